Context: an optimization exercise on an open-source flow, tuned for small area, a short achievable clock period and few clock cycles. The choices shown serve that exercise and are no tape-out recipe.
Only simulation tests tie the RTL to the original design; equivalence was not proved.
The runs stand in the order in which they began. Some may have run side by side, so a run need not build on the results above it, and the first need not be the original design.
The series may have gaps, and a smaller design here may also do less where the tests do not look.
No activity file was given, so power comes from the tool's default toggle rates.

==> flow/design.v <==
`timescale 1ns/10ps
`default_nettype none
module cpu_core (
    input  logic        clk,
    input  logic        arst_n,
    output logic [15:0] imem_addr,
    input  logic [31:0] imem_rdata,
    output logic [15:0] dmem_addr,
    output logic [15:0] dmem_wdata,
    output logic        dmem_we,
    output logic        dmem_re,
    input  logic [15:0] dmem_rdata
);
    logic        boot;         
    logic [15:0] fa;           
    logic        kill;         
    logic        zf, tf;
    logic [15:0] regs [16];
    logic        e_v, e_we, e_fl, e_ld, e_st;
    logic        e_sub, e_and, e_or, e_slt, e_pass;
    logic [3:0]  e_wa;
    logic [15:0] e_a, e_b, e_sd;
    logic [15:0] ar, wd;
    logic        we_r, rd_v;
    logic [3:0]  rd_rt;
    logic        wb_v;
    logic [3:0]  wb_rt;
    logic [15:0] bx, sum, res;
    logic        lt;
    assign bx  = e_b ^ {16{e_sub | e_slt}};
    assign sum = e_a + bx + {15'd0, e_sub | e_slt};
    assign lt  = (e_a[15] & ~e_b[15]) | (~(e_a[15] ^ e_b[15]) & sum[15]);
    always_comb begin
        if (e_pass)     res = e_b;
        else if (e_and) res = e_a & e_b;
        else if (e_or)  res = e_a | e_b;
        else if (e_slt) res = {15'd0, lt};
        else            res = sum;
    end
    logic e_wr, e_fw;
    assign e_wr = e_v && e_we;
    assign e_fw = e_v && e_fl;
    logic [5:0]  op;
    logic [3:0]  rs, rt, rd;
    logic [15:0] imm;
    logic [5:0]  fn;
    assign op  = imem_rdata[31:26];
    assign rs  = imem_rdata[25:22];
    assign rt  = imem_rdata[21:18];
    assign imm = imem_rdata[15:0];
    assign rd  = imm[15:12];
    assign fn  = imm[5:0];
    logic is_r, r_alu, r_jr, is_load, is_store, is_j, is_jal, is_br, is_lit, is_alui;
    assign is_r     = (op == 6'h00);
    assign r_alu    = is_r && (fn == 6'h20 || fn == 6'h22 || fn == 6'h24 || fn == 6'h25 || fn == 6'h2a);
    assign r_jr     = is_r && (fn == 6'h08);
    assign is_load  = (op == 6'h01);
    assign is_store = (op == 6'h02);
    assign is_j     = (op == 6'h03);
    assign is_jal   = (op == 6'h04);
    assign is_br    = (op == 6'h05) || (op == 6'h06) || (op == 6'h07) || (op == 6'h08);
    assign is_lit   = (op == 6'h09);
    assign is_alui  = (op == 6'h0a) || (op == 6'h0b) || (op == 6'h0c) || (op == 6'h0d);
    logic        d_we;
    logic [3:0]  d_wa;
    assign d_we = r_alu || is_alui || is_lit || is_jal;
    assign d_wa = is_r ? rd : (is_jal ? 4'd15 : rt);
    logic [15:0] rs_rf, rt_rf, rs_v, rt_v;
    always_comb begin
        rs_rf = '0;
        rt_rf = '0;
        for (int i = 0; i < 16; i++) begin
            rs_rf = rs_rf | (regs[i] & {16{rs == 4'(i)}});
            rt_rf = rt_rf | (regs[i] & {16{rt == 4'(i)}});
        end
    end
    always_comb begin
        if (e_wr && e_wa == rs)      rs_v = res;
        else if (wb_v && wb_rt == rs) rs_v = dmem_rdata;
        else                          rs_v = rs_rf;
        if (e_wr && e_wa == rt)      rt_v = res;
        else if (wb_v && wb_rt == rt) rt_v = dmem_rdata;
        else                          rt_v = rt_rf;
    end
    logic dv, haz, dexec;
    assign dv    = !boot && !kill && !rd_v;
    assign haz   = e_v && e_ld && (rs == e_wa || rt == e_wa || (d_we && d_wa == e_wa));
    assign dexec = dv && !haz;
    logic zf_c, tf_c, cond, taken, redirect;
    assign zf_c = e_fw ? (res == 16'd0) : zf;
    assign tf_c = e_fw ? res[0] : tf;
    always_comb begin
        case (op[1:0])
            2'b01:   cond = zf_c;     
            2'b10:   cond = !zf_c;    
            2'b11:   cond = tf_c;     
            default: cond = !tf_c;    
        endcase
    end
    assign taken    = is_br && cond;
    assign redirect = is_j || is_jal || r_jr || taken;
    logic [15:0] target;
    always_comb begin
        if (is_j)                target = imm;
        else if (is_jal || r_jr) target = rs_v;
        else                     target = fa + imm;      
    end
    logic [15:0] fa_next;
    logic        kill_next;
    always_comb begin
        kill_next = 1'b0;
        if (boot) begin
            fa_next   = 16'd0;
            kill_next = 1'b1;
        end else if (dexec && redirect) begin
            fa_next   = target;
            kill_next = 1'b1;
        end else if (dv && haz) begin
            fa_next   = fa - 16'd1;      
            kill_next = 1'b1;
        end else if (e_v && e_ld) begin
            fa_next   = fa;              
        end else begin
            fa_next   = fa + 16'd1;
        end
    end
    logic        rwe;
    logic [3:0]  rwa;
    logic [15:0] rwd;
    assign rwe = boot || wb_v || e_wr;
    assign rwa = wb_v ? wb_rt : e_wa;
    assign rwd = boot ? 16'd0 : (wb_v ? dmem_rdata : res);
    always_ff @(posedge clk) begin
        for (int i = 0; i < 16; i++) begin
            if (boot || (rwe && rwa == 4'(i))) regs[i] <= rwd;
        end
    end
    always_ff @(posedge clk or negedge arst_n) begin
        if (!arst_n) boot <= 1'b1;
        else         boot <= 1'b0;
    end
    always_ff @(posedge clk) begin
        fa   <= fa_next;
        kill <= kill_next;
        if (boot) begin
            zf <= 1'b0;
            tf <= 1'b0;
        end else if (e_fw) begin
            zf <= (res == 16'd0);
            tf <= res[0];
        end
        e_v    <= dexec;
        e_we   <= d_we;
        e_wa   <= d_wa;
        e_fl   <= r_alu || is_alui;
        e_ld   <= is_load;
        e_st   <= is_store;
        e_sub  <= is_r && fn == 6'h22;
        e_and  <= is_r ? fn == 6'h24 : op == 6'h0b;
        e_or   <= is_r ? fn == 6'h25 : op == 6'h0c;
        e_slt  <= is_r ? fn == 6'h2a : op == 6'h0d;
        e_pass <= is_lit || is_jal;
        e_a    <= rs_v;
        e_b    <= is_r ? rt_v : (is_jal ? fa : imm);
        e_sd   <= rt_v;
        ar    <= sum;
        wd    <= e_sd;
        we_r  <= e_v && e_st && !boot;
        rd_v  <= e_v && e_ld && !boot;
        rd_rt <= e_wa;
        wb_v  <= rd_v && !boot;
        wb_rt <= rd_rt;
    end
    assign imem_addr  = fa;
    assign dmem_addr  = ar;
    assign dmem_wdata = wd;
    assign dmem_we    = we_r;
    assign dmem_re    = rd_v;
endmodule
`default_nettype wire
==> flow/run.sh <==
#!/bin/bash
# synth_recipe.tcl (not shown) runs the flow's synth.tcl, then flattens the netlist and writes it again
# the make line also repeats each setting of config.mk as NAME=value (left out here)
make -C /OpenROAD-flow-scripts/flow DESIGN_CONFIG=/design/flow/config.mk WORK_HOME=/design/flow/orfs CLKGATE_MAP_FILE= SYNTH_SCRIPT=/design/flow/synth_recipe.tcl finish
==> flow/config.mk <==
export PLATFORM = sky130hd
export DESIGN_NAME = cpu_core
export DESIGN_NICKNAME = cpu_core
export VERILOG_FILES = /design/flow/design.v
export SDC_FILE = /design/flow/constraint.sdc
export NUM_CORES = 4
export LEC_CHECK = 0
export CAP_MARGIN = 20
export CORE_MARGIN = 2
export CORE_UTILIZATION = 55
export SETUP_SLACK_MARGIN = 4.5
export SLEW_MARGIN = 20
==> flow/constraint.sdc <==
create_clock -name core_clock -period 9.0 [get_ports {clk}]
set_input_delay 1.8000 -clock core_clock [delete_from_list [all_inputs] [get_ports {clk}]]
set_output_delay 1.8000 -clock core_clock [all_outputs]
set_load 0.01 [all_outputs]
==> summary.md, run 1 <==
| Metric | Value |
|---|---|
| Final period utilization | `59.4%` |
| GRT Residual Overflow | `0` |
| Largest net degree at the start of global routing | `47` |
| Final Util | `65.8%` |
| Port buffer count | `97` |
| Design Area, Final | `22700 sq um` |
| Routed wire length per instance | `28.8 um` |
| Root buffer cell | `clkbuf_16` |
| Overall routing resource usage | `37.8%` |
| Setup ws final | `3650 ps` |
| Layout fillers | `2704` |
| Slew HR | `21.9%` |
| CP Max Fanout | `6` |
| Hold Buf Count CTS | `0` |
| Register bit total from synthesis | `381` |
| Worst path required time | `9460 ps` |
| Power share of the sequential group | `48.1%` |
| Maximum VDD drop | `0.196 mV` |
| Crit start category | `input pin` |
| Share of layout cells above drive strength 1 | `13.7%` |
| Clock skew | `16.7 ps` |
| Worst-Margin Slew | `1170 ps` |
| Area Growth Syn to Fin | `18.4%` |
| Total power density per cell area | `230 nW/um^2` |
| Final min period | `5350 ps` |
| Hold Slack | `321 ps` |
| CTS tree | `built` |
| Vias per Instance | `6.93` |
| Die Ht | `191 um` |
| Switching share of power | `31.3%` |
| Max Cap Viol | `0` |
| Synth warnings | `2` |
| Net count, final | `2002` |
| Status | `complete, no violations` |
| Slew Limit Fails | `0` |
| Fraction of registers with async set or reset after synthesis | `0.262%` |
| First-pass GRT wire length | `98.9 mm` |
| GP Congestion | `0.938` |
| Internal | `3580 uW` |
| Commonest non-fill, non-tap cell in the layout | `edfxtp_1` |
| Starting Density | `55.6%` |
| CTS Buffer Depth | `3` |
| Worst Hold Class | `reg2reg` |
| Sw power | `1630 uW` |
| Setup TNS | `0 ps` |
| DIE WIDTH | `191 um` |
| Syn_nets | `1891` |
| Via count | `16600` |
| Skew-Pair Late Insertion Delay | `570 ps` |
| Worst Setup SP | `imem_rdata[13]` |
| FP Rows | `68` |
| Mapped Area | `19200 sq um` |
| Clock sinks | `381` |
| DP Worst Slack | `1890 ps` |
| FF-to-FF Start | `e_slt$_DFF_P_` |
| CP endpoint | `fa[14]$_SDFFE_PP0P_` |
| Total CTS buffers | `41` |
| Post-DP HPWL | `43.2 mm` |
| Die area | `36400 sq um` |
| Synth Instances | `1790` |
| Number of I/O pins | `100` |
| FF-to-FF path depth | `17` |
| Worst EP arrival | `5800 ps` |
| Routed Antenna Nets | `0` |
| Clock power share | `30.1%` |
| Post-synthesis cell type count | `98` |
| Fmax | `187 MHz` |
| Leakage power | `0.00861 uW` |
| Core Area | `34500 sq um` |
| RSZ-0062 raised after global routing | `yes` |
| Final Hold Viols | `0` |
| Synthesized area per cell | `10.7 sq um` |
| Residual DRC count | `0` |
| DR iter-0 viols | `2337` |
| Comb pwr share | `21.8%` |
| Clk slew on worst S/H paths | `70 ps` |
| Area after DPL | `20900 sq um` |
| Commonest non-fill, non-tap cells in the layout | `256 x edfxtp_1, 182 x nor2_1, 147 x a22oi_1, 138 x a21oi_1, 123 x dfxtp_1` |
| RR Endpoint | `fa[6]$_SDFFE_PP0P_` |
| Final setup violation count | `0` |
| Total Wirelength | `68.8 mm` |
| DR pass1 iterations | `8` |
| H-tree Lvls | `2` |
| WS Path Type | `in2reg` |
| Sequential-to-total area share from yosys stat | `53.2%` |
| Number of global-route vias before repair | `15500` |
| Initial antenna violation count | `3` |
| Most used DFF post-synth | `edfxtp_1` |
| R2R setup slack | `4510 ps` |
| Number of synthesized flops with an enable pin | `256` |
| Crit end category | `register` |
-- cells by family after synthesis --
group / count (synthesis) / synth area share [%]
flops: 381 / 53.2
simple gates: 513 / 13.0
buf+inv: 157 / 3.41
fa+ha+maj: 51 / 3.45
mux: 46 / 2.64
other cells: 1 / 0.0196
xor+xnor: 63 / 2.88
compound gates: 578 / 21.4
-- through the flow --
| step | power (uW) | instances |
|---|---|---|
| final | 5210 | 2390 |
| after global placement | 3600 | 2289 |
| after CTS | 5170 | 2386 |
| after detailed placement | 3610 | 2290 |
| after floorplan | 3090 | 1790 |
| after global routing | 5380 | 2390 |
-- sequential cells by signal (all words and copies together) (netlist names), 4 cells and up --
| signal | cells |
|---|---|
| regs | 256 |
| ar | 16 |
| e_a | 16 |
| e_b | 16 |
| e_sd | 16 |
| fa | 16 |
| wd | 16 |
| e_wa | 4 |
| rd_rt | 4 |
| wb_rt | 4 |
-- worst min path at each step --
stage,start,to,cells past startpoint
global placement,rd_rt[2]$_DFF_P_,wb_rt[2]$_DFF_P_,0
global route,e_sd[13]$_DFF_P_,wd[13]$_DFF_P_,0
finish,e_sd[13]$_DFF_P_,wd[13]$_DFF_P_,0
CTS,e_sd[15]$_DFF_P_,wd[15]$_DFF_P_,0
floorplan,rd_rt[0]$_DFF_P_,wb_rt[0]$_DFF_P_,0
detailed placement,e_sd[15]$_DFF_P_,wd[15]$_DFF_P_,0
-- routing by layer --
metal	GRT usage, %	vias up	routed length [um]
met1	53.8	7891	27300
li1	-	7142	-
met5	0	-	0
met2	54.2	1275	28800
met4	17.1	0	3540
met3	9.61	255	9180
-- Yosys cell counts, types with 6 or more instances --
cell type / n / area share, %
a211oi_1: 15 / 0.59
a21o_1: 7 / 0.27
a21oi_1: 141 / 3.7
a221oi_1: 62 / 2.8
a22o_1: 59 / 2.7
a22oi_1: 147 / 5.8
and2_1: 6 / 0.20
and3_1: 6 / 0.20
buf_2: 10 / 0.26
clkbuf_1: 85 / 1.7
dfxtp_1: 124 / 13
edfxtp_1: 256 / 40
ha_1: 48 / 3.1
inv_1: 48 / 0.94
mux2_4: 8 / 0.63
mux2i_1: 33 / 1.7
nand2_1: 101 / 2.0
nand2b_1: 14 / 0.46
nand3_1: 53 / 1.4
nand4_1: 28 / 0.91
nor2_1: 188 / 3.7
nor2b_1: 15 / 0.49
nor3_1: 38 / 0.99
nor4_1: 9 / 0.29
nor4bb_1: 6 / 0.31
o211ai_1: 14 / 0.55
o21a_1: 7 / 0.27
o21ai_0: 51 / 1.3
o22ai_1: 14 / 0.46
or2_2: 6 / 0.20
xnor2_1: 40 / 1.8
xor2_1: 23 / 1.1
-- worst max-delay path, cell delays in order --
cell and delay, ps:
dlygate4sd2_1 450, inv_1 100, a221o_1 370, a221oi_2 340, nand3_2 170, a211oi_4 260
buf_12 160, inv_1 60, fa_2 360, nor2b_4 130, o21a_1 140, o21ai_1 70
nand2b_1 90, a31o_2 190, a41o_1 240, o41ai_4 90, o211ai_1 220, mux2i_1 220
nor3_1 60, mux2_4 270
-- final cells by class --
type | instances | area [sq um] | share of cell area, %
Clock inverter | 31 | 193 | 0.849
Multi-Input combinational cell | 1252 | 8820 | 38.9
Antenna cell | 2 | 5.00 | 0.0221
Clock buffer | 44 | 1050 | 4.62
Tap cell | 455 | 569 | 2.51
Timing Repair Buffer | 175 | 1670 | 7.37
Inverter | 50 | 188 | 0.827
Sequential cell | 381 | 10200 | 44.9
-- power groups by stage --
| stage | Clock [uW] | Sequential [uW] | Combinational, uW |
|---|---|---|---|
| floorplan | 0 | 2500 | 599 |
| global placement | 0 | 2530 | 1070 |
| detailed placement | 0 | 2530 | 1080 |
| CTS | 1580 | 2500 | 1100 |
| global route | 1640 | 2530 | 1210 |
| finish | 1570 | 2510 | 1140 |
-- repair_timing --
item                                    CTS  global route
endpoints found under the setup margin   30            77
gates cloned                              1             0
pin swaps                                28            30
setup buffers                            20             2
gates resized for setup                  67            49
Testbench counts, summed over its fixed seeds: cycles 10,800.
==> inputs of run 2 (changes only) <==
==> flow/design.v (replaced) <==
`timescale 1ns/10ps
`default_nettype none
module cpu_core (
    input  logic        clk,
    input  logic        arst_n,
    output logic [15:0] imem_addr,
    input  logic [31:0] imem_rdata,
    output logic [15:0] dmem_addr,
    output logic [15:0] dmem_wdata,
    output logic        dmem_we,
    output logic        dmem_re,
    input  logic [15:0] dmem_rdata
);
    logic        boot;         
    logic [15:0] fa;           
    logic        kill;         
    logic        zf, tf;
    logic [15:0] regs [16];
    logic        e_we, e_fl, e_ld, e_st, e_inv;
    logic        e_s_sum, e_s_and, e_s_or, e_s_slt, e_s_pass;
    logic [3:0]  e_wa;
    logic [15:0] e_a, e_b, e_sd;
    logic [15:0] ar, wd;
    logic        we_r, rd_v;
    logic [3:0]  rd_rt;
    logic        wb_v;
    logic [3:0]  wb_rt;
    logic [15:0] bx, sum, res;
    logic        lt;
    assign bx  = e_b ^ {16{e_inv}};
    assign sum = e_a + bx + {15'd0, e_inv};
    assign lt  = (e_a[15] & ~e_b[15]) | (~(e_a[15] ^ e_b[15]) & sum[15]);
    assign res = ({16{e_s_sum}}  & sum)
               | ({16{e_s_and}}  & (e_a & e_b))
               | ({16{e_s_or}}   & (e_a | e_b))
               | ({16{e_s_pass}} & e_b)
               | {15'd0, e_s_slt & lt};
    logic [15:0] zk;
    logic        z_sum, zf_new, tf_new;
    assign zk     = (e_a ^ bx) ^ {e_a[14:0] | bx[14:0], e_inv};
    assign z_sum  = ~|zk;
    assign zf_new = (e_s_sum & z_sum)
                  | (e_s_and & ~|(e_a & e_b))
                  | (e_s_or  & ~|(e_a | e_b))
                  | (e_s_slt & ~lt);
    assign tf_new = res[0];
    logic [5:0]  op;
    logic [3:0]  rs, rt, rd;
    logic [15:0] imm;
    logic [5:0]  fn;
    assign op  = imem_rdata[31:26];
    assign rs  = imem_rdata[25:22];
    assign rt  = imem_rdata[21:18];
    assign imm = imem_rdata[15:0];
    assign rd  = imm[15:12];
    assign fn  = imm[5:0];
    logic is_r, r_alu, r_jr, is_load, is_store, is_j, is_jal, is_br, is_lit, is_alui;
    assign is_r     = (op == 6'h00);
    assign r_alu    = is_r && (fn == 6'h20 || fn == 6'h22 || fn == 6'h24 || fn == 6'h25 || fn == 6'h2a);
    assign r_jr     = is_r && (fn == 6'h08);
    assign is_load  = (op == 6'h01);
    assign is_store = (op == 6'h02);
    assign is_j     = (op == 6'h03);
    assign is_jal   = (op == 6'h04);
    assign is_br    = (op == 6'h05) || (op == 6'h06) || (op == 6'h07) || (op == 6'h08);
    assign is_lit   = (op == 6'h09);
    assign is_alui  = (op == 6'h0a) || (op == 6'h0b) || (op == 6'h0c) || (op == 6'h0d);
    logic        d_we;
    logic [3:0]  d_wa;
    assign d_we = r_alu || is_alui || is_lit || is_jal;
    assign d_wa = is_r ? rd : (is_jal ? 4'd15 : rt);
    logic [15:0] rs_rf, rt_rf, rs_v, rt_v;
    always_comb begin
        rs_rf = '0;
        rt_rf = '0;
        for (int i = 0; i < 16; i++) begin
            rs_rf = rs_rf | (regs[i] & {16{rs == 4'(i)}});
            rt_rf = rt_rf | (regs[i] & {16{rt == 4'(i)}});
        end
    end
    logic rs_e, rs_w, rt_e, rt_w;
    assign rs_e = e_we && e_wa == rs;
    assign rs_w = !rs_e && wb_v && wb_rt == rs;
    assign rt_e = e_we && e_wa == rt;
    assign rt_w = !rt_e && wb_v && wb_rt == rt;
    assign rs_v = ({16{rs_e}} & res) | ({16{rs_w}} & dmem_rdata) | ({16{!rs_e && !rs_w}} & rs_rf);
    assign rt_v = ({16{rt_e}} & res) | ({16{rt_w}} & dmem_rdata) | ({16{!rt_e && !rt_w}} & rt_rf);
    logic dv, haz, dexec;
    assign dv    = !boot && !kill && !rd_v;
    assign haz   = e_ld && (rs == e_wa || rt == e_wa || (d_we && d_wa == e_wa));
    assign dexec = dv && !haz;
    logic zf_c, tf_c, cond, taken;
    assign zf_c = e_fl ? zf_new : zf;
    assign tf_c = e_fl ? tf_new : tf;
    always_comb begin
        case (op[1:0])
            2'b01:   cond = zf_c;     
            2'b10:   cond = !zf_c;    
            2'b11:   cond = tf_c;     
            default: cond = !tf_c;    
        endcase
    end
    assign taken = dexec && is_br && cond;
    logic        jmp;
    logic [15:0] bt, fa_other, fa_next;
    logic        kill_next;
    assign jmp = dexec && (is_j || is_jal || r_jr);
    assign bt  = fa + imm;
    always_comb begin
        if (boot)            fa_other = 16'd0;
        else if (jmp)        fa_other = is_j ? imm : rs_v;
        else if (dv && haz)  fa_other = fa - 16'd1;      
        else if (e_ld)       fa_other = fa;              
        else                 fa_other = fa + 16'd1;
    end
    assign fa_next   = (taken && !boot) ? bt : fa_other;
    assign kill_next = boot || jmp || taken || (dv && haz);
    logic [15:0] rwd;
    assign rwd = res | ({16{wb_v}} & dmem_rdata);
    always_ff @(posedge clk) begin
        for (int i = 0; i < 16; i++) begin
            if (boot || (wb_v && wb_rt == 4'(i)) || (e_we && e_wa == 4'(i))) regs[i] <= rwd;
        end
    end
    always_ff @(posedge clk or negedge arst_n) begin
        if (!arst_n) boot <= 1'b1;
        else         boot <= 1'b0;
    end
    always_ff @(posedge clk) begin
        fa   <= fa_next;
        kill <= kill_next;
        if (boot) begin
            zf <= 1'b0;
            tf <= 1'b0;
        end else if (e_fl) begin
            zf <= zf_new;
            tf <= tf_new;
        end
        e_we     <= dexec && d_we;
        e_wa     <= d_wa;
        e_fl     <= dexec && (r_alu || is_alui);
        e_ld     <= dexec && is_load;
        e_st     <= dexec && is_store;
        e_inv    <= (is_r && (fn == 6'h22 || fn == 6'h2a)) || op == 6'h0d;
        e_s_and  <= dexec && (is_r ? (fn == 6'h24 && r_alu) : op == 6'h0b);
        e_s_or   <= dexec && (is_r ? (fn == 6'h25 && r_alu) : op == 6'h0c);
        e_s_slt  <= dexec && (is_r ? (fn == 6'h2a && r_alu) : op == 6'h0d);
        e_s_pass <= dexec && (is_lit || is_jal);
        e_s_sum  <= dexec && (is_r ? (r_alu && (fn == 6'h20 || fn == 6'h22))
                                   : (op == 6'h0a));
        e_a      <= rs_v;
        e_b      <= is_r ? rt_v : (is_jal ? fa : imm);
        e_sd     <= rt_v;
        ar    <= sum;
        wd    <= e_sd;
        we_r  <= e_st && !boot;
        rd_v  <= e_ld && !boot;
        rd_rt <= e_wa;
        wb_v  <= rd_v && !boot;
        wb_rt <= rd_rt;
    end
    assign imem_addr  = fa;
    assign dmem_addr  = ar;
    assign dmem_wdata = wd;
    assign dmem_we    = we_r;
    assign dmem_re    = rd_v;
endmodule
`default_nettype wire
==> run 2 against run 1 <==
Effect of this change: critical endpoint is now fa[15]$_DFFE_PP_; final area up 3.9%; largest power group unchanged; die area increased by 2.3%; first-iteration DRC count rose by 14%; flip-flop and latch count did not move; still clean on timing, DRC and antenna; critical path type unchanged; highest routed layer is now met5; register-to-register slack worse by 200 ps.
==> summary.md, run 2 <==
| Metric | Value |
|---|---|
| Synth top cells by count | `272 x edfxtp_1, 153 x nor2_1, 130 x a22oi_1` |
| Post-DP HPWL | `46.4 mm (+7.5%)` |
| Fmax | `180 MHz (-3.5%)` |
| Crit end category | `register` |
| H-tree Lvls | `2 (unchanged)` |
| Comb pwr share | `15.1% (-6.7 points)` |
| Final Hold Viols | `0 (unchanged)` |
| Worst Hold Class | `reg2reg` |
| Reg with most FFs | `regs` |
| Port buffer count | `97 (unchanged)` |
| RSZ-0062 raised after global routing | `yes` |
| Die area | `37200 sq um (+2.3%)` |
| First-pass GRT wire length | `104 mm (+5.6%)` |
| Clock power share | `38.5% (+8.4 points)` |
| Max Cap Viol | `0 (unchanged)` |
| Maximum VDD drop | `0.193 mV (-1.8%)` |
| Worst stage delay on the critical path | `550 ps (+100 ps)` |
| Final Util | `66.6% (+0.74 points)` |
| Routed Antenna Nets | `0 (unchanged)` |
| CTS Buffer Depth | `3 (unchanged)` |
| DIE WIDTH | `193 um (+1.2%)` |
| Worst path required time | `9320 ps (-140 ps)` |
| Crit-path cells | `buf_12 -> or4_4 -> buf_6 -> nor2_4 -> buf_6 -> o221a_4 -> a2111oi_4 -> a31oi_4 -> nor3b_4 -> buf_8 -> buf_6 -> ha_4 -> a211o_1 -> a2111oi_4 -> nor3_2 -> a2111oi_4 -> a21oi_2 -> a31oi_2 -> o21ai_1 -> xnor2_1 -> o22ai_1 -> mux2_4` |
| Initial antenna violation count | `3 (unchanged)` |
| Via count | `17100 (+3.0%)` |
| Sw power | `1190 uW (-27%)` |
| DR pass1 iterations | `6 (-2)` |
| Total CTS buffers | `41 (unchanged)` |
| Count leader, synth | `edfxtp_1` |
| DR iter-0 viols | `2669 (+14%)` |
| Number of I/O pins | `100 (unchanged)` |
| Leakage power | `0.00924 uW (+7.3%)` |
| Synth top area share | `41.6% (+1.5 points)` |
| Slowest stage cell on the critical path | `or4_4` |
| Worst EP arrival | `5860 ps (+60 ps)` |
| Core Area | `35400 sq um (+2.7%)` |
| Skew-Pair Late Insertion Delay | `590 ps (+20 ps)` |
| FP Rows | `69 (+1.5%)` |
| Layout fillers | `2773 (+2.6%)` |
| Synthesized area per cell | `11.0 sq um (+2.7%)` |
| Internal | `3280 uW (-8.6%)` |
| GRT Residual Overflow | `0 (unchanged)` |
| Clock sinks | `381 (unchanged)` |
| Register bit total from synthesis | `381 (unchanged)` |
| Fraction of registers with async set or reset after synthesis | `0.262% (unchanged)` |
| Number of global-route vias before repair | `16000 (+3.0%)` |
| Syn_nets | `1899 (+0.42%)` |
| Area Growth Syn to Fin | `20.1%` |
| Number of synthesized flops with an enable pin | `272 (+6.3%)` |
| Vias per Instance | `7.10 (+2.4%)` |
| Commonest non-fill, non-tap cell in the layout | `edfxtp_1` |
| Most used DFF post-synth | `edfxtp_1` |
| Worst-Margin Slew | `1180 ps (+6.94 ps)` |
| Status | `complete, no violations` |
| Final setup violation count | `0 (unchanged)` |
| Slew HR | `21.6% (-0.27 points)` |
| Routed wire length per instance | `30.6 um (+6.4%)` |
| Total Wirelength | `73.7 mm (+7.1%)` |
| Largest net degree at the start of global routing | `38 (-19%)` |
| Total power density per cell area | `190 nW/um^2 (-17%)` |
| Synth Instances | `1785 (-0.28%)` |
| Share of layout cells above drive strength 1 | `13.9% (+0.23 points)` |
| Final min period | `5540 ps (+196 ps)` |
| Power share of the sequential group | `46.4% (-1.7 points)` |
| Clk slew on worst S/H paths | `60 ps (about the same)` |
| Synth warnings | `2 (unchanged)` |
| Overall routing resource usage | `39.2% (+1.5 points)` |
| Switching share of power | `26.7% (-4.5 points)` |
| Root buffer cell | `clkbuf_16` |
| Slew Limit Fails | `0 (unchanged)` |
| Mapped Area | `19600 sq um (+2.4%)` |
| Commonest non-fill, non-tap cells in the layout | `272 x edfxtp_1, 149 x nor2_1, 130 x a22oi_1, 107 x dfxtp_1, 82 x buf_4` |
| Crit start category | `input pin` |
| Setup TNS | `0 ps (unchanged)` |
| Max reg flops | `256 (unchanged)` |
| Buf+Inv Stages, Crit Path | `5 (+1)` |
| GP Congestion | `0.974 (+3.9%)` |
| Largest delay share family, worst path | `compound AO/OA/AOI/OAI gates` |
| Net count, final | `2028 (+1.3%)` |
| Largest cells by area after synthesis | `edfxtp_1 42%, dfxtp_1 11%, a22oi_1 5.0%` |
| CTS tree | `built` |
| Clock skew | `30.6 ps (+13.9 ps)` |
| Starting Density | `55.5% (-0.18 points)` |
| WS Path Type | `in2reg` |
| Sequential-to-total area share from yosys stat | `52.8% (-0.42 points)` |
| Residual DRC count | `0 (unchanged)` |
| Die Ht | `193 um (+1.2%)` |
| Post-synthesis cell type count | `85 (-13%)` |
| Post-synth top area cell | `edfxtp_1` |
| Final period utilization | `61.6% (+2.2 points)` |
| Antenna diode count | `0 (-2)` |
| CP Max Fanout | `5 (-1)` |
run 2: routing by layer:
layer	track usage [%]	share of wire, %
met4	18.5	5.1
met5	1.46	0.053
met1	55.8	39
met3	10.2	13
met2	55.8	42
run 2: final cells by class:
| class | count | area [sq um] | area share (%) |
|---|---|---|---|
| repair buffers | 197 | 1930 | 8.21 |
| inverters | 63 | 236 | 1.00 |
| clock buffers | 55 | 1140 | 4.85 |
| multi-input cells | 1230 | 9100 | 38.6 |
| flip-flops and latches | 381 | 10400 | 43.9 |
| clock inverters | 18 | 219 | 0.929 |
| well taps | 461 | 577 | 2.45 |
run 2: path summary, 6_finish.rpt:
kind	startpoint	endpoint	cells after the start	slack (ps)
worst max-delay path	imem_rdata[27]	fa[15]$_DFFE_PP_	22	3460
worst min-delay path	rd_rt[0]$_DFF_P_	wb_rt[0]$_DFF_P_	0	320
worst max register to register	e_inv$_DFF_P_	fa[6]$_DFFE_PP_	14	4310
worst min register to register	rd_rt[0]$_DFF_P_	wb_rt[0]$_DFF_P_	0	320
max in group asynchronous	arst_n	boot$_DFF_PN1_	1	7430
min in group asynchronous	arst_n	boot$_DFF_PN1_	1	1550
run 2: kinds of logic after synthesis:
logic type,after synthesis,synth area share (%)
AO/OA/AOI/OAI,532,20.3
AND/OR/NAND/NOR,501,13.0
flip-flops,381,52.8
buffers and inverters,176,3.49
XOR/XNOR,84,3.75
adder cells (fa/ha/maj),64,4.19
multiplexers,46,2.48
other,1,0.0191
run 2: stage by stage:
stage / instance area [sq um] / total power [uW] / instances / hold WS, ps / setup WS [ps]
6_report: 23600 / 4470 / 2405 / 323 / 3460
5_1_grt: 23600 / 4590 / 2405 / 323 / 3300
4_1_cts: 23400 / 4450 / 2396 / 322 / 3430
3_5_place_dp: 21400 / 2730 / 2282 / 312 / 1600
3_3_place_gp: 21400 / 2730 / 2282 / 310 / 1580
2_1_floorplan: 19700 / 2430 / 1785 / 310 / 2870
run 2: repair_timing:
item,4_1_cts,5_1_grt
cloned,5,2
setup buffers,36,7
hold buffers,0,0
endpoints found under the setup margin,104,60
pin swaps,41,19
resized for setup,104,24
run 2: power by group through the flow:
stage	sequential, uW	combinational (uW)	clock, uW
global route	2090	710	1800
CTS	2070	649	1730
floorplan	2100	335	0
detailed placement	2110	627	0
finish	2080	673	1720
global placement	2110	620	0
Testbench counts for the RTL of run 2, summed over its fixed seeds: cycles 10,800.
==> inputs of run 3 (changes only) <==
--- a/flow/design.v
+++ b/flow/design.v
@@ -29,5 +29,5 @@
     logic        lt;
-    assign bx  = e_b ^ {16{e_inv}};
+    assign bx  = e_b;
     assign sum = e_a + bx + {15'd0, e_inv};
-    assign lt  = (e_a[15] & ~e_b[15]) | (~(e_a[15] ^ e_b[15]) & sum[15]);
+    assign lt  = (e_a[15] & bx[15]) | ((e_a[15] ^ bx[15]) & sum[15]);
     assign res = ({16{e_s_sum}}  & sum)
@@ -103,14 +103,24 @@
     assign taken = dexec && is_br && cond;
-    logic        jmp;
-    logic [15:0] bt, fa_other, fa_next;
+    logic        jmp, refetch, s_imm, s_rs, s_dec, s_hold, s_inc;
+    logic [15:0] bt, fa_inc, fa_dec, fa_other, fa_next;
     logic        kill_next;
-    assign jmp = dexec && (is_j || is_jal || r_jr);
-    assign bt  = fa + imm;
+    assign jmp     = dexec && (is_j || is_jal || r_jr);
+    assign refetch = dv && haz;                       
+    assign bt      = fa + imm;
     always_comb begin
-        if (boot)            fa_other = 16'd0;
-        else if (jmp)        fa_other = is_j ? imm : rs_v;
-        else if (dv && haz)  fa_other = fa - 16'd1;      
-        else if (e_ld)       fa_other = fa;              
-        else                 fa_other = fa + 16'd1;
+        for (int i = 0; i < 16; i++) begin
+            fa_inc[i] = fa[i] ^ (&(fa | ~((16'd1 << i) - 16'd1)));
+            fa_dec[i] = fa[i] ^ (~|(fa & ((16'd1 << i) - 16'd1)));
+        end
     end
+    assign s_imm  = jmp && is_j;
+    assign s_rs   = jmp && !is_j;
+    assign s_dec  = refetch;
+    assign s_hold = !boot && !jmp && !refetch && e_ld;      
+    assign s_inc  = !boot && !jmp && !refetch && !e_ld;
+    assign fa_other = ({16{s_imm}}  & imm)
+                    | ({16{s_rs}}   & rs_v)
+                    | ({16{s_dec}}  & fa_dec)
+                    | ({16{s_hold}} & fa)
+                    | ({16{s_inc}}  & fa_inc);
     assign fa_next   = (taken && !boot) ? bt : fa_other;
@@ -151,3 +161,4 @@
         e_a      <= rs_v;
-        e_b      <= is_r ? rt_v : (is_jal ? fa : imm);
+        e_b      <= (is_r ? rt_v : (is_jal ? fa : imm))
+                    ^ {16{(is_r && (fn == 6'h22 || fn == 6'h2a)) || op == 6'h0d}};
         e_sd     <= rt_v;
==> run 3 against run 2 <==
Effect of this change: still clean; register-to-register slack gained 380 ps; combinational power grew about 30%; final area shrank 4.1%; sequential share of layout area grew 1.2 points; wire length shrank 3.6%; die area shrank 2.6%; critical path type unchanged; largest cell class unchanged.
==> summary.md, run 3 <==
| Metric | Value |
|---|---|
| Status | `complete, no violations` |
| Number of global-route vias before repair | `15200 (-4.7%)` |
| Residual DRC count | `0 (unchanged)` |
| GRT Residual Overflow | `0 (unchanged)` |
| Slew HR | `29.9% (+8.3 points)` |
| Total power density per cell area | `206 nW/um^2 (+8.6%)` |
| Hold Path Cell Cnt | `0 (unchanged)` |
| Routed wire length per instance | `31.0 um (+1.2%)` |
| Clock skew | `24.8 ps (-5.83 ps)` |
| Total Wirelength | `71.1 mm (-3.6%)` |
| CP Max Fanout | `31 (+26)` |
| Slew Limit Fails | `0 (unchanged)` |
| RR Endpoint | `fa[14]$_DFF_P_` |
| Synthesized area per cell | `11.2 sq um (+1.7%)` |
| Root buffer cell | `clkbuf_16` |
| FF-to-FF path depth | `18 (+4)` |
| Final setup violation count | `0 (unchanged)` |
| Vias per Instance | `7.09 (about the same)` |
| Leakage power | `0.00844 uW (-8.7%)` |
| FP Rows | `68 (-1.4%)` |
| WS Path Type | `in2reg` |
| Commonest non-fill, non-tap cell in the layout | `edfxtp_1` |
| Reg with most FFs | `regs` |
| Area after DPL | `20900 sq um (-2.6%)` |
| Maximum VDD drop | `0.221 mV (+15%)` |
| Register bit total from synthesis | `381 (unchanged)` |
| Synth Instances | `1708 (-4.3%)` |
| Hold path start | `e_sd[11]$_DFF_P_` |
| Sequential standard cell area | `10200 sq um (-1.6%)` |
| RSZ-0062 raised after global routing | `yes` |
| Overall routing resource usage | `38.8% (-0.47 points)` |
| Layout fillers | `2666 (-3.9%)` |
| Final min period | `4540 ps (-1000 ps)` |
| H-tree Lvls | `2 (unchanged)` |
| Area Growth Syn to Fin | `18.3%` |
| Crit start category | `input pin` |
| Clock sinks | `381 (unchanged)` |
| Fraction of registers with async set or reset after synthesis | `0.262% (unchanged)` |
| Synth top cells by count | `256 x edfxtp_1, 124 x dfxtp_1, 112 x nand2_1` |
| Clk slew on worst S/H paths | `60 ps (about the same)` |
| Sequential-to-total area share from yosys stat | `53.4% (+0.61 points)` |
| Largest net degree at the start of global routing | `33 (-13%)` |
| Mapped Area | `19100 sq um (-2.7%)` |
| Post-synth top area cell | `edfxtp_1` |
| Number of I/O pins | `100 (unchanged)` |
| CTS tree | `built` |
| Post-DP HPWL | `45.0 mm (-3.2%)` |
| CTS Buffer Depth | `3 (unchanged)` |
| R2R setup slack | `4690 ps (+380 ps)` |
| Largest cells by area after synthesis | `edfxtp_1 40%, dfxtp_1 13%, a221oi_1 4.7%` |
| Most used DFF post-synth | `edfxtp_1` |
| Max Cap Viol | `0 (unchanged)` |
| Worst Setup SP | `imem_rdata[24]` |
| Port buffer count | `97 (unchanged)` |
| Worst-Margin Slew | `1050 ps (-125 ps)` |
| Worst EP arrival | `5040 ps (-820 ps)` |
| GP Congestion | `0.975 (about the same)` |
| Net count, final | `1915 (-5.6%)` |
| Total power | `4660 uW (+4.2%)` |
| Via count | `16300 (-4.7%)` |
| Setup TNS | `0 ps (unchanged)` |
| Synth warnings | `2 (unchanged)` |
| Commonest non-fill, non-tap cells in the layout | `256 x edfxtp_1, 124 x dfxtp_1, 111 x nand2_1, 99 x a22oi_1, 98 x a221oi_1` |
| Worst Hold Class | `reg2reg` |
| DIE WIDTH | `190 um (-1.3%)` |
| Skew-Pair Late Insertion Delay | `580 ps (about the same)` |
| Starting Density | `55.6% (+0.13 points)` |
| Max reg flops | `256 (unchanged)` |
| Number of synthesized flops with an enable pin | `256 (-5.9%)` |
| Die area | `36200 sq um (-2.6%)` |
| Die Ht | `190 um (-1.3%)` |
| Design Area, Final | `22600 sq um (-4.1%)` |
| Final Hold Viols | `0 (unchanged)` |
| Endpoint, Worst Hold | `wd[11]$_DFF_P_` |
| Syn_nets | `1817 (-4.3%)` |
| First-pass GRT wire length | `101 mm (-3.0%)` |
| FF-to-FF Start | `e_a[0]$_DFF_P_` |
| Count leader, synth | `edfxtp_1` |
| Final period utilization | `50.4% (-11 points)` |
| Post-synthesis cell type count | `86 (+1.2%)` |
| Routed Antenna Nets | `0 (unchanged)` |
| Synth top area share | `40.2% (-1.4 points)` |
| Core Area | `34400 sq um (-2.9%)` |
| Initial antenna violation count | `0 (-3)` |
| Hold Slack | `326 ps (+2.24 ps)` |
| Worst path required time | `9510 ps (+190 ps)` |
| DR pass1 iterations | `6 (unchanged)` |
| Multi-input gate area | `8700 sq um (-4.4%)` |
| Total CTS buffers | `41 (unchanged)` |
| Crit end category | `register` |
| Fmax | `220 MHz (+22%)` |
| DR iter-0 viols | `2244 (-16%)` |
| Share of layout cells above drive strength 1 | `13.1% (-0.88 points)` |
==> run 3: cell types whose count changed after synthesis, sizes merged, moves of 19 or more <==
| cell | before | now |
|---|---|---|
| nor2 | 155 | 89 |
| a221oi | 64 | 102 |
| nand2 | 79 | 113 |
| a22oi | 130 | 99 |
| o21ai | 51 | 78 |
| xor2 | 50 | 26 |
| mux2i | 35 | 12 |
| nand3 | 54 | 33 |
| a21oi | 79 | 60 |
| a22o | 56 | 75 |
==> run 3: per-stage QoR <==
step | utilization (%) | setup WS, ps | instances
final | 65.8 | 4460 | 2293
after global routing | 65.8 | 4450 | 2292
after CTS | 65.0 | 4500 | 2279
after detailed placement | 60.7 | 3110 | 2199
after global placement | 60.7 | 3130 | 2199
after floorplan | - | 4900 | 1708
==> run 3: worst max path at each step <==
stage	to	slack, ps	depth (start not counted)
after detailed placement	fa[15]$_DFF_P_	3110	10
after floorplan	fa[10]$_DFF_P_	4900	11
after global routing	fa[5]$_DFF_P_	4450	11
after global placement	e_b[9]$_DFF_P_	3130	11
after CTS	fa[5]$_DFF_P_	4500	11
final	fa[5]$_DFF_P_	4460	12
==> run 3: timing repair <==
| item | 4_1_cts | 5_1_grt |
|---|---|---|
| pin swaps | 4 | 11 |
| hold buffers | 0 | 0 |
| cloned | 0 | 1 |
| resized for setup | 43 | 37 |
| endpoints found under the hold margin | 0 | 0 |
| endpoints found under the setup margin | 56 | 19 |
| setup buffers | 6 | 12 |
==> run 3: layer usage <==
metal,share of wire [%],vias to the layer above,GRT usage (%)
met1,36,7872,48.2
met4,6.6,0,24.7
met3,11,291,9.33
met5,0,-,0
met2,45,1141,60.8
li1,-,6953,-
==> run 3: critical path, stage by stage <==
cell and delay (ps):
clkdlybuf4s50_1 470, buf_6 300, nor4bb_4 530, buf_4 390, a22o_1 180, a221oi_1 50
nand4_1 240, mux2_2 210, nor2_1 40, a21oi_1 460, a222oi_1 170, a21oi_1 170
==> run 3: kinds of logic after synthesis <==
logic type,share of synthesized area (%)
and+or+nand+nor,12.9
xor gates and xnor gates,3.48
adders and majority gates,4.02
other,0.0196
AOI/OAI and AO/OA,21.3
buffers and inverters,3.55
muxes,1.34
DFF,53.4
==> run 3: final cells by class <==
cell class | instances | share of cell area [%]
diodes | 1 | 0.0111
clock buffers | 52 | 5.00
clock inverters | 22 | 0.780
inverters | 58 | 0.974
multi-input cells | 1154 | 38.5
flip-flops and latches | 381 | 45.1
well taps | 455 | 2.52
repair buffers | 170 | 7.12
==> run 3: power breakdown <==
part / switching (uW) / total (uW) / internal [uW]
Clock: 705 / 1660 / 950
Sequential: 117 / 2130 / 2010
Combinational: 505 / 877 / 371
Testbench counts for the RTL of run 3, summed over its fixed seeds: cycles 10,800.
==> inputs of run 4 (changes only) <==
--- a/flow/design.v
+++ b/flow/design.v
@@ -18,3 +18,6 @@
     logic [15:0] regs [16];
-    logic        e_we, e_fl, e_ld, e_st, e_inv;
+    logic        e_v;
+    logic        e_we_d, e_fl_d, e_ld_d, e_st_d, e_inv;
+    logic        e_sum_d, e_and_d, e_or_d, e_slt_d, e_pass_d;
+    logic        e_we, e_fl, e_ld, e_st;
     logic        e_s_sum, e_s_and, e_s_or, e_s_slt, e_s_pass;
@@ -27,2 +30,11 @@
     logic [3:0]  wb_rt;
+    assign e_we     = e_v && e_we_d;
+    assign e_fl     = e_v && e_fl_d;
+    assign e_ld     = e_v && e_ld_d;
+    assign e_st     = e_v && e_st_d;
+    assign e_s_sum  = e_v && e_sum_d;
+    assign e_s_and  = e_v && e_and_d;
+    assign e_s_or   = e_v && e_or_d;
+    assign e_s_slt  = e_v && e_slt_d;
+    assign e_s_pass = e_v && e_pass_d;
     logic [15:0] bx, sum, res;
@@ -89,3 +101,3 @@
     assign dv    = !boot && !kill && !rd_v;
-    assign haz   = e_ld && (rs == e_wa || rt == e_wa || (d_we && d_wa == e_wa));
+    assign haz   = e_ld && (rs == e_wa || rt == e_wa);
     assign dexec = dv && !haz;
@@ -148,14 +160,14 @@
         end
-        e_we     <= dexec && d_we;
+        e_v      <= dexec;
+        e_we_d   <= d_we;
         e_wa     <= d_wa;
-        e_fl     <= dexec && (r_alu || is_alui);
-        e_ld     <= dexec && is_load;
-        e_st     <= dexec && is_store;
+        e_fl_d   <= r_alu || is_alui;
+        e_ld_d   <= is_load;
+        e_st_d   <= is_store;
         e_inv    <= (is_r && (fn == 6'h22 || fn == 6'h2a)) || op == 6'h0d;
-        e_s_and  <= dexec && (is_r ? (fn == 6'h24 && r_alu) : op == 6'h0b);
-        e_s_or   <= dexec && (is_r ? (fn == 6'h25 && r_alu) : op == 6'h0c);
-        e_s_slt  <= dexec && (is_r ? (fn == 6'h2a && r_alu) : op == 6'h0d);
-        e_s_pass <= dexec && (is_lit || is_jal);
-        e_s_sum  <= dexec && (is_r ? (r_alu && (fn == 6'h20 || fn == 6'h22))
-                                   : (op == 6'h0a));
+        e_and_d  <= is_r ? (fn == 6'h24) : op == 6'h0b;
+        e_or_d   <= is_r ? (fn == 6'h25) : op == 6'h0c;
+        e_slt_d  <= is_r ? (fn == 6'h2a) : op == 6'h0d;
+        e_pass_d <= is_lit || is_jal;
+        e_sum_d  <= is_r ? (fn == 6'h20 || fn == 6'h22) : (op == 6'h0a);
         e_a      <= rs_v;
@@ -169,3 +181,3 @@
         rd_rt <= e_wa;
-        wb_v  <= rd_v && !boot;
+        wb_v  <= rd_v && !boot && !(e_we && e_wa == rd_rt);    
         wb_rt <= rd_rt;
--- a/flow/config.mk
+++ b/flow/config.mk
@@ -7,6 +7,7 @@
 export LEC_CHECK = 0
+export ABC_AREA = 1
 export CAP_MARGIN = 20
 export CORE_MARGIN = 2
-export CORE_UTILIZATION = 55
-export SETUP_SLACK_MARGIN = 4.5
+export CORE_UTILIZATION = 70
+export SETUP_SLACK_MARGIN = 5
 export SLEW_MARGIN = 20
==> run 4 against run 3 <==
Effect of this change: worst setup slack improved by 600 ps; wire length increased by 14%; hold slack got worse by 7.2 ps; still clean; largest cell class unchanged; cell count increased by 37%; highest routed layer is now met5.
==> summary.md, run 4 <==
| Metric | Value |
|---|---|
| CP Max Fanout | `9 (-71%)` |
| Clock sinks | `382 (+0.26%)` |
| Synthesized area per cell | `7.99 sq um (-29%)` |
| Final period utilization | `43.8% (-6.6 points)` |
| Post-synth top area cell | `edfxtp_1` |
| Clk slew on worst S/H paths | `60 ps (about the same)` |
| FF-to-FF Start | `e_b[6]$_DFF_P_` |
| Clock skew | `28.4 ps (+3.67 ps)` |
| Max Cap Viol | `0 (unchanged)` |
| Overall routing resource usage | `51.9% (+13 points)` |
| Number of I/O pins | `100 (unchanged)` |
| Via count | `21400 (+31%)` |
| FP Rows | `62 (-8.8%)` |
| Die area | `31000 sq um (-15%)` |
| Vias per Instance | `6.79 (-4.2%)` |
| Largest net degree at the start of global routing | `21 (-36%)` |
| XOR/XNOR Fraction of Synth Area | `1.82% (-1.7 points)` |
| Hold path start | `e_sd[2]$_DFF_P_` |
| Fmax | `254 MHz (+15%)` |
| Mux contribution to synthesized area | `0.0483% (-1.3 points)` |
| Adder-cell share of the synthesized area | `3.71% (-0.31 points)` |
| Crit start category | `input pin` |
| Crit end category | `register` |
| Maximum VDD drop | `0.195 mV (-12%)` |
| WS Path Type | `in2reg` |
| Final Util | `83.4% (+18 points)` |
| Max reg flops | `256 (unchanged)` |
| Root buffer cell | `clkbuf_16` |
| H-tree Lvls | `2 (unchanged)` |
| Starting Density | `71.6% (+16 points)` |
| Slew HR | `12.8% (-17 points)` |
| Commonest non-fill, non-tap cells in the layout | `806 x nand2_1, 308 x inv_1, 256 x edfxtp_1, 248 x nor2_1, 146 x o21ai_0` |
| Post-DP HPWL | `53.1 mm (+18%)` |
| GRT Residual Overflow | `0 (unchanged)` |
| Total power density per cell area | `189 nW/um^2 (-8.1%)` |
| Die Ht | `176 um (-7.5%)` |
| Setup TNS | `0 ps (unchanged)` |
| Worst Hold Class | `reg2reg` |
| Skew-Pair Late Insertion Delay | `560 ps (-20 ps)` |
| Area Growth Syn to Fin | `16.5%` |
| Status | `complete, no violations` |
| Synth top area share | `37.1% (-3.1 points)` |
| Count leader, synth | `nand2_1` |
| Share of layout cells above drive strength 1 | `9.38% (-3.7 points)` |
| Routed wire length per instance | `25.8 um (-17%)` |
| GP Congestion | `1.04 (+6.5%)` |
| Total Wirelength | `81.1 mm (+14%)` |
| First-pass GRT wire length | `118 mm (+17%)` |
| Final Hold Viols | `0 (unchanged)` |
| Most used DFF post-synth | `edfxtp_1` |
| Crit-path cells | `dlymetal6s2s_1 -> inv_2 -> nand2_1 -> o21ai_0 -> inv_1 -> nand2_1 -> nor2_1 -> nand2_1 -> inv_1 -> nand2_1 -> nand3_1 -> nand2_1 -> nand3_1 -> nand2_1 -> inv_1` |
| Port buffer count | `97 (unchanged)` |
| DIE WIDTH | `176 um (-7.5%)` |
| Slew Limit Fails | `0 (unchanged)` |
| Slowest stage cell on the critical path | `dlymetal6s2s_1` |
| Worst EP arrival | `4420 ps (-620 ps)` |
| Worst Setup SP | `imem_rdata[25]` |
| Synth warnings | `2 (unchanged)` |
| Sequential-to-total area share from yosys stat | `49.3% (-4.1 points)` |
| CTS tree | `built` |
| Largest family of logic cells by synthesized area | `simple AND/OR/NAND/NOR gates` |
| DR iter-0 viols | `5034 (+120%)` |
| Worst stage delay on the critical path | `420 ps (-110 ps)` |
| Number of synthesized flops with an enable pin | `256 (unchanged)` |
| Fraction of registers with async set or reset after synthesis | `0.262% (-0.00069 points)` |
| Number of global-route vias before repair | `20300 (+33%)` |
| Simple-gate share of the synthesized area | `27.1% (+14 points)` |
| Layout fillers | `1691 (-37%)` |
| Compound-Gate Fraction of Synth Area | `10.4% (-11 points)` |
| Synth top cells by count | `824 x nand2_1, 313 x inv_1, 266 x nor2_1` |
| Sequential standard cell area | `10200 sq um (+0.20%)` |
| Reg with most FFs | `regs` |
| Final setup violation count | `0 (unchanged)` |
| Residual DRC count | `0 (unchanged)` |
| DR pass1 iterations | `12 (+6)` |
| Core Area | `28900 sq um (-16%)` |
| Total CTS buffers | `39 (-4.9%)` |
| Syn_nets | `2701 (+49%)` |
| Initial antenna violation count | `5 (+5)` |
| CTS Buffer Depth | `3 (unchanged)` |
| Net count, final | `2840 (+48%)` |
| Post-synthesis cell type count | `58 (-33%)` |
| Routed Antenna Nets | `0 (unchanged)` |
| RSZ-0062 raised after global routing | `no` |
| Register bit total from synthesis | `382 (+0.26%)` |
| Multi-input gate area | `9330 sq um (+7.2%)` |
| Largest cells by area after synthesis | `edfxtp_1 37%, nand2_1 15%, dfxtp_1 12%` |
| Mapped Area | `20700 sq um (+8.4%)` |
| Worst-Margin Slew | `1300 ps (+251 ps)` |
| Worst path required time | `9480 ps (-30 ps)` |
| Leakage power | `0.0106 uW (+26%)` |
| Commonest non-fill, non-tap cell in the layout | `nand2_1` |
| Final min period | `3940 ps (-596 ps)` |
| CP most frequent cell | `nand2_1` |
| Synth Instances | `2592 (+52%)` |
-- run 4: cell type report --
class	count	share of cell area, %
well taps	384	1.99
clock buffers	50	4.38
multi-input cells	1820	38.6
diodes	2	0.0207
clock inverters	21	1.36
inverters	337	5.34
flip-flops and latches	382	42.3
repair buffers	151	5.96
-- run 4: metrics by stage --
stage	power (uW)	setup slack [ps]	hold WS (ps)	instances	instance area [sq um]
floorplan	2470	5490	310	2592	20700
global placement	2750	3990	312	3041	22200
detailed placement	2780	3970	312	3044	22200
CTS	4490	4930	315	3135	23900
global route	4670	4990	324	3145	24100
finish	4570	5060	318	3147	24100
-- run 4: layer usage --
metal,part of all wire [%],vias to the layer above,global-route usage (%)
li1,-,8842,-
met1,31,9446,64.1
met2,40,2340,73.2
met3,20,735,24.3
met4,9.7,4,33.2
met5,0.11,-,0.641
-- run 4: critical path, delay by kind of cell --
kind	cells	cell delay [ps]
buffers and inverters	5	1080
AO/OA/AOI/OAI	1	80
AND/OR/NAND/NOR	9	1460
-- run 4: timing repair --
item / 4_1_cts / 5_1_grt
resized for setup: 48 / 45
setup endpoints to repair: 42 / 39
hold buffers: 0 / 0
setup buffers: 18 / 8
pin swaps: 3 / 3
gates cloned: 2 / 0
-- run 4: kinds of logic after synthesis --
kind of cell               count (synthesis)
AOI/OAI and AO/OA                        362
adders and majority gates                 59
DFF                                      382
muxes                                      1
and+or+nand+nor                         1352
buffers and inverters                    392
xor gates and xnor gates                  43
other                                      1
-- run 4: power by group --
group          switching (uW)  internal (uW)  leakage [uW]
clock                     713           1040      0.000674
combinational             499            261       0.00626
sequential               68.0           1990       0.00370
-- run 4: final timing paths --
kind / to / slack, ps / cells after the start
max in group asynchronous: boot$_DFF_PN1_ / 7410 / 1
min in group asynchronous: boot$_DFF_PN1_ / 1570 / 1
worst min register to register: wd[2]$_DFF_P_ / 320 / 0
worst min-delay path: wd[2]$_DFF_P_ / 320 / 0
worst max-delay path: fa[8]$_DFF_P_ / 5060 / 15
worst max register to register: fa[8]$_DFF_P_ / 5170 / 21
Testbench counts for the RTL of run 4, summed over its fixed seeds: cycles 10,799.
==> inputs of run 5 (changes only) <==
==> flow/flow/run.sh (new file) <==
#!/bin/bash
# Layout flow: the standard ORFS flow (standard.sh) with two changes:
#  - the port buffers are sky130_fd_sc_hd__buf_2 instead of the default pick;
#  - repair_timing aims at a setup margin of 5.8 ns instead of config.mk's 5.
# The SDC, floorplan, power grid, synthesis and all other steps are the standard ones.
# ORFS writes each step's full tool output to orfs/logs/; make's own output goes to
# standard.log here.
set -o pipefail
bash standard.sh \
    "BUFFER_PORTS_ARGS=-buffer_cell sky130_fd_sc_hd__buf_2" \
    SETUP_SLACK_MARGIN=5.8 \
    finish > standard.log 2>&1
==> flow/standard.sh (new file) <==
#!/bin/bash
# synth_recipe.tcl (not shown) runs the flow's synth.tcl, then flattens the netlist and writes it again
# the make line also repeats each setting of config.mk as NAME=value (left out here)
make -C /OpenROAD-flow-scripts/flow DESIGN_CONFIG=/design/flow/config.mk WORK_HOME=/design/flow/orfs CLKGATE_MAP_FILE= SYNTH_SCRIPT=/design/flow/synth_recipe.tcl "${@:-finish}"
--- a/flow/config.mk
+++ b/flow/config.mk
@@ -10,3 +10,3 @@
 export CORE_MARGIN = 2
-export CORE_UTILIZATION = 70
+export CORE_UTILIZATION = 60
 export SETUP_SLACK_MARGIN = 5
removed: flow/run.sh
==> run 5 against run 4 <==
Effect of this change: still clean; first-iteration DRC count down 35%; final area up 7.0%; combinational power up 11%; area after synthesis unchanged; sequential share of layout area down 2.6 points; wire length down 0.91%; sequential power about the same; non-clock buffer count up 88; critical path type unchanged; largest cell class is now multi-input combinational cells; largest power group unchanged; highest routed layer unchanged.
==> summary.md, run 5 <==
| Metric | Value |
|---|---|
| Residual DRC count | `0 (unchanged)` |
| Core Area | `34300 sq um (+18%)` |
| Number of I/O pins | `100 (unchanged)` |
| Initial antenna violation count | `1 (-4)` |
| Hold path start | `e_sd[8]$_DFF_P_` |
| Adder-cell share of the synthesized area | `3.71% (unchanged)` |
| Simple-gate share of the synthesized area | `27.1% (unchanged)` |
| Sequential standard cell area | `10300 sq um (+0.37%)` |
| # placed instances | `3106 (+2.0%)` |
| Share of layout cells above drive strength 1 | `22.2% (+13 points)` |
| Routed Antenna Nets | `0 (unchanged)` |
| XOR/XNOR Fraction of Synth Area | `1.82% (unchanged)` |
| Slew HR | `21.6% (+8.8 points)` |
| Commonest non-fill, non-tap cell in the layout | `nand2_1` |
| Switching share of power | `29.0% (+1.0 points)` |
| Worst-Margin Slew | `1170 ps (-131 ps)` |
| Fraction of registers with async set or reset after synthesis | `0.262% (unchanged)` |
| Vias per Instance | `6.23 (-8.2%)` |
| Commonest non-fill, non-tap cells in the layout | `736 x nand2_1, 283 x inv_1, 256 x edfxtp_1, 228 x nor2_1, 136 x o21ai_0` |
| Setup TNS | `0 ps (unchanged)` |
| Total CTS buffers | `41 (+5.1%)` |
| Fmax | `301 MHz (+18%)` |
| Crit end category | `register` |
| Area Growth Syn to Fin | `24.7%` |
| WS Path Type | `in2reg` |
| Synth top cells by count | `824 x nand2_1, 313 x inv_1, 266 x nor2_1` |
| Synthesized area per cell | `7.99 sq um (unchanged)` |
| Leakage power | `0.0114 uW (+7.1%)` |
| Die Ht | `190 um (+7.8%)` |
| Comb pwr share | `18.1% (+1.5 points)` |
| Register bit total from synthesis | `382 (unchanged)` |
| Worst EP arrival | `3800 ps (-620 ps)` |
| FP Rows | `68 (+9.7%)` |
| Root buffer cell | `clkbuf_16` |
| Mapped Area | `20700 sq um (unchanged)` |
| Final setup violation count | `0 (unchanged)` |
| Total power density per cell area | `182 nW/um^2 (-4.1%)` |
| Clock power share | `38.2% (-0.2 points)` |
| DR pass1 iterations | `8 (-4)` |
| Slew Limit Fails | `0 (unchanged)` |
| RSZ-0062 raised after global routing | `yes` |
| Routed wire length per instance | `24.3 um (-5.8%)` |
| Antenna diode count | `0 (-2)` |
| FF-to-FF path depth | `21 (unchanged)` |
| FF-to-FF Start | `e_a[0]$_DFF_P_` |
| Hold Path Cell Cnt | `0 (unchanged)` |
| CTS tree | `built` |
| Internal | `3330 uW (+1.1%)` |
| Sw power | `1360 uW (+6.4%)` |
| Final Hold Viols | `0 (unchanged)` |
| Mux contribution to synthesized area | `0.0483% (unchanged)` |
| Post-DP HPWL | `52.4 mm (-1.4%)` |
| Status | `complete, no violations` |
| First-pass GRT wire length | `114 mm (-3.9%)` |
| R2R setup slack | `5820 ps (+650 ps)` |
| Die area | `36000 sq um (+16%)` |
| Sequential-to-total area share from yosys stat | `49.3% (unchanged)` |
| GP Congestion | `1.03 (-0.94%)` |
| Clock skew | `26.5 ps (-1.98 ps)` |
| Number of synthesized flops with an enable pin | `256 (unchanged)` |
| Clk slew on worst S/H paths | `60 ps (about the same)` |
| Max Cap Viol | `0 (unchanged)` |
| Clock sinks | `382 (unchanged)` |
| Worst path required time | `9470 ps (about the same)` |
| Skew-Pair Late Insertion Delay | `600 ps (+40 ps)` |
| Overall routing resource usage | `43.2% (-8.7 points)` |
| GRT Residual Overflow | `0 (unchanged)` |
| Multi-input gate area | `10400 sq um (+11%)` |
| Number of global-route vias before repair | `18600 (-8.4%)` |
| CTS Buffer Depth | `3 (unchanged)` |
| Worst Hold Class | `reg2reg` |
| Post-synthesis cell type count | `58 (unchanged)` |
| Starting Density | `60.4% (-11 points)` |
| Syn_nets | `2701 (unchanged)` |
| Layout fillers | `2471 (+46%)` |
| Crit start category | `input pin` |
| Largest family of logic cells by synthesized area | `simple AND/OR/NAND/NOR gates` |
| Count leader, synth | `nand2_1` |
| DR iter-0 viols | `3261 (-35%)` |
| Final period utilization | `37.0% (-6.8 points)` |
| H-tree Lvls | `2 (unchanged)` |
| Total Wirelength | `80.4 mm (-0.91%)` |
| Layout Cells excl Fill | `3310 (+5.2%)` |
| DIE WIDTH | `190 um (+7.8%)` |
| Power share of the sequential group | `43.7% (-1.3 points)` |
| Via count | `20600 (-3.4%)` |
| Synth warnings | `2 (unchanged)` |
| Final min period | `3330 ps (-614 ps)` |
| CP Max Fanout | `7 (-2)` |
| Reg with most FFs | `regs` |
| Port buffer count | `97 (unchanged)` |
| Maximum VDD drop | `0.205 mV (+5.1%)` |
| Largest cells by area after synthesis | `edfxtp_1 37%, nand2_1 15%, dfxtp_1 12%` |
| Largest net degree at the start of global routing | `21 (unchanged)` |
| Most used DFF post-synth | `edfxtp_1` |
| Net count, final | `2932 (+3.2%)` |
| Synth top area share | `37.1% (unchanged)` |
| RR Endpoint | `fa[5]$_DFF_P_` |
| Post-synth top area cell | `edfxtp_1` |
| Endpoint, Worst Hold | `wd[8]$_DFF_P_` |
| Synth Instances | `2592 (unchanged)` |
| Compound-Gate Fraction of Synth Area | `10.4% (unchanged)` |
| Max reg flops | `256 (unchanged)` |
-- run 5: cell counts after synthesis --
No cell type changed its count.
-- run 5: power by group through the flow --
stage	Sequential (uW)	Combinational, uW	Clock, uW
detailed placement	2080	652	0
finish	2050	847	1790
global placement	2080	644	0
CTS	2050	715	1790
floorplan	2090	384	0
global route	2060	894	1860
-- run 5: area by class of cell --
cell class,count,share of cell area (%)
sequential,382,39.7
clock buffer,50,4.31
timing repair buffer,239,7.14
multi-input combinational,1822,40.1
tap,455,2.20
inverter,337,5.31
clock inverter,25,1.23
-- run 5: logic make-up (layout without fill, tap and decap cells) --
| group | after synthesis | after routing |
|---|---|---|
| DFF | 382 | 382 |
| AOI/OAI and AO/OA | 362 | 362 |
| other | 1 | 1 |
| adders and majority gates | 59 | 59 |
| buffers and inverters | 392 | 651 |
| xor gates and xnor gates | 43 | 43 |
| and+or+nand+nor | 1352 | 1356 |
| muxes | 1 | 1 |
-- run 5: worst max-delay path by stage --
stage                           end  cells after the start           start  slack (ps)
finish                fa[5]$_DFF_P_                     14  imem_rdata[23]        5670
global route          fa[4]$_DFF_P_                     21  e_a[6]$_DFF_P_        5630
CTS                   fa[8]$_DFF_P_                     13  imem_rdata[23]        5770
detailed placement  e_b[14]$_DFF_P_                     15  imem_rdata[19]        4390
global placement    e_b[14]$_DFF_P_                     14  imem_rdata[20]        4340
floorplan            fa[10]$_DFF_P_                     14   imem_rdata[0]        5660
-- run 5: repair_timing --
| item | 4_1_cts | 5_1_grt |
|---|---|---|
| pin swaps | 22 | 86 |
| cloned | 3 | 2 |
| gates resized for setup | 186 | 212 |
| setup endpoints to repair | 80 | 66 |
| hold buffers | 0 | 0 |
| setup buffers | 42 | 78 |
-- run 5: metal layers --
layer / vias to the layer above / wire length [um] / GRT usage (%)
met5: - / 10 / 0
met4: 2 / 5650 / 24.6
met3: 409 / 12300 / 11.6
met2: 1757 / 32900 / 62.1
met1: 9423 / 29600 / 59.2
li1: 9044 / - / -
-- run 5: metrics by stage --
| step | area (sq um) | setup slack (ps) | hold slack (ps) | util [%] | total power (uW) |
|---|---|---|---|---|---|
| global route | 25800 | 5630 | 333 | 75.3 | 4820 |
| CTS | 24400 | 5770 | 326 | 71.2 | 4550 |
| floorplan | 20800 | 5660 | 310 | - | 2470 |
| global placement | 21800 | 4340 | 312 | 63.7 | 2720 |
| finish | 25800 | 5670 | 322 | 75.3 | 4690 |
| detailed placement | 21800 | 4390 | 312 | 63.7 | 2730 |
-- run 5: worst max-delay path, stage by stage --
cell and delay [ps]:
buf_6 140, inv_6 100, o21ai_0 80, nor2_1 270, nand3_1 190, nand2_4 150, clkinvlp_4 130, buf_12 160
o21ai_1 180, nand3_2 190, nand2_1 120, nand4_1 130, nand2_2 90, nand2_1 40
==> inputs of run 6 (changes only) <==
--- a/flow/flow/run.sh
+++ b/flow/flow/run.sh
@@ -3,3 +3,3 @@
 #  - the port buffers are sky130_fd_sc_hd__buf_2 instead of the default pick;
-#  - repair_timing aims at a setup margin of 5.8 ns instead of config.mk's 5.
+#  - repair_timing aims at a setup margin of 5.6 ns instead of config.mk's 5.
 # The SDC, floorplan, power grid, synthesis and all other steps are the standard ones.
@@ -10,3 +10,3 @@
     "BUFFER_PORTS_ARGS=-buffer_cell sky130_fd_sc_hd__buf_2" \
-    SETUP_SLACK_MARGIN=5.8 \
+    SETUP_SLACK_MARGIN=5.6 \
     finish > standard.log 2>&1
==> run 6 against run 5 <==
Effect of this change: still clean on timing, DRC and antenna; flip-flop and latch count did not move; power is 0.78% lower; hold slack improved by 3.2 ps; worst setup slack got worse by 150 ps; final area down 4.3%; sequential power is essentially flat; critical endpoint is now fa[3]$_DFF_P_; highest routed layer unchanged.
==> summary.md, run 6 <==
| Metric | Value |
|---|---|
| Final setup violation count | `0 (unchanged)` |
| Net count, final | `2866 (-2.3%)` |
| FF-to-FF Start | `e_b[12]$_DFF_P_` |
| Mux contribution to synthesized area | `0.0483% (unchanged)` |
| Via count | `20200 (-2.1%)` |
| Largest family of logic cells by synthesized area | `simple AND/OR/NAND/NOR gates` |
| Status | `complete, no violations` |
| Adder-cell share of the synthesized area | `3.71% (unchanged)` |
| Setup ws final | `5530 ps (-146 ps)` |
| RSZ-0062 raised after global routing | `yes` |
| DR iter-0 viols | `3441 (+5.5%)` |
| Final Util | `72.1% (-3.2 points)` |
| CP Max Fanout | `7 (unchanged)` |
| CTS Buffer Depth | `3 (unchanged)` |
| DR pass1 iterations | `7 (-1)` |
| Synthesized area per cell | `7.99 sq um (unchanged)` |
| Worst EP arrival | `4010 ps (+210 ps)` |
| Hold Buf Count CTS | `0 (unchanged)` |
| FP Rows | `68 (unchanged)` |
| FF-to-FF path depth | `21 (unchanged)` |
| Maximum VDD drop | `0.186 mV (-9.4%)` |
| Final min period | `3470 ps (+146 ps)` |
| Simple-gate share of the synthesized area | `27.1% (unchanged)` |
| Worst path required time | `9540 ps (+70 ps)` |
| Post-synthesis cell type count | `58 (unchanged)` |
| RR Endpoint | `fa[0]$_DFF_P_` |
| Clock sinks | `382 (unchanged)` |
| WS Path Type | `in2reg` |
| H-tree Lvls | `2 (unchanged)` |
| Layout fillers | `2635 (+6.6%)` |
| Vias per Instance | `6.23 (about the same)` |
| Initial antenna violation count | `2 (+1)` |
| Worst Hold Class | `reg2reg` |
| Die area | `36000 sq um (unchanged)` |
| Antenna diode count | `0 (unchanged)` |
| Mapped Area | `20700 sq um (unchanged)` |
| Worst-Margin Slew | `1220 ps (+47.7 ps)` |
| GRT Residual Overflow | `0 (unchanged)` |
| Number of I/O pins | `100 (unchanged)` |
| Synth top cells by count | `824 x nand2_1, 313 x inv_1, 266 x nor2_1` |
| Residual DRC count | `0 (unchanged)` |
| Commonest non-fill, non-tap cells in the layout | `776 x nand2_1, 302 x inv_1, 256 x edfxtp_1, 234 x nor2_1, 143 x o21ai_0` |
| Setup TNS | `0 ps (unchanged)` |
| Final Hold Viols | `0 (unchanged)` |
| Post-synth top area cell | `edfxtp_1` |
| Core Area | `34300 sq um (unchanged)` |
| Total Wirelength | `79.2 mm (-1.6%)` |
| Largest cells by area after synthesis | `edfxtp_1 37%, nand2_1 15%, dfxtp_1 12%` |
| Most used DFF post-synth | `edfxtp_1` |
| Crit end category | `register` |
| Max Cap Viol | `0 (unchanged)` |
| R2R setup slack | `5680 ps (-140 ps)` |
| CP endpoint | `fa[3]$_DFF_P_` |
| Synth Instances | `2592 (unchanged)` |
| XOR/XNOR Fraction of Synth Area | `1.82% (unchanged)` |
| Clock skew | `26.8 ps (+0.306 ps)` |
| Final period utilization | `38.6% (+1.6 points)` |
| DIE WIDTH | `190 um (unchanged)` |
| First-pass GRT wire length | `113 mm (-0.97%)` |
| CTS tree | `built` |
| Crit start category | `input pin` |
| Slew Limit Fails | `0 (unchanged)` |
| Slew HR | `18.7% (-2.8 points)` |
| Skew-Pair Late Insertion Delay | `600 ps (about the same)` |
| Syn_nets | `2701 (unchanged)` |
| Post-DP HPWL | `53.3 mm (+1.9%)` |
| Reg with most FFs | `regs` |
| Root buffer cell | `clkbuf_16` |
| GP Congestion | `1.03 (about the same)` |
| Synth top area share | `37.1% (unchanged)` |
| Register bit total from synthesis | `382 (unchanged)` |
| Share of layout cells above drive strength 1 | `16.9% (-5.4 points)` |
| Port buffer count | `97 (unchanged)` |
| Leakage power | `0.0110 uW (-3.7%)` |
| Fraction of registers with async set or reset after synthesis | `0.262% (unchanged)` |
| Number of synthesized flops with an enable pin | `256 (unchanged)` |
| Clk slew on worst S/H paths | `60 ps (about the same)` |
| Worst Setup SP | `imem_rdata[23]` |
| Synth warnings | `2 (unchanged)` |
| Sequential-to-total area share from yosys stat | `49.3% (unchanged)` |
| Die Ht | `190 um (unchanged)` |
| Routed Antenna Nets | `0 (unchanged)` |
| Compound-Gate Fraction of Synth Area | `10.4% (unchanged)` |
| Total CTS buffers | `41 (unchanged)` |
| Starting Density | `60.4% (unchanged)` |
| Largest net degree at the start of global routing | `21 (unchanged)` |
| Fmax | `288 MHz (-4.2%)` |
| DP Worst Slack | `4300 ps (-88.2 ps)` |
| Number of global-route vias before repair | `18600 (-0.20%)` |
| Area Growth Syn to Fin | `19.4%` |
| Routed wire length per instance | `24.4 um (+0.48%)` |
| Commonest non-fill, non-tap cell in the layout | `nand2_1` |
| Total power density per cell area | `188 nW/um^2 (+3.6%)` |
| Max reg flops | `256 (unchanged)` |
| Hold Slack | `325 ps (+3.16 ps)` |
| Overall routing resource usage | `42.8% (-0.42 points)` |
| Count leader, synth | `nand2_1` |
==> run 6: changes by cell type in the layout (fill, tap and decap cells not counted), moves of 12 or more <==
| cell | before | now |
|---|---|---|
| dfxtp_2 | 24 | 12 |
| nand2_1 | 736 | 776 |
| nand2_2 | 60 | 38 |
| buf_6 | 13 | 1 |
| buf_4 | 116 | 67 |
| inv_1 | 283 | 302 |
| dfxtp_1 | 99 | 113 |
==> run 6: power breakdown <==
part	internal (uW)	leakage, uW	switching [uW]	total [uW]
Sequential	1990	0.00370	60.5	2050
Combinational	261	0.00656	522	783
Clock	1080	0.000703	740	1820
==> run 6: worst max-delay path: stages <==
cell	delay, ps
clkbuf_4	200
inv_2	140
nand2_2	170
nor2_2	620
nand2_1	150
o21ai_0	120
nor2_1	70
nand4_1	90
nand2_1	60
nand2_1	200
nand2_1	100
nand3b_1	140
nand2_1	80
nand2_1	60
==> run 6: worst min path at each step <==
stage | cells past startpoint | end | startpoint | slack (ps)
floorplan | 0 | wd[0]$_DFF_P_ | e_sd[0]$_DFF_P_ | 310
global placement | 0 | wd[8]$_DFF_P_ | e_sd[8]$_DFF_P_ | 310
detailed placement | 0 | wd[14]$_DFF_P_ | e_sd[14]$_DFF_P_ | 310
CTS | 0 | wd[14]$_DFF_P_ | e_sd[14]$_DFF_P_ | 330
global route | 0 | wd[7]$_DFF_P_ | e_sd[7]$_DFF_P_ | 330
finish | 0 | wd[2]$_DFF_P_ | e_sd[2]$_DFF_P_ | 330
==> run 6: logic make-up after synthesis <==
| group | Yosys count |
|---|---|
| adders and majority gates | 59 |
| AOI/OAI and AO/OA | 362 |
| other | 1 |
| buffers and inverters | 392 |
| muxes | 1 |
| and+or+nand+nor | 1352 |
| xor gates and xnor gates | 43 |
| DFF | 382 |
==> run 6: routing by layer <==
layer,global-route usage [%],up-vias,wire length (um)
met3,12.5,431,12700
met2,60.7,1698,31600
met1,58.3,9154,28900
met5,0.275,-,54
li1,-,8923,-
met4,25.1,4,5990
==> run 6: area by class of cell <==
type	count	area (sq um)	area share, %
inverter	337	1320	5.35
clock inverter	24	294	1.19
multi-input combinational	1822	9970	40.3
clock buffer	50	1140	4.62
tap	455	569	2.30
timing repair buffer	173	1200	4.85
sequential	382	10200	41.4
==> run 6: through the flow <==
step                      cell area, sq um  power, uW  cells
final                                24700       4650   3243
after global routing                 24700       4760   3243
after CTS                            23700       4530   3200
after detailed placement             21800       2730   3105
after global placement               21800       2720   3104
after floorplan                      20700       2470   2592
==> run 6: timing repair <==
action,CTS,global route
cloned,1,4
resized for setup,92,151
hold endpoints to repair,0,0
pin swaps,3,33
setup endpoints to repair,61,53
setup buffers,20,34
==> inputs of run 7 (changes only) <==
--- a/flow/flow/run.sh
+++ b/flow/flow/run.sh
@@ -3,3 +3,3 @@
 #  - the port buffers are sky130_fd_sc_hd__buf_2 instead of the default pick;
-#  - repair_timing aims at a setup margin of 5.6 ns instead of config.mk's 5.
+#  - repair_timing aims at a setup margin of 5.7 ns instead of config.mk's 5.
 # The SDC, floorplan, power grid, synthesis and all other steps are the standard ones.
@@ -10,3 +10,3 @@
     "BUFFER_PORTS_ARGS=-buffer_cell sky130_fd_sc_hd__buf_2" \
-    SETUP_SLACK_MARGIN=5.6 \
+    SETUP_SLACK_MARGIN=5.7 \
     finish > standard.log 2>&1
--- a/flow/config.mk
+++ b/flow/config.mk
@@ -10,3 +10,5 @@
 export CORE_MARGIN = 2
-export CORE_UTILIZATION = 60
+export CORE_UTILIZATION = 65
+export CTS_CLUSTER_DIAMETER = 60
+export CTS_CLUSTER_SIZE = 30
 export SETUP_SLACK_MARGIN = 5
==> run 7 against run 6 <==
Effect of this change: die area decreased by 7.5%; global-route usage up 2.9 points; cell count down 1.5%; hold slack better by 6.6 ps; register-to-register slack improved by 80 ps; sequential power about the same; wire length rose by 1.1%; sequential share of layout area decreased by 0.18 points; final area is 0.48% higher; maximum frequency is 3.0% higher; area after synthesis did not move; critical endpoint is now fa[13]$_DFF_P_; largest cell class unchanged; largest power group unchanged.
==> summary.md, run 7 <==
| Metric | Value |
|---|---|
| Status | `complete, no violations` |
| Number of I/O pins | `100 (unchanged)` |
| Residual DRC count | `0 (unchanged)` |
| CTS Buffer Depth | `3 (unchanged)` |
| Sequential-to-total area share from yosys stat | `49.3% (unchanged)` |
| Post-DP HPWL | `52.6 mm (-1.5%)` |
| CP Max Fanout | `11 (+4)` |
| Initial antenna violation count | `0 (-2)` |
| Maximum VDD drop | `0.227 mV (+22%)` |
| Worst EP arrival | `3880 ps (-130 ps)` |
| Count leader, synth | `nand2_1` |
| Clock sinks | `382 (unchanged)` |
| Die area | `33300 sq um (-7.5%)` |
| Fraction of registers with async set or reset after synthesis | `0.262% (unchanged)` |
| Overall routing resource usage | `45.8% (+2.9 points)` |
| Largest cells by area after synthesis | `edfxtp_1 37%, nand2_1 15%, dfxtp_1 12%` |
| Final min period | `3370 ps (-100 ps)` |
| Fmax | `296 MHz (+3.0%)` |
| Number of global-route vias before repair | `18700 (+0.49%)` |
| Sw power | `1440 uW (+9.1%)` |
| Net count, final | `2872 (+0.21%)` |
| WS Path Type | `in2reg` |
| Syn_nets | `2701 (unchanged)` |
| Comb pwr share | `18.1% (+1.3 points)` |
| Share of layout cells above drive strength 1 | `18.8% (+1.9 points)` |
| Worst path required time | `9510 ps (-30 ps)` |
| Hold Slack | `332 ps (+6.62 ps)` |
| Max Cap Viol | `0 (unchanged)` |
| Skew-Pair Late Insertion Delay | `630 ps (+30 ps)` |
| Total Wirelength | `80.1 mm (+1.1%)` |
| Commonest non-fill, non-tap cell in the layout | `nand2_1` |
| RSZ-0062 raised after global routing | `yes` |
| Clock skew | `32.3 ps (+5.51 ps)` |
| Switching share of power | `32.5% (+4.0 points)` |
| Core Area | `31500 sq um (-8.2%)` |
| Post-synth top area cell | `edfxtp_1` |
| Reg with most FFs | `regs` |
| Slew Limit Fails | `0 (unchanged)` |
| DIE WIDTH | `183 um (-3.8%)` |
| Most used DFF post-synth | `edfxtp_1` |
| Port buffer count | `97 (unchanged)` |
| Synthesized area per cell | `7.99 sq um (unchanged)` |
| Clk slew on worst S/H paths | `80 ps (+20 ps)` |
| Layout fillers | `2150 (-18%)` |
| Synth top cells by count | `824 x nand2_1, 313 x inv_1, 266 x nor2_1` |
| Area Growth Syn to Fin | `19.9%` |
| CTS tree | `built` |
| Register bit total from synthesis | `382 (unchanged)` |
| Mapped Area | `20700 sq um (unchanged)` |
| Starting Density | `65.8% (+5.4 points)` |
| Vias per Instance | `6.54 (+5.0%)` |
| Total CTS buffers | `31 (-24%)` |
| Commonest non-fill, non-tap cells in the layout | `762 x nand2_1, 296 x inv_1, 256 x edfxtp_1, 229 x nor2_1, 141 x o21ai_0` |
| Number of synthesized flops with an enable pin | `256 (unchanged)` |
| Power share of the sequential group | `46.1% (+2.1 points)` |
| Setup TNS | `0 ps (unchanged)` |
| Largest net degree at the start of global routing | `30 (+43%)` |
| Clock power share | `35.7% (-3.4 points)` |
| DR iter-0 viols | `3671 (+6.7%)` |
| Routed wire length per instance | `25.1 um (+2.7%)` |
| Total power density per cell area | `179 nW/um^2 (-5.0%)` |
| Synth warnings | `2 (unchanged)` |
| Hold Buf Count CTS | `0 (unchanged)` |
| Die Ht | `183 um (-3.8%)` |
| Internal | `3000 uW (-9.9%)` |
| Leakage power | `0.0110 uW (+0.33%)` |
| First-pass GRT wire length | `112 mm (-0.14%)` |
| Worst Hold Class | `reg2reg` |
| Routed Antenna Nets | `0 (unchanged)` |
| Worst-Margin Slew | `1190 ps (-29.4 ps)` |
| Max reg flops | `256 (unchanged)` |
| Sequential standard cell area | `10200 sq um (about the same)` |
| FP Rows | `65 (-4.4%)` |
| Multi-input gate area | `10200 sq um (+2.3%)` |
| H-tree Lvls | `1 (-1)` |
| Crit start category | `input pin` |
| Crit end category | `register` |
| Via count | `20900 (+3.3%)` |
| Post-synthesis cell type count | `58 (unchanged)` |
| GRT Residual Overflow | `0 (unchanged)` |
| Synth Instances | `2592 (unchanged)` |
| GP Congestion | `1.05 (+2.1%)` |
| Final period utilization | `37.5% (-1.1 points)` |
| Final setup violation count | `0 (unchanged)` |
| Slew HR | `20.3% (+1.6 points)` |
| Final Hold Viols | `0 (unchanged)` |
| Synth top area share | `37.1% (unchanged)` |
| Root buffer cell | `clkbuf_16` |
| DR pass1 iterations | `17 (+10)` |
## run 7: cell counts after synthesis
No cell type changed its count.
## run 7: worst paths after layout
path | depth (start not counted) | from | slack [ps] | end
max | 14 | imem_rdata[22] | 5630 | fa[13]$_DFF_P_
min | 0 | e_sd[3]$_DFF_P_ | 330 | wd[3]$_DFF_P_
max reg2reg | 21 | e_b[6]$_DFF_P_ | 5760 | fa[11]$_DFF_P_
min reg2reg | 0 | e_sd[3]$_DFF_P_ | 330 | wd[3]$_DFF_P_
max in group asynchronous | 1 | arst_n | 7890 | boot$_DFF_PN1_
min in group asynchronous | 1 | arst_n | 1090 | boot$_DFF_PN1_
## run 7: cells by family after synthesis
| kind of cell | after synthesis | synth area share [%] |
|---|---|---|
| multiplexers | 1 | 0.0483 |
| AO/OA/AOI/OAI | 362 | 10.4 |
| adder cells (fa/ha/maj) | 59 | 3.71 |
| flip-flops | 382 | 49.3 |
| XOR/XNOR | 43 | 1.82 |
| buffers and inverters | 392 | 7.57 |
| AND/OR/NAND/NOR | 1352 | 27.1 |
| other | 1 | 0.0181 |
## run 7: area by class of cell
class	count	share of cell area, %
tap	402	2.02
sequential	382	41.2
inverter	337	5.42
timing repair inverter	1	0.0352
timing repair buffer	188	5.36
antenna	4	0.0403
clock buffer	32	3.22
clock inverter	25	1.67
multi-input combinational	1822	41.0
## run 7: repair_timing
| action | in CTS | in global routing |
|---|---|---|
| gates resized for setup | 135 | 183 |
| setup buffers | 32 | 39 |
| cloned | 2 | 3 |
| pin swaps | 10 | 52 |
| setup endpoints to repair | 57 | 50 |
## run 7: power groups by stage
stage | clock network, uW | registers (uW) | logic (uW)
finish | 1590 | 2050 | 807
global placement | 0 | 2080 | 637
detailed placement | 0 | 2080 | 650
CTS | 1570 | 2040 | 702
global route | 1640 | 2060 | 849
floorplan | 0 | 2090 | 384
## run 7: per-stage QoR
stage / std cells / total power (uW) / setup slack (ps) / area, sq um / utilization [%]
5_1_grt: 3189 / 4540 / 5610 / 24800 / 78.9
6_report: 3193 / 4440 / 5630 / 24800 / 79.0
2_1_floorplan: 2592 / 2470 / 5660 / 20700 / -
3_3_place_gp: 3051 / 2710 / 4460 / 21800 / 69.1
3_5_place_dp: 3051 / 2730 / 4460 / 21800 / 69.2
4_1_cts: 3142 / 4320 / 5700 / 23800 / 75.5
## run 7: critical path, cell delays in order
cell and delay [ps]:
clkbuf_4 240, nor2_4 120, nand2_4 270, inv_1 230, nand2_1 110, nand3_1 70, nor2_1 180, nand3_2 220
a21oi_1 220, nand2_2 130, nand2_1 80, nand3_1 80, nand2_1 60, nand2_1 40
## run 7: layer usage
layer / up-vias / GRT usage [%] / routed length, um
li1: 8922 / - / -
met1: 9473 / 61.7 / 27400
met2: 1987 / 66.7 / 32800
met3: 502 / 12.0 / 13600
met4: 0 / 27.3 / 6330
met5: - / 0 / 0
==> inputs of run 8 (changes only) <==
--- a/flow/config.mk
+++ b/flow/config.mk
@@ -10,5 +10,5 @@
 export CORE_MARGIN = 2
-export CORE_UTILIZATION = 65
-export CTS_CLUSTER_DIAMETER = 60
-export CTS_CLUSTER_SIZE = 30
+export CORE_UTILIZATION = 60
+export CTS_CLUSTER_DIAMETER = 100
+export CTS_CLUSTER_SIZE = 20
 export SETUP_SLACK_MARGIN = 5
==> run 8 against run 7 <==
Effect of this change: final area decreased by 1.9%; largest power group unchanged; combinational power decreased by 2%; die area increased by 8.1%; sequential share of layout area increased by 0.80 points; utilization decreased by 7.8 points; sequential power about the same; worst setup slack improved by 64 ps; hold slack improved by 0.66 ps; clock power decreased by 31%; first-iteration DRC count decreased by 7.1%; register-to-register slack improved by 20 ps; global-route usage decreased by 3.2 points.
==> summary.md, run 8 <==
| Metric | Value |
|---|---|
| Syn_nets | `2701 (unchanged)` |
| Routed Antenna Nets | `0 (unchanged)` |
| Share of layout cells above drive strength 1 | `17.5% (-1.3 points)` |
| First-pass GRT wire length | `112 mm (-0.25%)` |
| Sequential-to-total area share from yosys stat | `49.3% (unchanged)` |
| CTS Buffer Depth | `3 (unchanged)` |
| Maximum VDD drop | `0.181 mV (-20%)` |
| R2R setup slack | `5780 ps (+20 ps)` |
| Hold Slack | `333 ps (+0.662 ps)` |
| GP Congestion | `1.04 (-0.90%)` |
| FF-to-FF path depth | `21 (unchanged)` |
| Hold path start | `e_sd[3]$_DFF_P_` |
| Layout fillers | `2739 (+27%)` |
| DR iter-0 viols | `3410 (-7.1%)` |
| Hold Path Cell Cnt | `0 (unchanged)` |
| Commonest non-fill, non-tap cells in the layout | `764 x nand2_1, 292 x inv_1, 256 x edfxtp_1, 227 x nor2_1, 142 x o21ai_0` |
| Die Ht | `190 um (+4.0%)` |
| Most used DFF post-synth | `edfxtp_1` |
| Total CTS buffers | `23 (-26%)` |
| Worst path required time | `9480 ps (-30 ps)` |
| Hold Buf Count CTS | `0 (unchanged)` |
| Worst Hold Class | `reg2reg` |
| Final Hold Viols | `0 (unchanged)` |
| Starting Density | `60.4% (-5.4 points)` |
| RR Endpoint | `fa[0]$_DFF_P_` |
| Vias per Instance | `6.21 (-5.0%)` |
| Slew Limit Fails | `0 (unchanged)` |
| Number of global-route vias before repair | `18100 (-2.7%)` |
| Synth warnings | `2 (unchanged)` |
| Max Cap Viol | `0 (unchanged)` |
| Final setup violation count | `0 (unchanged)` |
| Worst Setup SP | `imem_rdata[20]` |
| Area Growth Syn to Fin | `17.7%` |
| Core Area | `34300 sq um (+8.9%)` |
| Number of synthesized flops with an enable pin | `256 (unchanged)` |
| Clk slew on worst S/H paths | `80 ps (about the same)` |
| Mapped Area | `20700 sq um (unchanged)` |
| Largest net degree at the start of global routing | `22 (-27%)` |
| Status | `complete, no violations` |
| FP Rows | `68 (+4.6%)` |
| Slew HR | `22.3% (+2.0 points)` |
| Final min period | `3310 ps (-63.5 ps)` |
| Synthesized area per cell | `7.99 sq um (unchanged)` |
| RSZ-0062 raised after global routing | `yes` |
| CTS tree | `built` |
| Clock sinks | `382 (unchanged)` |
| Sequential standard cell area | `10200 sq um (about the same)` |
| Die area | `36000 sq um (+8.1%)` |
| WS Path Type | `in2reg` |
| Post-synthesis cell type count | `58 (unchanged)` |
| Synth top cells by count | `824 x nand2_1, 313 x inv_1, 266 x nor2_1` |
| Worst EP arrival | `3790 ps (-90 ps)` |
| Clock skew | `40.1 ps (+7.79 ps)` |
| Leakage power | `0.0106 uW (-3.3%)` |
| Number of I/O pins | `100 (unchanged)` |
| GRT Residual Overflow | `0 (unchanged)` |
| Total power density per cell area | `161 nW/um^2 (-10%)` |
| Crit start category | `input pin` |
| Total Wirelength | `78.0 mm (-2.6%)` |
| H-tree Lvls | `1 (unchanged)` |
| DR pass1 iterations | `6 (-11)` |
| DIE WIDTH | `190 um (+4.0%)` |
| Multi-input gate area | `10200 sq um (+0.18%)` |
| Via count | `20100 (-4.0%)` |
| Fmax | `302 MHz (+1.9%)` |
| Worst-Margin Slew | `1170 ps (-24.1 ps)` |
| CP Max Fanout | `11 (unchanged)` |
| Overall routing resource usage | `42.6% (-3.2 points)` |
| Net count, final | `2862 (-0.35%)` |
| Register bit total from synthesis | `382 (unchanged)` |
| Initial antenna violation count | `2 (+2)` |
| Endpoint, Worst Hold | `wd[3]$_DFF_P_` |
| Synth top area share | `37.1% (unchanged)` |
| Skew-Pair Late Insertion Delay | `590 ps (-40 ps)` |
| Crit end category | `register` |
| Fraction of registers with async set or reset after synthesis | `0.262% (unchanged)` |
| Synth Instances | `2592 (unchanged)` |
| Post-synth top area cell | `edfxtp_1` |
| Largest cells by area after synthesis | `edfxtp_1 37%, nand2_1 15%, dfxtp_1 12%` |
| Reg with most FFs | `regs` |
| Setup TNS | `0 ps (unchanged)` |
| Commonest non-fill, non-tap cell in the layout | `nand2_1` |
| Residual DRC count | `0 (unchanged)` |
| Max reg flops | `256 (unchanged)` |
| Routed wire length per instance | `24.2 um (-3.6%)` |
| Root buffer cell | `clkbuf_16` |
| FF-to-FF Start | `e_a[0]$_DFF_P_` |
| Port buffer count | `97 (unchanged)` |
| Count leader, synth | `nand2_1` |
| Final period utilization | `36.8% (-0.71 points)` |
| Post-DP HPWL | `52.5 mm (about the same)` |
[run 8: layout make-up]
| class | count | area share [%] |
|---|---|---|
| Timing Repair inverter | 2 | 0.0462 |
| Timing Repair Buffer | 183 | 5.26 |
| Tap cell | 455 | 2.34 |
| Multi-Input combinational cell | 1824 | 41.9 |
| Antenna cell | 4 | 0.0411 |
| Clock inverter | 2 | 0.118 |
| Inverter | 337 | 5.70 |
| Sequential cell | 382 | 42.0 |
| Clock buffer | 39 | 2.61 |
[run 8: logic make-up after synthesis]
kind of cell	Yosys count	share of synthesized area (%)
flops	382	49.3
fa+ha+maj	59	3.71
simple gates	1352	27.1
mux	1	0.0483
compound gates	362	10.4
buf+inv	392	7.57
xor+xnor	43	1.82
other cells	1	0.0181
[run 8: worst max path at each step]
stage | cells past startpoint | to | slack (ps)
final | 17 | e_b[10]$_DFF_P_ | 5690
after global routing | 15 | e_b[11]$_DFF_P_ | 5660
after CTS | 14 | e_b[13]$_DFF_P_ | 5630
after detailed placement | 14 | e_b[14]$_DFF_P_ | 4270
after global placement | 14 | e_b[14]$_DFF_P_ | 4320
after floorplan | 14 | fa[10]$_DFF_P_ | 5660
[run 8: timing repair]
action,CTS,global route
setup buffers,27,35
endpoints found under the setup margin,73,50
resized for setup,163,167
pin swaps,16,45
cloned,5,3
[run 8: critical path, stage by stage]
cell and delay [ps]:
buf_4 200, nor2_4 90, buf_12 140, nand2_8 100, clkinvlp_4 90, buf_6 160
buf_4 150, nand2_1 60, nand2_1 60, nor2_1 100, nand2_1 60, o21ai_1 220
o211ai_2 220, nand2_2 150, nand2_1 60, nand2_1 60, nand2_1 40
[run 8: metal layers]
metal / vias up / routed length, um / GRT usage (%)
met5: - / 0 / 0
met4: 0 / 5370 / 22.6
met3: 342 / 11600 / 10.1
met2: 1631 / 32300 / 61.9
met1: 9170 / 28800 / 59.3
li1: 8913 / - / -
[run 8: power breakdown]
group / total, uW / switching (uW) / internal (uW)
clock: 1090 / 599 / 490
combinational: 789 / 527 / 262
sequential: 2040 / 58.4 / 1990
total: 3920 / 1180 / 2740
[run 8: stage by stage]
step | power [uW] | std cells | instance area, sq um | setup WS [ps] | utilization, %
CTS | 3830 | 3183 | 23400 | 5630 | 68.2
finish | 3920 | 3228 | 24400 | 5690 | 71.1
global route | 4040 | 3224 | 24400 | 5660 | 71.1
global placement | 2720 | 3108 | 21800 | 4320 | 63.7
floorplan | 2470 | 2592 | 20700 | 5660 | -
detailed placement | 2740 | 3110 | 21900 | 4270 | 63.7
==> inputs of run 9 (changes only) <==
--- a/flow/flow/run.sh
+++ b/flow/flow/run.sh
@@ -3,3 +3,3 @@
 #  - the port buffers are sky130_fd_sc_hd__buf_2 instead of the default pick;
-#  - repair_timing aims at a setup margin of 5.7 ns instead of config.mk's 5.
+#  - repair_timing aims at a setup margin of 5.8 ns instead of config.mk's 5.
 # The SDC, floorplan, power grid, synthesis and all other steps are the standard ones.
@@ -10,3 +10,3 @@
     "BUFFER_PORTS_ARGS=-buffer_cell sky130_fd_sc_hd__buf_2" \
-    SETUP_SLACK_MARGIN=5.7 \
+    SETUP_SLACK_MARGIN=5.8 \
     finish > standard.log 2>&1
--- a/flow/config.mk
+++ b/flow/config.mk
@@ -11,4 +11,4 @@
 export CORE_UTILIZATION = 60
-export CTS_CLUSTER_DIAMETER = 100
-export CTS_CLUSTER_SIZE = 20
+export CTS_CLUSTER_DIAMETER = 60
+export CTS_CLUSTER_SIZE = 30
 export SETUP_SLACK_MARGIN = 5
==> run 9 against run 8 <==
Effect of this change: maximum frequency hardly changed; sequential power barely moved; non-clock buffer count grew 57; cell count is 2.2% higher; hold slack worse by 13 ps; critical path type unchanged; largest cell class is now multi-input combinational cells.
==> summary.md, run 9 <==
| Metric | Value |
|---|---|
| Fraction of registers with async set or reset after synthesis | `0.262% (unchanged)` |
| Hold Buf Count CTS | `0 (unchanged)` |
| Residual DRC count | `0 (unchanged)` |
| Worst Hold Class | `reg2reg` |
| Max Cap Viol | `0 (unchanged)` |
| Synth top area share | `37.1% (unchanged)` |
| Max reg flops | `256 (unchanged)` |
| Most used DFF post-synth | `edfxtp_1` |
| Commonest non-fill, non-tap cell in the layout | `nand2_1` |
| Synth warnings | `2 (unchanged)` |
| Total Wirelength | `80.9 mm (+3.7%)` |
| Die Ht | `190 um (unchanged)` |
| Overall routing resource usage | `43.0% (+0.40 points)` |
| Total power density per cell area | `175 nW/um^2 (+8.8%)` |
| Post-synth top area cell | `edfxtp_1` |
| Layout fillers | `2478 (-9.5%)` |
| GP Congestion | `1.03 (-1.2%)` |
| Core Area | `34300 sq um (unchanged)` |
| Initial antenna violation count | `1 (-1)` |
| Fmax | `302 MHz (about the same)` |
| Final min period | `3310 ps (+1.52 ps)` |
| DIE WIDTH | `190 um (unchanged)` |
| Area after DPL | `21800 sq um (about the same)` |
| Maximum VDD drop | `0.230 mV (+27%)` |
| CP endpoint | `fa[5]$_DFF_P_` |
| FF-to-FF path depth | `20 (-4.8%)` |
| Synth Instances | `2592 (unchanged)` |
| Clk slew on worst S/H paths | `80 ps (about the same)` |
| RSZ-0062 raised after global routing | `yes` |
| CTS tree | `built` |
| Layout Cells excl Fill | `3298 (+2.2%)` |
| Routed Antenna Nets | `0 (unchanged)` |
| Routed wire length per instance | `24.5 um (+1.5%)` |
| Setup ws final | `5690 ps (-1.52 ps)` |
| Register bit total from synthesis | `382 (unchanged)` |
| Number of I/O pins | `100 (unchanged)` |
| DP Worst Slack | `4390 ps (+115 ps)` |
| Design Area, Final | `25800 sq um (+5.9%)` |
| Final period utilization | `36.8% (about the same)` |
| Vias per Instance | `6.30 (+1.4%)` |
| Post-synthesis cell type count | `58 (unchanged)` |
| Root buffer cell | `clkbuf_16` |
| Worst-Margin Slew | `1270 ps (+107 ps)` |
| Crit start category | `input pin` |
| Synth top cells by count | `824 x nand2_1, 313 x inv_1, 266 x nor2_1` |
| Worst Setup SP | `imem_rdata[25]` |
| Reg with most FFs | `regs` |
| Number of synthesized flops with an enable pin | `256 (unchanged)` |
| Number of global-route vias before repair | `18500 (+1.8%)` |
| DR pass1 iterations | `8 (+2)` |
| R2R setup slack | `5790 ps (about the same)` |
| Crit end category | `register` |
| FP Rows | `68 (unchanged)` |
| Skew-Pair Late Insertion Delay | `600 ps (about the same)` |
| Synthesized area per cell | `7.99 sq um (unchanged)` |
| Total CTS buffers | `34 (+48%)` |
| Status | `complete, no violations` |
| DR iter-0 viols | `3637 (+6.7%)` |
| Commonest non-fill, non-tap cells in the layout | `731 x nand2_1, 286 x inv_1, 256 x edfxtp_1, 227 x nor2_1, 133 x o21ai_0` |
| Setup TNS | `0 ps (unchanged)` |
| Largest cells by area after synthesis | `edfxtp_1 37%, nand2_1 15%, dfxtp_1 12%` |
| FF-to-FF Start | `e_a[6]$_DFF_P_` |
| Sequential-to-total area share from yosys stat | `49.3% (unchanged)` |
| Port buffer count | `97 (unchanged)` |
| WS Path Type | `in2reg` |
| Syn_nets | `2701 (unchanged)` |
| Slew Limit Fails | `0 (unchanged)` |
| CP Max Fanout | `6 (-5)` |
| CTS Buffer Depth | `3 (unchanged)` |
| Worst EP arrival | `3760 ps (-30 ps)` |
| Slew HR | `14.8% (-7.5 points)` |
| Post-DP HPWL | `52.4 mm (-0.29%)` |
| # placed instances | `3106 (-0.13%)` |
| Net count, final | `2928 (+2.3%)` |
| Count leader, synth | `nand2_1` |
| Mapped Area | `20700 sq um (unchanged)` |
| Clock sinks | `382 (unchanged)` |
| Antenna diode count | `0 (-4)` |
| Worst path required time | `9450 ps (-30 ps)` |
| Area Growth Syn to Fin | `24.6%` |
| First-pass GRT wire length | `113 mm (+0.60%)` |
| Final Hold Viols | `0 (unchanged)` |
| GRT Residual Overflow | `0 (unchanged)` |
| Die area | `36000 sq um (unchanged)` |
| H-tree Lvls | `2 (+1)` |
| Final setup violation count | `0 (unchanged)` |
| Starting Density | `60.4% (unchanged)` |
| Leakage power | `0.0114 uW (+6.9%)` |
| RR Endpoint | `fa[4]$_DFF_P_` |
| Clock skew | `51.6 ps (+11.6 ps)` |
| Largest net degree at the start of global routing | `24 (+9.1%)` |
| Via count | `20800 (+3.6%)` |
| Total power | `4520 uW (+15%)` |
| Share of layout cells above drive strength 1 | `22.4% (+5.0 points)` |
## run 9: per-layer routing
layer,vias to the layer above,GRT usage [%],share of wire [%],wire (um)
met4,2,23.1,6.8,5480
met2,1793,61.4,41,33100
met5,-,0,0.017,14
met3,421,11.2,16,12600
li1,9044,-,-,-
met1,9510,60.1,37,29700
## run 9: what timing repair did
action                     CTS  global route
setup buffers               43            79
pin swaps                   29            86
gates resized for setup    201           226
cloned                       4             2
setup endpoints to repair   81            51
hold endpoints to repair     0             0
## run 9: where the power goes
| group | switching (uW) | leakage, uW | internal (uW) |
|---|---|---|---|
| Clock | 802 | 0.000593 | 815 |
| Sequential | 60.0 | 0.00370 | 1990 |
| Combinational | 557 | 0.00708 | 296 |
## run 9: worst min path at each step
| stage | from | end | slack (ps) | cells past startpoint |
|---|---|---|---|---|
| CTS | e_sd[8]$_DFF_P_ | wd[8]$_DFF_P_ | 320 | 0 |
| global route | e_sd[8]$_DFF_P_ | wd[8]$_DFF_P_ | 330 | 0 |
| floorplan | e_sd[0]$_DFF_P_ | wd[0]$_DFF_P_ | 310 | 0 |
| global placement | e_sd[0]$_DFF_P_ | wd[0]$_DFF_P_ | 310 | 0 |
| finish | e_sd[8]$_DFF_P_ | wd[8]$_DFF_P_ | 320 | 0 |
| detailed placement | e_sd[6]$_DFF_P_ | wd[6]$_DFF_P_ | 310 | 0 |
## run 9: stage by stage
| step | util, % | hold slack (ps) |
|---|---|---|
| CTS | 70.8 | 316 |
| floorplan | - | 310 |
| global placement | 63.7 | 312 |
| finish | 75.3 | 320 |
| detailed placement | 63.7 | 312 |
| global route | 75.3 | 332 |
## run 9: critical path: stages
cell	delay, ps
buf_6	160
inv_4	100
nand2_1	80
nand2_1	70
nor2_2	160
nand3_4	160
nand2_4	150
clkinvlp_4	140
buf_12	170
o21ai_1	180
nand3_2	200
nand2_1	120
nand4_1	130
nand2_2	90
nand2_1	50
## run 9: final cells by class
type	count	area (sq um)	share of cell area, %
Multi-Input combinational cell	1823	10500	40.7
Sequential cell	382	10300	39.7
Timing Repair Buffer	240	1870	7.26
Inverter	337	1380	5.33
Clock buffer	34	851	3.30
Tap cell	455	569	2.21
Clock inverter	26	362	1.40
Timing Repair inverter	1	16.3	0.0630
## run 9: cells by family (layout without fill, tap and decap cells)
family	Yosys count	after routing	share of synthesized area, %
flops	382	382	49.3
xor+xnor	43	43	1.82
mux	1	1	0.0483
simple gates	1352	1357	27.1
other cells	1	1	0.0181
buf+inv	392	638	7.57
compound gates	362	362	10.4
fa+ha+maj	59	59	3.71
==> inputs of run 10 (changes only) <==
--- a/flow/design.v
+++ b/flow/design.v
@@ -44,6 +44,5 @@
     assign lt  = (e_a[15] & bx[15]) | ((e_a[15] ^ bx[15]) & sum[15]);
-    assign res = ({16{e_s_sum}}  & sum)
+    assign res = ({16{e_s_sum | e_s_pass}} & sum)
                | ({16{e_s_and}}  & (e_a & e_b))
                | ({16{e_s_or}}   & (e_a | e_b))
-               | ({16{e_s_pass}} & e_b)
                | {15'd0, e_s_slt & lt};
@@ -172,3 +171,3 @@
         e_sum_d  <= is_r ? (fn == 6'h20 || fn == 6'h22) : (op == 6'h0a);
-        e_a      <= rs_v;
+        e_a      <= rs_v & {16{!(is_lit || is_jal)}};
         e_b      <= (is_r ? rt_v : (is_jal ? fa : imm))
--- a/flow/flow/run.sh
+++ b/flow/flow/run.sh
@@ -3,3 +3,3 @@
 #  - the port buffers are sky130_fd_sc_hd__buf_2 instead of the default pick;
-#  - repair_timing aims at a setup margin of 5.8 ns instead of config.mk's 5.
+#  - repair_timing aims at a setup margin of 5.7 ns instead of config.mk's 5.
 # The SDC, floorplan, power grid, synthesis and all other steps are the standard ones.
@@ -10,3 +10,3 @@
     "BUFFER_PORTS_ARGS=-buffer_cell sky130_fd_sc_hd__buf_2" \
-    SETUP_SLACK_MARGIN=5.8 \
+    SETUP_SLACK_MARGIN=5.7 \
     finish > standard.log 2>&1
--- a/flow/config.mk
+++ b/flow/config.mk
@@ -11,4 +11,4 @@
 export CORE_UTILIZATION = 60
-export CTS_CLUSTER_DIAMETER = 60
-export CTS_CLUSTER_SIZE = 30
+export CTS_CLUSTER_DIAMETER = 100
+export CTS_CLUSTER_SIZE = 20
 export SETUP_SLACK_MARGIN = 5
==> run 10 against run 9 <==
Effect of this change: count of clock-buffer cells in the layout grew 5; wire length shrank 0.68%; via count shrank 1.2%; clock skew shrank 19 ps; utilization shrank 4.2 points; critical endpoint is now e_b[13]$_DFF_P_; clock power shrank 33%; area after synthesis grew 0.92%; register-to-register slack gained 20 ps; final area shrank 5.1%; sequential power is essentially flat; synthesized cell count grew 1.5%.
==> summary.md, run 10 <==
| Metric | Value |
|---|---|
| Status | `complete, no violations` |
| Largest cells by area after synthesis | `edfxtp_1 37%, nand2_1 15%, dfxtp_1 12%` |
| Number of global-route vias before repair | `18500 (+0.16%)` |
| Slowest stage cell on the critical path | `nand2_2` |
| DIE WIDTH | `191 um (+0.45%)` |
| Synth top cells by count | `838 x nand2_1, 325 x inv_1, 279 x nor2_1` |
| Largest net degree at the start of global routing | `22 (-8.3%)` |
| GP Congestion | `1.01 (-2.1%)` |
| Clock sinks | `382 (unchanged)` |
| Worst-Margin Slew | `1210 ps (-63.4 ps)` |
| Sequential-to-total area share from yosys stat | `48.9% (-0.45 points)` |
| Share of layout cells above drive strength 1 | `16.5% (-5.9 points)` |
| Setup TNS | `0 ps (unchanged)` |
| Count leader, synth | `nand2_1` |
| Crit start category | `input pin` |
| Starting Density | `60.7% (+0.26 points)` |
| Layout fillers | `2728 (+10%)` |
| Slew Limit Fails | `0 (unchanged)` |
| Post-synth top area cell | `edfxtp_1` |
| Net count, final | `2911 (-0.58%)` |
| Leakage power | `0.0108 uW (-4.6%)` |
| Syn_nets | `2741 (+1.5%)` |
| CTS tree | `built` |
| Root buffer cell | `clkbuf_16` |
| Residual DRC count | `0 (unchanged)` |
| Total CTS buffers | `23 (-32%)` |
| Skew-Pair Late Insertion Delay | `580 ps (-20 ps)` |
| DR pass1 iterations | `12 (+4)` |
| H-tree Lvls | `1 (-1)` |
| Max Cap Viol | `0 (unchanged)` |
| Synth warnings | `2 (unchanged)` |
| CTS Buffer Depth | `3 (unchanged)` |
| Die Ht | `191 um (+0.45%)` |
| Crit-path cells | `clkbuf_4 -> inv_2 -> nor2_1 -> nand2_2 -> o21ai_0 -> nor2_1 -> nand4_1 -> o21ai_1 -> nand3_1 -> nand2_1 -> nand2_1 -> nand2_1 -> nand2_1` |
| Clock skew | `32.2 ps (-19.5 ps)` |
| Setup ws final | `5630 ps (-64.0 ps)` |
| Port buffer count | `97 (unchanged)` |
| Post-DP HPWL | `53.4 mm (+2.1%)` |
| Total Wirelength | `80.4 mm (-0.68%)` |
| Via count | `20500 (-1.2%)` |
| Commonest non-fill, non-tap cell in the layout | `nand2_1` |
| Worst path required time | `9510 ps (+60 ps)` |
| Total power density per cell area | `159 nW/um^2 (-9.1%)` |
| Final period utilization | `37.5% (+0.71 points)` |
| Core Area | `34500 sq um (+0.50%)` |
| Worst stage delay on the critical path | `390 ps (+190 ps)` |
| Post-synthesis cell type count | `56 (-3.4%)` |
| Fraction of registers with async set or reset after synthesis | `0.262% (unchanged)` |
| DR iter-0 viols | `3561 (-2.1%)` |
| GRT Residual Overflow | `0 (unchanged)` |
| Register bit total from synthesis | `382 (unchanged)` |
| Largest delay share family, worst path | `simple AND/OR/NAND/NOR gates` |
| Crit end category | `register` |
| Reg with most FFs | `regs` |
| Fmax | `296 MHz (-1.9%)` |
| Max reg flops | `256 (unchanged)` |
| Number of I/O pins | `100 (unchanged)` |
| Routed wire length per instance | `24.5 um (about the same)` |
| Commonest non-fill, non-tap cells in the layout | `785 x nand2_1, 312 x inv_1, 256 x edfxtp_1, 241 x nor2_1, 144 x nand3_1` |
| Synthesized area per cell | `7.94 sq um (-0.61%)` |
| RSZ-0062 raised after global routing | `yes` |
| Busiest grt layer | `met2` |
| Area Growth Syn to Fin | `17.2%` |
| Die area | `36400 sq um (+0.90%)` |
| Final Hold Viols | `0 (unchanged)` |
| CP Max Fanout | `9 (+3)` |
| Slew HR | `19.4% (+4.6 points)` |
| Met1 usage | `58.6% (-1.5 points)` |
| Met2 Use GR | `60.5% (-0.85 points)` |
| Mapped Area | `20900 sq um (+0.92%)` |
| Routed Antenna Nets | `0 (unchanged)` |
| CP most frequent cell | `nand2_1` |
| Met3 Use GR | `13.6% (+2.4 points)` |
| Initial antenna violation count | `1 (unchanged)` |
| Worst EP arrival | `3890 ps (+130 ps)` |
| WS Path Type | `in2reg` |
| Synth Instances | `2632 (+1.5%)` |
| First-pass GRT wire length | `113 mm (+0.37%)` |
| Final min period | `3370 ps (+64.0 ps)` |
| FP Rows | `68 (unchanged)` |
| Number of synthesized flops with an enable pin | `256 (unchanged)` |
| Buf+Inv Stages, Crit Path | `2 (-2)` |
| Final setup violation count | `0 (unchanged)` |
| Worst Hold Class | `reg2reg` |
| Maximum VDD drop | `0.223 mV (-2.9%)` |
| Most used DFF post-synth | `edfxtp_1` |
| Synth top area share | `36.8% (-0.34 points)` |
| DP Worst Slack | `4370 ps (-19.6 ps)` |
| Vias per Instance | `6.27 (-0.46%)` |
| Overall routing resource usage | `42.9% (-0.15 points)` |
| Clk slew on worst S/H paths | `90 ps (about the same)` |
run 10: cell count changes in the layout (fill, tap and decap cells not counted), sizes merged, moves of 6 or more:
| cell | previous run | this run |
|---|---|---|
| xnor2 | 14 | 8 |
| a21oi | 49 | 66 |
| o22ai | 71 | 79 |
| nand4 | 38 | 55 |
| clkbuf | 37 | 46 |
| o21ai | 163 | 147 |
| buf | 237 | 187 |
| nor2 | 284 | 296 |
| o2111ai | 13 | 3 |
| nand2 | 841 | 853 |
| clkinv | 12 | 1 |
| o211ai | 23 | 10 |
run 10: layout make-up:
class / instances / area, sq um / area share, %
multi-input cells: 1852 / 10300 / 42.0
flip-flops and latches: 382 / 10200 / 41.8
inverters: 349 / 1380 / 5.64
repair buffers: 194 / 1360 / 5.54
clock buffers: 39 / 636 / 2.59
well taps: 455 / 569 / 2.32
clock inverters: 1 / 20.0 / 0.0817
diodes: 2 / 5.00 / 0.0204
run 10: worst paths after layout:
path	start	endpoint	slack, ps	cells after the start
worst max register to register	e_b[5]$_DFF_P_	fa[8]$_DFF_P_	5810	20
worst min register to register	e_sd[14]$_DFF_P_	wd[14]$_DFF_P_	330	0
worst min-delay path	e_sd[14]$_DFF_P_	wd[14]$_DFF_P_	330	0
min in group asynchronous	arst_n	boot$_DFF_PN1_	1140	1
max in group asynchronous	arst_n	boot$_DFF_PN1_	7840	1
worst max-delay path	imem_rdata[19]	e_b[13]$_DFF_P_	5630	13
run 10: power breakdown:
group / switching (uW) / leakage (uW) / internal (uW) / total [uW]
Sequential: 58.6 / 0.00369 / 1990 / 2050
Clock: 602 / 0.000312 / 489 / 1090
Combinational: 510 / 0.00684 / 251 / 760
run 10: metal layers:
metal	share of wire, %	routed length [um]
met5	0.073	59
met4	6.9	5520
met3	16	13000
met2	40	32500
met1	36	29300
run 10: metrics by stage:
stage	hold slack (ps)	cell area (sq um)	utilization (%)	power [uW]	cells
6_report	330	24500	71.1	3900	3274
4_1_cts	332	23500	68.2	3780	3234
2_1_floorplan	310	20900	-	2450	2632
3_5_place_dp	315	22100	64.1	2710	3155
3_3_place_gp	311	22100	64.1	2690	3155
5_1_grt	337	24500	71.1	4000	3272
run 10: cell families after synthesis:
| logic type | after synthesis | share of synthesized area (%) |
|---|---|---|
| AO/OA/AOI/OAI | 349 | 9.71 |
| XOR/XNOR | 37 | 1.55 |
| other | 1 | 0.0179 |
| flip-flops | 382 | 48.9 |
| adder cells (fa/ha/maj) | 59 | 3.67 |
| AND/OR/NAND/NOR | 1404 | 28.3 |
| buffers and inverters | 400 | 7.92 |
run 10: worst reg2reg max path: cells and delay by family, from the launching register on:
kind | cells | cell delay (ps)
compound gates | 2 | 460
fa+ha+maj | 2 | 560
buf+inv | 3 | 180
flops | 1 | 360
simple gates | 13 | 1540
run 10: repair_timing:
| item | CTS | global route |
|---|---|---|
| setup buffers | 37 | 34 |
| setup endpoints to repair | 61 | 37 |
| hold buffers | 0 | 0 |
| cloned | 2 | 0 |
| pin swaps | 12 | 33 |
| gates resized for setup | 125 | 161 |
Testbench counts for the RTL of run 10, summed over its fixed seeds: cycles 10,799.
==> inputs of run 11 (changes only) <==
--- a/flow/design.v
+++ b/flow/design.v
@@ -20,5 +20,5 @@
     logic        e_we_d, e_fl_d, e_ld_d, e_st_d, e_inv;
-    logic        e_sum_d, e_and_d, e_or_d, e_slt_d, e_pass_d;
+    logic        e_add_d, e_and_d, e_or_d, e_slt_d;
     logic        e_we, e_fl, e_ld, e_st;
-    logic        e_s_sum, e_s_and, e_s_or, e_s_slt, e_s_pass;
+    logic        e_s_add, e_s_and, e_s_or, e_s_slt;
     logic [3:0]  e_wa;
@@ -34,3 +34,3 @@
     assign e_st     = e_v && e_st_d;
-    assign e_s_sum  = e_v && e_sum_d;
+    assign e_s_add  = e_v && e_add_d;      
     assign e_s_and  = e_v && e_and_d;
@@ -38,3 +38,2 @@
     assign e_s_slt  = e_v && e_slt_d;
-    assign e_s_pass = e_v && e_pass_d;
     logic [15:0] bx, sum, res;
@@ -44,6 +43,5 @@
     assign lt  = (e_a[15] & bx[15]) | ((e_a[15] ^ bx[15]) & sum[15]);
-    assign res = ({16{e_s_sum | e_s_pass}} & sum)
-               | ({16{e_s_and}}  & (e_a & e_b))
-               | ({16{e_s_or}}   & (e_a | e_b))
-               | {15'd0, e_s_slt & lt};
+    logic [15:0] lgc;
+    assign lgc = ({16{e_s_and}} & (e_a & e_b)) | ({16{e_s_or}} & (e_a | e_b));
+    assign res = ({16{e_s_add}} & sum) | lgc | {15'd0, e_s_slt & lt};
     logic [15:0] zk;
@@ -52,5 +50,4 @@
     assign z_sum  = ~|zk;
-    assign zf_new = (e_s_sum & z_sum)
-                  | (e_s_and & ~|(e_a & e_b))
-                  | (e_s_or  & ~|(e_a | e_b))
+    assign zf_new = (e_s_add & z_sum)
+                  | ((e_s_and | e_s_or) & ~|lgc)
                   | (e_s_slt & ~lt);
@@ -169,4 +166,3 @@
         e_slt_d  <= is_r ? (fn == 6'h2a) : op == 6'h0d;
-        e_pass_d <= is_lit || is_jal;
-        e_sum_d  <= is_r ? (fn == 6'h20 || fn == 6'h22) : (op == 6'h0a);
+        e_add_d  <= is_r ? (fn == 6'h20 || fn == 6'h22) : (op == 6'h0a || is_lit || is_jal);
         e_a      <= rs_v & {16{!(is_lit || is_jal)}};
--- a/flow/config.mk
+++ b/flow/config.mk
@@ -11,4 +11,4 @@
 export CORE_UTILIZATION = 60
-export CTS_CLUSTER_DIAMETER = 100
-export CTS_CLUSTER_SIZE = 20
+export CTS_CLUSTER_DIAMETER = 150
+export CTS_CLUSTER_SIZE = 24
 export SETUP_SLACK_MARGIN = 5
==> run 11 against run 10 <==
Effect of this change: clock power decreased by 7%; hold slack got worse by 22 ps; area after synthesis decreased by 0.90%; maximum frequency grew 0.84%; wire length decreased by 0.26%; cell count up 0.31%; combinational power increased by 14%; non-clock buffer count increased by 11; sequential share of layout area down 0.22 points.
==> summary.md, run 11 <==
| Metric | Value |
|---|---|
| Syn_nets | `2742 (+0.036%)` |
| Max reg flops | `256 (unchanged)` |
| Worst path required time | `9470 ps (-40 ps)` |
| Commonest non-fill, non-tap cell in the layout | `nand2_1` |
| CP Max Fanout | `9 (unchanged)` |
| Slew Limit Fails | `0 (unchanged)` |
| Starting Density | `60.4% (-0.25 points)` |
| FP Rows | `68 (unchanged)` |
| GP Congestion | `1.02 (+0.87%)` |
| Total Wirelength | `80.2 mm (-0.26%)` |
| Status | `complete, no violations` |
| Skew-Pair Late Insertion Delay | `570 ps (about the same)` |
| Clock sinks | `381 (-0.26%)` |
| WS Path Type | `in2reg` |
| Post-DP HPWL | `53.8 mm (+0.65%)` |
| Synth warnings | `2 (unchanged)` |
| Total power density per cell area | `160 nW/um^2 (+0.70%)` |
| Routed wire length per instance | `24.4 um (-0.57%)` |
| Setup TNS | `0 ps (unchanged)` |
| Largest net degree at the start of global routing | `26 (+18%)` |
| Initial antenna violation count | `0 (-1)` |
| Worst stage delay on the critical path | `240 ps (-150 ps)` |
| Synthesized area per cell | `7.87 sq um (-0.94%)` |
| Final setup violation count | `0 (unchanged)` |
| Post-synthesis cell type count | `56 (unchanged)` |
| Fraction of registers with async set or reset after synthesis | `0.262% (+0.00069 points)` |
| Setup ws final | `5650 ps (+28.1 ps)` |
| Max Cap Viol | `0 (unchanged)` |
| Most used DFF post-synth | `edfxtp_1` |
| Die area | `36000 sq um (-0.88%)` |
| Port buffer count | `97 (unchanged)` |
| Crit end category | `register` |
| Clock skew | `35.5 ps (+3.33 ps)` |
| H-tree Lvls | `1 (unchanged)` |
| Via count | `20700 (+1.0%)` |
| Crit start category | `input pin` |
| Crit-path cells | `clkbuf_4 -> inv_2 -> nand2_2 -> nor2_4 -> buf_6 -> clkinvlp_4 -> o22ai_1 -> nor2_1 -> nand2_1 -> nor2_1 -> nor2_1 -> nor2_1 -> nand2_1 -> nand2_1 -> nand3_1 -> nand2_1` |
| GRT Residual Overflow | `0 (unchanged)` |
| Count leader, synth | `nand2_1` |
| Number of synthesized flops with an enable pin | `256 (unchanged)` |
| Commonest non-fill, non-tap cells in the layout | `800 x nand2_1, 340 x inv_1, 256 x edfxtp_1, 226 x nor2_1, 144 x nand3_1` |
| Synth top cells by count | `859 x nand2_1, 353 x inv_1, 260 x nor2_1` |
| DR iter-0 viols | `3287 (-7.7%)` |
| Root buffer cell | `clkbuf_16` |
| Sequential-to-total area share from yosys stat | `49.2% (+0.35 points)` |
| Final Hold Viols | `0 (unchanged)` |
| DP Worst Slack | `3940 ps (-426 ps)` |
| Hold Slack | `308 ps (-21.8 ps)` |
| Number of I/O pins | `100 (unchanged)` |
| Hold Buf Count CTS | `0 (unchanged)` |
| Worst EP arrival | `3820 ps (-70 ps)` |
| Net count, final | `2924 (+0.45%)` |
| Final period utilization | `37.2% (-0.31 points)` |
| R2R setup slack | `5770 ps (-40 ps)` |
| Die Ht | `190 um (-0.44%)` |
| DR pass1 iterations | `8 (-4)` |
| Clk slew on worst S/H paths | `110 ps (+20 ps)` |
| Reg with most FFs | `regs` |
| Mapped Area | `20700 sq um (-0.90%)` |
| Share of layout cells above drive strength 1 | `17.2% (+0.68 points)` |
| Register bit total from synthesis | `381 (-0.26%)` |
| Maximum VDD drop | `0.165 mV (-26%)` |
| Routed Antenna Nets | `0 (unchanged)` |
| RSZ-0062 raised after global routing | `yes` |
| Worst Hold Class | `reg2reg` |
| CTS tree | `built` |
| Total CTS buffers | `19 (-17%)` |
| Synth Instances | `2633 (+0.038%)` |
| DIE WIDTH | `190 um (-0.44%)` |
| Synth top area share | `37.1% (+0.34 points)` |
| Number of global-route vias before repair | `19100 (+3.5%)` |
| Area Growth Syn to Fin | `18.7%` |
| Slew HR | `18.4% (-1.0 points)` |
| CTS Buffer Depth | `3 (unchanged)` |
| First-pass GRT wire length | `115 mm (+1.4%)` |
| Post-synth top area cell | `edfxtp_1` |
| Overall routing resource usage | `43.2% (+0.39 points)` |
| Slowest stage cell on the critical path | `clkinvlp_4` |
| Final min period | `3350 ps (-28.1 ps)` |
| Largest cells by area after synthesis | `edfxtp_1 37%, nand2_1 16%, dfxtp_1 12%` |
| Vias per Instance | `6.31 (+0.71%)` |
| Worst-Margin Slew | `1220 ps (+15.0 ps)` |
| Residual DRC count | `0 (unchanged)` |
| Leakage power | `0.0110 uW (+1.0%)` |
| Core Area | `34300 sq um (-0.49%)` |
| Fmax | `299 MHz (+0.84%)` |
[run 11: cell count changes after synthesis, moves of 7 or more]
cell and delta:
xor2_1 -11, a21oi_1 -12, nand2_1 +21, inv_1 +28, o2111ai_1 +7, nor2_1 -19
o21ai_0 -18
[run 11: timing repair]
action | 4_1_cts | 5_1_grt
cloned | 3 | 1
setup endpoints to repair | 96 | 35
resized for setup | 187 | 153
setup buffers | 28 | 55
pin swaps | 16 | 60
[run 11: stage by stage]
step / instance area [sq um] / util [%] / total power (uW) / instances
floorplan: 20700 / - / 2520 / 2633
global placement: 21900 / 63.9 / 2790 / 3159
detailed placement: 21900 / 64.0 / 2810 / 3160
CTS: 23500 / 68.5 / 3820 / 3225
global route: 24600 / 71.7 / 4050 / 3283
finish: 24600 / 71.7 / 3940 / 3284
[run 11: cell families after synthesis]
logic type | count (synthesis) | synth area share [%]
xor gates and xnor gates | 28 | 1.18
and+or+nand+nor | 1405 | 28.2
buffers and inverters | 425 | 8.11
other | 1 | 0.0181
DFF | 381 | 49.2
AOI/OAI and AO/OA | 334 | 9.60
adders and majority gates | 59 | 3.71
[run 11: worst paths after layout]
check	from	endpoint	cells after the start
hold reg to reg	e_sd[2]$_DFF_P_	wd[2]$_DFF_P_	0
hold / removal	e_sd[2]$_DFF_P_	wd[2]$_DFF_P_	0
min in group asynchronous	arst_n	boot$_DFF_PN1_	1
max in group asynchronous	arst_n	boot$_DFF_PN1_	1
setup / recovery	imem_rdata[19]	e_b[13]$_DFF_P_	16
setup reg to reg	e_a[0]$_DFF_P_	fa[1]$_DFF_P_	20
[run 11: worst max-delay path: cells and delay by family]
family,cells,cell delay (ps)
AND/OR/NAND/NOR,11,1070
buffers and inverters,4,740
AO/OA/AOI/OAI,1,190
[run 11: layout make-up]
cell class / instances / area (sq um)
Tap cell: 455 / 569
Inverter: 377 / 1500
Antenna cell: 1 / 2.50
Sequential cell: 381 / 10200
Clock buffer: 32 / 524
Clock inverter: 2 / 38.8
Multi-Input combinational cell: 1830 / 10200
Timing Repair inverter: 1 / 6.26
Fill cell: 2699 / 9690
Timing Repair Buffer: 205 / 1530
[run 11: per-layer routing]
metal  vias to the layer above  wire length (um)  GRT usage, %
met5                         -                92             0
met4                         4              5130          24.3
met3                       371             12100          11.5
met2                      1753             33500          62.4
met1                      9575             29300          59.2
li1                       9030                 -             -
[run 11: where the power goes]
group	total, uW	switching, uW	internal (uW)
clock network	1010	576	435
logic	865	567	298
registers	2060	74.6	1990
total	3940	1220	2720
Testbench counts for the RTL of run 11, summed over its fixed seeds: cycles 10,799.
==> inputs of run 12 (changes only) <==
--- a/flow/config.mk
+++ b/flow/config.mk
@@ -11,4 +11,4 @@
 export CORE_UTILIZATION = 60
-export CTS_CLUSTER_DIAMETER = 150
-export CTS_CLUSTER_SIZE = 24
+export CTS_CLUSTER_DIAMETER = 100
+export CTS_CLUSTER_SIZE = 20
 export SETUP_SLACK_MARGIN = 5
==> run 12 against run 11 <==
Effect of this change: utilization increased by 0.55 points; global-route usage hardly changed; synthesized cell count unchanged; power is 3.0% higher; register-to-register slack hardly changed; clock power rose by 11%; hold slack better by 6.2 ps; maximum frequency down 0.99%; highest routed layer unchanged.
==> summary.md, run 12 <==
| Metric | Value |
|---|---|
| Status | `complete, no violations` |
| Total power density per cell area | `164 nW/um^2 (+2.2%)` |
| Root buffer cell | `clkbuf_16` |
| Worst stage delay on the critical path | `420 ps (+180 ps)` |
| Commonest non-fill, non-tap cells in the layout | `801 x nand2_1, 339 x inv_1, 256 x edfxtp_1, 224 x nor2_1, 145 x nand3_1` |
| Setup TNS | `0 ps (unchanged)` |
| Clk slew on worst S/H paths | `100 ps (about the same)` |
| Syn_nets | `2742 (unchanged)` |
| Leakage power | `0.0111 uW (+0.95%)` |
| Largest delay share family, worst path | `simple AND/OR/NAND/NOR gates` |
| Final setup violation count | `0 (unchanged)` |
| Slew Limit Fails | `0 (unchanged)` |
| Setup ws final | `5620 ps (-33.6 ps)` |
| Final period utilization | `37.6% (+0.37 points)` |
| Largest net degree at the start of global routing | `22 (-15%)` |
| Die area | `36000 sq um (unchanged)` |
| Slew HR | `21.9% (+3.5 points)` |
| Die Ht | `190 um (unchanged)` |
| Maximum VDD drop | `0.170 mV (+2.7%)` |
| Synthesized area per cell | `7.87 sq um (unchanged)` |
| Reg with most FFs | `regs` |
| Post-synth top area cell | `edfxtp_1` |
| Post-DP HPWL | `53.8 mm (unchanged)` |
| Vias per Instance | `6.34 (+0.35%)` |
| CTS Buffer Depth | `3 (unchanged)` |
| Layout fillers | `2669 (-1.1%)` |
| Max reg flops | `256 (unchanged)` |
| Via count | `20900 (+0.87%)` |
| Worst Hold Class | `reg2reg` |
| Number of synthesized flops with an enable pin | `256 (unchanged)` |
| Multi-input gate area | `10200 sq um (-0.47%)` |
| Clock skew | `27.7 ps (-7.82 ps)` |
| Port buffer count | `97 (unchanged)` |
| Number of I/O pins | `100 (unchanged)` |
| Fraction of registers with async set or reset after synthesis | `0.262% (unchanged)` |
| DIE WIDTH | `190 um (unchanged)` |
| Net count, final | `2938 (+0.48%)` |
| Count leader, synth | `nand2_1` |
| Clock sinks | `381 (unchanged)` |
| Commonest non-fill, non-tap cell in the layout | `nand2_1` |
| CP Max Fanout | `9 (unchanged)` |
| Slowest stage cell on the critical path | `nor2_4` |
| Largest cells by area after synthesis | `edfxtp_1 37%, nand2_1 16%, dfxtp_1 12%` |
| WS Path Type | `in2reg` |
| Sequential-to-total area share from yosys stat | `49.2% (unchanged)` |
| Crit start category | `input pin` |
| Synth warnings | `2 (unchanged)` |
| H-tree Lvls | `1 (unchanged)` |
| Register bit total from synthesis | `381 (unchanged)` |
| DP Worst Slack | `3940 ps (unchanged)` |
| Routed Antenna Nets | `0 (unchanged)` |
| Buf+Inv Stages, Crit Path | `3 (-1)` |
| Worst path required time | `9480 ps (about the same)` |
| Most used DFF post-synth | `edfxtp_1` |
| First-pass GRT wire length | `115 mm (about the same)` |
| CP most frequent cell | `nand2_1` |
| Overall routing resource usage | `43.3% (about the same)` |
| Crit-path cells | `clkbuf_4 -> nor2_4 -> nand2_8 -> clkinvlp_4 -> buf_4 -> nand2_1 -> nand3_1 -> nor2_1 -> nand3_1 -> a22oi_1 -> nand2_1 -> nand2_1 -> nand3_1 -> nand2_1` |
| Synth top area share | `37.1% (unchanged)` |
| Number of global-route vias before repair | `19300 (+0.86%)` |
| Fmax | `296 MHz (-0.99%)` |
| Crit end category | `register` |
| DR iter-0 viols | `3916 (+19%)` |
| Hold Buf Count CTS | `0 (unchanged)` |
| Final min period | `3380 ps (+33.6 ps)` |
| DR pass1 iterations | `14 (+6)` |
| Final Util | `72.3% (+0.55 points)` |
| Routed wire length per instance | `24.4 um (-0.19%)` |
| Synth Instances | `2633 (unchanged)` |
| Share of layout cells above drive strength 1 | `17.5% (+0.32 points)` |
| FP Rows | `68 (unchanged)` |
| Post-synthesis cell type count | `56 (unchanged)` |
| Total CTS buffers | `23 (+4)` |
| CTS tree | `built` |
| Worst EP arrival | `3860 ps (+40 ps)` |
| Synth top cells by count | `859 x nand2_1, 353 x inv_1, 260 x nor2_1` |
| Worst-Margin Slew | `1170 ps (-57.0 ps)` |
| Max Cap Viol | `0 (unchanged)` |
| Mapped Area | `20700 sq um (unchanged)` |
| Residual DRC count | `0 (unchanged)` |
| Total Wirelength | `80.4 mm (+0.33%)` |
| Final Hold Viols | `0 (unchanged)` |
| Core Area | `34300 sq um (unchanged)` |
| Initial antenna violation count | `1 (+1)` |
| Sequential standard cell area | `10200 sq um (about the same)` |
| GP Congestion | `1.02 (unchanged)` |
| GRT Residual Overflow | `0 (unchanged)` |
| Starting Density | `60.4% (unchanged)` |
| Area Growth Syn to Fin | `19.6%` |
| RSZ-0062 raised after global routing | `yes` |
| Skew-Pair Late Insertion Delay | `580 ps (about the same)` |
run 12: per-layer routing:
| layer | global-route usage (%) | up-vias | wire length (um) |
|---|---|---|---|
| li1 | - | 9059 | - |
| met1 | 58.8 | 9544 | 28600 |
| met2 | 62.1 | 1862 | 33000 |
| met3 | 11.8 | 447 | 12900 |
| met4 | 25.4 | 2 | 5880 |
| met5 | 0 | - | 13 |
run 12: area by class of cell:
cell class,instances,share of cell area (%)
multi-input cells,1830,41.0
diodes,1,0.0101
inverters,377,6.03
clock inverters,4,0.242
repair buffers,215,6.63
flip-flops and latches,381,41.2
repair inverters,1,0.0353
clock buffers,37,2.53
well taps,455,2.30
run 12: logic make-up after synthesis:
family	Yosys count	share of synthesized area, %
AND/OR/NAND/NOR	1405	28.2
adder cells (fa/ha/maj)	59	3.71
AO/OA/AOI/OAI	334	9.60
XOR/XNOR	28	1.18
buffers and inverters	425	8.11
other	1	0.0181
flip-flops	381	49.2
run 12: repair_timing:
item                       4_1_cts  5_1_grt
pin swaps                       20       52
setup endpoints to repair       96       34
cloned                           2        2
gates resized for setup        187      137
setup buffers                   33       59
run 12: stage by stage:
| stage | cells | hold WS (ps) | power (uW) | cell area (sq um) |
|---|---|---|---|---|
| detailed placement | 3160 | 312 | 2810 | 21900 |
| finish | 3301 | 315 | 4060 | 24800 |
| CTS | 3236 | 329 | 3930 | 23600 |
| floorplan | 2633 | 310 | 2520 | 20700 |
| global route | 3300 | 335 | 4160 | 24800 |
| global placement | 3159 | 312 | 2790 | 21900 |
run 12: path summary, 6_finish.rpt:
check | start | endpoint | slack (ps) | depth (start not counted)
setup / recovery | imem_rdata[20] | e_b[9]$_DFF_P_ | 5620 | 14
hold / removal | e_sd[2]$_DFF_P_ | wd[2]$_DFF_P_ | 310 | 0
setup reg to reg | e_a[12]$_DFF_P_ | fa[1]$_DFF_P_ | 5770 | 19
hold reg to reg | e_sd[2]$_DFF_P_ | wd[2]$_DFF_P_ | 310 | 0
max in group asynchronous | arst_n | boot$_DFF_PN1_ | 7830 | 1
min in group asynchronous | arst_n | boot$_DFF_PN1_ | 1150 | 1
run 12: power breakdown:
group,internal [uW],switching [uW],leakage [uW]
Sequential,1990,74.5,0.00369
Combinational,300,570,0.00705
Clock,515,609,0.000329
Total,2800,1250,0.0111
run 12: worst reg2reg max path: cells and delay by family (launching register included):
| kind | cells | cell delay, ps |
|---|---|---|
| fa+ha+maj | 2 | 640 |
| compound gates | 5 | 570 |
| buf+inv | 1 | 80 |
| simple gates | 11 | 1520 |
| flops | 1 | 370 |
==> inputs of run 13 (changes only) <==
--- a/flow/design.v
+++ b/flow/design.v
@@ -20,5 +20,5 @@
     logic        e_we_d, e_fl_d, e_ld_d, e_st_d, e_inv;
-    logic        e_add_d, e_and_d, e_or_d, e_slt_d;
+    logic        e_sum_d, e_and_d, e_or_d, e_slt_d, e_pass_d;
     logic        e_we, e_fl, e_ld, e_st;
-    logic        e_s_add, e_s_and, e_s_or, e_s_slt;
+    logic        e_s_sum, e_s_and, e_s_or, e_s_slt, e_s_pass;
     logic [3:0]  e_wa;
@@ -34,3 +34,3 @@
     assign e_st     = e_v && e_st_d;
-    assign e_s_add  = e_v && e_add_d;      
+    assign e_s_sum  = e_v && e_sum_d;
     assign e_s_and  = e_v && e_and_d;
@@ -38,2 +38,3 @@
     assign e_s_slt  = e_v && e_slt_d;
+    assign e_s_pass = e_v && e_pass_d;
     logic [15:0] bx, sum, res;
@@ -43,5 +44,7 @@
     assign lt  = (e_a[15] & bx[15]) | ((e_a[15] ^ bx[15]) & sum[15]);
-    logic [15:0] lgc;
-    assign lgc = ({16{e_s_and}} & (e_a & e_b)) | ({16{e_s_or}} & (e_a | e_b));
-    assign res = ({16{e_s_add}} & sum) | lgc | {15'd0, e_s_slt & lt};
+    assign res = ({16{e_s_sum}}  & sum)
+               | ({16{e_s_and}}  & (e_a & e_b))
+               | ({16{e_s_or}}   & (e_a | e_b))
+               | ({16{e_s_pass}} & e_b)
+               | {15'd0, e_s_slt & lt};
     logic [15:0] zk;
@@ -50,4 +53,5 @@
     assign z_sum  = ~|zk;
-    assign zf_new = (e_s_add & z_sum)
-                  | ((e_s_and | e_s_or) & ~|lgc)
+    assign zf_new = (e_s_sum & z_sum)
+                  | (e_s_and & ~|(e_a & e_b))
+                  | (e_s_or  & ~|(e_a | e_b))
                   | (e_s_slt & ~lt);
@@ -166,4 +170,5 @@
         e_slt_d  <= is_r ? (fn == 6'h2a) : op == 6'h0d;
-        e_add_d  <= is_r ? (fn == 6'h20 || fn == 6'h22) : (op == 6'h0a || is_lit || is_jal);
-        e_a      <= rs_v & {16{!(is_lit || is_jal)}};
+        e_pass_d <= is_lit || is_jal;
+        e_sum_d  <= is_r ? (fn == 6'h20 || fn == 6'h22) : (op == 6'h0a);
+        e_a      <= rs_v;
         e_b      <= (is_r ? rt_v : (is_jal ? fa : imm))
--- a/flow/flow/run.sh
+++ b/flow/flow/run.sh
@@ -3,3 +3,3 @@
 #  - the port buffers are sky130_fd_sc_hd__buf_2 instead of the default pick;
-#  - repair_timing aims at a setup margin of 5.7 ns instead of config.mk's 5.
+#  - repair_timing aims at a setup margin of 5.5 ns instead of config.mk's 5.
 # The SDC, floorplan, power grid, synthesis and all other steps are the standard ones.
@@ -10,3 +10,3 @@
     "BUFFER_PORTS_ARGS=-buffer_cell sky130_fd_sc_hd__buf_2" \
-    SETUP_SLACK_MARGIN=5.7 \
+    SETUP_SLACK_MARGIN=5.5 \
     finish > standard.log 2>&1
==> run 13 against run 12 <==
Effect of this change: worst setup slack worse by 220 ps; hold slack better by 18 ps; sequential power hardly changed; still clean; area after synthesis hardly changed; clock power is 4% lower; utilization is 3.8 points lower; critical path depth is 1 higher; sequential share of layout area is 2.3 points higher; count of clock-buffer cells in the layout is 10 lower; die area hardly changed; register-to-register slack worse by 130 ps; critical endpoint is now e_b[6]$_DFF_P_.
==> summary.md, run 13 <==
| Metric | Value |
|---|---|
| WS Path Type | `in2reg` |
| Comb pwr share | `19.2% (-2.2 points)` |
| Routed Antenna Nets | `0 (unchanged)` |
| Commonest non-fill, non-tap cells in the layout | `788 x nand2_1, 307 x inv_1, 256 x edfxtp_1, 239 x nor2_1, 143 x o21ai_0` |
| Most used DFF post-synth | `edfxtp_1` |
| Count leader, synth | `nand2_1` |
| Switching share of power | `30.2% (-0.67 points)` |
| Via count | `19900 (-4.7%)` |
| Largest cells by area after synthesis | `edfxtp_1 37%, nand2_1 15%, dfxtp_1 12%` |
| Register bit total from synthesis | `382 (+0.26%)` |
| Number of I/O pins | `100 (unchanged)` |
| Final Hold Viols | `0 (unchanged)` |
| Die area | `36000 sq um (about the same)` |
| Vias per Instance | `6.29 (-0.79%)` |
| Total power | `3860 uW (-4.8%)` |
| Total power density per cell area | `164 nW/um^2 (+0.48%)` |
| Hold Path Cell Cnt | `0 (unchanged)` |
| Post-synth top area cell | `edfxtp_1` |
| GRT Residual Overflow | `0 (unchanged)` |
| Net count, final | `2818 (-4.1%)` |
| RR Endpoint | `fa[2]$_DFF_P_` |
| FF-to-FF path depth | `21 (+2)` |
| Root buffer cell | `clkbuf_16` |
| GP Congestion | `1.03 (+1.4%)` |
| Synth top area share | `37.1% (about the same)` |
| Synth top cells by count | `824 x nand2_1, 313 x inv_1, 266 x nor2_1` |
| Total Wirelength | `77.9 mm (-3.1%)` |
| Commonest non-fill, non-tap cell in the layout | `nand2_1` |
| Clk slew on worst S/H paths | `100 ps (about the same)` |
| CTS tree | `built` |
| Clock power share | `27.8% (about the same)` |
| Initial antenna violation count | `1 (unchanged)` |
| Leakage power | `0.0104 uW (-6.2%)` |
| Crit start category | `input pin` |
| Synth Instances | `2592 (-1.6%)` |
| Layout Cells excl Fill | `3172 (-3.9%)` |
| Skew-Pair Late Insertion Delay | `590 ps (about the same)` |
| Crit end category | `register` |
| Maximum VDD drop | `0.183 mV (+7.9%)` |
| Slew Limit Fails | `0 (unchanged)` |
| Die Ht | `190 um (about the same)` |
| DR iter-0 viols | `3082 (-21%)` |
| Post-DP HPWL | `53.2 mm (-1.1%)` |
| Fmax | `278 MHz (-6.1%)` |
| Share of layout cells above drive strength 1 | `13.6% (-3.9 points)` |
| Reg with most FFs | `regs` |
| Post-synthesis cell type count | `58 (+3.6%)` |
| Area Growth Syn to Fin | `13.3%` |
| Max reg flops | `256 (unchanged)` |
| Residual DRC count | `0 (unchanged)` |
| Worst EP arrival | `4090 ps (+230 ps)` |
| DIE WIDTH | `190 um (about the same)` |
| R2R setup slack | `5640 ps (-130 ps)` |
| Max Cap Viol | `0 (unchanged)` |
| Status | `complete, no violations` |
| Final setup violation count | `0 (unchanged)` |
| Setup TNS | `0 ps (unchanged)` |
| Number of global-route vias before repair | `18000 (-6.9%)` |
| CTS Buffer Depth | `3 (unchanged)` |
| Syn_nets | `2701 (-1.5%)` |
| Internal | `2690 uW (-3.9%)` |
| Endpoint, Worst Hold | `wd[4]$_DFF_P_` |
| Synthesized area per cell | `7.99 sq um (+1.6%)` |
| Worst-Margin Slew | `1180 ps (+8.83 ps)` |
| Hold path start | `e_sd[4]$_DFF_P_` |
| Final period utilization | `40.0% (+2.4 points)` |
| Final min period | `3600 ps (+218 ps)` |
| Largest net degree at the start of global routing | `22 (unchanged)` |
| Worst path required time | `9490 ps (about the same)` |
| Clock sinks | `382 (+0.26%)` |
| Core Area | `34300 sq um (unchanged)` |
| Starting Density | `60.4% (about the same)` |
| Fraction of registers with async set or reset after synthesis | `0.262% (-0.00069 points)` |
| H-tree Lvls | `1 (unchanged)` |
| Layout fillers | `2835 (+6.2%)` |
| Sequential-to-total area share from yosys stat | `49.3% (+0.10 points)` |
| FF-to-FF Start | `e_a[1]$_DFF_P_` |
| Overall routing resource usage | `42.4% (-0.82 points)` |
| Power share of the sequential group | `52.9% (+2.1 points)` |
| # placed instances | `3105 (-1.7%)` |
| Port buffer count | `97 (unchanged)` |
| Sw power | `1170 uW (-6.9%)` |
| Worst Hold Class | `reg2reg` |
| RSZ-0062 raised after global routing | `yes` |
| First-pass GRT wire length | `111 mm (-3.0%)` |
| Mapped Area | `20700 sq um (about the same)` |
| Slew HR | `21.3% (-0.59 points)` |
| Synth warnings | `2 (unchanged)` |
| Routed wire length per instance | `24.6 um (+0.87%)` |
| Total CTS buffers | `23 (unchanged)` |
| CP Max Fanout | `11 (+2)` |
| Number of synthesized flops with an enable pin | `256 (unchanged)` |
| FP Rows | `68 (unchanged)` |
| Clock skew | `28.3 ps (+0.583 ps)` |
| DR pass1 iterations | `6 (-8)` |
-- run 13: cell types whose count changed in the layout (fill, tap and decap cells not counted), sizes merged, moves of 11 or more --
| cell | previous run | this run |
|---|---|---|
| inv | 364 | 329 |
| nand4 | 57 | 38 |
| o21ai | 129 | 163 |
| buf | 211 | 140 |
| xor2 | 18 | 29 |
| nand2 | 871 | 840 |
-- run 13: logic make-up (layout without fill, tap and decap cells) --
| group | Yosys count | in the layout | share of synthesized area [%] |
|---|---|---|---|
| other | 1 | 4 | 0.0181 |
| adder cells (fa/ha/maj) | 59 | 59 | 3.71 |
| multiplexers | 1 | 1 | 0.0483 |
| AND/OR/NAND/NOR | 1352 | 1354 | 27.1 |
| buffers and inverters | 392 | 512 | 7.57 |
| flip-flops | 382 | 382 | 49.3 |
| AO/OA/AOI/OAI | 362 | 362 | 10.4 |
| XOR/XNOR | 43 | 43 | 1.82 |
-- run 13: per-layer routing --
| metal | track usage, % | up-vias | wire, um |
|---|---|---|---|
| met5 | 0 | - | 0 |
| met4 | 21.3 | 0 | 4900 |
| met3 | 10.5 | 346 | 11900 |
| met2 | 61.9 | 1640 | 32500 |
| met1 | 59.1 | 9166 | 28600 |
| li1 | - | 8785 | - |
-- run 13: layout make-up --
class                           count  area [sq um]  share of cell area, %
Antenna cell                        3          7.51                 0.0320
Clock buffer                       27           591                   2.51
Clock inverter                      3          45.0                  0.192
Inverter                          337          1310                   5.57
Multi-Input combinational cell   1820          9790                   41.7
Sequential cell                   382         10200                   43.5
Tap cell                          455           569                   2.42
Timing Repair Buffer              145           948                   4.04
-- run 13: how the worst max path moves through the flow --
stage                    from               to  slack [ps]  depth (start not counted)
5_1_grt        imem_rdata[22]    fa[7]$_DFF_P_        5340                         15
2_1_floorplan   imem_rdata[0]   fa[10]$_DFF_P_        5560                         14
6_report       imem_rdata[18]   e_b[6]$_DFF_P_        5400                         15
3_5_place_dp   imem_rdata[19]  e_b[14]$_DFF_P_        4300                         15
4_1_cts        imem_rdata[24]   fa[13]$_DFF_P_        5470                         13
3_3_place_gp   imem_rdata[19]  e_b[14]$_DFF_P_        4290                         15
-- run 13: metrics by stage --
stage / utilization, % / cell area [sq um] / setup slack (ps) / hold slack (ps)
finish: 68.5 / 23500 / 5400 / 333
global route: 68.5 / 23500 / 5340 / 338
global placement: 63.7 / 21800 / 4290 / 312
floorplan: - / 20700 / 5560 / 310
detailed placement: 63.8 / 21900 / 4300 / 314
CTS: 66.5 / 22800 / 5470 / 333
-- run 13: power groups by stage --
| stage | Combinational, uW | Sequential, uW | Clock, uW |
|---|---|---|---|
| 6_report | 743 | 2040 | 1070 |
| 5_1_grt | 796 | 2050 | 1130 |
| 4_1_cts | 673 | 2040 | 1070 |
| 3_5_place_dp | 658 | 2080 | 0 |
| 3_3_place_gp | 647 | 2080 | 0 |
| 2_1_floorplan | 383 | 2090 | 0 |
-- run 13: repair_timing --
action                                  CTS  global route
endpoints found under the setup margin   46            49
pin swaps                                 2            12
gates cloned                              1             1
gates resized for setup                  55           116
setup buffers                             9            19
hold buffers                              0             0
-- run 13: worst max-delay path, cell delays in order --
cell	delay, ps
buf_2	190
inv_2	130
nor2_2	90
nand2_4	250
clkinvlp_4	260
nand2_1	100
o21ai_0	90
a21oi_1	160
nand4_1	300
nand2_1	200
nand3_1	170
nand2_1	140
nand2_1	60
nand2_1	70
nand2_1	50
Testbench counts for the RTL of run 13, summed over its fixed seeds: cycles 10,799.
==> inputs of run 14 (changes only) <==
--- a/flow/flow/run.sh
+++ b/flow/flow/run.sh
@@ -3,3 +3,3 @@
 #  - the port buffers are sky130_fd_sc_hd__buf_2 instead of the default pick;
-#  - repair_timing aims at a setup margin of 5.5 ns instead of config.mk's 5.
+#  - repair_timing aims at a setup margin of 5.7 ns instead of config.mk's 5.
 # The SDC, floorplan, power grid, synthesis and all other steps are the standard ones.
@@ -10,3 +10,3 @@
     "BUFFER_PORTS_ARGS=-buffer_cell sky130_fd_sc_hd__buf_2" \
-    SETUP_SLACK_MARGIN=5.5 \
+    SETUP_SLACK_MARGIN=5.7 \
     finish > standard.log 2>&1
--- a/flow/config.mk
+++ b/flow/config.mk
@@ -10,3 +10,3 @@
 export CORE_MARGIN = 2
-export CORE_UTILIZATION = 60
+export CORE_UTILIZATION = 55
 export CTS_CLUSTER_DIAMETER = 100
==> run 14 against run 13 <==
Effect of this change: cell count increased by 3.9%; still clean on timing, DRC and antenna; clock power is essentially flat; wire length rose by 3.1%; final area increased by 4.2%; register-to-register slack improved by 210 ps.
==> summary.md, run 14 <==
| Metric | Value |
|---|---|
| Status | `complete, no violations` |
| DR iter-0 viols | `2851 (-7.5%)` |
| Via count | `20100 (+0.74%)` |
| Net count, final | `2876 (+2.1%)` |
| DP Worst Slack | `4260 ps (-45.6 ps)` |
| Synth top area share | `37.1% (unchanged)` |
| Share of layout cells above drive strength 1 | `17.7% (+4.1 points)` |
| Synth Instances | `2592 (unchanged)` |
| Setup TNS | `0 ps (unchanged)` |
| Crit-path cells | `buf_4 -> nand2_1 -> inv_2 -> nand2_4 -> inv_6 -> nand2_1 -> o21ai_1 -> nor2_1 -> nand2_1 -> nor2_2 -> nor2_1 -> nor2_1 -> nand2_1 -> nand2_1 -> nand2_1 -> nand2_1 -> nand2_1` |
| Layout fillers | `3201 (+13%)` |
| CP most frequent cell | `nand2_1` |
| Max reg flops | `256 (unchanged)` |
| Synth top cells by count | `824 x nand2_1, 313 x inv_1, 266 x nor2_1` |
| Register bit total from synthesis | `382 (unchanged)` |
| RSZ-0062 raised after global routing | `yes` |
| Sequential standard cell area | `10200 sq um (+0.12%)` |
| Crit end category | `register` |
| Post-DP HPWL | `54.5 mm (+2.4%)` |
| Commonest non-fill, non-tap cell in the layout | `nand2_1` |
| Overall routing resource usage | `40.2% (-2.2 points)` |
| Fraction of registers with async set or reset after synthesis | `0.262% (unchanged)` |
| Maximum VDD drop | `0.169 mV (-8.0%)` |
| Number of global-route vias before repair | `18400 (+2.1%)` |
| Buf+Inv Stages, Crit Path | `3 (unchanged)` |
| Port buffer count | `97 (unchanged)` |
| CTS Buffer Depth | `3 (unchanged)` |
| Final setup violation count | `0 (unchanged)` |
| Worst EP arrival | `3790 ps (-300 ps)` |
| Worst Hold Class | `reg2reg` |
| GRT Residual Overflow | `0 (unchanged)` |
| Total power | `3930 uW (+1.9%)` |
| Total Wirelength | `80.3 mm (+3.1%)` |
| Commonest non-fill, non-tap cells in the layout | `766 x nand2_1, 294 x inv_1, 256 x edfxtp_1, 229 x nor2_1, 143 x o21ai_0` |
| Total CTS buffers | `23 (unchanged)` |
| Synthesized area per cell | `7.99 sq um (unchanged)` |
| Syn_nets | `2701 (unchanged)` |
| Worst path required time | `9460 ps (-30 ps)` |
| Largest delay share family, worst path | `simple AND/OR/NAND/NOR gates` |
| Multi-input gate area | `10100 sq um (+3.6%)` |
| Largest cells by area after synthesis | `edfxtp_1 37%, nand2_1 15%, dfxtp_1 12%` |
| DIE WIDTH | `198 um (+4.4%)` |
| Skew-Pair Late Insertion Delay | `570 ps (-20 ps)` |
| Worst-Margin Slew | `1200 ps (+22.2 ps)` |
| WS Path Type | `in2reg` |
| H-tree Lvls | `1 (unchanged)` |
| Number of synthesized flops with an enable pin | `256 (unchanged)` |
| Routed wire length per instance | `24.4 um (-0.79%)` |
| Slew Limit Fails | `0 (unchanged)` |
| Sequential-to-total area share from yosys stat | `49.3% (unchanged)` |
| Post-synth top area cell | `edfxtp_1` |
| Final min period | `3330 ps (-268 ps)` |
| FP Rows | `71 (+4.4%)` |
| Clock skew | `27.7 ps (-0.598 ps)` |
| Initial antenna violation count | `1 (unchanged)` |
| CP Max Fanout | `9 (-2)` |
| Core Area | `37400 sq um (+9.1%)` |
| Starting Density | `55.4% (-5.0 points)` |
| Die Ht | `198 um (+4.4%)` |
| Largest net degree at the start of global routing | `22 (unchanged)` |
| Final period utilization | `37.0% (-3.0 points)` |
| Clk slew on worst S/H paths | `90 ps (about the same)` |
| First-pass GRT wire length | `114 mm (+2.4%)` |
| Slowest stage cell on the critical path | `nand2_4` |
| Residual DRC count | `0 (unchanged)` |
| Hold Buf Count CTS | `0 (unchanged)` |
| Slew HR | `20.1% (-1.1 points)` |
| Leakage power | `0.0108 uW (+3.6%)` |
| Area Growth Syn to Fin | `18.1%` |
| Routed Antenna Nets | `0 (unchanged)` |
| Setup ws final | `5670 ps (+268 ps)` |
| Post-synthesis cell type count | `58 (unchanged)` |
| CTS tree | `built` |
| Total power density per cell area | `161 nW/um^2 (-2.2%)` |
| Synth warnings | `2 (unchanged)` |
| Die area | `39200 sq um (+8.9%)` |
| Worst stage delay on the critical path | `270 ps (-30 ps)` |
| Clock sinks | `382 (unchanged)` |
| Reg with most FFs | `regs` |
| Root buffer cell | `clkbuf_16` |
| Fmax | `300 MHz (+8.0%)` |
| GP Congestion | `0.999 (-3.0%)` |
| Count leader, synth | `nand2_1` |
| Max Cap Viol | `0 (unchanged)` |
| Final Hold Viols | `0 (unchanged)` |
| Vias per Instance | `6.10 (-3.0%)` |
| Crit start category | `input pin` |
| DR pass1 iterations | `6 (unchanged)` |
| Mapped Area | `20700 sq um (unchanged)` |
| Most used DFF post-synth | `edfxtp_1` |
| Number of I/O pins | `100 (unchanged)` |
==> run 14: timing repair <==
action	in CTS	in global routing
pin swaps	10	45
gates resized for setup	158	143
setup buffers	33	50
cloned	4	1
endpoints found under the setup margin	80	51
==> run 14: final timing paths <==
path | from | end | slack [ps] | depth (start not counted)
worst max register to register | e_a[0]$_DFF_P_ | fa[13]$_DFF_P_ | 5850 | 21
worst min register to register | e_sd[7]$_DFF_P_ | wd[7]$_DFF_P_ | 330 | 0
max in group asynchronous | arst_n | boot$_DFF_PN1_ | 7830 | 1
worst max-delay path | imem_rdata[18] | e_b[11]$_DFF_P_ | 5670 | 17
min in group asynchronous | arst_n | boot$_DFF_PN1_ | 1150 | 1
worst min-delay path | e_sd[7]$_DFF_P_ | wd[7]$_DFF_P_ | 330 | 0
==> run 14: power by group <==
part | switching (uW) | total, uW | internal, uW
clock | 598 | 1080 | 486
combinational | 533 | 804 | 271
sequential | 59.8 | 2050 | 1990
==> run 14: layer usage <==
layer / global-route usage, % / vias to the layer above / routed length, um
met5: 0 / - / 0
met4: 22.0 / 0 / 5310
met3: 10.9 / 348 / 11000
met2: 59.1 / 1513 / 33300
met1: 54.1 / 9308 / 30700
li1: - / 8915 / -
==> run 14: final cells by class <==
cell class,count,area share [%]
repair buffers,200,5.82
inverters,337,5.55
well taps,511,2.61
multi-input cells,1823,41.5
clock buffers,38,2.58
clock inverters,3,0.0972
flip-flops and latches,382,41.8
diodes,1,0.0102
==> run 14: logic make-up (layout without fill, tap and decap cells) <==
group,after synthesis,in the layout,synth area share (%)
xor gates and xnor gates,43,43,1.82
buffers and inverters,392,578,7.57
DFF,382,382,49.3
muxes,1,1,0.0483
adders and majority gates,59,59,3.71
other,1,2,0.0181
and+or+nand+nor,1352,1357,27.1
AOI/OAI and AO/OA,362,362,10.4
==> run 14: per-stage QoR <==
stage	utilization, %	instance area, sq um	cells	hold WS [ps]
global placement	58.6	21900	3162	313
global route	65.4	24500	3294	337
detailed placement	58.6	21900	3163	313
finish	65.4	24500	3295	333
floorplan	-	20700	2592	310
CTS	62.8	23500	3241	332
==> inputs of run 15 (changes only) <==
--- a/flow/config.mk
+++ b/flow/config.mk
@@ -10,5 +10,5 @@
 export CORE_MARGIN = 2
-export CORE_UTILIZATION = 55
-export CTS_CLUSTER_DIAMETER = 100
-export CTS_CLUSTER_SIZE = 20
+export CORE_UTILIZATION = 60
+export CTS_CLUSTER_DIAMETER = 150
+export CTS_CLUSTER_SIZE = 16
 export SETUP_SLACK_MARGIN = 5
==> run 15 against run 14 <==
Effect of this change: non-clock buffer count shrank 21; critical path depth is 2 lower; worst setup slack gained 67 ps; power rose by 2.5%; utilization grew 5.7 points; count of clock-buffer cells in the layout grew 9; wire length is 2.5% lower; cell count down 2.0%; flip-flop and latch count stayed put; final area down 0.39%.
==> summary.md, run 15 <==
| Metric | Value |
|---|---|
| Hold Slack | `320 ps (-12.5 ps)` |
| Commonest non-fill, non-tap cells in the layout | `764 x nand2_1, 295 x inv_1, 256 x edfxtp_1, 229 x nor2_1, 142 x o21ai_0` |
| Sw power | `1210 uW (+1.4%)` |
| Largest net degree at the start of global routing | `21 (-4.5%)` |
| GP Congestion | `1.04 (+4.1%)` |
| Port buffer count | `97 (unchanged)` |
| Clock sinks | `382 (unchanged)` |
| Largest cells by area after synthesis | `edfxtp_1 37%, nand2_1 15%, dfxtp_1 12%` |
| GRT Residual Overflow | `0 (unchanged)` |
| Crit end category | `register` |
| Layout Cells excl Fill | `3228 (-2.0%)` |
| Residual DRC count | `0 (unchanged)` |
| DIE WIDTH | `190 um (-4.2%)` |
| Largest delay share family, worst path | `simple AND/OR/NAND/NOR gates` |
| First-pass GRT wire length | `112 mm (-1.8%)` |
| Die area | `36000 sq um (-8.2%)` |
| Slew Limit Fails | `0 (unchanged)` |
| Synth top cells by count | `824 x nand2_1, 313 x inv_1, 266 x nor2_1` |
| Initial antenna violation count | `1 (unchanged)` |
| Mapped Area | `20700 sq um (unchanged)` |
| Register bit total from synthesis | `382 (unchanged)` |
| Net count, final | `2862 (-0.49%)` |
| Max Cap Viol | `0 (unchanged)` |
| Worst path depth | `15 (-2)` |
| Design Area, Final | `24400 sq um (-0.39%)` |
| Clock power share | `29.5% (+1.9 points)` |
| Synth top area share | `37.1% (unchanged)` |
| Most used DFF post-synth | `edfxtp_1` |
| Final setup violation count | `0 (unchanged)` |
| Overall routing resource usage | `42.6% (+2.4 points)` |
| Status | `complete, no violations` |
| Buf+Inv Stages, Crit Path | `4 (+1)` |
| Total Wirelength | `78.3 mm (-2.5%)` |
| CP most frequent cell | `nand2_1` |
| FP Rows | `68 (-4.2%)` |
| Vias per Instance | `6.29 (+3.1%)` |
| Final period utilization | `36.3% (-0.75 points)` |
| Sequential-to-total area share from yosys stat | `49.3% (unchanged)` |
| DR iter-0 viols | `3255 (+14%)` |
| Synth warnings | `2 (unchanged)` |
| Maximum VDD drop | `0.185 mV (+9.6%)` |
| Worst stage delay on the critical path | `290 ps (+20 ps)` |
| Core Area | `34300 sq um (-8.3%)` |
| Skew-Pair Late Insertion Delay | `610 ps (+40 ps)` |
| Crit start category | `input pin` |
| Comb pwr share | `19.7% (-0.7 points)` |
| CP Max Fanout | `10 (+1)` |
| Switching share of power | `30.0% (-0.32 points)` |
| Post-synth top area cell | `edfxtp_1` |
| FF-to-FF Start | `e_b[12]$_DFF_P_` |
| H-tree Lvls | `1 (unchanged)` |
| Area after DPL | `21900 sq um (-0.35%)` |
| Area Growth Syn to Fin | `17.6%` |
| Internal | `2820 uW (+2.9%)` |
| Commonest non-fill, non-tap cell in the layout | `nand2_1` |
| Max reg flops | `256 (unchanged)` |
| Synth Instances | `2592 (unchanged)` |
| Final min period | `3260 ps (-67.4 ps)` |
| Worst path required time | `9510 ps (+50 ps)` |
| Slowest stage cell on the critical path | `nor2_4` |
| RR Endpoint | `fa[4]$_DFF_P_` |
| Via count | `20300 (+1.0%)` |
| # placed instances | `3110 (-1.7%)` |
| Slew HR | `21.4% (+1.2 points)` |
| Worst Hold Class | `reg2reg` |
| CP endpoint | `e_b[13]$_DFF_P_` |
| Worst-Margin Slew | `1170 ps (-23.3 ps)` |
| Setup TNS | `0 ps (unchanged)` |
| Routed Antenna Nets | `0 (unchanged)` |
| Clock skew | `37.3 ps (+9.63 ps)` |
| CTS tree | `built` |
| Share of layout cells above drive strength 1 | `17.2% (-0.47 points)` |
| Starting Density | `60.4% (+5.0 points)` |
| Post-synthesis cell type count | `58 (unchanged)` |
| CTS Buffer Depth | `3 (unchanged)` |
| Crit-path cells | `buf_4 -> inv_2 -> nor2_4 -> buf_4 -> nand2_8 -> inv_8 -> nand2_1 -> nand3_1 -> nor2_1 -> nand3_2 -> nand2_1 -> nand3_1 -> nand2_1 -> nand3_1 -> nand2_1` |
| Syn_nets | `2701 (unchanged)` |
| Count leader, synth | `nand2_1` |
| Die Ht | `190 um (-4.2%)` |
| Fraction of registers with async set or reset after synthesis | `0.262% (unchanged)` |
| FF-to-FF path depth | `20 (-4.8%)` |
| Synthesized area per cell | `7.99 sq um (unchanged)` |
| Routed wire length per instance | `24.3 um (-0.51%)` |
| Worst EP arrival | `3770 ps (-20 ps)` |
| Reg with most FFs | `regs` |
| Fmax | `306 MHz (+2.1%)` |
| WS Path Type | `in2reg` |
| Total CTS buffers | `27 (+17%)` |
| Total power density per cell area | `165 nW/um^2 (+2.9%)` |
| Hold Buf Count CTS | `0 (unchanged)` |
| Final Hold Viols | `0 (unchanged)` |
| R2R setup slack | `5750 ps (-100 ps)` |
| RSZ-0062 raised after global routing | `yes` |
| Worst Setup SP | `imem_rdata[20]` |
| Power share of the sequential group | `50.7% (-1.3 points)` |
| DR pass1 iterations | `7 (+1)` |
| Number of global-route vias before repair | `18200 (-0.73%)` |
| Root buffer cell | `clkbuf_16` |
| Clk slew on worst S/H paths | `80 ps (about the same)` |
| Number of I/O pins | `100 (unchanged)` |
| Final Util | `71.1% (+5.7 points)` |
| Number of synthesized flops with an enable pin | `256 (unchanged)` |
| Leakage power | `0.0107 uW (-0.68%)` |
| Post-DP HPWL | `52.5 mm (-3.6%)` |
==> run 15: cell counts after synthesis <==
No cell type changed its count.
==> run 15: worst min-delay path by stage <==
stage / startpoint / end / slack (ps) / depth (start not counted)
after global routing: e_sd[15]$_DFF_P_ / wd[15]$_DFF_P_ / 330 / 0
after CTS: e_sd[12]$_DFF_P_ / wd[12]$_DFF_P_ / 330 / 0
after detailed placement: e_sd[12]$_DFF_P_ / wd[12]$_DFF_P_ / 310 / 0
after global placement: e_sd[0]$_DFF_P_ / wd[0]$_DFF_P_ / 310 / 0
after floorplan: e_sd[0]$_DFF_P_ / wd[0]$_DFF_P_ / 310 / 0
final: e_sd[8]$_DFF_P_ / wd[8]$_DFF_P_ / 320 / 0
==> run 15: through the flow <==
stage / setup WS, ps / total power [uW]
final: 5740 / 4030
after global routing: 5620 / 4140
after CTS: 5680 / 3920
after detailed placement: 4270 / 2740
after global placement: 4320 / 2720
after floorplan: 5660 / 2470
==> run 15: power groups by stage <==
stage | Combinational [uW] | Clock, uW | Sequential, uW
5_1_grt | 845 | 1240 | 2060
3_3_place_gp | 644 | 0 | 2080
2_1_floorplan | 384 | 0 | 2090
4_1_cts | 707 | 1170 | 2040
3_5_place_dp | 654 | 0 | 2080
6_report | 796 | 1190 | 2040
==> run 15: final cells by class <==
class / instances / area [sq um]
diodes: 1 / 2.50
clock buffers: 47 / 761
clock inverters: 1 / 8.76
fillers: 2749 / 9920
inverters: 337 / 1370
multi-input cells: 1824 / 10200
flip-flops and latches: 382 / 10200
well taps: 455 / 569
repair buffers: 179 / 1220
repair inverters: 2 / 13.8
==> run 15: logic make-up after synthesis <==
kind of cell / count (synthesis) / share of synthesized area (%)
fa+ha+maj: 59 / 3.71
mux: 1 / 0.0483
simple gates: 1352 / 27.1
xor+xnor: 43 / 1.82
buf+inv: 392 / 7.57
compound gates: 362 / 10.4
flops: 382 / 49.3
other cells: 1 / 0.0181
==> run 15: what timing repair did <==
action,in CTS,in global routing
setup buffers,26,32
pin swaps,9,46
setup endpoints to repair,73,50
resized for setup,160,150
cloned,4,4
==> run 15: layer usage <==
layer  global-route usage [%]  vias up  wire (um)
met5                        0        -         36
met4                     24.5        2       5670
met3                     10.2      388      12000
met2                     60.8     1726      32000
met1                     59.5     9264      28600
li1                         -     8909          -

## static timing again, ports no longer ideal
The flow's constraints put no driver on any port. The routed layouts listed below were extracted and timed again, unchanged, in two steps.
Step 1 (the two cells are an assumption about what drives the block):
set clk [get_ports {clk}]
set_driving_cell -lib_cell sky130_fd_sc_hd__clkbuf_16 $clk
set_driving_cell -lib_cell sky130_fd_sc_hd__buf_2 [delete_from_list [all_inputs] $clk]
Step 2 also shifts input and output timing later by t, the mid clock arrival at the registers, as if the neighbouring blocks saw the same clock.
a / b / c = no drivers / after step 1 / after step 2; a / b = the first two.
run	t, ns	setup slack, ns	worst hold slack (ns)	pins driven straight from the clock port
run 1	0.620	3.655 / 3.679 / 3.059	0.321 / 0.321 / 0.321	1
run 2	0.631	3.459 / 3.452 / 2.821	0.323 / 0.323 / 0.323	1
run 3	0.625	4.463 / 4.495 / 3.869	0.326 / 0.326 / 0.326	1
run 4	0.595	5.059 / 5.088 / 4.492	0.318 / 0.318 / 0.318	1
run 5	0.644	5.673 / 5.700 / 5.056	0.322 / 0.322 / 0.322	1
run 6	0.643	5.527 / 5.562 / 4.919	0.325 / 0.325 / 0.325	1
run 7	0.665	5.627 / 5.643 / 4.979	0.332 / 0.332 / 0.332	1
run 8	0.628	5.691 / 5.716 / 5.088	0.333 / 0.333 / 0.333	1
run 9	0.629	5.689 / 5.704 / 5.074	0.320 / 0.320 / 0.320	1
run 10	0.618	5.625 / 5.638 / 5.020	0.330 / 0.330 / 0.330	1
run 11	0.608	5.653 / 5.656 / 5.048	0.308 / 0.308 / 0.308	1
run 12	0.619	5.620 / 5.654 / 5.034	0.315 / 0.315 / 0.315	1
run 13	0.629	5.401 / 5.411 / 4.782	0.333 / 0.333 / 0.333	1
run 14	0.620	5.669 / 5.692 / 5.072	0.333 / 0.333 / 0.333	1
run 15	0.647	5.736 / 5.740 / 5.093	0.320 / 0.320 / 0.320	1
After both steps setup and hold are still met in every run listed. The setup slack of run 7, which loses most, moves by +0.016 ns with the drivers and by -0.648 ns with both steps.
